Source: an optimization exercise on an open RTL-to-GDS flow (aim: small area, a short achievable clock period and few clock cycles per item). Production flows keep margins and buffers that such runs may drop.
At most, simulation tests tie the RTL to the original design; equivalence was not proved.
Runs are listed by start time; runs that overlapped did not see each other's results, and the first one shown may already differ from the original design.
The series may have gaps, and a smaller design here may also do less where the tests do not look.
Only the layout flow was run in runs 2 to 13, 21, 24 and 26; the RTL was not checked for function there.

[flow/constraint.sdc]
create_clock -name core_clock -period 7.5 [get_ports {clk}]
set_input_delay 1.5000 -clock core_clock [delete_from_list [all_inputs] [get_ports {clk}]]
set_output_delay 1.5000 -clock core_clock [all_outputs]
set_load 0.01 [all_outputs]
[flow/config.mk]
export PLATFORM = sky130hd
export DESIGN_NAME = irrigation_pump_controller
export DESIGN_NICKNAME = irrigation_pump_controller
export VERILOG_FILES = /design/flow/design.v
export SDC_FILE = /design/flow/constraint.sdc
export NUM_CORES = 4
export LEC_CHECK = 0
export CAP_MARGIN = 20
export CORE_MARGIN = 2
export CORE_UTILIZATION = 40
export SLEW_MARGIN = 20
[flow/run.sh]
#!/bin/bash
# synth_recipe.tcl (not shown) runs the flow's synth.tcl, then flattens the netlist and writes it again
# the make line also repeats each setting of config.mk as NAME=value (left out here)
make -C /OpenROAD-flow-scripts/flow DESIGN_CONFIG=/design/flow/config.mk WORK_HOME=/design/flow/orfs CLKGATE_MAP_FILE= SYNTH_SCRIPT=/design/flow/synth_recipe.tcl finish
[flow/design.v]
`timescale 1ns / 1ps
package ipc_pkg;
  localparam int unsigned TEMP_W   = 8;
  localparam int unsigned HUM_W    = 8;
  localparam int unsigned SOIL_W   = 7;
  localparam int unsigned SECS_W   = 16;
  localparam int unsigned FLOW_W   = 8;
  localparam int unsigned TOTAL_W  = 32;
  localparam int unsigned WATER_W  = 32;
  localparam int unsigned CFG_IDX_W  = 3;
  localparam int unsigned CFG_DATA_W = 16;
  localparam int unsigned IN_DATA_W  = 24;
  localparam int unsigned OUT_DATA_W = 40;
  localparam logic [TEMP_W-1:0] TEMP_THR_RST     = 8'd30;
  localparam logic [HUM_W-1:0]  HUM_THR_RST      = 8'd20;
  localparam logic [SOIL_W-1:0] MOIST_THR_RST    = 7'd35;
  localparam logic [SECS_W-1:0] MIN_RUN_RST      = 16'd10;
  localparam logic [SECS_W-1:0] MAX_RUN_RST      = 16'd20;
  localparam logic [SECS_W-1:0] REST_RST         = 16'd60;
  localparam logic [FLOW_W-1:0] FLOW_RST         = 8'd1;
  localparam logic KIND_TICK = 1'b0;
  localparam logic KIND_EVAL = 1'b1;
  typedef enum logic [CFG_IDX_W-1:0] {
    REG_TEMP_THR  = 3'd0,
    REG_HUM_THR   = 3'd1,
    REG_MOIST_THR = 3'd2,
    REG_MIN_RUN   = 3'd3,
    REG_MAX_RUN   = 3'd4,
    REG_REST      = 3'd5,
    REG_FLOW      = 3'd6
  } ipc_reg_idx_t;
  typedef struct packed {
    logic [TEMP_W-1:0] temp_threshold;
    logic [HUM_W-1:0]  humidity_threshold;
    logic [SOIL_W-1:0] moisture_threshold;
    logic [SECS_W-1:0] min_run_seconds;
    logic [SECS_W-1:0] max_run_seconds;
    logic [SECS_W-1:0] rest_seconds;
    logic [FLOW_W-1:0] flow_per_second;
  } ipc_cfg_t;
  typedef struct packed {
    logic              kind;
    logic [TEMP_W-1:0] temperature;
    logic [HUM_W-1:0]  humidity;
    logic [SOIL_W-1:0] soil_level;
    logic              manual;
  } ipc_item_t;
  typedef struct packed {
    logic               timer_active;
    logic [SECS_W-1:0]  elapsed_seconds;
    logic               motor_running;
    logic               rest_flag;
    logic               minimum_pending;
    logic               limit_reached;
    logic [TOTAL_W-1:0] total_seconds;
  } ipc_state_t;
  typedef struct packed {
    logic               pump_on;
    logic               resting;
    logic [TOTAL_W:0]   secs;
  } ipc_snap_t;
  typedef struct packed {
    logic               pump_on;
    logic               resting;
    logic [WATER_W-1:0] water_used;
  } ipc_result_t;
endpackage
`timescale 1ns / 1ps
module ipc_regs (
  input  logic                           clk,
  input  logic                           rst,
  input  logic                           wr_en,
  input  logic [ipc_pkg::CFG_IDX_W-1:0]  wr_index,
  input  logic [ipc_pkg::CFG_DATA_W-1:0] wr_data,
  output ipc_pkg::ipc_cfg_t              cfg
);
  always_ff @(posedge clk) begin
    if (rst) begin
      cfg.temp_threshold     <= ipc_pkg::TEMP_THR_RST;
      cfg.humidity_threshold <= ipc_pkg::HUM_THR_RST;
      cfg.moisture_threshold <= ipc_pkg::MOIST_THR_RST;
      cfg.min_run_seconds    <= ipc_pkg::MIN_RUN_RST;
      cfg.max_run_seconds    <= ipc_pkg::MAX_RUN_RST;
      cfg.rest_seconds       <= ipc_pkg::REST_RST;
      cfg.flow_per_second    <= ipc_pkg::FLOW_RST;
    end else if (wr_en) begin
      case (wr_index)
        ipc_pkg::REG_TEMP_THR:  cfg.temp_threshold     <= wr_data[ipc_pkg::TEMP_W-1:0];
        ipc_pkg::REG_HUM_THR:   cfg.humidity_threshold <= wr_data[ipc_pkg::HUM_W-1:0];
        ipc_pkg::REG_MOIST_THR: cfg.moisture_threshold <= wr_data[ipc_pkg::SOIL_W-1:0];
        ipc_pkg::REG_MIN_RUN:   cfg.min_run_seconds    <= wr_data[ipc_pkg::SECS_W-1:0];
        ipc_pkg::REG_MAX_RUN:   cfg.max_run_seconds    <= wr_data[ipc_pkg::SECS_W-1:0];
        ipc_pkg::REG_REST:      cfg.rest_seconds       <= wr_data[ipc_pkg::SECS_W-1:0];
        ipc_pkg::REG_FLOW:      cfg.flow_per_second    <= wr_data[ipc_pkg::FLOW_W-1:0];
        default: ;
      endcase
    end
  end
endmodule
`timescale 1ns / 1ps
module ipc_core (
  input  logic                clk,
  input  logic                rst,
  input  logic                step,
  input  ipc_pkg::ipc_item_t  item,
  input  ipc_pkg::ipc_cfg_t   cfg,
  output ipc_pkg::ipc_state_t state,
  output ipc_pkg::ipc_snap_t  snap
);
  ipc_pkg::ipc_state_t state_next;
  logic [ipc_pkg::SECS_W-1:0] elapsed_inc;
  logic [ipc_pkg::TOTAL_W:0]  total_sum;
  logic [ipc_pkg::TOTAL_W-1:0] total_sat;
  logic need;
  logic pending_eff;
  logic limit_eff;
  logic [ipc_pkg::TOTAL_W:0] secs_next;
  assign elapsed_inc = (state.elapsed_seconds == {ipc_pkg::SECS_W{1'b1}}) ?
                       state.elapsed_seconds : state.elapsed_seconds + 1'b1;
  assign total_sum = {1'b0, state.total_seconds} +
                     {{(ipc_pkg::TOTAL_W + 1 - ipc_pkg::SECS_W){1'b0}}, state.elapsed_seconds};
  assign total_sat = total_sum[ipc_pkg::TOTAL_W] ? {ipc_pkg::TOTAL_W{1'b1}} : total_sum[ipc_pkg::TOTAL_W-1:0];
  assign need = (item.temperature > cfg.temp_threshold) ||
                (item.humidity < cfg.humidity_threshold) ||
                (item.soil_level < cfg.moisture_threshold);
  assign pending_eff = state.timer_active ? state.minimum_pending : 1'b1;
  assign limit_eff   = state.timer_active ? state.limit_reached : 1'b0;
  always_comb begin
    state_next = state;
    if (item.kind == ipc_pkg::KIND_TICK) begin
      if (state.timer_active) begin
        state_next.elapsed_seconds = elapsed_inc;
        if (state.motor_running) begin
          if (elapsed_inc > cfg.min_run_seconds) state_next.minimum_pending = 1'b0;
          if (elapsed_inc > cfg.max_run_seconds) state_next.limit_reached = 1'b1;
        end else if (elapsed_inc >= cfg.rest_seconds) begin
          state_next.timer_active    = 1'b0;
          state_next.elapsed_seconds = '0;
          state_next.rest_flag       = 1'b0;
        end
      end
    end else if (item.manual) begin
      if (state.motor_running) begin
        state_next.total_seconds   = total_sat;
        state_next.elapsed_seconds = '0;
        state_next.timer_active    = 1'b0;
      end
      state_next.rest_flag     = 1'b0;
      state_next.motor_running = 1'b0;
    end else begin
      state_next.minimum_pending = pending_eff;
      state_next.limit_reached   = limit_eff;
      if (state.rest_flag) begin
        state_next.motor_running = 1'b0;
      end else if (state.motor_running && pending_eff) begin
        state_next.motor_running = 1'b1;
      end else if (need && !limit_eff) begin
        state_next.motor_running = 1'b1;
        if (!state.timer_active) begin
          state_next.timer_active    = 1'b1;
          state_next.elapsed_seconds = '0;
        end
      end else if (state.motor_running) begin
        state_next.total_seconds   = total_sat;
        state_next.motor_running   = 1'b0;
        state_next.elapsed_seconds = '0;
        state_next.rest_flag       = 1'b1;
      end
    end
  end
  assign secs_next = {1'b0, state_next.total_seconds} +
                     (state_next.motor_running ?
                      {{(ipc_pkg::TOTAL_W + 1 - ipc_pkg::SECS_W){1'b0}}, state_next.elapsed_seconds} :
                      {(ipc_pkg::TOTAL_W + 1){1'b0}});
  always_ff @(posedge clk) begin
    if (rst) begin
      state.timer_active    <= 1'b0;
      state.elapsed_seconds <= '0;
      state.motor_running   <= 1'b0;
      state.rest_flag       <= 1'b0;
      state.minimum_pending <= 1'b1;
      state.limit_reached   <= 1'b0;
      state.total_seconds   <= '0;
    end else if (step) begin
      state <= state_next;
    end
  end
  always_ff @(posedge clk) begin
    if (step) begin
      snap.pump_on <= state_next.motor_running;
      snap.resting <= state_next.rest_flag;
      snap.secs    <= secs_next;
    end
  end
endmodule
`timescale 1ns / 1ps
module ipc_water (
  input  logic                             clk,
  input  logic                             load,
  input  ipc_pkg::ipc_snap_t               snap,
  input  logic [ipc_pkg::FLOW_W-1:0]       flow,
  output ipc_pkg::ipc_result_t             result
);
  localparam int unsigned PROD_W = ipc_pkg::TOTAL_W + 1 + ipc_pkg::FLOW_W;
  logic [PROD_W-1:0]  product;
  logic [ipc_pkg::WATER_W-1:0] water_sat;
  assign product   = PROD_W'(snap.secs) * PROD_W'(flow);
  assign water_sat = (|product[PROD_W-1:ipc_pkg::WATER_W]) ? {ipc_pkg::WATER_W{1'b1}} :
                     product[ipc_pkg::WATER_W-1:0];
  always_ff @(posedge clk) begin
    if (load) begin
      result.pump_on    <= snap.pump_on;
      result.resting    <= snap.resting;
      result.water_used <= water_sat;
    end
  end
endmodule
`timescale 1ns / 1ps
module irrigation_pump_controller (
  input  logic                           clk,
  input  logic                           rst,
  input  logic                           s_axis_tvalid,
  output logic                           s_axis_tready,
  input  logic [ipc_pkg::IN_DATA_W-1:0]  s_axis_tdata,
  input  logic                           s_axis_tuser,
  output logic                           m_axis_tvalid,
  input  logic                           m_axis_tready,
  output logic [ipc_pkg::OUT_DATA_W-1:0] m_axis_tdata,
  input  logic                           cfg_valid,
  output logic                           cfg_ready,
  input  logic [ipc_pkg::CFG_IDX_W-1:0]  cfg_index,
  input  logic [ipc_pkg::CFG_DATA_W-1:0] cfg_data
);
  ipc_pkg::ipc_cfg_t    cfg;
  ipc_pkg::ipc_item_t   item;
  ipc_pkg::ipc_state_t  state;
  ipc_pkg::ipc_snap_t   snap;
  ipc_pkg::ipc_result_t result;
  logic in_valid;
  logic snap_valid;
  logic out_valid;
  logic out_ready;
  logic snap_ready;
  logic in_ready;
  logic step;
  logic load_out;
  assign cfg_ready = 1'b1;
  ipc_regs u_regs (
    .clk      (clk),
    .rst      (rst),
    .wr_en    (cfg_valid && cfg_ready),
    .wr_index (cfg_index),
    .wr_data  (cfg_data),
    .cfg      (cfg)
  );
  assign out_ready  = !out_valid || m_axis_tready;
  assign snap_ready = !snap_valid || out_ready;
  assign in_ready   = !in_valid || snap_ready;
  assign step       = in_valid && snap_ready;
  assign load_out   = snap_valid && out_ready;
  assign s_axis_tready = in_ready;
  always_ff @(posedge clk) begin
    if (rst) begin
      in_valid   <= 1'b0;
      snap_valid <= 1'b0;
      out_valid  <= 1'b0;
    end else begin
      if (in_ready)   in_valid   <= s_axis_tvalid;
      if (snap_ready) snap_valid <= in_valid;
      if (out_ready)  out_valid  <= snap_valid;
    end
  end
  always_ff @(posedge clk) begin
    if (s_axis_tvalid && in_ready) begin
      item.kind        <= s_axis_tuser;
      item.temperature <= s_axis_tdata[7:0];
      item.humidity    <= s_axis_tdata[15:8];
      item.soil_level  <= s_axis_tdata[22:16];
      item.manual      <= s_axis_tdata[23];
    end
  end
  ipc_core u_core (
    .clk   (clk),
    .rst   (rst),
    .step  (step),
    .item  (item),
    .cfg   (cfg),
    .state (state),
    .snap  (snap)
  );
  ipc_water u_water (
    .clk    (clk),
    .load   (load_out),
    .snap   (snap),
    .flow   (cfg.flow_per_second),
    .result (result)
  );
  assign m_axis_tvalid = out_valid;
  assign m_axis_tdata  = {{(ipc_pkg::OUT_DATA_W - ipc_pkg::WATER_W - 2){1'b0}}, result.water_used,
                          result.resting, result.pump_on};
endmodule
==> results.py, run 1 <==
metrics = {
    "sta": {
        "worstMarginPinSlew_ns": 1.07,
        "grt_setup_unrepaired": "no",
        "finalSetupViolCount": 0,
        "fmax_ghz": 0.143,
        "hold_viol": 0,
        "max-slew-margin-rel_pct": 28.5,
        "finalCritPeriodShare_pct": 93.2,
        "slew_viol_final": 0,
        "period_minus_slack_ns": 6.99,
        "fin_skew_ns": 0.0243,
        "fin_tns_setup_ns": 0,
    },
    "place": {
        "portBuffers": 84,
        "dp_hpwl_mm": 42.2,
        "place.gp.congestion": 0.924,
    },
    "synthesis": {
        "ys_warn_count": 4,
        "synth_cells": 2509,
        "synth_edf_count": 94,
        "yosysSeqAreaShare_pct": 25.8,
        "synth_flop_cell": "dfxtp_1",
        "synth_seq_cells": 229,
        "synth.avg_cell_area_um2": 8.54,
        "synthArstFlopShare_pct": 0,
        "synth_area_um2": 21400,
        "yosysUniqueCellTypes": 79,
    },
    "hold_path": {
        "hold_depth": 0,
        "hp-class": "flop to flop",
        "worstHoldEndpoint": "u_water.result[32]",
        "worstHoldStart": "u_core.snap[33]",
    },
    "layout": {
        "drive_above_1_share_pct": 4.92,
        "num-nets-final": 2959,
        "area_delta_synth_final_pct": 12.0,
        "diodes": 0,
        "ff_latch_area_um2": 5530,
        "fillerInstances": 5129,
        "multi_input_area_um2": 14300,
    },
    "detailed_routing": {
        "drt-pass1-iter-count": 7,
        "wl_per_cell_um": 16.7,
        "viasPerCell": 5.30,
        "drcViolationCount": 0,
        "routed_wl_mm": 54.7,
        "num_vias": 17300,
        "drt-initial-drc-count": 1165,
        "ant_nets": 0,
    },
    "worst_setup_path": {
        "worst_setup_path_end_kind": "flop",
        "start_kind": "flop",
        "critical-path-top-delay-family": "compound AO/OA/AOI/OAI gates",
        "worstPathRequired_ns": 7.80,
        "rr_startpoint": "u_core.state[36]",
        "r2r-end": "u_core.snap[24]",
        "worst_path_most_repeated_cell": "a21o_1",
        "setup.worst_path.class": "flop to flop",
        "cp.arrival_ns": 7.29,
        "cpPeakStageDelay_ns": 0.57,
        "cp_slowest_cell": "dfxtp_1",
        "cp_num_buf_inv": 3,
        "timing.reg2reg.setup_slack_ns": 0.51,
        "critPathMaxFanout": 10,
        "worstRegToRegCells": 31,
    },
    "global_route": {
        "grt_antenna_before_repair": 0,
        "grt_pass1_vias": 17300,
        "grt_usage_pct": 19.6,
        "grt-ovfl-total": 0,
        "grt_pass1_wl_mm": 90.0,
        "grt_max_degree": 79,
    },
    "floorplanning": {
        "die_area_um2": 55400,
        "rows": 84,
        "fp.dieW_um": 235,
        "core_area_um2": 52800,
        "num_io_pins": 92,
        "initial_utilization_pct": 40.6,
        "fp.dieH_um": 235,
    },
    "cts": {
        "h-tree-depth": 1,
        "cts_tree": "built",
        "clk_latency_ns": 0.58,
        "cts_root_buf": "clkbuf_16",
        "numClockSinks": 229,
        "cts_buffer_depth": 3,
        "holdBufCountCts": 0,
        "clkTransAtPathRegs_ns": 0.06,
        "numCtsBuffers": 28,
    },
    "flow_run": {
        "max_cap_viol_count": 0,
    },
    "status": {
        "status": "complete, no violations",
    },
}
==> state kept, by name, indices dropped and copies added, names as in the netlist <==
name,cells
in_valid,1
item,25
out_valid,1
snap_valid,1
u_core.snap,35
u_core.state,53
u_regs.cfg,79
u_water.result,34
==> placed cells by master, fill, tap and decap left out, types with 19 or more instances in the layout <==
master and count:
xnor2_1 49, nor3_1 25, a21o_1 45, clkbuf_16 29, edfxtp_1 94, and3_1 19, o21ai_0 80, and2_1 205
dfxtp_1 132, clkdlybuf4s50_1 83, fa_1 188, nor2b_1 24, ha_1 162, nand2b_1 22, nand4_1 35, nor2_1 149
buf_4 41, a21oi_1 215, nand3_1 39, nand2_1 346, xor2_1 29, inv_1 309
==> synth_stat cells (25+ instances only) <==
master    count  share of area, %
nand2_1     347               6.1
inv_1       310               5.4
a21oi_1     215               5.0
and2_1      205               6.0
fa_1        188                18
ha_1        163               9.5
nor2_1      150               2.6
dfxtp_1     135                13
edfxtp_1     94                13
o21ai_0      80               1.9
clkbuf_1     79               1.4
xnor2_1      50               2.0
a21o_1       45               1.6
nand3_1      39              0.91
nand4_1      35               1.0
xor2_1       30               1.2
nor3_1       26              0.61
nor2b_1      25              0.73
==> cell type report <==
type / count / share of cell area, %
flip-flops and latches: 229 / 23.0
inverters: 311 / 4.86
multi-input cells: 1865 / 59.6
clock buffers: 36 / 3.22
well taps: 688 / 3.59
clock inverters: 16 / 0.902
repair buffers: 124 / 4.74
==> worst max-delay path by stage <==
| stage | startpoint | to | slack (ns) | depth (start not counted) |
|---|---|---|---|---|
| after floorplan | u_core.state[40] | u_core.snap[28] | 1.30 | 33 |
| after global placement | u_core.state[40] | u_core.snap[24] | 0.44 | 29 |
| after detailed placement | u_core.state[40] | u_core.snap[24] | 0.34 | 29 |
| after CTS | u_core.state[40] | u_core.snap[24] | 0.29 | 29 |
| after global routing | u_core.state[42] | u_core.snap[32] | 0.08 | 31 |
| final | u_core.state[36] | u_core.snap[24] | 0.51 | 31 |
==> worst reg2reg max path, delay by kind of cell (launching register included) <==
family / cells / cell delay, ns
AOI/OAI and AO/OA: 13 / 2.48
and+or+nand+nor: 9 / 1.80
adders and majority gates: 4 / 1.20
DFF: 1 / 0.57
buffers and inverters: 3 / 0.35
xor gates and xnor gates: 2 / 0.30
==> routing by layer <==
metal	track usage [%]	part of all wire [%]	up-vias
met1	26.2	46	8441
met3	1.99	3.8	85
li1	-	-	8407
met4	5.31	2.4	0
met2	33.9	48	406
met5	0	0	-
==> cells by family after synthesis <==
kind of cell / after synthesis / share of synthesized area, %
AOI/OAI and AO/OA: 488 / 14.1
xor gates and xnor gates: 80 / 3.27
other: 2 / 0.0351
adders and majority gates: 351 / 27.1
muxes: 20 / 0.970
and+or+nand+nor: 919 / 21.1
DFF: 229 / 25.8
buffers and inverters: 420 / 7.66
==> what timing repair did <==
item | CTS | global route
setup buffers | 0 | 3
gates resized for setup | 0 | 8
setup endpoints to repair | 0 | 8
endpoints found under the hold margin | 0 | 0
==> stage by stage <==
stage | hold slack, ns | util (%) | cell area, um2 | instances | setup slack [ns]
floorplan | 0.400 | - | 21400 | 2514 | 1.30
global placement | 0.427 | 43.5 | 23000 | 3214 | 0.444
detailed placement | 0.410 | 43.5 | 23000 | 3214 | 0.341
CTS | 0.424 | 45.4 | 24000 | 3266 | 0.295
global route | 0.452 | 45.5 | 24000 | 3269 | 0.0811
finish | 0.429 | 45.5 | 24000 | 3269 | 0.512
Testbench counts, summed over its fixed seeds: cycles 20,024, items 20,000.
Power of run 1 is not shown: the default activity estimate is doubtful for this run.
==> run 2, diff against run 1 <==
==> flow/design.v (replaced) <==
`timescale 1ns / 1ps
package ipc_pkg;
  localparam int unsigned TEMP_W   = 8;
  localparam int unsigned HUM_W    = 8;
  localparam int unsigned SOIL_W   = 7;
  localparam int unsigned SECS_W   = 16;
  localparam int unsigned FLOW_W   = 8;
  localparam int unsigned TOTAL_W  = 32;
  localparam int unsigned WATER_W  = 32;
  localparam int unsigned CFG_IDX_W  = 3;
  localparam int unsigned CFG_DATA_W = 16;
  localparam int unsigned IN_DATA_W  = 24;
  localparam int unsigned OUT_DATA_W = 40;
  localparam logic [TEMP_W-1:0] TEMP_THR_RST     = 8'd30;
  localparam logic [HUM_W-1:0]  HUM_THR_RST      = 8'd20;
  localparam logic [SOIL_W-1:0] MOIST_THR_RST    = 7'd35;
  localparam logic [SECS_W-1:0] MIN_RUN_RST      = 16'd10;
  localparam logic [SECS_W-1:0] MAX_RUN_RST      = 16'd20;
  localparam logic [SECS_W-1:0] REST_RST         = 16'd60;
  localparam logic [FLOW_W-1:0] FLOW_RST         = 8'd1;
  localparam logic KIND_TICK = 1'b0;
  localparam logic KIND_EVAL = 1'b1;
  typedef enum logic [CFG_IDX_W-1:0] {
    REG_TEMP_THR  = 3'd0,
    REG_HUM_THR   = 3'd1,
    REG_MOIST_THR = 3'd2,
    REG_MIN_RUN   = 3'd3,
    REG_MAX_RUN   = 3'd4,
    REG_REST      = 3'd5,
    REG_FLOW      = 3'd6
  } ipc_reg_idx_t;
  typedef struct packed {
    logic [TEMP_W-1:0] temp_threshold;
    logic [HUM_W-1:0]  humidity_threshold;
    logic [SOIL_W-1:0] moisture_threshold;
    logic [SECS_W-1:0] min_run_seconds;
    logic [SECS_W-1:0] max_run_seconds;
    logic [SECS_W-1:0] rest_seconds;
    logic [FLOW_W-1:0] flow_per_second;
  } ipc_cfg_t;
  typedef struct packed {
    logic              kind;
    logic [TEMP_W-1:0] temperature;
    logic [HUM_W-1:0]  humidity;
    logic [SOIL_W-1:0] soil_level;
    logic              manual;
  } ipc_item_t;
  typedef struct packed {
    logic               timer_active;
    logic [SECS_W-1:0]  elapsed_seconds;
    logic               motor_running;
    logic               rest_flag;
    logic               minimum_pending;
    logic               limit_reached;
    logic [TOTAL_W-1:0] total_seconds;
  } ipc_state_t;
  typedef struct packed {
    logic               pump_on;
    logic               resting;
    logic [TOTAL_W:0]   secs;
  } ipc_snap_t;
  typedef struct packed {
    logic               pump_on;
    logic               resting;
    logic [WATER_W-1:0] water_used;
  } ipc_result_t;
endpackage
`timescale 1ns / 1ps
module ipc_regs (
  input  logic                           clk,
  input  logic                           rst,
  input  logic                           wr_en,
  input  logic [ipc_pkg::CFG_IDX_W-1:0]  wr_index,
  input  logic [ipc_pkg::CFG_DATA_W-1:0] wr_data,
  output ipc_pkg::ipc_cfg_t              cfg
);
  always_ff @(posedge clk) begin
    if (rst) begin
      cfg.temp_threshold     <= ipc_pkg::TEMP_THR_RST;
      cfg.humidity_threshold <= ipc_pkg::HUM_THR_RST;
      cfg.moisture_threshold <= ipc_pkg::MOIST_THR_RST;
      cfg.min_run_seconds    <= ipc_pkg::MIN_RUN_RST;
      cfg.max_run_seconds    <= ipc_pkg::MAX_RUN_RST;
      cfg.rest_seconds       <= ipc_pkg::REST_RST;
      cfg.flow_per_second    <= ipc_pkg::FLOW_RST;
    end else if (wr_en) begin
      case (wr_index)
        ipc_pkg::REG_TEMP_THR:  cfg.temp_threshold     <= wr_data[ipc_pkg::TEMP_W-1:0];
        ipc_pkg::REG_HUM_THR:   cfg.humidity_threshold <= wr_data[ipc_pkg::HUM_W-1:0];
        ipc_pkg::REG_MOIST_THR: cfg.moisture_threshold <= wr_data[ipc_pkg::SOIL_W-1:0];
        ipc_pkg::REG_MIN_RUN:   cfg.min_run_seconds    <= wr_data[ipc_pkg::SECS_W-1:0];
        ipc_pkg::REG_MAX_RUN:   cfg.max_run_seconds    <= wr_data[ipc_pkg::SECS_W-1:0];
        ipc_pkg::REG_REST:      cfg.rest_seconds       <= wr_data[ipc_pkg::SECS_W-1:0];
        ipc_pkg::REG_FLOW:      cfg.flow_per_second    <= wr_data[ipc_pkg::FLOW_W-1:0];
        default: ;
      endcase
    end
  end
endmodule
`timescale 1ns / 1ps
module irrigation_pump_controller (
  input  logic                           clk,
  input  logic                           rst,
  input  logic                           s_axis_tvalid,
  output logic                           s_axis_tready,
  input  logic [ipc_pkg::IN_DATA_W-1:0]  s_axis_tdata,
  input  logic                           s_axis_tuser,
  output logic                           m_axis_tvalid,
  input  logic                           m_axis_tready,
  output logic [ipc_pkg::OUT_DATA_W-1:0] m_axis_tdata,
  input  logic                           cfg_valid,
  output logic                           cfg_ready,
  input  logic [ipc_pkg::CFG_IDX_W-1:0]  cfg_index,
  input  logic [ipc_pkg::CFG_DATA_W-1:0] cfg_data
);
  ipc_pkg::ipc_cfg_t cfg;
  assign cfg_ready = 1'b1;
  ipc_regs u_regs (
    .clk      (clk),
    .rst      (rst),
    .wr_en    (cfg_valid),
    .wr_index (cfg_index),
    .wr_data  (cfg_data),
    .cfg      (cfg)
  );
  logic        timer_active;
  logic [15:0] elapsed;
  logic        motor;
  logic        resting;
  logic        pending;
  logic        limit;
  logic [31:0] secs;
  logic [31:0] water;
  logic        out_valid;
  logic [3:0]  cnt;         
  logic        held;        
  logic busy, accept;
  assign busy          = |cnt;
  assign s_axis_tready = !busy && (!out_valid || m_axis_tready);
  assign accept        = s_axis_tvalid && s_axis_tready;
  logic is_tick, is_manual, is_auto, need;
  assign is_tick   = !s_axis_tuser;
  assign is_manual = s_axis_tuser && s_axis_tdata[23];
  assign is_auto   = s_axis_tuser && !s_axis_tdata[23];
  assign need = (s_axis_tdata[7:0] > cfg.temp_threshold) ||
                (s_axis_tdata[15:8] < cfg.humidity_threshold) ||
                (s_axis_tdata[22:16] < cfg.moisture_threshold);
  logic        e_max;
  logic [15:0] e_inc;
  logic        gt_min, gt_max, ge_rest;
  assign e_max   = &elapsed;
  assign e_inc   = e_max ? elapsed : elapsed + 16'd1;
  assign gt_min  = e_inc > cfg.min_run_seconds;
  assign gt_max  = e_inc > cfg.max_run_seconds;
  assign ge_rest = e_inc >= cfg.rest_seconds;
  logic pend_eff, limit_eff, keep_run, start;
  assign pend_eff  = !timer_active || pending;
  assign limit_eff = timer_active && limit;
  assign keep_run  = motor && pend_eff;
  assign start     = !resting && !keep_run && need && !limit_eff;   
  logic [15:0] secs_add;
  logic [32:0] secs_sum;
  logic [31:0] secs_sat;
  assign secs_add = motor ? {15'd0, !e_max} : elapsed;
  assign secs_sum = {1'b0, secs} + {17'd0, secs_add};
  assign secs_sat = secs_sum[32] ? 32'hFFFF_FFFF : secs_sum[31:0];
  logic restart;    
  assign restart = accept && is_auto && start && !motor && timer_active;
  logic flow_wr;
  assign flow_wr = cfg_valid && (cfg_index == 3'd6);
  logic [2:0]  bit_i;
  logic        f_bit;
  logic [32:0] w_a;
  logic [31:0] w_b;
  logic [32:0] w_sum;
  logic [31:0] w_sat;
  assign bit_i = cnt[2:0] - 3'd1;
  assign f_bit = cfg.flow_per_second[bit_i];
  assign w_a   = busy ? {water, 1'b0} : {1'b0, water};
  assign w_b   = busy ? (f_bit ? secs : 32'd0) : {24'd0, cfg.flow_per_second};
  assign w_sum = w_a + {1'b0, w_b};
  assign w_sat = (w_sum[32] || (busy && water[31])) ? 32'hFFFF_FFFF : w_sum[31:0];
  always_ff @(posedge clk) begin
    if (rst) begin
      timer_active <= 1'b0;
      elapsed      <= '0;
      motor        <= 1'b0;
      resting      <= 1'b0;
      pending      <= 1'b1;
      limit        <= 1'b0;
      secs         <= '0;
      water        <= '0;
      out_valid    <= 1'b0;
      cnt          <= '0;
      held         <= 1'b0;
    end else begin
      if (m_axis_tready) out_valid <= 1'b0;
      if (cnt == 4'd1 && held) begin
        out_valid <= 1'b1;
        held      <= 1'b0;
      end
      if (busy) begin
        cnt   <= cnt - 4'd1;
        water <= w_sat;
      end
      if (flow_wr) begin
        cnt   <= 4'd8;
        water <= '0;
      end
      if (accept) begin
        out_valid <= !restart;
        if (restart) begin
          held  <= 1'b1;
          cnt   <= 4'd8;
          water <= '0;
        end
        if (is_tick) begin
          if (timer_active) begin
            elapsed <= e_inc;
            if (motor) begin
              secs  <= secs_sat;
              if (!e_max) water <= w_sat;
              if (gt_min) pending <= 1'b0;
              if (gt_max) limit <= 1'b1;
            end else if (ge_rest) begin
              timer_active <= 1'b0;
              elapsed      <= '0;
              resting      <= 1'b0;
            end
          end
        end else if (is_manual) begin
          if (motor) begin
            elapsed      <= '0;
            timer_active <= 1'b0;
          end
          resting <= 1'b0;
          motor   <= 1'b0;
        end else begin
          pending <= pend_eff;
          limit   <= limit_eff;
          if (resting) begin
            motor <= 1'b0;
          end else if (keep_run) begin
            motor <= 1'b1;
          end else if (need && !limit_eff) begin
            motor <= 1'b1;
            if (!timer_active) begin
              timer_active <= 1'b1;
              elapsed      <= '0;
            end else if (!motor) begin
              secs <= secs_sat;
            end
          end else if (motor) begin
            motor   <= 1'b0;
            elapsed <= '0;
            resting <= 1'b1;
          end
        end
      end
    end
  end
  assign m_axis_tvalid = out_valid;
  assign m_axis_tdata  = {6'd0, water, resting, motor};
endmodule
==> run 2 against run 1 <==
  * Still clean on timing, DRC and antenna
  * Via count is 39% lower
  * Design area is 44% lower
  * Register-to-register slack better by 1.6 ns
  * First-iteration DRC count fell by 26%
  * Wire length shrank 42%
  * Synthesized area shrank 45%
  * Critical path type unchanged
  * Largest cell class unchanged
==> results.py, run 2 <==
metrics = {
    "status": {
        "status": "complete, no violations",
    },
    "sta": {
        "grt_setup_unrepaired": "no",
        "fmax_ghz": 0.187,
        "finalCritPeriodShare_pct": 71.2,
        "hold_viol": 0,
        "worstMarginPinSlew_ns": 0.957,
        "finalSetupViolCount": 0,
        "slew_viol_final": 0,
        "fin_tns_setup_ns": 0,
        "max-slew-margin-rel_pct": 36.0,
        "period_minus_slack_ns": 5.34,
        "fin_skew_ns": 0.0170,
        "whs_ns": 0.455,
    },
    "flow_run": {
        "max_cap_viol_count": 0,
    },
    "worst_setup_path": {
        "worstRegToRegCells": 15,
        "cp-startpoint": "cnt[0]",
        "setup.worst_path.class": "flop to flop",
        "timing.reg2reg.setup_slack_ns": 2.16,
        "cp.arrival_ns": 5.72,
        "endpoint": "water[23]",
        "critPathMaxFanout": 42,
        "worst_setup_path_end_kind": "flop",
        "r2r-end": "water[23]",
        "rr_startpoint": "cnt[0]",
        "start_kind": "flop",
        "worstPathRequired_ns": 7.88,
    },
    "cts": {
        "clk_latency_ns": 0.44,
        "cts_resized": 0,
        "holdBufCountCts": 0,
        "cts_root_buf": "clkbuf_16",
        "numCtsBuffers": 17,
        "cts_tree": "built",
        "cts_buffer_depth": 2,
        "h-tree-depth": 4,
        "cts_setup_buffers": 0,
        "clkTransAtPathRegs_ns": 0.08,
        "numClockSinks": 170,
    },
    "global_route": {
        "grt_pass1_wl_mm": 52.2,
        "grt_pass1_vias": 10200,
        "grt_usage_pct": 20.9,
        "grt_max_degree": 67,
        "grt_antenna_before_repair": 0,
        "grt-ovfl-total": 0,
    },
    "layout": {
        "area_delta_synth_final_pct": 13.7,
        "reg_top3": "u_regs.cfg x79, secs x32, water x32",
        "layoutNonFillerInstCount": 1978,
        "diodes": 0,
        "layout_commonest_cell": "nand2_1",
        "num-nets-final": 1746,
        "drive_above_1_share_pct": 4.91,
        "ff_latch_area_um2": 3400,
        "fillerInstances": 2928,
        "largest_reg_flops": 79,
        "top_register": "u_regs.cfg",
        "final_cell_mix": "310 x nand2_1, 170 x dfxtp_1, 141 x a21oi_1",
        "multi_input_area_um2": 7790,
        "fin_area_um2": 13500,
    },
    "detailed_routing": {
        "drt-initial-drc-count": 865,
        "ant_nets": 0,
        "drt-pass1-iter-count": 5,
        "viasPerCell": 5.39,
        "routed_wl_mm": 31.7,
        "drcViolationCount": 0,
        "wl_per_cell_um": 16.0,
        "num_vias": 10700,
    },
    "synthesis": {
        "synth_top_area_share_pct": 28.7,
        "synthArstFlopShare_pct": 0,
        "synth_cells": 1534,
        "synth.area.top_cells": "dfxtp_1 29%, ha_1 13%, nand2_1 9.8%, a21oi_1 5.9%, a21o_1 3.0%",
        "synth_area_um2": 11900,
        "synth.most_common_cell": "nand2_1",
        "synth_top_area_cell": "dfxtp_1",
        "yosysSeqAreaShare_pct": 28.7,
        "synth_seq_cells": 170,
        "synth_flop_cell": "dfxtp_1",
        "yosysUniqueCellTypes": 80,
        "ys_warn_count": 2,
        "synth_edf_count": 0,
        "synth.avg_cell_area_um2": 7.74,
        "synth_common_cells": "310 x nand2_1, 170 x dfxtp_1, 141 x a21oi_1",
    },
    "floorplanning": {
        "fp.dieH_um": 176,
        "rows": 63,
        "fp.dieW_um": 176,
        "core_area_um2": 29400,
        "die_area_um2": 31100,
        "initial_utilization_pct": 40.4,
        "num_io_pins": 92,
    },
    "hold_path": {
        "worstHoldStart": "held",
        "hp-class": "flop to flop",
        "hold_depth": 2,
    },
    "place": {
        "dp_cells": 1946,
        "placed_area_um2": 12900,
        "place.gp.congestion": 0.838,
        "dp_hpwl_mm": 23.7,
        "portBuffers": 84,
    },
}
run 2: final cells by class:
cell class | instances | share of cell area [%]
flip-flops and latches | 170 | 25.2
multi-input cells | 1205 | 57.7
repair buffers | 91 | 6.60
clock inverters | 15 | 1.18
well taps | 390 | 3.62
inverters | 90 | 2.50
clock buffers | 17 | 3.15
run 2: how the worst min path moves through the flow:
stage | to | slack, ns
after global routing | u_regs.cfg[64] | 0.47
after global placement | u_regs.cfg[15] | 0.44
after CTS | held | 0.45
after floorplan | held | 0.43
final | held | 0.46
after detailed placement | held | 0.44
run 2: through the flow:
stage	setup WS, ns	util (%)
after global routing	1.82	45.9
after floorplan	3.07	-
after detailed placement	2.28	43.9
after global placement	2.36	43.9
after CTS	2.25	45.9
final	2.16	45.9
run 2: routing by layer:
metal	GRT usage, %	share of wire, %	vias up
met3	2.71	4.2	21
met5	0	0	-
li1	-	-	5462
met1	28.9	49	4931
met2	34.4	46	244
met4	5.06	1.0	0
run 2: cell families after synthesis:
group / count (synthesis) / synth area share, %
AO/OA/AOI/OAI: 419 / 23.4
XOR/XNOR: 62 / 4.58
adder cells (fa/ha/maj): 122 / 13.0
buffers and inverters: 164 / 5.83
AND/OR/NAND/NOR: 583 / 23.2
flip-flops: 170 / 28.7
multiplexers: 12 / 1.24
other: 2 / 0.0633
run 2: critical path, cell delays in order (launching register included):
cell      delay, ns
dfxtp_1        0.38
inv_1          0.13
ha_1           0.28
nor3b_4        0.52
buf_4          0.54
a22o_1         0.25
ha_1           0.23
fa_1           0.26
a211oi_1       0.09
o21a_1         0.25
a211oi_1       0.53
or3_1          0.29
a41oi_2        0.22
a31oi_4        0.67
and3_1         0.46
a221o_1        0.17
Power of run 2 is not shown: the default activity estimate is doubtful for this run.
==> run 3, diff against run 2 <==
--- a/flow/design.v
+++ b/flow/design.v
@@ -129,13 +129,16 @@
   logic        resting;
   logic        pending;
   logic        limit;
-  logic [31:0] secs;
-  logic [31:0] water;
+  logic [31:0] secs;        
+  logic        secs_ovf;    
+  logic [31:0] water;       
+  logic        water_ovf;   
   logic        out_valid;
-  logic [3:0]  cnt;         
+  logic        busy;        
+  logic [2:0]  bit_i;       
+  logic        f_bit;       
   logic        held;        
-  logic busy, accept;
-  assign busy          = |cnt;
+  logic accept;
   assign s_axis_tready = !busy && (!out_valid || m_axis_tready);
   assign accept        = s_axis_tvalid && s_axis_tready;
   logic is_tick, is_manual, is_auto, need;
@@ -153,33 +156,26 @@
   assign gt_min  = e_inc > cfg.min_run_seconds;
   assign gt_max  = e_inc > cfg.max_run_seconds;
   assign ge_rest = e_inc >= cfg.rest_seconds;
-  logic pend_eff, limit_eff, keep_run, start;
+  logic pend_eff, limit_eff, keep_run;
   assign pend_eff  = !timer_active || pending;
   assign limit_eff = timer_active && limit;
   assign keep_run  = motor && pend_eff;
-  assign start     = !resting && !keep_run && need && !limit_eff;   
   logic [15:0] secs_add;
   logic [32:0] secs_sum;
-  logic [31:0] secs_sat;
   assign secs_add = motor ? {15'd0, !e_max} : elapsed;
   assign secs_sum = {1'b0, secs} + {17'd0, secs_add};
-  assign secs_sat = secs_sum[32] ? 32'hFFFF_FFFF : secs_sum[31:0];
   logic restart;    
-  assign restart = accept && is_auto && start && !motor && timer_active;
+  assign restart = accept && is_auto && !resting && !motor && need && !limit_eff && timer_active;
   logic flow_wr;
   assign flow_wr = cfg_valid && (cfg_index == 3'd6);
-  logic [2:0]  bit_i;
-  logic        f_bit;
   logic [32:0] w_a;
   logic [31:0] w_b;
   logic [32:0] w_sum;
-  logic [31:0] w_sat;
-  assign bit_i = cnt[2:0] - 3'd1;
-  assign f_bit = cfg.flow_per_second[bit_i];
+  logic [2:0]  bit_n;
   assign w_a   = busy ? {water, 1'b0} : {1'b0, water};
   assign w_b   = busy ? (f_bit ? secs : 32'd0) : {24'd0, cfg.flow_per_second};
   assign w_sum = w_a + {1'b0, w_b};
-  assign w_sat = (w_sum[32] || (busy && water[31])) ? 32'hFFFF_FFFF : w_sum[31:0];
+  assign bit_n = bit_i - 3'd1;
   always_ff @(posedge clk) begin
     if (rst) begin
       timer_active <= 1'b0;
@@ -189,37 +185,54 @@
       pending      <= 1'b1;
       limit        <= 1'b0;
       secs         <= '0;
+      secs_ovf     <= 1'b0;
       water        <= '0;
+      water_ovf    <= 1'b0;
       out_valid    <= 1'b0;
-      cnt          <= '0;
+      busy         <= 1'b0;
+      bit_i        <= '0;
+      f_bit        <= 1'b0;
       held         <= 1'b0;
     end else begin
       if (m_axis_tready) out_valid <= 1'b0;
-      if (cnt == 4'd1 && held) begin
-        out_valid <= 1'b1;
-        held      <= 1'b0;
-      end
       if (busy) begin
-        cnt   <= cnt - 4'd1;
-        water <= w_sat;
+        water     <= w_sum[31:0];
+        water_ovf <= water_ovf || w_sum[32] || (f_bit && secs_ovf);
+        bit_i     <= bit_n;
+        f_bit     <= cfg.flow_per_second[bit_n];
+        if (bit_i == 3'd0) begin
+          busy      <= 1'b0;
+          out_valid <= held;
+          held      <= 1'b0;
+        end
       end
       if (flow_wr) begin
-        cnt   <= 4'd8;
-        water <= '0;
+        busy      <= 1'b1;
+        bit_i     <= 3'd7;
+        f_bit     <= cfg_data[7];
+        water     <= '0;
+        water_ovf <= 1'b0;
       end
       if (accept) begin
         out_valid <= !restart;
         if (restart) begin
-          held  <= 1'b1;
-          cnt   <= 4'd8;
-          water <= '0;
+          held      <= 1'b1;
+          busy      <= 1'b1;
+          bit_i     <= 3'd7;
+          f_bit     <= cfg.flow_per_second[7];
+          water     <= '0;
+          water_ovf <= 1'b0;
         end
         if (is_tick) begin
           if (timer_active) begin
             elapsed <= e_inc;
             if (motor) begin
-              secs  <= secs_sat;
-              if (!e_max) water <= w_sat;
+              secs     <= secs_sum[31:0];
+              secs_ovf <= secs_ovf || secs_sum[32];
+              if (!e_max) begin
+                water     <= w_sum[31:0];
+                water_ovf <= water_ovf || w_sum[32];
+              end
               if (gt_min) pending <= 1'b0;
               if (gt_max) limit <= 1'b1;
             end else if (ge_rest) begin
@@ -248,7 +261,8 @@
               timer_active <= 1'b1;
               elapsed      <= '0;
             end else if (!motor) begin
-              secs <= secs_sat;
+              secs     <= secs_sum[31:0];
+              secs_ovf <= secs_ovf || secs_sum[32];
             end
           end else if (motor) begin
             motor   <= 1'b0;
@@ -260,5 +274,5 @@
     end
   end
   assign m_axis_tvalid = out_valid;
-  assign m_axis_tdata  = {6'd0, water, resting, motor};
+  assign m_axis_tdata  = {6'd0, water | {32{water_ovf}}, resting, motor};
 endmodule
==> run 3 against run 2 <==
  * Sequential cell count increased by 3
  * Largest cell class unchanged
  * Hold slack got worse by 0.0016 ns
  * Cell count decreased by 1.2%
  * Non-clock buffer count increased by 3
  * Still clean
  * Critical endpoint is now elapsed[7]
  * Fmax increased by 18%
==> results.py, run 3 <==
metrics = {
    "worst_setup_path": {
        "crit_chain": "and4_1, and3_1, nand3_2, nor3_4, nor2_1, and2_1, nand4_1, xnor2_1, ha_1, a21o_1, a21oi_1, nor2b_1, o21ai_0, o211ai_1, a31oi_1, and3_1, a21oi_1, o21ai_0",
        "cpPeakStageDelay_ns": 0.61,
        "worst_setup_path_end_kind": "flop",
        "setup.worst_path.class": "flop to flop",
        "timing.reg2reg.setup_slack_ns": 2.96,
        "cp_slowest_cell": "and3_1",
        "r2r-end": "elapsed[7]",
        "rr_startpoint": "elapsed[9]",
        "start_kind": "flop",
        "worstPathRequired_ns": 7.86,
        "worstRegToRegCells": 18,
        "cp.arrival_ns": 4.90,
        "critPathMaxFanout": 14,
    },
    "detailed_routing": {
        "wl_per_cell_um": 15.6,
        "num_vias": 10500,
        "drt-initial-drc-count": 706,
        "ant_nets": 0,
        "drt-pass1-iter-count": 5,
        "routed_wl_mm": 30.4,
        "drcViolationCount": 0,
        "viasPerCell": 5.36,
    },
    "layout": {
        "fillerInstances": 2933,
        "layoutNonFillerInstCount": 1954,
        "fin_util_pct": 46.1,
        "drive_above_1_share_pct": 8.31,
        "diodes": 0,
        "reg_top3": "u_regs.cfg x79, secs x32, water x32",
        "num-nets-final": 1722,
        "area_delta_synth_final_pct": 14.1,
        "top_register": "u_regs.cfg",
        "largest_reg_flops": 79,
        "final_cell_mix": "225 x nand2_1, 172 x dfxtp_1, 147 x a21oi_1",
        "layout_commonest_cell": "nand2_1",
    },
    "global_route": {
        "grt_max_degree": 57,
        "grt_antenna_before_repair": 0,
        "grt-ovfl-total": 0,
        "grt_pass1_wl_mm": 50.3,
        "grt_pass1_vias": 9796,
        "grt_usage_pct": 20.0,
    },
    "floorplanning": {
        "rows": 63,
        "core_area_um2": 29400,
        "die_area_um2": 31100,
        "initial_utilization_pct": 40.4,
        "num_io_pins": 92,
        "fp.dieW_um": 176,
        "fp.dieH_um": 176,
    },
    "status": {
        "status": "complete, no violations",
    },
    "sta": {
        "max-slew-margin-rel_pct": 35.9,
        "finalCritPeriodShare_pct": 60.6,
        "hold_viol": 0,
        "grt_setup_unrepaired": "no",
        "finalSetupViolCount": 0,
        "period_minus_slack_ns": 4.54,
        "worstMarginPinSlew_ns": 0.958,
        "fmax_ghz": 0.220,
        "fin_tns_setup_ns": 0,
        "slew_viol_final": 0,
        "whs_ns": 0.453,
        "fin_skew_ns": 0.0141,
    },
    "cts": {
        "cts_resized": 0,
        "numClockSinks": 173,
        "cts_root_buf": "clkbuf_16",
        "cts_setup_buffers": 0,
        "holdBufCountCts": 0,
        "cts_buffer_depth": 2,
        "clk_latency_ns": 0.44,
        "h-tree-depth": 4,
        "numCtsBuffers": 17,
        "cts_tree": "built",
        "clkTransAtPathRegs_ns": 0.07,
    },
    "synthesis": {
        "synth.most_common_cell": "nand2_1",
        "synth.area.top_cells": "dfxtp_1 29%, ha_1 13%, nand2_1 7.1%, a21oi_1 6.2%, inv_1 3.0%",
        "synth_comb_area_leader": "compound AO/OA/AOI/OAI gates",
        "synth.avg_cell_area_um2": 7.88,
        "ys_warn_count": 2,
        "synth.area.mux_share_pct": 3.99,
        "yosysSeqAreaShare_pct": 29.2,
        "synth-simple-area-share_pct": 21.6,
        "synth_common_cells": "225 x nand2_1, 173 x dfxtp_1, 147 x a21oi_1",
        "synth_xor_area_share_pct": 4.65,
        "synthAdderAreaFrac_pct": 13.0,
        "synthArstFlopShare_pct": 0,
        "synth_top_area_cell": "dfxtp_1",
        "synth_area_um2": 11900,
        "synth_compound_area_share_pct": 21.7,
        "synth_cells": 1508,
        "synth_flop_cell": "dfxtp_1",
        "synth_edf_count": 0,
        "synth_seq_cells": 173,
        "synth_top_area_share_pct": 29.2,
        "yosysUniqueCellTypes": 75,
    },
    "hold_path": {
        "worstHoldStart": "u_regs.cfg[48]",
        "hold_depth": 2,
        "hp-class": "flop to flop",
        "worstHoldEndpoint": "u_regs.cfg[48]",
    },
    "place": {
        "portBuffers": 84,
        "dp_hpwl_mm": 22.9,
        "dp_cells": 1922,
        "place.gp.congestion": 0.863,
    },
    "flow_run": {
        "max_cap_viol_count": 0,
    },
}
-- run 3: cell count changes in the layout (fill, tap and decap cells not counted), moves of 15 or more --
cell and delta:
a211oi_1 -15, a22oi_1 +24, and2_1 -25, and3_1 +24, mux2_2 +29, nand2_1 -85
nor2_1 +21, o21ai_0 -19, or2_2 +28
-- run 3: critical path: cells and delay by family, from the launching register on --
family | cells | cell delay [ns]
AO/OA/AOI/OAI | 7 | 1.40
XOR/XNOR | 1 | 0.22
adder cells (fa/ha/maj) | 1 | 0.32
flip-flops | 1 | 0.41
AND/OR/NAND/NOR | 9 | 2.08
-- run 3: cell type report --
class                           instances  area [um2]  share of cell area, %
Clock inverter                         11         111                  0.821
Timing Repair Buffer                   94         913                   6.74
Sequential cell                       173        3460                   25.6
Tap cell                              390         488                   3.60
Multi-Input combinational cell       1167        7750                   57.2
Inverter                               98         368                   2.71
Clock buffer                           21         460                   3.40
-- run 3: cells by family (layout without fill, tap and decap cells) --
family          count (synthesis)  after routing
compound gates                397            397
xor+xnor                       63             63
fa+ha+maj                     122            122
buf+inv                       173            224
flops                         173            173
mux                            41             41
other cells                     2              7
simple gates                  537            537
-- run 3: worst max path at each step --
stage / endpoint / from / slack [ns] / depth (start not counted)
after CTS: elapsed[7] / elapsed[9] / 3.05 / 18
final: elapsed[7] / elapsed[9] / 2.96 / 18
after global placement: elapsed[11] / s_axis_tdata[1] / 2.94 / 11
after floorplan: secs[24] / elapsed[8] / 3.81 / 19
after detailed placement: elapsed[7] / s_axis_tdata[1] / 2.87 / 11
after global routing: elapsed[7] / elapsed[6] / 2.47 / 18
-- run 3: metrics by stage --
stage / worst slack [ns] / instance area [um2]
4_1_cts: 3.05 / 13600
3_3_place_gp: 2.94 / 13000
2_1_floorplan: 3.81 / 11900
3_5_place_dp: 2.87 / 13000
5_1_grt: 2.47 / 13600
6_report: 2.96 / 13600
-- run 3: per-layer routing --
| layer | up-vias | global-route usage (%) | part of all wire, % |
|---|---|---|---|
| met4 | 0 | 5.03 | 1.0 |
| met5 | - | 0 | 0 |
| met3 | 19 | 3.32 | 4.3 |
| li1 | 5378 | - | - |
| met1 | 4881 | 28.1 | 50 |
| met2 | 194 | 31.7 | 45 |
Power of run 3 is not shown: the default activity estimate is doubtful for this run.
==> run 4, diff against run 3 <==
--- a/flow/config.mk
+++ b/flow/config.mk
@@ -8,4 +8,5 @@
 export CAP_MARGIN = 20
 export CORE_MARGIN = 2
 export CORE_UTILIZATION = 40
+export SETUP_SLACK_MARGIN = 4.0
 export SLEW_MARGIN = 20
==> run 4 against run 3 <==
  * Register-to-register slack better by 0.96 ns
  * Setup slack better by 0.96 ns
  * Design area is 8.9% higher
  * Highest routed layer unchanged
  * Cell count grew 2.7%
  * Still clean on timing, DRC and antenna
==> results.py, run 4 <==
metrics = {
    "synthesis": {
        "synth_top_area_share_pct": 29.2,
        "yosysUniqueCellTypes": 75,
        "synth.most_common_cell": "nand2_1",
        "synth_top_area_cell": "dfxtp_1",
        "synth_flop_cell": "dfxtp_1",
        "synth_common_cells": "225 x nand2_1, 173 x dfxtp_1, 147 x a21oi_1",
        "synth.area.top_cells": "dfxtp_1 29%, ha_1 13%, nand2_1 7.1%, a21oi_1 6.2%, inv_1 3.0%",
        "ys_warn_count": 2,
        "synth_seq_cells": 173,
        "synth_edf_count": 0,
        "synth.avg_cell_area_um2": 7.88,
        "synth_cells": 1508,
        "yosysSeqAreaShare_pct": 29.2,
        "synthArstFlopShare_pct": 0,
        "synth_area_um2": 11900,
    },
    "layout": {
        "layout_commonest_cell": "nand2_1",
        "layoutNonFillerInstCount": 2006,
        "diodes": 0,
        "fin_util_pct": 50.2,
        "final_cell_mix": "217 x nand2_1, 163 x dfxtp_1, 135 x a21oi_1",
        "num-nets-final": 1774,
        "drive_above_1_share_pct": 17.7,
        "largest_reg_flops": 79,
        "area_delta_synth_final_pct": 24.3,
        "fillerInstances": 2816,
        "multi_input_area_um2": 8360,
        "top_register": "u_regs.cfg",
        "reg_top3": "u_regs.cfg x79, secs x32, water x32",
        "ff_latch_area_um2": 3490,
        "fin_area_um2": 14800,
    },
    "place": {
        "dp_cells": 1921,
        "placed_area_um2": 13000,
        "dp_hpwl_mm": 23.0,
        "place.gp.congestion": 0.878,
        "portBuffers": 84,
    },
    "detailed_routing": {
        "routed_wl_mm": 33.1,
        "wl_per_cell_um": 16.5,
        "viasPerCell": 5.39,
        "drt-initial-drc-count": 682,
        "ant_nets": 0,
        "drcViolationCount": 0,
        "drt-pass1-iter-count": 5,
        "num_vias": 10800,
    },
    "worst_setup_path": {
        "cp.arrival_ns": 3.88,
        "setup.worst_path.class": "flop to flop",
        "worstPathRequired_ns": 7.80,
        "crit_chain": "and4_4, and3_4, nand3_4, or3_4, nand2_2, o21ai_2, ha_2, a211o_1, a2111oi_4, o31ai_4, a311o_1, a31o_4, buf_4, nand3_2, xor2_1, nor2_1",
        "cpPeakStageDelay_ns": 0.39,
        "start_kind": "flop",
        "worst_setup_path_end_kind": "flop",
        "critical-path-top-delay-family": "compound AO/OA/AOI/OAI gates",
        "cp_slowest_cell": "a2111oi_4",
        "cp_num_buf_inv": 1,
        "critPathMaxFanout": 4,
    },
    "cts": {
        "numClockSinks": 173,
        "clkTransAtPathRegs_ns": 0.08,
        "cts_root_buf": "clkbuf_16",
        "cts_buffer_depth": 2,
        "numCtsBuffers": 17,
        "holdBufCountCts": 0,
        "cts_tree": "built",
        "clk_latency_ns": 0.44,
        "h-tree-depth": 4,
    },
    "global_route": {
        "grt_pass1_vias": 10200,
        "grt_usage_pct": 20.8,
        "grt_pass1_wl_mm": 52.1,
        "grt_max_degree": 83,
        "grt-ovfl-total": 0,
        "grt_antenna_before_repair": 0,
    },
    "floorplanning": {
        "num_io_pins": 92,
        "die_area_um2": 31100,
        "initial_utilization_pct": 40.4,
        "fp.dieH_um": 176,
        "rows": 63,
        "core_area_um2": 29400,
        "fp.dieW_um": 176,
    },
    "status": {
        "status": "complete, no violations",
    },
    "sta": {
        "grt_setup_unrepaired": "yes",
        "hold_viol": 0,
        "fin_skew_ns": 0.0194,
        "max-slew-margin-rel_pct": 35.6,
        "finalSetupViolCount": 0,
        "fin_tns_setup_ns": 0,
        "finalCritPeriodShare_pct": 47.8,
        "period_minus_slack_ns": 3.58,
        "fmax_ghz": 0.279,
        "slew_viol_final": 0,
        "worstMarginPinSlew_ns": 0.961,
    },
    "hold_path": {
        "hp-class": "flop to flop",
    },
    "flow_run": {
        "max_cap_viol_count": 0,
    },
}
-- run 4: cell counts after synthesis --
No cell type changed its count.
-- run 4: layout make-up --
type	instances	area share, %
clock buffer	18	2.91
clock inverter	14	1.17
inverter	98	2.49
multi-input combinational	1169	56.6
sequential	173	23.6
tap	390	3.31
timing repair buffer	144	9.92
-- run 4: timing repair --
action	in CTS	in global routing
pin swaps	24	73
gates cloned	2	4
hold endpoints to repair	0	0
setup buffers	24	23
endpoints found under the setup margin	121	87
gates resized for setup	61	100
-- run 4: final timing paths --
| kind | from | slack, ns | depth (start not counted) | end |
|---|---|---|---|---|
| max | elapsed[9] | 3.92 | 16 | secs[17] |
| min | u_regs.cfg[52] | 0.46 | 2 | u_regs.cfg[52] |
| max reg2reg | elapsed[9] | 3.92 | 16 | secs[17] |
| min reg2reg | u_regs.cfg[52] | 0.46 | 2 | u_regs.cfg[52] |
-- run 4: cells by family after synthesis --
group	after synthesis	share of synthesized area, %
AO/OA/AOI/OAI	397	21.7
XOR/XNOR	63	4.65
adder cells (fa/ha/maj)	122	13.0
buffers and inverters	173	5.90
flip-flops	173	29.2
multiplexers	41	3.99
other	2	0.0632
AND/OR/NAND/NOR	537	21.6
-- run 4: worst min-delay path: stages (launching register included) --
cell	delay (ns)
dfxtp_1	0.31
nand2_1	0.05
a21oi_1	0.05
-- run 4: stage by stage --
step / hold slack [ns] / setup WS (ns)
after floorplan: 0.432 / 3.95
after global routing: 0.470 / 3.76
after detailed placement: 0.447 / 3.08
after global placement: 0.440 / 3.08
final: 0.456 / 3.92
after CTS: 0.459 / 3.87
-- run 4: metal layers --
| layer | vias up | track usage [%] | share of wire, % | wire (um) |
|---|---|---|---|---|
| li1 | 5474 | - | - | - |
| met1 | 5091 | 28.6 | 48 | 15800 |
| met2 | 215 | 34.0 | 46 | 15400 |
| met3 | 36 | 3.04 | 4.3 | 1430 |
| met4 | 0 | 5.44 | 1.4 | 475 |
| met5 | - | 0 | 0 | 0 |
Power of run 4 is not shown: the default activity estimate is doubtful for this run.
==> run 5, diff against run 4 <==
--- a/flow/design.v
+++ b/flow/design.v
@@ -74,27 +74,68 @@
   input  logic [ipc_pkg::CFG_DATA_W-1:0] wr_data,
   output ipc_pkg::ipc_cfg_t              cfg
 );
+  logic [15:0] d0, d1;       
+  assign d0 = wr_data & {16{!rst}};
+  assign d1 = wr_data | {16{rst}};
+  function automatic logic [15:0] pick(input logic [15:0] rv);
+    pick = (d1 & rv) | (d0 & ~rv);
+  endfunction
+  logic [6:0] we;
+  always_comb
+    for (int k = 0; k < 7; k++) we[k] = rst || (wr_en && wr_index == 3'(k));
+  logic [15:0] v_t, v_h, v_m, v_mn, v_mx, v_rs, v_f;
+  assign v_t  = pick(16'(ipc_pkg::TEMP_THR_RST));
+  assign v_h  = pick(16'(ipc_pkg::HUM_THR_RST));
+  assign v_m  = pick(16'(ipc_pkg::MOIST_THR_RST));
+  assign v_mn = pick(ipc_pkg::MIN_RUN_RST);
+  assign v_mx = pick(ipc_pkg::MAX_RUN_RST);
+  assign v_rs = pick(ipc_pkg::REST_RST);
+  assign v_f  = pick(16'(ipc_pkg::FLOW_RST));
   always_ff @(posedge clk) begin
-    if (rst) begin
-      cfg.temp_threshold     <= ipc_pkg::TEMP_THR_RST;
-      cfg.humidity_threshold <= ipc_pkg::HUM_THR_RST;
-      cfg.moisture_threshold <= ipc_pkg::MOIST_THR_RST;
-      cfg.min_run_seconds    <= ipc_pkg::MIN_RUN_RST;
-      cfg.max_run_seconds    <= ipc_pkg::MAX_RUN_RST;
-      cfg.rest_seconds       <= ipc_pkg::REST_RST;
-      cfg.flow_per_second    <= ipc_pkg::FLOW_RST;
-    end else if (wr_en) begin
-      case (wr_index)
-        ipc_pkg::REG_TEMP_THR:  cfg.temp_threshold     <= wr_data[ipc_pkg::TEMP_W-1:0];
-        ipc_pkg::REG_HUM_THR:   cfg.humidity_threshold <= wr_data[ipc_pkg::HUM_W-1:0];
-        ipc_pkg::REG_MOIST_THR: cfg.moisture_threshold <= wr_data[ipc_pkg::SOIL_W-1:0];
-        ipc_pkg::REG_MIN_RUN:   cfg.min_run_seconds    <= wr_data[ipc_pkg::SECS_W-1:0];
-        ipc_pkg::REG_MAX_RUN:   cfg.max_run_seconds    <= wr_data[ipc_pkg::SECS_W-1:0];
-        ipc_pkg::REG_REST:      cfg.rest_seconds       <= wr_data[ipc_pkg::SECS_W-1:0];
-        ipc_pkg::REG_FLOW:      cfg.flow_per_second    <= wr_data[ipc_pkg::FLOW_W-1:0];
-        default: ;
-      endcase
+    if (we[ipc_pkg::REG_TEMP_THR])  cfg.temp_threshold     <= v_t[ipc_pkg::TEMP_W-1:0];
+    if (we[ipc_pkg::REG_HUM_THR])   cfg.humidity_threshold <= v_h[ipc_pkg::HUM_W-1:0];
+    if (we[ipc_pkg::REG_MOIST_THR]) cfg.moisture_threshold <= v_m[ipc_pkg::SOIL_W-1:0];
+    if (we[ipc_pkg::REG_MIN_RUN])   cfg.min_run_seconds    <= v_mn;
+    if (we[ipc_pkg::REG_MAX_RUN])   cfg.max_run_seconds    <= v_mx;
+    if (we[ipc_pkg::REG_REST])      cfg.rest_seconds       <= v_rs;
+    if (we[ipc_pkg::REG_FLOW])      cfg.flow_per_second    <= v_f[ipc_pkg::FLOW_W-1:0];
+  end
+endmodule
+`timescale 1ns / 1ps
+module bk_add #(parameter int W = 32) (
+  input  logic [W-1:0] a, b,
+  input  logic         ci,
+  output logic [W-1:0] s,
+  output logic         co
+);
+  localparam int L = $clog2(W);
+  logic [W-1:0] p0, g0;
+  logic [W-1:0] gg [0:2*L];
+  logic [W-1:0] pp [0:2*L];
+  assign p0 = a ^ b;
+  assign g0 = a & b;
+  always_comb begin
+    logic [W-1:0] g, p;
+    g = g0; p = p0;
+    g[0] = g0[0] | (p0[0] & ci);
+    for (int l = 0; l < L; l++) begin
+      for (int i = 0; i < W; i++) begin
+        if (((i + 1) % (2 << l)) == 0) begin
+          g[i] = g[i] | (p[i] & g[i - (1 << l)]);
+          p[i] = p[i] & p[i - (1 << l)];
+        end
+      end
     end
+    for (int l = L - 2; l >= 0; l--) begin
+      for (int i = 0; i < W; i++) begin
+        if (((i + 1) % (2 << l)) == (1 << l) && i >= (2 << l)) begin
+          g[i] = g[i] | (p[i] & g[i - (1 << l)]);
+          p[i] = p[i] & p[i - (1 << l)];
+        end
+      end
+    end
+    s  = p0 ^ {g[W-2:0], ci};
+    co = g[W-1];
   end
 endmodule
 `timescale 1ns / 1ps
@@ -163,7 +204,8 @@
   logic [15:0] secs_add;
   logic [32:0] secs_sum;
   assign secs_add = motor ? {15'd0, !e_max} : elapsed;
-  assign secs_sum = {1'b0, secs} + {17'd0, secs_add};
+  bk_add #(32) u_secs_add (.a(secs), .b({16'd0, secs_add}), .ci(1'b0),
+                           .s(secs_sum[31:0]), .co(secs_sum[32]));
   logic restart;    
   assign restart = accept && is_auto && !resting && !motor && need && !limit_eff && timer_active;
   logic flow_wr;
@@ -174,7 +216,8 @@
   logic [2:0]  bit_n;
   assign w_a   = busy ? {water, 1'b0} : {1'b0, water};
   assign w_b   = busy ? (f_bit ? secs : 32'd0) : {24'd0, cfg.flow_per_second};
-  assign w_sum = w_a + {1'b0, w_b};
+  bk_add #(32) u_water_add (.a(w_a[31:0]), .b(w_b), .ci(1'b0),
+                            .s(w_sum[31:0]), .co(w_sum[32]));
   assign bit_n = bit_i - 3'd1;
   always_ff @(posedge clk) begin
     if (rst) begin
@@ -197,7 +240,7 @@
       if (m_axis_tready) out_valid <= 1'b0;
       if (busy) begin
         water     <= w_sum[31:0];
-        water_ovf <= water_ovf || w_sum[32] || (f_bit && secs_ovf);
+        water_ovf <= water_ovf || w_sum[32] || water[31] || (f_bit && secs_ovf);
         bit_i     <= bit_n;
         f_bit     <= cfg.flow_per_second[bit_n];
         if (bit_i == 3'd0) begin
==> run 5 against run 4 <==
  * Still clean
  * Hold slack improved by 0.0038 ns
  * Setup slack worse by 0.23 ns
  * Non-clock buffer count grew 27
  * Die area shrank 4.7%
  * Design area about the same
  * Core utilization rose by 2.9 points
  * Sequential cell count did not move
  * Critical path type unchanged
  * Critical endpoint is now secs[27]
  * Largest cell class unchanged
==> results.py, run 5 <==
metrics = {
    "place": {
        "placed_area_um2": 12600,
        "portBuffers": 84,
        "place.gp.congestion": 0.852,
        "dp_hpwl_mm": 19.2,
    },
    "hold_path": {
        "hp-class": "flop to flop",
    },
    "sta": {
        "max-slew-margin-rel_pct": 33.2,
        "fmax_ghz": 0.263,
        "finalCritPeriodShare_pct": 50.8,
        "slew_viol_final": 0,
        "finalSetupViolCount": 0,
        "worstMarginPinSlew_ns": 1.00,
        "period_minus_slack_ns": 3.81,
        "grt_setup_unrepaired": "yes",
        "fin_skew_ns": 0.0115,
        "hold_viol": 0,
        "fin_tns_setup_ns": 0,
    },
    "detailed_routing": {
        "drt-initial-drc-count": 429,
        "drt-pass1-iter-count": 7,
        "num_vias": 8913,
        "routed_wl_mm": 29.1,
        "drcViolationCount": 0,
        "wl_per_cell_um": 17.2,
        "ant_nets": 0,
        "viasPerCell": 5.27,
    },
    "layout": {
        "num-nets-final": 1498,
        "fin_area_um2": 14800,
        "layout_commonest_cell": "ha_1",
        "largest_reg_flops": 79,
        "drive_above_1_share_pct": 27.7,
        "final_cell_mix": "104 x ha_1, 98 x inv_1, 83 x dfxtp_1",
        "fillerInstances": 2456,
        "area_delta_synth_final_pct": 30.5,
        "reg_top3": "u_regs.cfg x79, secs x32, water x32",
        "diodes": 0,
        "top_register": "u_regs.cfg",
    },
    "synthesis": {
        "synth_common_cells": "126 x ha_1, 101 x inv_1, 94 x dfxtp_1",
        "synth_top_area_share_pct": 21.0,
        "synth_area_um2": 11300,
        "synth_cells": 1150,
        "synth.most_common_cell": "ha_1",
        "synth_flop_cell": "dfxtp_1",
        "synthArstFlopShare_pct": 0,
        "synth.area.top_cells": "edfxtp_1 21%, dfxtp_1 17%, ha_1 14%, fa_1 4.2%, inv_1 3.4%",
        "synth.avg_cell_area_um2": 9.83,
        "synth_seq_cells": 173,
        "synth_edf_count": 79,
        "synth_top_area_cell": "edfxtp_1",
        "yosysSeqAreaShare_pct": 37.6,
        "yosysUniqueCellTypes": 75,
        "ys_warn_count": 3,
    },
    "global_route": {
        "grt_max_degree": 48,
        "grt-ovfl-total": 0,
        "grt_pass1_vias": 8803,
        "grt_pass1_wl_mm": 45.3,
        "grt_usage_pct": 19.6,
        "grt_antenna_before_repair": 0,
    },
    "floorplanning": {
        "fp.dieW_um": 172,
        "num_io_pins": 92,
        "initial_utilization_pct": 40.7,
        "fp.dieH_um": 172,
        "die_area_um2": 29600,
        "core_area_um2": 27800,
        "rows": 61,
    },
    "status": {
        "status": "complete, no violations",
    },
    "worst_setup_path": {
        "cpPeakStageDelay_ns": 0.37,
        "cp.arrival_ns": 4.11,
        "cp_slowest_cell": "o41a_4",
        "worstPathRequired_ns": 7.80,
        "worst_setup_path_end_kind": "flop",
        "start_kind": "flop",
        "worst_path_most_repeated_cell": "and3_4",
        "critPathMaxFanout": 4,
        "crit_chain": "and4_4, nand4_1, nor3_4, and3_4, a21oi_2, ha_2, inv_2, fa_2, nor2b_2, o31a_1, o41a_4, o211a_4, a21o_1, or4b_4, inv_4, and3_4, ha_4, o21ai_2, xor2_1, nor2_1",
        "setup.worst_path.class": "flop to flop",
    },
    "cts": {
        "numClockSinks": 173,
        "cts_tree": "built",
        "cts_buffer_depth": 2,
        "h-tree-depth": 4,
        "clk_latency_ns": 0.44,
        "numCtsBuffers": 17,
        "cts_root_buf": "clkbuf_16",
        "clkTransAtPathRegs_ns": 0.07,
        "holdBufCountCts": 0,
    },
    "flow_run": {
        "max_cap_viol_count": 0,
    },
}
run 5: cell count changes after synthesis, sizes merged, moves of 28 or more:
cell    previous run  this run
a21oi            151        61
nor2              88        53
dfxtp            173        94
edfxtp             0        79
a22o               9        37
nand2            225        82
run 5: worst max-delay path, delay by kind of cell, from the launching register on:
family / cells / cell delay (ns)
AND/OR/NAND/NOR: 8 / 1.34
XOR/XNOR: 1 / 0.15
adder cells (fa/ha/maj): 3 / 0.54
flip-flops: 1 / 0.35
buffers and inverters: 2 / 0.09
AO/OA/AOI/OAI: 6 / 1.22
run 5: repair_timing:
| item | 4_1_cts | 5_1_grt |
|---|---|---|
| pin swaps | 94 | 54 |
| setup buffers | 61 | 14 |
| cloned | 7 | 4 |
| gates resized for setup | 187 | 58 |
| setup endpoints to repair | 125 | 88 |
run 5: final cells by class:
cell class	count	area [um2]	share of cell area, %
multi-input combinational	833	7340	49.8
sequential	173	4290	29.0
timing repair buffer	171	1690	11.4
tap	378	473	3.21
clock buffer	17	425	2.88
inverter	102	393	2.66
clock inverter	15	139	0.941
timing repair inverter	1	8.76	0.0594
run 5: through the flow:
step           cells  hold slack (ns)  util (%)  setup slack [ns]
4_1_cts         1672            0.458      51.5              3.57
3_3_place_gp    1572            0.445      45.2              2.72
5_1_grt         1690            0.491      53.1              3.49
2_1_floorplan   1155            0.430         -              3.82
3_5_place_dp    1572            0.446      45.2              2.66
6_report        1690            0.460      53.1              3.69
run 5: worst paths after layout:
check        slack, ns  startpoint       end  depth (start not counted)
max               3.69  elapsed[6]  secs[27]                         20
min               0.46    secs_ovf  secs_ovf                          2
max reg2reg       3.69  elapsed[6]  secs[27]                         20
min reg2reg       0.46    secs_ovf  secs_ovf                          2
run 5: routing by layer:
layer  up-vias  track usage [%]  wire length [um]
met5         -                0                 0
met4         0             6.36               910
met1      4285             24.5             12700
met2       185             34.7             14400
li1       4389                -                 -
met3        54             3.25              1060
run 5: logic make-up after synthesis:
kind of cell	Yosys count	synth area share (%)
and+or+nand+nor	346	16.4
AOI/OAI and AO/OA	245	14.9
DFF	173	37.6
buffers and inverters	153	5.51
adders and majority gates	150	18.2
xor gates and xnor gates	44	3.41
muxes	37	3.85
other	2	0.0664
Power of run 5 is not shown: the default activity estimate is doubtful for this run.
==> run 6, diff against run 5 <==
--- a/flow/config.mk
+++ b/flow/config.mk
@@ -5,6 +5,7 @@
 export SDC_FILE = /design/flow/constraint.sdc
 export NUM_CORES = 4
 export LEC_CHECK = 0
+export ABC_CLOCK_PERIOD_IN_PS = 3500
 export CAP_MARGIN = 20
 export CORE_MARGIN = 2
 export CORE_UTILIZATION = 40
==> run 6 against run 5 <==
  * Non-clock buffer count unchanged
  * Synthesized cell count unchanged
  * Wire length unchanged
  * Setup slack unchanged
  * Die area is the same
  * First-iteration DRC count stayed put
  * Cell count unchanged
  * Fmax unchanged
  * Via count stayed put
  * Design area stayed put
==> results.py, run 6 <==
metrics = {
    "status": {
        "status": "complete, no violations",
    },
    "worst_setup_path": {
        "worstPathRequired_ns": 7.80,
        "crit_chain": "and4_4, nand4_1, nor3_4, and3_4, a21oi_2, ha_2, inv_2, fa_2, nor2b_2, o31a_1, o41a_4, o211a_4, a21o_1, or4b_4, inv_4, and3_4, ha_4, o21ai_2, xor2_1, nor2_1",
        "critPathMaxFanout": 4,
        "worst_path_most_repeated_cell": "and3_4",
        "cpPeakStageDelay_ns": 0.37,
        "cp_num_buf_inv": 2,
        "cp_slowest_cell": "o41a_4",
        "start_kind": "flop",
        "cp.arrival_ns": 4.11,
        "worst_setup_path_end_kind": "flop",
        "setup.worst_path.class": "flop to flop",
        "critical-path-top-delay-family": "simple AND/OR/NAND/NOR gates",
    },
    "global_route": {
        "grt_antenna_before_repair": 0,
        "grt-ovfl-total": 0,
        "grt_pass1_vias": 8803,
        "grt_pass1_wl_mm": 45.3,
        "grt_max_degree": 48,
        "grt_usage_pct": 19.6,
    },
    "sta": {
        "finalCritPeriodShare_pct": 50.8,
        "max-slew-margin-rel_pct": 33.2,
        "fin_tns_setup_ns": 0,
        "fin_skew_ns": 0.0115,
        "worstMarginPinSlew_ns": 1.00,
        "fmax_ghz": 0.263,
        "period_minus_slack_ns": 3.81,
        "slew_viol_final": 0,
        "hold_viol": 0,
        "grt_setup_unrepaired": "yes",
        "finalSetupViolCount": 0,
    },
    "cts": {
        "cts_buffer_depth": 2,
        "h-tree-depth": 4,
        "clkTransAtPathRegs_ns": 0.07,
        "cts_tree": "built",
        "clk_latency_ns": 0.44,
        "numCtsBuffers": 17,
        "numClockSinks": 173,
        "cts_root_buf": "clkbuf_16",
        "holdBufCountCts": 0,
    },
    "detailed_routing": {
        "drt-pass1-iter-count": 7,
        "routed_wl_mm": 29.1,
        "top_layer": "met4",
        "wl_met1_mm": 12.7,
        "drcViolationCount": 0,
        "viasPerCell": 5.27,
        "num_vias": 8913,
        "wl_met2_mm": 14.4,
        "drt-initial-drc-count": 429,
        "wl_per_cell_um": 17.2,
        "ant_nets": 0,
        "dr_wl_met3_mm": 1.06,
    },
    "layout": {
        "area_delta_synth_final_pct": 30.5,
        "fin_util_pct": 53.1,
        "num-nets-final": 1498,
        "ff_latch_area_um2": 4290,
        "layout_commonest_cell": "ha_1",
        "reg_top3": "u_regs.cfg x79, secs x32, water x32",
        "largest_reg_flops": 79,
        "fin_area_um2": 14800,
        "top_register": "u_regs.cfg",
        "drive_above_1_share_pct": 27.7,
        "final_cell_mix": "104 x ha_1, 98 x inv_1, 83 x dfxtp_1",
        "multi_input_area_um2": 7340,
        "diodes": 0,
        "fillerInstances": 2456,
    },
    "place": {
        "portBuffers": 84,
        "placed_area_um2": 12600,
        "dp_hpwl_mm": 19.2,
        "place.gp.congestion": 0.852,
    },
    "synthesis": {
        "ys_warn_count": 3,
        "synth_compound_area_share_pct": 14.9,
        "synth.avg_cell_area_um2": 9.83,
        "yosysSeqAreaShare_pct": 37.6,
        "synth_cells": 1150,
        "synth_area_um2": 11300,
        "synth.area.top_cells": "edfxtp_1 21%, dfxtp_1 17%, ha_1 14%, fa_1 4.2%, inv_1 3.4%",
        "synth.most_common_cell": "ha_1",
        "yosysUniqueCellTypes": 75,
        "synth_xor_area_share_pct": 3.41,
        "synth-simple-area-share_pct": 16.4,
        "synth_top_area_share_pct": 21.0,
        "synth_flop_cell": "dfxtp_1",
        "synth_edf_count": 79,
        "synthAdderAreaFrac_pct": 18.2,
        "synth_seq_cells": 173,
        "synth_comb_area_leader": "adder cells",
        "synthArstFlopShare_pct": 0,
        "synth.area.mux_share_pct": 3.85,
        "synth_top_area_cell": "edfxtp_1",
        "synth_common_cells": "126 x ha_1, 101 x inv_1, 94 x dfxtp_1",
    },
    "floorplanning": {
        "num_io_pins": 92,
        "die_area_um2": 29600,
        "initial_utilization_pct": 40.7,
        "fp.dieH_um": 172,
        "core_area_um2": 27800,
        "rows": 61,
        "fp.dieW_um": 172,
    },
    "flow_run": {
        "max_cap_viol_count": 0,
    },
    "hold_path": {
        "hp-class": "flop to flop",
    },
}
[run 6: cell counts in the layout (fill, tap and decap cells not counted)]
Identical to the previous run, type by type.
[run 6: timing repair]
action | in CTS | in global routing
setup buffers | 61 | 14
resized for setup | 187 | 58
endpoints found under the hold margin | 0 | 0
setup endpoints to repair | 125 | 88
gates cloned | 7 | 4
pin swaps | 94 | 54
[run 6: path summary, 6_finish.rpt]
path               to  cells after the start       start  slack (ns)
max          secs[27]                     20  elapsed[6]        3.69
min          secs_ovf                      2    secs_ovf        0.46
max reg2reg  secs[27]                     20  elapsed[6]        3.69
min reg2reg  secs_ovf                      2    secs_ovf        0.46
[run 6: metal layers]
| metal | vias up | global-route usage (%) |
|---|---|---|
| met1 | 4285 | 24.5 |
| met4 | 0 | 6.36 |
| met2 | 185 | 34.7 |
| li1 | 4389 | - |
| met3 | 54 | 3.25 |
| met5 | - | 0 |
[run 6: worst register-to-register path, cell delays in order (launching register included)]
cell and delay [ns]:
dfxtp_4 0.35, and4_4 0.24, nand4_1 0.17, nor3_4 0.17
and3_4 0.22, a21oi_2 0.05, ha_2 0.19, inv_2 0.05
fa_2 0.20, nor2b_2 0.05, o31a_1 0.30, o41a_4 0.37
o211a_4 0.25, a21o_1 0.20, or4b_4 0.26, inv_4 0.04
and3_4 0.18, ha_4 0.15, o21ai_2 0.05, xor2_1 0.15
nor2_1 0.05
[run 6: kinds of logic after synthesis]
| family | Yosys count |
|---|---|
| muxes | 37 |
| DFF | 173 |
| adders and majority gates | 150 |
| other | 2 |
| and+or+nand+nor | 346 |
| xor gates and xnor gates | 44 |
| buffers and inverters | 153 |
| AOI/OAI and AO/OA | 245 |
[run 6: final cells by class]
| class | instances | share of cell area (%) |
|---|---|---|
| clock buffers | 17 | 2.88 |
| clock inverters | 15 | 0.941 |
| inverters | 102 | 2.66 |
| multi-input cells | 833 | 49.8 |
| flip-flops and latches | 173 | 29.0 |
| well taps | 378 | 3.21 |
| repair buffers | 171 | 11.4 |
| repair inverters | 1 | 0.0594 |
[run 6: stage by stage]
step / instances / setup slack, ns / hold slack [ns]
2_1_floorplan: 1155 / 3.82 / 0.430
3_3_place_gp: 1572 / 2.72 / 0.445
3_5_place_dp: 1572 / 2.66 / 0.446
4_1_cts: 1672 / 3.57 / 0.458
5_1_grt: 1690 / 3.49 / 0.491
6_report: 1690 / 3.69 / 0.460
Power of run 6 is not shown: the default activity estimate is doubtful for this run.
==> run 7, diff against run 6 <==
--- a/flow/design.v
+++ b/flow/design.v
@@ -166,6 +166,7 @@
   );
   logic        timer_active;
   logic [15:0] elapsed;
+  logic        e_sat;       
   logic        motor;
   logic        resting;
   logic        pending;
@@ -176,6 +177,7 @@
   logic        water_ovf;   
   logic        out_valid;
   logic        busy;        
+  logic        clr;         
   logic [2:0]  bit_i;       
   logic        f_bit;       
   logic        held;        
@@ -189,40 +191,41 @@
   assign need = (s_axis_tdata[7:0] > cfg.temp_threshold) ||
                 (s_axis_tdata[15:8] < cfg.humidity_threshold) ||
                 (s_axis_tdata[22:16] < cfg.moisture_threshold);
-  logic        e_max;
   logic [15:0] e_inc;
   logic        gt_min, gt_max, ge_rest;
-  assign e_max   = &elapsed;
-  assign e_inc   = e_max ? elapsed : elapsed + 16'd1;
-  assign gt_min  = e_inc > cfg.min_run_seconds;
-  assign gt_max  = e_inc > cfg.max_run_seconds;
-  assign ge_rest = e_inc >= cfg.rest_seconds;
-  logic pend_eff, limit_eff, keep_run;
+  assign e_inc   = e_sat ? elapsed : elapsed + 16'd1;
+  assign gt_min  = (elapsed >= cfg.min_run_seconds) && !(e_sat && &cfg.min_run_seconds);
+  assign gt_max  = (elapsed >= cfg.max_run_seconds) && !(e_sat && &cfg.max_run_seconds);
+  assign ge_rest = e_sat || (elapsed >= cfg.rest_seconds) || (e_inc == cfg.rest_seconds);
+  logic pend_eff, limit_eff, keep_run, start, run_end;
   assign pend_eff  = !timer_active || pending;
   assign limit_eff = timer_active && limit;
   assign keep_run  = motor && pend_eff;
+  assign start     = !resting && !keep_run && need && !limit_eff;
+  assign run_end   = !resting && !keep_run && !(need && !limit_eff) && motor;
+  logic restart;    
+  assign restart = accept && is_auto && start && !motor && timer_active;
+  logic flow_wr;
+  assign flow_wr = cfg_valid && (cfg_index == 3'd6);
   logic [15:0] secs_add;
   logic [32:0] secs_sum;
-  assign secs_add = motor ? {15'd0, !e_max} : elapsed;
+  assign secs_add = clr ? elapsed : {15'd0, !e_sat};
   bk_add #(32) u_secs_add (.a(secs), .b({16'd0, secs_add}), .ci(1'b0),
                            .s(secs_sum[31:0]), .co(secs_sum[32]));
-  logic restart;    
-  assign restart = accept && is_auto && !resting && !motor && need && !limit_eff && timer_active;
-  logic flow_wr;
-  assign flow_wr = cfg_valid && (cfg_index == 3'd6);
-  logic [32:0] w_a;
+  logic [31:0] w_a;
   logic [31:0] w_b;
   logic [32:0] w_sum;
   logic [2:0]  bit_n;
-  assign w_a   = busy ? {water, 1'b0} : {1'b0, water};
+  assign w_a   = busy ? {water[30:0], 1'b0} : water;
   assign w_b   = busy ? (f_bit ? secs : 32'd0) : {24'd0, cfg.flow_per_second};
-  bk_add #(32) u_water_add (.a(w_a[31:0]), .b(w_b), .ci(1'b0),
+  bk_add #(32) u_water_add (.a(w_a), .b(w_b), .ci(1'b0),
                             .s(w_sum[31:0]), .co(w_sum[32]));
   assign bit_n = bit_i - 3'd1;
   always_ff @(posedge clk) begin
     if (rst) begin
       timer_active <= 1'b0;
       elapsed      <= '0;
+      e_sat        <= 1'b0;
       motor        <= 1'b0;
       resting      <= 1'b0;
       pending      <= 1'b1;
@@ -233,12 +236,23 @@
       water_ovf    <= 1'b0;
       out_valid    <= 1'b0;
       busy         <= 1'b0;
+      clr          <= 1'b0;
       bit_i        <= '0;
       f_bit        <= 1'b0;
       held         <= 1'b0;
     end else begin
       if (m_axis_tready) out_valid <= 1'b0;
-      if (busy) begin
+      if (clr) begin
+        clr       <= 1'b0;
+        water     <= '0;
+        water_ovf <= 1'b0;
+        bit_i     <= 3'd7;
+        f_bit     <= cfg.flow_per_second[7];
+        if (held) begin
+          secs     <= secs_sum[31:0];
+          secs_ovf <= secs_ovf || secs_sum[32];
+        end
+      end else if (busy) begin
         water     <= w_sum[31:0];
         water_ovf <= water_ovf || w_sum[32] || water[31] || (f_bit && secs_ovf);
         bit_i     <= bit_n;
@@ -250,29 +264,24 @@
         end
       end
       if (flow_wr) begin
-        busy      <= 1'b1;
-        bit_i     <= 3'd7;
-        f_bit     <= cfg_data[7];
-        water     <= '0;
-        water_ovf <= 1'b0;
+        busy <= 1'b1;
+        clr  <= 1'b1;
       end
       if (accept) begin
         out_valid <= !restart;
         if (restart) begin
-          held      <= 1'b1;
-          busy      <= 1'b1;
-          bit_i     <= 3'd7;
-          f_bit     <= cfg.flow_per_second[7];
-          water     <= '0;
-          water_ovf <= 1'b0;
+          held <= 1'b1;
+          busy <= 1'b1;
+          clr  <= 1'b1;
         end
         if (is_tick) begin
           if (timer_active) begin
             elapsed <= e_inc;
+            e_sat   <= &elapsed[15:1];
             if (motor) begin
               secs     <= secs_sum[31:0];
               secs_ovf <= secs_ovf || secs_sum[32];
-              if (!e_max) begin
+              if (!e_sat) begin
                 water     <= w_sum[31:0];
                 water_ovf <= water_ovf || w_sum[32];
               end
@@ -281,12 +290,14 @@
             end else if (ge_rest) begin
               timer_active <= 1'b0;
               elapsed      <= '0;
+              e_sat        <= 1'b0;
               resting      <= 1'b0;
             end
           end
         end else if (is_manual) begin
           if (motor) begin
             elapsed      <= '0;
+            e_sat        <= 1'b0;
             timer_active <= 1'b0;
           end
           resting <= 1'b0;
@@ -294,22 +305,14 @@
         end else begin
           pending <= pend_eff;
           limit   <= limit_eff;
-          if (resting) begin
-            motor <= 1'b0;
-          end else if (keep_run) begin
-            motor <= 1'b1;
-          end else if (need && !limit_eff) begin
-            motor <= 1'b1;
-            if (!timer_active) begin
-              timer_active <= 1'b1;
-              elapsed      <= '0;
-            end else if (!motor) begin
-              secs     <= secs_sum[31:0];
-              secs_ovf <= secs_ovf || secs_sum[32];
-            end
-          end else if (motor) begin
+          if (start) begin
+            motor        <= 1'b1;
+            timer_active <= 1'b1;
+          end
+          if (run_end) begin
             motor   <= 1'b0;
             elapsed <= '0;
+            e_sat   <= 1'b0;
             resting <= 1'b1;
           end
         end
--- a/flow/config.mk
+++ b/flow/config.mk
@@ -5,7 +5,6 @@
 export SDC_FILE = /design/flow/constraint.sdc
 export NUM_CORES = 4
 export LEC_CHECK = 0
-export ABC_CLOCK_PERIOD_IN_PS = 3500
 export CAP_MARGIN = 20
 export CORE_MARGIN = 2
 export CORE_UTILIZATION = 40
==> run 7 against run 6 <==
  * Still clean on timing, DRC and antenna
  * Fmax grew 2.0%
  * Critical path depth fell by 2
  * Register-to-register slack improved by 0.07 ns
  * Non-clock buffer count shrank 37
  * Sequential share of layout area grew 0.11 points
  * Core utilization down 3.3 points
  * Critical endpoint is now water[30]
  * Largest cell class unchanged
==> results.py, run 7 <==
metrics = {
    "hold_path": {
        "worstHoldStart": "held",
        "hp-class": "flop to flop",
        "worstHoldEndpoint": "held",
        "hold_depth": 2,
    },
    "sta": {
        "grt_setup_unrepaired": "yes",
        "fin_skew_ns": 0.0276,
        "hold_viol": 0,
        "max-slew-margin-rel_pct": 38.6,
        "period_minus_slack_ns": 3.73,
        "worstMarginPinSlew_ns": 0.919,
        "fmax_ghz": 0.268,
        "fin_tns_setup_ns": 0,
        "slew_viol_final": 0,
        "finalCritPeriodShare_pct": 49.8,
        "finalSetupViolCount": 0,
        "timing.final.ws_setup_ns": 3.77,
    },
    "layout": {
        "final_cell_mix": "110 x ha_1, 98 x inv_1, 93 x nand2_1",
        "top_register": "u_regs.cfg",
        "num-nets-final": 1561,
        "diodes": 0,
        "area_delta_synth_final_pct": 22.5,
        "reg_top3": "u_regs.cfg x79, secs x32, water x32",
        "largest_reg_flops": 79,
        "drive_above_1_share_pct": 19.2,
        "layout_commonest_cell": "ha_1",
    },
    "flow_run": {
        "max_cap_viol_count": 0,
    },
    "floorplanning": {
        "rows": 63,
        "core_area_um2": 29700,
        "num_io_pins": 92,
        "fp.dieW_um": 178,
        "die_area_um2": 31600,
        "fp.dieH_um": 178,
        "initial_utilization_pct": 40.6,
    },
    "cts": {
        "cts_buffer_depth": 2,
        "cts_tree": "built",
        "holdBufCountCts": 0,
        "h-tree-depth": 4,
        "clk_latency_ns": 0.45,
        "clkTransAtPathRegs_ns": 0.08,
        "numCtsBuffers": 17,
        "cts_root_buf": "clkbuf_16",
        "numClockSinks": 175,
    },
    "global_route": {
        "grt_pass1_wl_mm": 48.7,
        "grt-ovfl-total": 0,
        "grt_usage_pct": 19.6,
        "grt_pass1_vias": 9350,
        "grt_max_degree": 78,
        "grt_antenna_before_repair": 0,
    },
    "worst_setup_path": {
        "r2r-end": "water[30]",
        "setup.worst_path.class": "flop to flop",
        "timing.reg2reg.setup_slack_ns": 3.77,
        "worstPathRequired_ns": 7.79,
        "rr_startpoint": "busy",
        "critPathMaxFanout": 5,
        "cp.arrival_ns": 4.02,
        "worstRegToRegCells": 18,
        "worst_setup_path_end_kind": "flop",
        "start_kind": "flop",
    },
    "place": {
        "portBuffers": 84,
        "dp_hpwl_mm": 21.1,
        "place.gp.congestion": 0.857,
        "pre_cts_ws_ns": 2.90,
    },
    "synthesis": {
        "synth_area_um2": 12100,
        "synth.area.top_cells": "edfxtp_1 20%, dfxtp_1 16%, ha_1 13%, fa_1 4.0%, inv_1 3.1%",
        "synth_cells": 1274,
        "synth_flop_cell": "dfxtp_1",
        "synth_common_cells": "126 x ha_1, 100 x inv_1, 96 x dfxtp_1",
        "synth_edf_count": 79,
        "yosysSeqAreaShare_pct": 35.6,
        "synth.avg_cell_area_um2": 9.48,
        "yosysUniqueCellTypes": 77,
        "synth_top_area_cell": "edfxtp_1",
        "synthArstFlopShare_pct": 0,
        "synth_top_area_share_pct": 19.6,
        "synth_seq_cells": 175,
        "synth.most_common_cell": "ha_1",
        "ys_warn_count": 3,
    },
    "detailed_routing": {
        "drt-initial-drc-count": 487,
        "wl_per_cell_um": 17.1,
        "drcViolationCount": 0,
        "ant_nets": 0,
        "num_vias": 9560,
        "viasPerCell": 5.42,
        "routed_wl_mm": 30.3,
        "drt-pass1-iter-count": 5,
    },
    "status": {
        "status": "complete, no violations",
    },
}
run 7: cell count changes after synthesis, moves of 13 or more:
cell | before | now
nor2_1 | 51 | 89
a22oi_1 | 1 | 25
clkbuf_1 | 31 | 48
and2_1 | 6 | 20
o21ai_0 | 49 | 30
nand2_1 | 81 | 94
a21o_1 | 20 | 38
nor2b_1 | 46 | 30
nand4_1 | 15 | 31
a22o_1 | 37 | 9
run 7: worst max path at each step:
stage / endpoint / start / slack, ns
after global placement: water[30] / busy / 2.95
after floorplan: water[30] / busy / 3.69
final: water[30] / busy / 3.77
after CTS: water[30] / busy / 3.75
after global routing: water[30] / busy / 3.61
after detailed placement: water[30] / busy / 2.90
run 7: critical path: stages, from the launching register on:
cell and delay [ns]:
dfxtp_4 0.37, buf_12 0.13, and2_4 0.15, a22o_1 0.12
ha_1 0.15, inv_2 0.04, fa_2 0.37, nor2b_4 0.16
o31ai_4 0.09, a21oi_2 0.22, a31oi_4 0.12, o31a_1 0.28
or3_4 0.39, a21oi_4 0.15, a31oi_2 0.11, fa_2 0.52
inv_1 0.04, a22oi_1 0.13, nor2_1 0.06
run 7: stage by stage:
| stage | hold WS, ns | utilization (%) | cell area [um2] | instances |
|---|---|---|---|---|
| 2_1_floorplan | 0.437 | - | 12200 | 1279 |
| 3_3_place_gp | 0.460 | 44.5 | 13200 | 1690 |
| 3_5_place_dp | 0.469 | 44.5 | 13200 | 1690 |
| 4_1_cts | 0.479 | 48.6 | 14400 | 1750 |
| 5_1_grt | 0.506 | 49.8 | 14800 | 1765 |
| 6_report | 0.481 | 49.8 | 14800 | 1765 |
run 7: area by class of cell:
| class | instances | area, um2 |
|---|---|---|
| fill | 2697 | 14900 |
| clock buffer | 17 | 425 |
| sequential | 175 | 4310 |
| timing repair buffer | 134 | 1390 |
| tap | 390 | 488 |
| multi-input combinational | 934 | 7640 |
| inverter | 100 | 383 |
| clock inverter | 15 | 156 |
run 7: repair_timing:
action                     CTS  global route
pin swaps                   45            50
setup buffers               24            13
setup endpoints to repair   95            60
gates resized for setup     93            57
gates cloned                 4             2
run 7: cells by family after synthesis:
| logic type | share of synthesized area (%) |
|---|---|
| AND/OR/NAND/NOR | 18.2 |
| AO/OA/AOI/OAI | 16.0 |
| flip-flops | 35.6 |
| buffers and inverters | 5.88 |
| adder cells (fa/ha/maj) | 17.0 |
| XOR/XNOR | 3.84 |
| multiplexers | 3.50 |
| other | 0.0622 |
run 7: routing by layer:
metal / vias up / global-route usage (%) / wire length (um)
li1: 4745 / - / -
met1: 4560 / 25.7 / 13900
met2: 224 / 33.4 / 14600
met3: 31 / 2.93 / 1260
met4: 0 / 5.40 / 448
met5: - / 0 / 0
Power of run 7 is not shown: the default activity estimate is doubtful for this run.
==> run 8, diff against run 7 <==
--- a/flow/design.v
+++ b/flow/design.v
@@ -194,9 +194,9 @@
   logic [15:0] e_inc;
   logic        gt_min, gt_max, ge_rest;
   assign e_inc   = e_sat ? elapsed : elapsed + 16'd1;
-  assign gt_min  = (elapsed >= cfg.min_run_seconds) && !(e_sat && &cfg.min_run_seconds);
-  assign gt_max  = (elapsed >= cfg.max_run_seconds) && !(e_sat && &cfg.max_run_seconds);
-  assign ge_rest = e_sat || (elapsed >= cfg.rest_seconds) || (e_inc == cfg.rest_seconds);
+  assign gt_min  = e_inc > cfg.min_run_seconds;
+  assign gt_max  = e_inc > cfg.max_run_seconds;
+  assign ge_rest = e_inc >= cfg.rest_seconds;
   logic pend_eff, limit_eff, keep_run, start, run_end;
   assign pend_eff  = !timer_active || pending;
   assign limit_eff = timer_active && limit;
==> run 8 against run 7 <==
  * Design area down 3.9%
  * Via count is 6.7% lower
  * Setup slack improved by 0.19 ns
  * Cell count fell by 3.1%
  * Critical endpoint is now water[20]
  * Register-to-register slack better by 0.19 ns
==> results.py, run 8 <==
metrics = {
    "sta": {
        "slew_viol_final": 0,
        "finalSetupViolCount": 0,
        "worstMarginPinSlew_ns": 0.974,
        "fin_tns_setup_ns": 0,
        "max-slew-margin-rel_pct": 34.9,
        "hold_viol": 0,
        "finalCritPeriodShare_pct": 47.3,
        "period_minus_slack_ns": 3.55,
        "fin_skew_ns": 0.0192,
        "grt_setup_unrepaired": "yes",
        "fmax_ghz": 0.282,
    },
    "synthesis": {
        "yosysUniqueCellTypes": 79,
        "synth_top_area_cell": "edfxtp_1",
        "ys_warn_count": 3,
        "synth_seq_cells": 175,
        "synth.avg_cell_area_um2": 9.56,
        "synth_cells": 1219,
        "synth_area_um2": 11700,
        "yosysSeqAreaShare_pct": 36.8,
        "synth.most_common_cell": "ha_1",
        "synth_edf_count": 79,
        "synth_top_area_share_pct": 20.4,
        "synth_flop_cell": "dfxtp_1",
        "synth_common_cells": "126 x ha_1, 98 x inv_1, 96 x dfxtp_1",
        "synth.area.top_cells": "edfxtp_1 20%, dfxtp_1 16%, ha_1 14%, fa_1 4.1%, a21oi_1 3.4%",
        "synthArstFlopShare_pct": 0,
    },
    "global_route": {
        "grt_max_degree": 69,
        "grt_antenna_before_repair": 2,
        "grt-ovfl-total": 0,
        "grt_pass1_vias": 8630,
        "grt_pass1_wl_mm": 44.9,
        "grt_usage_pct": 18.4,
    },
    "worst_setup_path": {
        "critical-path-top-delay-family": "compound AO/OA/AOI/OAI gates",
        "worst_setup_path_end_kind": "flop",
        "setup.worst_path.class": "flop to flop",
        "worstRegToRegCells": 17,
        "cp.arrival_ns": 3.84,
        "timing.reg2reg.setup_slack_ns": 3.95,
        "r2r-end": "water[20]",
        "cp_slowest_cell": "fa_1",
        "cp-startpoint": "f_bit",
        "cp_num_buf_inv": 4,
        "rr_startpoint": "f_bit",
        "crit_chain": "buf_12, and2_4, a22o_1, ha_2, inv_2, fa_2, nor2b_4, o2111ai_2, a211oi_2, o21ai_2, a21oi_2, buf_4, inv_2, fa_1, a2bb2oi_2, o22a_1, nor2_1",
        "start_kind": "flop",
        "worstPathRequired_ns": 7.80,
        "worst_path_most_repeated_cell": "inv_2",
        "critPathMaxFanout": 7,
        "cpPeakStageDelay_ns": 0.58,
    },
    "status": {
        "status": "complete, no violations",
    },
    "floorplanning": {
        "die_area_um2": 30500,
        "num_io_pins": 92,
        "fp.dieH_um": 175,
        "core_area_um2": 28700,
        "initial_utilization_pct": 40.6,
        "rows": 62,
        "fp.dieW_um": 175,
    },
    "hold_path": {
        "hp-class": "flop to flop",
        "worstHoldStart": "secs_ovf",
        "hold_depth": 2,
        "worstHoldEndpoint": "secs_ovf",
    },
    "detailed_routing": {
        "ant_nets": 0,
        "drt-pass1-iter-count": 5,
        "routed_wl_mm": 28.2,
        "drt-initial-drc-count": 483,
        "wl_per_cell_um": 16.5,
        "viasPerCell": 5.21,
        "drcViolationCount": 0,
        "num_vias": 8917,
    },
    "cts": {
        "numCtsBuffers": 17,
        "numClockSinks": 175,
        "cts_tree": "built",
        "cts_root_buf": "clkbuf_16",
        "h-tree-depth": 4,
        "clk_latency_ns": 0.44,
        "cts_buffer_depth": 2,
        "clkTransAtPathRegs_ns": 0.08,
    },
    "place": {
        "dp_hpwl_mm": 19.4,
        "portBuffers": 84,
        "placed_area_um2": 12700,
        "place.gp.congestion": 0.846,
    },
    "layout": {
        "num-nets-final": 1513,
        "top_register": "u_regs.cfg",
        "final_cell_mix": "116 x ha_1, 96 x inv_1, 94 x nand2_1",
        "fin_area_um2": 14200,
        "diodes": 0,
        "area_delta_synth_final_pct": 21.9,
        "reg_top3": "u_regs.cfg x79, secs x32, water x32",
        "largest_reg_flops": 79,
        "drive_above_1_share_pct": 18.7,
        "fillerInstances": 2698,
        "multi_input_area_um2": 7070,
        "layout_commonest_cell": "ha_1",
        "ff_latch_area_um2": 4310,
    },
    "flow_run": {
        "max_cap_viol_count": 0,
    },
}
## run 8: cell count changes after synthesis, sizes merged, moves of 5 or more
cell	delta
a31oi	-8
a31o	+5
xnor2	-7
o211ai	-6
nand3b	+13
or3	-5
a21oi	+22
nand4	-18
clkbuf	-12
a221oi	-9
o2111ai	-6
o21ai	-12
## run 8: per-layer routing
| layer | track usage (%) | wire [um] | up-vias |
|---|---|---|---|
| met5 | 0 | 0 | - |
| met1 | 26.0 | 13800 | 4244 |
| li1 | - | - | 4457 |
| met3 | 2.42 | 973 | 33 |
| met4 | 5.90 | 552 | 0 |
| met2 | 29.2 | 12900 | 183 |
## run 8: layout make-up
| type | instances | share of cell area (%) |
|---|---|---|
| multi-input combinational | 889 | 49.7 |
| sequential | 175 | 30.3 |
| timing repair buffer | 131 | 9.73 |
| tap | 384 | 3.38 |
| clock buffer | 17 | 2.99 |
| inverter | 100 | 2.73 |
| clock inverter | 15 | 1.11 |
## run 8: kinds of logic (layout without fill, tap and decap cells)
| logic type | Yosys count | count (layout) | synth area share [%] |
|---|---|---|---|
| other | 2 | 7 | 0.0644 |
| adder cells (fa/ha/maj) | 150 | 150 | 17.6 |
| buffers and inverters | 162 | 263 | 5.91 |
| XOR/XNOR | 48 | 48 | 3.61 |
| AND/OR/NAND/NOR | 405 | 405 | 18.2 |
| multiplexers | 37 | 37 | 3.72 |
| flip-flops | 175 | 175 | 36.8 |
| AO/OA/AOI/OAI | 240 | 242 | 14.0 |
## run 8: worst min-delay path, cell delays in order (launching register included)
cell and delay, ns:
dfxtp_1 0.31, inv_1 0.05, o22ai_1 0.06
## run 8: what timing repair did
item / 4_1_cts / 5_1_grt
setup endpoints to repair: 94 / 66
hold buffers: 0 / 0
pin swaps: 10 / 30
resized for setup: 54 / 53
cloned: 5 / 2
setup buffers: 16 / 19
## run 8: metrics by stage
stage	setup WS (ns)	instances	utilization, %	hold WS [ns]
finish	3.95	1711	49.5	0.469
detailed placement	3.04	1637	44.4	0.460
global placement	3.10	1637	44.4	0.466
CTS	3.94	1690	48.0	0.472
floorplan	3.99	1224	-	0.440
global route	3.85	1711	49.5	0.514
## run 8: worst max path at each step
| stage | slack [ns] | depth (start not counted) | end |
|---|---|---|---|
| final | 3.95 | 17 | water[20] |
| after global placement | 3.10 | 8 | elapsed[9] |
| after global routing | 3.85 | 17 | water[20] |
| after CTS | 3.94 | 17 | water[29] |
| after detailed placement | 3.04 | 8 | elapsed[9] |
| after floorplan | 3.99 | 16 | water[29] |
Power of run 8 is not shown: the default activity estimate is doubtful for this run.
==> run 9, diff against run 8 <==
==> flow/flow/run.sh (new file) <==
#!/bin/bash
# Own layout flow: the standard synthesis and layout, with two layout choices changed:
# the port buffers are the smallest buffer (every port still gets one), and clock tree
# synthesis inserts no dummy loads. Each tool's output goes to a log of its own.
set -euo pipefail
bash standard.sh synth > synth.log 2>&1
export BUFFER_PORTS_ARGS="-buffer_cell sky130_fd_sc_hd__buf_1"
export CTS_ARGS="-sink_clustering_enable -repair_clock_nets -dont_use_dummy_load"
bash standard.sh > layout.log 2>&1
==> flow/standard.sh (new file) <==
#!/bin/bash
# synth_recipe.tcl (not shown) runs the flow's synth.tcl, then flattens the netlist and writes it again
# the make line also repeats each setting of config.mk as NAME=value (left out here)
make -C /OpenROAD-flow-scripts/flow DESIGN_CONFIG=/design/flow/config.mk WORK_HOME=/design/flow/orfs CLKGATE_MAP_FILE= SYNTH_SCRIPT=/design/flow/synth_recipe.tcl "${@:-finish}"
removed: flow/run.sh
==> run 9 against run 8 <==
  * Clock-buffer cell count unchanged
  * Via count decreased by 0.73%
  * Design area decreased by 5.6%
  * Critical path type unchanged
==> results.py, run 9 <==
metrics = {
    "global_route": {
        "grt_usage_pct": 17.9,
        "grt_pass1_vias": 8523,
        "grt-ovfl-total": 0,
        "grt_pass1_wl_mm": 44.2,
        "grt_antenna_before_repair": 0,
        "grt_max_degree": 73,
    },
    "cts": {
        "holdBufCountCts": 0,
        "cts_root_buf": "clkbuf_16",
        "cts_buffer_depth": 2,
        "cts_tree": "built",
        "numCtsBuffers": 17,
        "h-tree-depth": 4,
        "clk_latency_ns": 0.44,
        "numClockSinks": 175,
        "clkTransAtPathRegs_ns": 0.07,
    },
    "synthesis": {
        "yosysUniqueCellTypes": 79,
        "synth_top_area_share_pct": 20.4,
        "synth_seq_cells": 175,
        "synthArstFlopShare_pct": 0,
        "synth.avg_cell_area_um2": 9.56,
        "ys_warn_count": 3,
        "synth_common_cells": "126 x ha_1, 98 x inv_1, 96 x dfxtp_1",
        "synth.most_common_cell": "ha_1",
        "synth_top_area_cell": "edfxtp_1",
        "synth_area_um2": 11700,
        "yosysSeqAreaShare_pct": 36.8,
        "synth.area.top_cells": "edfxtp_1 20%, dfxtp_1 16%, ha_1 14%, fa_1 4.1%, a21oi_1 3.4%",
        "synth_edf_count": 79,
        "synth_cells": 1219,
        "synth_flop_cell": "dfxtp_1",
    },
    "status": {
        "status": "complete, no violations",
    },
    "detailed_routing": {
        "num_vias": 8852,
        "drt-initial-drc-count": 635,
        "ant_nets": 0,
        "drcViolationCount": 0,
        "viasPerCell": 5.23,
        "drt-pass1-iter-count": 5,
        "wl_per_cell_um": 16.1,
        "routed_wl_mm": 27.3,
    },
    "worst_setup_path": {
        "start_kind": "flop",
        "worst_setup_path_end_kind": "flop",
        "worstRegToRegCells": 17,
        "rr_startpoint": "busy",
        "cp.arrival_ns": 3.75,
        "critPathMaxFanout": 8,
        "cpPeakStageDelay_ns": 0.52,
        "cp_slowest_cell": "fa_1",
        "worstPathRequired_ns": 7.77,
        "crit_chain": "buf_12, clkinv_16, a22o_1, ha_2, inv_2, fa_2, nor2b_4, o2111ai_2, a211oi_2, o21ai_2, a21oi_2, buf_4, inv_1, fa_1, a2bb2oi_2, o22a_1, nor2_1",
        "timing.reg2reg.setup_slack_ns": 4.02,
        "r2r-end": "water[20]",
        "setup.worst_path.class": "flop to flop",
    },
    "sta": {
        "max-slew-margin-rel_pct": 39.9,
        "worstMarginPinSlew_ns": 0.900,
        "hold_viol": 0,
        "finalCritPeriodShare_pct": 46.4,
        "slew_viol_final": 0,
        "fin_skew_ns": 0.0323,
        "finalSetupViolCount": 0,
        "timing.final.ws_setup_ns": 4.02,
        "fmax_ghz": 0.287,
        "grt_setup_unrepaired": "yes",
        "period_minus_slack_ns": 3.48,
        "fin_tns_setup_ns": 0,
    },
    "layout": {
        "diodes": 0,
        "fin_util_pct": 46.7,
        "largest_reg_flops": 79,
        "layout_commonest_cell": "ha_1",
        "final_cell_mix": "114 x ha_1, 95 x inv_1, 94 x nand2_1",
        "drive_above_1_share_pct": 17.6,
        "top_register": "u_regs.cfg",
        "num-nets-final": 1511,
        "reg_top3": "u_regs.cfg x79, secs x32, water x32",
        "area_delta_synth_final_pct": 15.0,
    },
    "floorplanning": {
        "die_area_um2": 30500,
        "num_io_pins": 92,
        "rows": 62,
        "fp.dieH_um": 175,
        "core_area_um2": 28700,
        "initial_utilization_pct": 40.6,
        "fp.dieW_um": 175,
    },
    "hold_path": {
        "worstHoldStart": "secs_ovf",
        "worstHoldEndpoint": "secs_ovf",
        "hold_depth": 2,
        "hp-class": "flop to flop",
    },
    "place": {
        "portBuffers": 84,
        "place.gp.congestion": 0.833,
        "pre_cts_ws_ns": 2.59,
        "dp_hpwl_mm": 19.4,
    },
    "flow_run": {
        "max_cap_viol_count": 0,
    },
}
-- run 9: cell counts after synthesis --
Identical to the previous run, type by type.
-- run 9: what timing repair did --
action | in CTS | in global routing
endpoints found under the hold margin | 0 | 0
gates resized for setup | 39 | 57
setup endpoints to repair | 52 | 47
setup buffers | 14 | 23
cloned | 2 | 1
pin swaps | 12 | 35
-- run 9: kinds of logic (layout without fill, tap and decap cells) --
family / after synthesis / count (layout) / share of synthesized area [%]
AO/OA/AOI/OAI: 240 / 240 / 14.0
multiplexers: 37 / 37 / 3.72
AND/OR/NAND/NOR: 405 / 405 / 18.2
buffers and inverters: 162 / 248 / 5.91
flip-flops: 175 / 175 / 36.8
other: 2 / 7 / 0.0644
adder cells (fa/ha/maj): 150 / 150 / 17.6
XOR/XNOR: 48 / 48 / 3.61
-- run 9: worst max-delay path by stage --
stage,start,end,slack (ns),cells past startpoint
6_report,busy,water[20],4.02,17
4_1_cts,busy,water[29],3.99,16
2_1_floorplan,busy,water[29],3.99,16
3_5_place_dp,busy,water[29],2.59,18
5_1_grt,busy,water[20],3.89,17
3_3_place_gp,busy,water[29],2.67,18
-- run 9: metal layers --
metal	track usage [%]	wire length (um)	share of wire, %
met2	28.3	12500	46
met5	0	0	0
met4	4.79	306	1.1
met1	25.6	13500	50
met3	2.81	971	3.6
-- run 9: per-stage QoR --
step	instance area (um2)	hold slack (ns)	std cells
5_1_grt	13400	0.509	1694
3_5_place_dp	12200	0.471	1637
4_1_cts	13000	0.479	1670
2_1_floorplan	11700	0.440	1224
3_3_place_gp	12200	0.466	1637
6_report	13400	0.484	1694
-- run 9: critical path: cells and delay by family (launching register included) --
kind	cells	cell delay [ns]
buf+inv	5	0.45
simple gates	2	0.18
flops	1	0.38
fa+ha+maj	3	1.07
compound gates	7	1.26
-- run 9: cell type report --
class	instances	area, um2
Inverter	100	402
Tap cell	384	480
Clock buffer	17	425
Fill cell	2775	15300
Sequential cell	175	4320
Multi-Input combinational cell	887	7010
Timing Repair inverter	1	11.3
Timing Repair Buffer	130	761
Power of run 9 is not shown: the default activity estimate is doubtful for this run.
==> run 10, diff against run 9 <==
--- a/flow/design.v
+++ b/flow/design.v
@@ -194,9 +194,13 @@
   logic [15:0] e_inc;
   logic        gt_min, gt_max, ge_rest;
   assign e_inc   = e_sat ? elapsed : elapsed + 16'd1;
-  assign gt_min  = e_inc > cfg.min_run_seconds;
+  logic [15:0] lim_a;
+  logic        cmp_a;
+  assign lim_a   = motor ? cfg.min_run_seconds : cfg.rest_seconds;
+  assign cmp_a   = (e_inc > lim_a) || (!motor && e_inc == lim_a);
+  assign gt_min  = cmp_a;
   assign gt_max  = e_inc > cfg.max_run_seconds;
-  assign ge_rest = e_inc >= cfg.rest_seconds;
+  assign ge_rest = cmp_a;
   logic pend_eff, limit_eff, keep_run, start, run_end;
   assign pend_eff  = !timer_active || pending;
   assign limit_eff = timer_active && limit;
==> run 10 against run 9 <==
  * Clock skew is 0.0067 ns higher
  * Core utilization rose by 1.8 points
  * Non-clock buffer count rose by 14
  * Cell count is 5.4% lower
  * Critical endpoint is now elapsed[13]
  * Synthesized cell count shrank 8.0%
  * Critical path depth fell by 1
  * Fmax decreased by 4.0%
  * Wire length down 2.0%
  * Sequential cell count unchanged
  * Clock-buffer cell count did not move
  * Design area is 1.9% lower
==> results.py, run 10 <==
metrics = {
    "status": {
        "status": "complete, no violations",
    },
    "sta": {
        "fin_skew_ns": 0.0390,
        "hold_viol": 0,
        "finalCritPeriodShare_pct": 48.3,
        "period_minus_slack_ns": 3.62,
        "timing.final.ws_setup_ns": 3.88,
        "slew_viol_final": 0,
        "grt_setup_unrepaired": "yes",
        "max-slew-margin-rel_pct": 43.2,
        "finalSetupViolCount": 0,
        "whs_ns": 0.471,
        "worstMarginPinSlew_ns": 0.851,
        "fmax_ghz": 0.276,
        "fin_tns_setup_ns": 0,
    },
    "layout": {
        "diodes": 0,
        "fin_util_pct": 48.5,
        "drive_above_1_share_pct": 19.3,
        "top_register": "u_regs.cfg",
        "multi_input_area_um2": 6780,
        "layout_commonest_cell": "ha_1",
        "num-nets-final": 1415,
        "reg_top3": "u_regs.cfg x79, secs x32, water x32",
        "largest_reg_flops": 79,
        "ff_latch_area_um2": 4320,
        "area_delta_synth_final_pct": 18.7,
        "final_cell_mix": "101 x ha_1, 88 x dfxtp_1, 82 x nor2_1, 82 x buf_1, 81 x nand2_1",
        "fillerInstances": 2525,
    },
    "synthesis": {
        "synth_flop_cell": "dfxtp_1",
        "synth_area_um2": 11100,
        "synthAdderAreaFrac_pct": 16.8,
        "synth_common_cells": "110 x ha_1, 96 x dfxtp_1, 85 x nor2_1",
        "ys_warn_count": 3,
        "synth.area.top_cells": "edfxtp_1 21%, dfxtp_1 17%, ha_1 12%, fa_1 4.3%, mux2_2 3.3%",
        "yosysSeqAreaShare_pct": 38.8,
        "synth_xor_area_share_pct": 3.79,
        "synth_compound_area_share_pct": 14.6,
        "synth_edf_count": 79,
        "synth_cells": 1121,
        "synthArstFlopShare_pct": 0,
        "synth.area.mux_share_pct": 5.29,
        "synth.avg_cell_area_um2": 9.88,
        "synth-simple-area-share_pct": 16.0,
        "synth.most_common_cell": "ha_1",
        "yosysUniqueCellTypes": 59,
        "synth_top_area_cell": "edfxtp_1",
        "synth_seq_cells": 175,
        "synth_top_area_share_pct": 21.4,
        "synth_comb_area_leader": "adder cells",
    },
    "cts": {
        "numClockSinks": 175,
        "cts_tree": "built",
        "holdBufCountCts": 0,
        "numCtsBuffers": 17,
        "cts_root_buf": "clkbuf_16",
        "cts_buffer_depth": 2,
        "clkTransAtPathRegs_ns": 0.07,
        "clk_latency_ns": 0.45,
        "h-tree-depth": 4,
    },
    "floorplanning": {
        "fp.dieH_um": 170,
        "fp.dieW_um": 170,
        "num_io_pins": 92,
        "core_area_um2": 27100,
        "die_area_um2": 29000,
        "initial_utilization_pct": 40.9,
        "rows": 60,
    },
    "place": {
        "place.gp.congestion": 0.834,
        "pre_cts_ws_ns": 3.04,
        "portBuffers": 84,
        "dp_hpwl_mm": 18.7,
    },
    "worst_setup_path": {
        "cp.arrival_ns": 3.98,
        "worst_setup_path_end_kind": "flop",
        "setup.worst_path.class": "flop to flop",
        "start_kind": "flop",
        "worstPathRequired_ns": 7.86,
        "critPathMaxFanout": 3,
    },
    "detailed_routing": {
        "wl_per_cell_um": 16.7,
        "wl_met1_mm": 13.2,
        "top_layer": "met4",
        "drcViolationCount": 0,
        "drt-initial-drc-count": 560,
        "routed_wl_mm": 26.8,
        "num_vias": 8427,
        "viasPerCell": 5.26,
        "dr_wl_met3_um": 812,
        "drt-pass1-iter-count": 5,
        "wl_met2_mm": 12.3,
        "ant_nets": 0,
    },
    "hold_path": {
        "hp-class": "flop to flop",
    },
    "global_route": {
        "grt_pass1_wl_mm": 42.6,
        "grt_max_degree": 63,
        "grt_pass1_vias": 8167,
        "grt-ovfl-total": 0,
        "grt_usage_pct": 18.8,
        "grt_antenna_before_repair": 0,
    },
    "flow_run": {
        "max_cap_viol_count": 0,
    },
}
==> run 10: changes by cell type after synthesis, moves of 7 or more <==
cell,before,now
a21oi_1,79,47
inv_1,98,69
ha_1,126,110
mux2i_1,4,18
a22o_1,7,20
nand3b_1,13,0
nand2_1,94,83
o21ai_0,12,20
nor2_1,92,85
==> run 10: logic make-up after synthesis <==
logic type               after synthesis
XOR/XNOR                              48
multiplexers                          52
AO/OA/AOI/OAI                        229
flip-flops                           175
buffers and inverters                127
other                                  2
AND/OR/NAND/NOR                      354
adder cells (fa/ha/maj)              134
==> run 10: area by class of cell <==
class,instances,share of cell area [%]
multi-input cells,824,51.6
flip-flops and latches,175,32.8
well taps,372,3.54
inverters,69,2.11
repair inverters,1,0.0666
clock buffers,17,3.23
repair buffers,144,6.65
==> run 10: final timing paths <==
kind	slack, ns	cells after the start	start	to
worst min-delay path	0.47	2	held	held
worst min register to register	0.47	2	held	held
worst max-delay path	3.88	16	elapsed[4]	elapsed[13]
worst max register to register	3.88	16	elapsed[4]	elapsed[13]
==> run 10: timing repair <==
action	CTS	global route
setup buffers	28	20
pin swaps	19	33
setup endpoints to repair	63	123
resized for setup	63	61
gates cloned	2	2
==> run 10: per-layer routing <==
metal / global-route usage [%] / vias up
li1: - / 4198
met1: 26.3 / 4060
met2: 30.2 / 144
met3: 2.86 / 25
met4: 5.17 / 0
met5: 0 / -
==> run 10: critical path, cell delays in order, from the launching register on <==
cell and delay (ns):
dfxtp_4 0.34, and3_4 0.18, and3_4 0.19, nand4_1 0.16, buf_6 0.18, nor2_4 0.09
nand3_2 0.11, xnor2_2 0.22, ha_1 0.28, a21o_1 0.16, a21o_1 0.16, a21oi_2 0.13
o21ai_2 0.10, o31a_4 0.30, or4_4 0.50, or3_4 0.37, o21ai_1 0.07
==> run 10: through the flow <==
| step | area (um2) | instances |
|---|---|---|
| after detailed placement | 11700 | 1533 |
| after global routing | 13200 | 1602 |
| after global placement | 11700 | 1533 |
| final | 13200 | 1602 |
| after floorplan | 11200 | 1126 |
| after CTS | 12700 | 1580 |
Power of run 10 is not shown: the default activity estimate is doubtful for this run.
==> run 11, diff against run 10 <==
--- a/flow/config.mk
+++ b/flow/config.mk
@@ -8,5 +8,7 @@
 export CAP_MARGIN = 20
 export CORE_MARGIN = 2
 export CORE_UTILIZATION = 40
+export CTS_CLUSTER_DIAMETER = 200
+export CTS_CLUSTER_SIZE = 40
 export SETUP_SLACK_MARGIN = 4.0
 export SLEW_MARGIN = 20
==> run 11 against run 10 <==
  * Highest routed layer unchanged
  * Critical path depth unchanged
  * Fmax is the same
  * Setup slack did not move
  * First-iteration DRC count unchanged
  * Sequential share of layout area unchanged
  * Clock-buffer cell count stayed put
  * Critical endpoint unchanged
  * Global-route usage is the same
  * Cell count did not move
==> results.py, run 11 <==
metrics = {
    "place": {
        "place.gp.congestion": 0.834,
        "placed_area_um2": 11700,
        "dp_hpwl_mm": 18.7,
        "portBuffers": 84,
        "pre_cts_ws_ns": 3.04,
    },
    "synthesis": {
        "synth_area_um2": 11100,
        "synth_edf_count": 79,
        "synthArstFlopShare_pct": 0,
        "yosysSeqAreaShare_pct": 38.8,
        "yosysUniqueCellTypes": 59,
        "synth_top_area_cell": "edfxtp_1",
        "ys_warn_count": 3,
        "synth-simple-area-share_pct": 16.0,
        "synth_comb_area_leader": "adder cells",
        "synth.avg_cell_area_um2": 9.88,
        "synthAdderAreaFrac_pct": 16.8,
        "synth_seq_cells": 175,
        "synth_common_cells": "110 x ha_1, 96 x dfxtp_1, 85 x nor2_1",
        "synth_xor_area_share_pct": 3.79,
        "synth.most_common_cell": "ha_1",
        "synth_compound_area_share_pct": 14.6,
        "synth.area.mux_share_pct": 5.29,
        "synth_top_area_share_pct": 21.4,
        "synth_cells": 1121,
        "synth.area.top_cells": "edfxtp_1 21%, dfxtp_1 17%, ha_1 12%, fa_1 4.3%, mux2_2 3.3%",
        "synth_flop_cell": "dfxtp_1",
    },
    "worst_setup_path": {
        "setup.worst_path.class": "flop to flop",
        "start_kind": "flop",
        "cp.arrival_ns": 3.98,
        "critPathMaxFanout": 3,
        "worst_setup_path_end_kind": "flop",
        "worstPathRequired_ns": 7.86,
    },
    "layout": {
        "top_register": "u_regs.cfg",
        "fillerInstances": 2525,
        "num-nets-final": 1415,
        "ff_latch_area_um2": 4320,
        "largest_reg_flops": 79,
        "fin_util_pct": 48.5,
        "area_delta_synth_final_pct": 18.7,
        "layout_commonest_cell": "ha_1",
        "fin_area_um2": 13200,
        "multi_input_area_um2": 6780,
        "drive_above_1_share_pct": 19.3,
        "diodes": 0,
        "reg_top3": "u_regs.cfg x79, secs x32, water x32",
        "final_cell_mix": "101 x ha_1, 88 x dfxtp_1, 82 x nor2_1, 82 x buf_1, 81 x nand2_1",
    },
    "floorplanning": {
        "fp.dieH_um": 170,
        "fp.dieW_um": 170,
        "die_area_um2": 29000,
        "core_area_um2": 27100,
        "rows": 60,
        "initial_utilization_pct": 40.9,
        "num_io_pins": 92,
    },
    "global_route": {
        "grt_usage_pct": 18.8,
        "grt_pass1_vias": 8167,
        "grt-ovfl-total": 0,
        "grt_max_degree": 63,
        "grt_antenna_before_repair": 0,
        "grt_pass1_wl_mm": 42.6,
    },
    "detailed_routing": {
        "wl_per_cell_um": 16.7,
        "drt-pass1-iter-count": 5,
        "routed_wl_mm": 26.8,
        "drcViolationCount": 0,
        "ant_nets": 0,
        "drt-initial-drc-count": 560,
        "num_vias": 8427,
        "viasPerCell": 5.26,
    },
    "sta": {
        "period_minus_slack_ns": 3.62,
        "max-slew-margin-rel_pct": 43.2,
        "finalCritPeriodShare_pct": 48.3,
        "fin_skew_ns": 0.0390,
        "finalSetupViolCount": 0,
        "hold_viol": 0,
        "worstMarginPinSlew_ns": 0.851,
        "slew_viol_final": 0,
        "fmax_ghz": 0.276,
        "fin_tns_setup_ns": 0,
        "grt_setup_unrepaired": "yes",
        "timing.final.ws_setup_ns": 3.88,
    },
    "cts": {
        "holdBufCountCts": 0,
        "cts_tree": "built",
        "h-tree-depth": 4,
        "cts_buffer_depth": 2,
        "cts_root_buf": "clkbuf_16",
        "clkTransAtPathRegs_ns": 0.07,
        "numClockSinks": 175,
        "numCtsBuffers": 17,
        "clk_latency_ns": 0.45,
    },
    "flow_run": {
        "max_cap_viol_count": 0,
    },
    "hold_path": {
        "hp-class": "flop to flop",
    },
    "status": {
        "status": "complete, no violations",
    },
}
## run 11: cell counts in the layout (fill, tap and decap cells not counted)
No cell type changed its count.
## run 11: repair_timing
action / in CTS / in global routing
endpoints found under the setup margin: 63 / 123
pin swaps: 19 / 33
gates resized for setup: 63 / 61
gates cloned: 2 / 2
setup buffers: 28 / 20
## run 11: cells by family after synthesis
family / Yosys count
other: 2
XOR/XNOR: 48
flip-flops: 175
AO/OA/AOI/OAI: 229
AND/OR/NAND/NOR: 354
multiplexers: 52
adder cells (fa/ha/maj): 134
buffers and inverters: 127
## run 11: per-layer routing
layer  global-route usage [%]  part of all wire (%)  up-vias
met5                        0                     0        -
met4                     5.17                   1.4        0
met3                     2.86                   3.0       25
met2                     30.2                    46      144
met1                     26.3                    49     4060
li1                         -                     -     4198
## run 11: worst max-delay path, cell delays in order (launching register included)
cell and delay, ns:
dfxtp_4 0.34, and3_4 0.18, and3_4 0.19, nand4_1 0.16, buf_6 0.18, nor2_4 0.09, nand3_2 0.11, xnor2_2 0.22
ha_1 0.28, a21o_1 0.16, a21o_1 0.16, a21oi_2 0.13, o21ai_2 0.10, o31a_4 0.30, or4_4 0.50, or3_4 0.37
o21ai_1 0.07
## run 11: area by class of cell
cell class / count / area share (%)
well taps: 372 / 3.54
repair buffers: 144 / 6.65
flip-flops and latches: 175 / 32.8
repair inverters: 1 / 0.0666
multi-input cells: 824 / 51.6
inverters: 69 / 2.11
clock buffers: 17 / 3.23
## run 11: worst paths after layout
check,to,slack (ns),depth (start not counted),from
worst min register to register,held,0.47,2,held
worst max register to register,elapsed[13],3.88,16,elapsed[4]
worst min-delay path,held,0.47,2,held
worst max-delay path,elapsed[13],3.88,16,elapsed[4]
## run 11: through the flow
stage	cells	hold WS, ns
after floorplan	1126	0.437
after global placement	1533	0.460
after detailed placement	1533	0.463
after CTS	1580	0.472
after global routing	1602	0.499
final	1602	0.471
Power of run 11 is not shown: the default activity estimate is doubtful for this run.
==> run 12, diff against run 11 <==
--- a/flow/config.mk
+++ b/flow/config.mk
@@ -8,7 +8,5 @@
 export CAP_MARGIN = 20
 export CORE_MARGIN = 2
 export CORE_UTILIZATION = 40
-export CTS_CLUSTER_DIAMETER = 200
-export CTS_CLUSTER_SIZE = 40
-export SETUP_SLACK_MARGIN = 4.0
+export SETUP_SLACK_MARGIN = 4.4
 export SLEW_MARGIN = 20
==> run 12 against run 11 <==
  * Clock-buffer cell count unchanged
  * Register-to-register slack better by 0.03 ns
  * Sequential share of layout area shrank 0.56 points
  * Core utilization rose by 0.95 points
  * Synthesized area is the same
  * Design area is 2.0% higher
  * Sequential cell count unchanged
  * Still clean on timing, DRC and antenna
  * Non-clock buffer count shrank 5
  * Wire length is 1.3% higher
  * Synthesized cell count did not move
==> results.py, run 12 <==
metrics = {
    "detailed_routing": {
        "dr_wl_met3_um": 913,
        "wl_met2_mm": 12.8,
        "ant_nets": 0,
        "viasPerCell": 5.29,
        "wl_per_cell_um": 17.0,
        "drcViolationCount": 0,
        "drt-initial-drc-count": 482,
        "num_vias": 8446,
        "top_layer": "met4",
        "drt-pass1-iter-count": 5,
        "wl_met1_mm": 13.1,
        "routed_wl_mm": 27.1,
    },
    "synthesis": {
        "yosysUniqueCellTypes": 59,
        "synth_seq_cells": 175,
        "synthArstFlopShare_pct": 0,
        "synth.avg_cell_area_um2": 9.88,
        "synth_area_um2": 11100,
        "synth_common_cells": "110 x ha_1, 96 x dfxtp_1, 85 x nor2_1",
        "synth_flop_cell": "dfxtp_1",
        "ys_warn_count": 3,
        "synth_edf_count": 79,
        "synth.most_common_cell": "ha_1",
        "synth_cells": 1121,
        "synth_top_area_share_pct": 21.4,
        "yosysSeqAreaShare_pct": 38.8,
        "synth_top_area_cell": "edfxtp_1",
        "synth.area.top_cells": "edfxtp_1 21%, dfxtp_1 17%, ha_1 12%, fa_1 4.3%, mux2_2 3.3%",
    },
    "sta": {
        "slew_viol_final": 0,
        "grt_setup_unrepaired": "yes",
        "finalSetupViolCount": 0,
        "period_minus_slack_ns": 3.60,
        "whs_ns": 0.477,
        "worstMarginPinSlew_ns": 0.750,
        "finalCritPeriodShare_pct": 48.0,
        "max-slew-margin-rel_pct": 49.9,
        "fin_tns_setup_ns": 0,
        "fmax_ghz": 0.278,
        "hold_viol": 0,
        "fin_skew_ns": 0.0403,
    },
    "worst_setup_path": {
        "cp.arrival_ns": 3.89,
        "worstRegToRegCells": 16,
        "cp-startpoint": "busy",
        "worstPathRequired_ns": 7.79,
        "timing.reg2reg.setup_slack_ns": 3.90,
        "critPathMaxFanout": 8,
        "start_kind": "flop",
        "endpoint": "water[30]",
        "rr_startpoint": "busy",
        "r2r-end": "water[30]",
        "setup.worst_path.class": "flop to flop",
        "worst_setup_path_end_kind": "flop",
    },
    "cts": {
        "cts_tree": "built",
        "clkTransAtPathRegs_ns": 0.06,
        "clk_latency_ns": 0.45,
        "cts_root_buf": "clkbuf_16",
        "cts_buffer_depth": 2,
        "numCtsBuffers": 17,
        "h-tree-depth": 4,
        "numClockSinks": 175,
        "holdBufCountCts": 0,
    },
    "place": {
        "placed_area_um2": 11900,
        "portBuffers": 84,
        "place.gp.congestion": 0.824,
        "dp_hpwl_mm": 18.8,
    },
    "global_route": {
        "grt_antenna_before_repair": 0,
        "grt_usage_pct": 19.3,
        "grt_pass1_vias": 8425,
        "grt_pass1_wl_mm": 44.3,
        "grt-ovfl-total": 0,
        "grt_max_degree": 60,
    },
    "floorplanning": {
        "rows": 60,
        "num_io_pins": 92,
        "fp.dieW_um": 170,
        "die_area_um2": 29000,
        "fp.dieH_um": 170,
        "core_area_um2": 27100,
        "initial_utilization_pct": 40.9,
    },
    "flow_run": {
        "max_cap_viol_count": 0,
    },
    "layout": {
        "fin_area_um2": 13400,
        "fin_util_pct": 49.5,
        "diodes": 0,
        "layout_commonest_cell": "ha_1",
        "area_delta_synth_final_pct": 21.0,
        "final_cell_mix": "100 x ha_1, 85 x dfxtp_1, 80 x nor2_1, 80 x buf_1",
        "fillerInstances": 2478,
        "reg_top3": "u_regs.cfg x79, secs x32, water x32",
        "num-nets-final": 1410,
        "drive_above_1_share_pct": 22.5,
        "largest_reg_flops": 79,
        "top_register": "u_regs.cfg",
    },
    "hold_path": {
        "hp-class": "flop to flop",
    },
    "status": {
        "status": "complete, no violations",
    },
}
-- run 12: cell counts after synthesis --
Identical to the previous run, type by type.
-- run 12: critical path: stages (launching register included) --
cell,delay (ns)
dfxtp_4,0.45
and2_4,0.20
a22o_1,0.13
ha_2,0.17
inv_2,0.04
fa_2,0.36
nor2b_4,0.16
o2111ai_4,0.15
a31oi_4,0.27
o2111ai_2,0.15
a31oi_2,0.27
o21ai_2,0.11
a21oi_2,0.19
a31oi_2,0.12
fa_2,0.54
a2bb2oi_2,0.13
nor2_1,0.04
-- run 12: worst min path at each step --
stage | startpoint | endpoint | depth (start not counted)
after floorplan | secs_ovf | secs_ovf | 2
after global placement | held | held | 2
after detailed placement | held | held | 2
after CTS | held | held | 2
after global routing | held | held | 2
final | held | held | 2
-- run 12: repair_timing --
action | in CTS | in global routing
setup buffers | 31 | 13
resized for setup | 88 | 51
pin swaps | 40 | 25
endpoints found under the setup margin | 106 | 91
gates cloned | 3 | 1
-- run 12: final cells by class --
class	count	area, um2	area share (%)
clock buffer	17	425	3.17
multi-input combinational	825	7010	52.3
tap	372	465	3.47
sequential	175	4330	32.3
timing repair buffer	139	908	6.77
inverter	69	268	2.00
-- run 12: layer usage --
layer,vias to the layer above,global-route usage (%)
met3,20,2.93
met1,4089,26.8
met5,-,0
li1,4180,-
met2,157,32.0
met4,0,4.09
-- run 12: through the flow --
step,worst slack (ns),cells
2_1_floorplan,4.05,1126
3_3_place_gp,3.20,1532
3_5_place_dp,3.16,1532
4_1_cts,3.99,1583
5_1_grt,3.80,1597
6_report,3.90,1597
-- run 12: cell families after synthesis --
logic type,Yosys count,share of synthesized area [%]
buf+inv,127,4.68
flops,175,38.8
compound gates,229,14.6
other cells,2,0.0678
mux,52,5.29
simple gates,354,16.0
fa+ha+maj,134,16.8
xor+xnor,48,3.79
Power of run 12 is not shown: the default activity estimate is doubtful for this run.
==> run 13, diff against run 12 <==
--- a/flow/config.mk
+++ b/flow/config.mk
@@ -7,6 +7,6 @@
 export LEC_CHECK = 0
 export CAP_MARGIN = 20
 export CORE_MARGIN = 2
-export CORE_UTILIZATION = 40
-export SETUP_SLACK_MARGIN = 4.4
+export CORE_UTILIZATION = 60
+export SETUP_SLACK_MARGIN = 4.0
 export SLEW_MARGIN = 20
==> run 13 against run 12 <==
  * Wire length down 3.6%
  * Hold slack worse by 0.0054 ns
  * Global-route usage is 7.2 points higher
  * Clock skew down 0.0059 ns
  * Synthesized area did not move
  * Cell count down 8.8%
  * Design area is 3.1% lower
==> results.py, run 13 <==
metrics = {
    "worst_setup_path": {
        "critPathMaxFanout": 7,
        "cp.arrival_ns": 3.89,
        "worst_setup_path_end_kind": "flop",
        "start_kind": "flop",
        "setup.worst_path.class": "flop to flop",
        "worstPathRequired_ns": 7.78,
    },
    "synthesis": {
        "synth_seq_cells": 175,
        "yosysUniqueCellTypes": 59,
        "synth_top_area_cell": "edfxtp_1",
        "synth.area.mux_share_pct": 5.29,
        "synth.avg_cell_area_um2": 9.88,
        "synth_top_area_share_pct": 21.4,
        "synth_edf_count": 79,
        "synth.area.top_cells": "edfxtp_1 21%, dfxtp_1 17%, ha_1 12%, fa_1 4.3%, mux2_2 3.3%",
        "synth_compound_area_share_pct": 14.6,
        "synth_comb_area_leader": "adder cells",
        "synthArstFlopShare_pct": 0,
        "synth_flop_cell": "dfxtp_1",
        "synthAdderAreaFrac_pct": 16.8,
        "yosysSeqAreaShare_pct": 38.8,
        "ys_warn_count": 3,
        "synth.most_common_cell": "ha_1",
        "synth_cells": 1121,
        "synth_common_cells": "110 x ha_1, 96 x dfxtp_1, 85 x nor2_1",
        "synth_area_um2": 11100,
        "synth_xor_area_share_pct": 3.79,
        "synth-simple-area-share_pct": 16.0,
    },
    "layout": {
        "diodes": 0,
        "reg_top3": "u_regs.cfg x79, secs x32, water x32",
        "multi_input_area_um2": 6800,
        "final_cell_mix": "99 x ha_1, 87 x dfxtp_1, 83 x buf_1",
        "top_register": "u_regs.cfg",
        "ff_latch_area_um2": 4320,
        "fillerInstances": 1376,
        "layout_commonest_cell": "ha_1",
        "largest_reg_flops": 79,
        "area_delta_synth_final_pct": 17.3,
        "num-nets-final": 1413,
        "drive_above_1_share_pct": 19.5,
    },
    "flow_run": {
        "max_cap_viol_count": 0,
    },
    "floorplanning": {
        "core_area_um2": 18000,
        "die_area_um2": 19600,
        "rows": 49,
        "num_io_pins": 92,
        "fp.dieW_um": 140,
        "initial_utilization_pct": 61.5,
        "fp.dieH_um": 140,
    },
    "global_route": {
        "grt_max_degree": 84,
        "grt_antenna_before_repair": 0,
        "grt_pass1_wl_mm": 41.4,
        "grt_usage_pct": 26.5,
        "grt_pass1_vias": 8137,
        "grt-ovfl-total": 0,
    },
    "place": {
        "portBuffers": 84,
        "place.gp.congestion": 0.885,
        "dp_hpwl_mm": 18.0,
    },
    "sta": {
        "fin_skew_ns": 0.0343,
        "hold_viol": 0,
        "finalCritPeriodShare_pct": 48.2,
        "worstMarginPinSlew_ns": 0.923,
        "max-slew-margin-rel_pct": 38.5,
        "grt_setup_unrepaired": "yes",
        "period_minus_slack_ns": 3.61,
        "finalSetupViolCount": 0,
        "fmax_ghz": 0.277,
        "fin_tns_setup_ns": 0,
        "slew_viol_final": 0,
    },
    "cts": {
        "holdBufCountCts": 0,
        "h-tree-depth": 4,
        "cts_buffer_depth": 2,
        "clkTransAtPathRegs_ns": 0.06,
        "cts_tree": "built",
        "numClockSinks": 175,
        "clk_latency_ns": 0.44,
        "numCtsBuffers": 17,
        "cts_root_buf": "clkbuf_16",
    },
    "detailed_routing": {
        "viasPerCell": 5.88,
        "drcViolationCount": 0,
        "drt-initial-drc-count": 505,
        "routed_wl_mm": 26.1,
        "drt-pass1-iter-count": 5,
        "wl_per_cell_um": 17.9,
        "ant_nets": 0,
        "num_vias": 8564,
    },
    "status": {
        "status": "complete, no violations",
    },
    "hold_path": {
        "hp-class": "flop to flop",
    },
}
-- run 13: cell counts after synthesis --
Identical to the previous run, type by type.
-- run 13: kinds of logic after synthesis --
| family | count (synthesis) |
|---|---|
| buffers and inverters | 127 |
| xor gates and xnor gates | 48 |
| AOI/OAI and AO/OA | 229 |
| other | 2 |
| and+or+nand+nor | 354 |
| muxes | 52 |
| DFF | 175 |
| adders and majority gates | 134 |
-- run 13: through the flow --
| step | setup WS (ns) | util [%] | hold WS (ns) | cell area (um2) | cells |
|---|---|---|---|---|---|
| CTS | 3.98 | 69.7 | 0.476 | 12600 | 1433 |
| floorplan | 4.00 | - | 0.437 | 11200 | 1126 |
| finish | 3.89 | 72.1 | 0.472 | 13000 | 1457 |
| global placement | 3.16 | 64.0 | 0.459 | 11500 | 1390 |
| detailed placement | 3.06 | 64.0 | 0.465 | 11500 | 1390 |
| global route | 3.76 | 72.1 | 0.505 | 13000 | 1457 |
-- run 13: worst paths after layout --
path	startpoint	endpoint	slack [ns]	cells after the start
worst max-delay path	busy	water[27]	3.89	17
worst min-delay path	held	held	0.47	2
worst max register to register	busy	water[27]	3.89	17
worst min register to register	held	held	0.47	2
-- run 13: area by class of cell --
| cell class | count | share of cell area [%] |
|---|---|---|
| Sequential cell | 175 | 33.3 |
| Multi-Input combinational cell | 824 | 52.3 |
| Tap cell | 229 | 2.21 |
| Timing Repair Buffer | 143 | 6.88 |
| Inverter | 69 | 2.05 |
| Clock buffer | 17 | 3.27 |
-- run 13: repair_timing --
item                                    in CTS  in global routing
gates cloned                                 2                  2
pin swaps                                   21                 20
gates resized for setup                     71                 48
endpoints found under the setup margin      49                 60
hold endpoints to repair                     0                  0
setup buffers                               24                 22
-- run 13: metal layers --
| metal | wire [um] | track usage [%] | part of all wire, % | vias to the layer above |
|---|---|---|---|---|
| met1 | 11400 | 35.8 | 43 | 4101 |
| met3 | 1390 | 4.06 | 5.3 | 36 |
| met4 | 574 | 8.11 | 2.2 | 0 |
| met5 | 0 | 0 | 0 | - |
| li1 | - | - | - | 4194 |
| met2 | 12800 | 44.4 | 49 | 233 |
-- run 13: critical path, cell delays in order, from the launching register on --
cell	delay, ns
dfxtp_4	0.40
buf_12	0.11
buf_12	0.12
buf_6	0.14
mux2_2	0.37
ha_1	0.29
o21ai_0	0.28
nand2b_1	0.17
o2111ai_2	0.14
a31oi_2	0.15
o21ai_2	0.19
buf_4	0.15
nand2_4	0.05
a31o_4	0.23
fa_2	0.33
xor2_1	0.16
a22oi_1	0.15
nor2_1	0.05
Power of run 13 is not shown: the default activity estimate is doubtful for this run.
==> run 14, diff against run 13 <==
--- a/flow/design.v
+++ b/flow/design.v
@@ -102,13 +102,12 @@
   end
 endmodule
 `timescale 1ns / 1ps
-module bk_add #(parameter int W = 32) (
+module bk_add #(parameter int W = 32, parameter int L = 5) (
   input  logic [W-1:0] a, b,
   input  logic         ci,
   output logic [W-1:0] s,
   output logic         co
 );
-  localparam int L = $clog2(W);
   logic [W-1:0] p0, g0;
   logic [W-1:0] gg [0:2*L];
   logic [W-1:0] pp [0:2*L];
@@ -194,13 +193,9 @@
   logic [15:0] e_inc;
   logic        gt_min, gt_max, ge_rest;
   assign e_inc   = e_sat ? elapsed : elapsed + 16'd1;
-  logic [15:0] lim_a;
-  logic        cmp_a;
-  assign lim_a   = motor ? cfg.min_run_seconds : cfg.rest_seconds;
-  assign cmp_a   = (e_inc > lim_a) || (!motor && e_inc == lim_a);
-  assign gt_min  = cmp_a;
+  assign gt_min  = e_inc > cfg.min_run_seconds;
   assign gt_max  = e_inc > cfg.max_run_seconds;
-  assign ge_rest = cmp_a;
+  assign ge_rest = e_inc >= cfg.rest_seconds;
   logic pend_eff, limit_eff, keep_run, start, run_end;
   assign pend_eff  = !timer_active || pending;
   assign limit_eff = timer_active && limit;
--- a/flow/config.mk
+++ b/flow/config.mk
@@ -7,6 +7,6 @@
 export LEC_CHECK = 0
 export CAP_MARGIN = 20
 export CORE_MARGIN = 2
-export CORE_UTILIZATION = 60
+export CORE_UTILIZATION = 40
 export SETUP_SLACK_MARGIN = 4.0
 export SLEW_MARGIN = 20
==> run 14 against run 13 <==
  * Synthesized cell count is 8.7% higher
  * Via count is 3.4% higher
  * Core utilization is 25 points lower
  * Wire length is 4.5% higher
  * Sequential share of layout area is 1.1 points lower
  * Still clean
  * Register-to-register slack better by 0.13 ns
==> results.py, run 14 <==
metrics = {
    "detailed_routing": {
        "num_vias": 8852,
        "drt-pass1-iter-count": 5,
        "viasPerCell": 5.23,
        "wl_per_cell_um": 16.1,
        "routed_wl_mm": 27.3,
        "drt-initial-drc-count": 635,
        "ant_nets": 0,
        "drcViolationCount": 0,
    },
    "worst_setup_path": {
        "critPathMaxFanout": 8,
        "cp-startpoint": "busy",
        "worstPathRequired_ns": 7.77,
        "worst_setup_path_end_kind": "flop",
        "r2r-end": "water[20]",
        "timing.reg2reg.setup_slack_ns": 4.02,
        "worstRegToRegCells": 17,
        "cp.arrival_ns": 3.75,
        "start_kind": "flop",
        "rr_startpoint": "busy",
        "setup.worst_path.class": "flop to flop",
    },
    "layout": {
        "largest_reg_flops": 79,
        "top_register": "u_regs.cfg",
        "diodes": 0,
        "final_cell_mix": "114 x ha_1, 95 x inv_1, 94 x nand2_1",
        "drive_above_1_share_pct": 17.6,
        "reg_top3": "u_regs.cfg x79, secs x32, water x32",
        "layoutNonFillerInstCount": 1694,
        "layout_commonest_cell": "ha_1",
        "area_delta_synth_final_pct": 15.0,
        "num-nets-final": 1511,
    },
    "place": {
        "portBuffers": 84,
        "dp_hpwl_mm": 19.4,
        "dp_cells": 1637,
        "pre_cts_ws_ns": 2.59,
        "place.gp.congestion": 0.833,
    },
    "sta": {
        "worstMarginPinSlew_ns": 0.900,
        "finalSetupViolCount": 0,
        "fin_skew_ns": 0.0323,
        "max-slew-margin-rel_pct": 39.9,
        "fmax_ghz": 0.287,
        "slew_viol_final": 0,
        "fin_tns_setup_ns": 0,
        "whs_ns": 0.484,
        "timing.final.ws_setup_ns": 4.02,
        "period_minus_slack_ns": 3.48,
        "grt_setup_unrepaired": "yes",
        "hold_viol": 0,
        "finalCritPeriodShare_pct": 46.4,
    },
    "synthesis": {
        "synth_common_cells": "126 x ha_1, 98 x inv_1, 96 x dfxtp_1",
        "synth_edf_count": 79,
        "synth.avg_cell_area_um2": 9.56,
        "synth_xor_area_share_pct": 3.61,
        "synth_seq_cells": 175,
        "synth-simple-area-share_pct": 18.2,
        "synth_flop_cell": "dfxtp_1",
        "synth_top_area_share_pct": 20.4,
        "synth_cells": 1219,
        "synthAdderAreaFrac_pct": 17.6,
        "synth_top_area_cell": "edfxtp_1",
        "synth.area.top_cells": "edfxtp_1 20%, dfxtp_1 16%, ha_1 14%, fa_1 4.1%, a21oi_1 3.4%",
        "synth.area.mux_share_pct": 3.72,
        "synth.most_common_cell": "ha_1",
        "synth_comb_area_leader": "simple AND/OR/NAND/NOR gates",
        "yosysUniqueCellTypes": 79,
        "yosysSeqAreaShare_pct": 36.8,
        "synthArstFlopShare_pct": 0,
        "ys_warn_count": 3,
        "synth_area_um2": 11700,
        "synth_compound_area_share_pct": 14.0,
    },
    "floorplanning": {
        "fp.dieH_um": 175,
        "initial_utilization_pct": 40.6,
        "rows": 62,
        "num_io_pins": 92,
        "core_area_um2": 28700,
        "fp.dieW_um": 175,
        "die_area_um2": 30500,
    },
    "cts": {
        "numCtsBuffers": 17,
        "cts_buffer_depth": 2,
        "clkTransAtPathRegs_ns": 0.07,
        "clk_latency_ns": 0.44,
        "cts_root_buf": "clkbuf_16",
        "h-tree-depth": 4,
        "numClockSinks": 175,
        "cts_tree": "built",
    },
    "hold_path": {
        "hold_depth": 2,
        "worstHoldStart": "secs_ovf",
        "hp-class": "flop to flop",
        "worstHoldEndpoint": "secs_ovf",
    },
    "global_route": {
        "grt_pass1_vias": 8523,
        "grt_antenna_before_repair": 0,
        "grt_usage_pct": 17.9,
        "grt_max_degree": 73,
        "grt_pass1_wl_mm": 44.2,
        "grt-ovfl-total": 0,
    },
    "flow_run": {
        "max_cap_viol_count": 0,
    },
    "status": {
        "status": "complete, no violations",
    },
}
==> run 14: cell families after synthesis <==
logic type      count (synthesis)
mux                            37
fa+ha+maj                     150
flops                         175
compound gates                240
other cells                     2
xor+xnor                       48
simple gates                  405
buf+inv                       162
==> run 14: worst max-delay path by stage <==
stage | end | slack (ns) | depth (start not counted)
2_1_floorplan | water[29] | 3.99 | 16
3_3_place_gp | water[29] | 2.67 | 18
3_5_place_dp | water[29] | 2.59 | 18
4_1_cts | water[29] | 3.99 | 16
5_1_grt | water[20] | 3.89 | 17
6_report | water[20] | 4.02 | 17
==> run 14: critical path, cell delays in order (launching register included) <==
cell,delay (ns)
dfxtp_4,0.38
buf_12,0.16
clkinv_16,0.05
a22o_1,0.14
ha_2,0.17
inv_2,0.04
fa_2,0.38
nor2b_4,0.14
o2111ai_2,0.16
a211oi_2,0.35
o21ai_2,0.12
a21oi_2,0.22
buf_4,0.15
inv_1,0.05
fa_1,0.52
a2bb2oi_2,0.13
o22a_1,0.14
nor2_1,0.04
==> run 14: through the flow <==
| step | instance area [um2] | util [%] |
|---|---|---|
| final | 13400 | 46.7 |
| after detailed placement | 12200 | 42.6 |
| after global placement | 12200 | 42.6 |
| after global routing | 13400 | 46.7 |
| after CTS | 13000 | 45.2 |
| after floorplan | 11700 | - |
==> run 14: area by class of cell <==
cell class,instances,area (um2)
repair inverters,1,11.3
fillers,2775,15300
flip-flops and latches,175,4320
inverters,100,402
repair buffers,130,761
well taps,384,480
multi-input cells,887,7010
clock buffers,17,425
==> run 14: layer usage <==
layer  vias up  share of wire [%]  track usage, %
met4         0                1.1            4.79
met3        25                3.6            2.81
met2       166                 46            28.3
met1      4231                 50            25.6
met5         -                  0               0
li1       4430                  -               -
==> run 14: timing repair <==
item                                    CTS  global route
resized for setup                        39            57
gates cloned                              2             1
endpoints found under the setup margin   52            47
setup buffers                            14            23
pin swaps                                12            35
hold buffers                              0             0
Testbench counts for the RTL of run 14, summed over its fixed seeds: cycles 20,316, items 20,000.
Power of run 14 is not shown: the default activity estimate is doubtful for this run.
==> run 15, diff against run 14 <==
--- a/flow/design.v
+++ b/flow/design.v
@@ -72,7 +72,9 @@
   input  logic                           wr_en,
   input  logic [ipc_pkg::CFG_IDX_W-1:0]  wr_index,
   input  logic [ipc_pkg::CFG_DATA_W-1:0] wr_data,
-  output ipc_pkg::ipc_cfg_t              cfg
+  output ipc_pkg::ipc_cfg_t              cfg,
+  output logic [ipc_pkg::SECS_W-1:0]     rest_m1,    
+  output logic                           rest_zero   
 );
   logic [15:0] d0, d1;       
   assign d0 = wr_data & {16{!rst}};
@@ -98,6 +100,7 @@
     if (we[ipc_pkg::REG_MIN_RUN])   cfg.min_run_seconds    <= v_mn;
     if (we[ipc_pkg::REG_MAX_RUN])   cfg.max_run_seconds    <= v_mx;
     if (we[ipc_pkg::REG_REST])      cfg.rest_seconds       <= v_rs;
+    if (we[ipc_pkg::REG_REST])      {rest_zero, rest_m1}   <= {1'b0, v_rs} - 17'd1;
     if (we[ipc_pkg::REG_FLOW])      cfg.flow_per_second    <= v_f[ipc_pkg::FLOW_W-1:0];
   end
 endmodule
@@ -154,6 +157,8 @@
   input  logic [ipc_pkg::CFG_DATA_W-1:0] cfg_data
 );
   ipc_pkg::ipc_cfg_t cfg;
+  logic [15:0]       rest_m1;
+  logic              rest_zero;
   assign cfg_ready = 1'b1;
   ipc_regs u_regs (
     .clk      (clk),
@@ -161,7 +166,9 @@
     .wr_en    (cfg_valid),
     .wr_index (cfg_index),
     .wr_data  (cfg_data),
-    .cfg      (cfg)
+    .cfg      (cfg),
+    .rest_m1  (rest_m1),
+    .rest_zero(rest_zero)
   );
   logic        timer_active;
   logic [15:0] elapsed;
@@ -193,9 +200,13 @@
   logic [15:0] e_inc;
   logic        gt_min, gt_max, ge_rest;
   assign e_inc   = e_sat ? elapsed : elapsed + 16'd1;
-  assign gt_min  = e_inc > cfg.min_run_seconds;
-  assign gt_max  = e_inc > cfg.max_run_seconds;
-  assign ge_rest = e_inc >= cfg.rest_seconds;
+  logic [15:0] lim_a;
+  logic        cmp_a;
+  assign lim_a   = motor ? cfg.min_run_seconds : rest_m1;
+  assign cmp_a   = elapsed >= lim_a;
+  assign gt_min  = cmp_a && !(e_sat && &cfg.min_run_seconds);
+  assign gt_max  = (elapsed >= cfg.max_run_seconds) && !(e_sat && &cfg.max_run_seconds);
+  assign ge_rest = cmp_a || rest_zero;
   logic pend_eff, limit_eff, keep_run, start, run_end;
   assign pend_eff  = !timer_active || pending;
   assign limit_eff = timer_active && limit;
--- a/flow/flow/run.sh
+++ b/flow/flow/run.sh
@@ -5,5 +5,5 @@
 set -euo pipefail
 bash standard.sh synth > synth.log 2>&1
 export BUFFER_PORTS_ARGS="-buffer_cell sky130_fd_sc_hd__buf_1"
-export CTS_ARGS="-sink_clustering_enable -repair_clock_nets -dont_use_dummy_load"
+export CTS_ARGS="-sink_clustering_enable -repair_clock_nets -dont_use_dummy_load -buf_list sky130_fd_sc_hd__clkbuf_8"
 bash standard.sh > layout.log 2>&1
==> run 15 against run 14 <==
  * Fmax decreased by 0.76%
  * Die area shrank 1.0%
  * Critical path depth down 2
  * Critical path type unchanged
  * Highest routed layer unchanged
==> results.py, run 15 <==
metrics = {
    "sta": {
        "fin_skew_ns": 0.0444,
        "worstMarginPinSlew_ns": 1.02,
        "finalSetupViolCount": 0,
        "fin_tns_setup_ns": 0,
        "fmax_ghz": 0.285,
        "finalCritPeriodShare_pct": 46.8,
        "slew_viol_final": 0,
        "hold_viol": 0,
        "period_minus_slack_ns": 3.51,
        "max-slew-margin-rel_pct": 31.6,
        "grt_setup_unrepaired": "yes",
    },
    "synthesis": {
        "synth_cells": 1227,
        "synth.most_common_cell": "nand2_1",
        "synth_area_um2": 11500,
        "synth.avg_cell_area_um2": 9.40,
        "yosysUniqueCellTypes": 70,
        "synth_top_area_cell": "edfxtp_1",
        "synth.area.top_cells": "edfxtp_1 21%, dfxtp_1 17%, ha_1 12%, nand2_1 4.9%, fa_1 4.2%",
        "synthArstFlopShare_pct": 0,
        "yosysSeqAreaShare_pct": 37.5,
        "synth_common_cells": "152 x nand2_1, 111 x ha_1, 96 x dfxtp_1",
        "synth_edf_count": 80,
        "synth_seq_cells": 176,
        "ys_warn_count": 3,
        "synth_flop_cell": "dfxtp_1",
        "synth_top_area_share_pct": 20.8,
    },
    "place": {
        "placed_area_um2": 12200,
        "portBuffers": 84,
        "place.gp.congestion": 0.801,
        "dp_hpwl_mm": 19.3,
    },
    "global_route": {
        "grt_antenna_before_repair": 0,
        "grt_pass1_vias": 8574,
        "grt_max_degree": 66,
        "grt_usage_pct": 18.1,
        "grt_pass1_wl_mm": 44.2,
        "grt-ovfl-total": 0,
    },
    "detailed_routing": {
        "wl_per_cell_um": 16.2,
        "num_vias": 8819,
        "drcViolationCount": 0,
        "ant_nets": 0,
        "drt-pass1-iter-count": 5,
        "routed_wl_mm": 27.4,
        "viasPerCell": 5.22,
        "drt-initial-drc-count": 408,
    },
    "cts": {
        "holdBufCountCts": 0,
        "numClockSinks": 176,
        "numCtsBuffers": 17,
        "cts_tree": "built",
        "h-tree-depth": 4,
        "clk_latency_ns": 0.49,
        "cts_buffer_depth": 2,
        "cts_root_buf": "clkbuf_8",
        "clkTransAtPathRegs_ns": 0.09,
    },
    "layout": {
        "final_cell_mix": "151 x nand2_1, 96 x ha_1, 92 x dfxtp_1",
        "drive_above_1_share_pct": 16.0,
        "fillerInstances": 2757,
        "top_register": "u_regs.cfg",
        "area_delta_synth_final_pct": 13.1,
        "diodes": 0,
        "layout_commonest_cell": "nand2_1",
        "largest_reg_flops": 63,
        "reg_top3": "u_regs.cfg x63, secs x32, water x32",
        "fin_area_um2": 13000,
        "num-nets-final": 1491,
    },
    "hold_path": {
        "hp-class": "flop to flop",
    },
    "worst_setup_path": {
        "worst_setup_path_end_kind": "flop",
        "worstPathRequired_ns": 7.84,
        "critPathMaxFanout": 8,
        "start_kind": "flop",
        "cp.arrival_ns": 3.85,
        "setup.worst_path.class": "flop to flop",
    },
    "floorplanning": {
        "num_io_pins": 92,
        "core_area_um2": 28500,
        "fp.dieW_um": 174,
        "fp.dieH_um": 174,
        "die_area_um2": 30200,
        "initial_utilization_pct": 40.4,
        "rows": 62,
    },
    "flow_run": {
        "max_cap_viol_count": 0,
    },
    "status": {
        "status": "complete, no violations",
    },
}
==> run 15: changes by cell type in the layout (fill, tap and decap cells not counted), sizes merged, moves of 11 or more <==
| cell | delta |
|---|---|
| nor2 | -20 |
| nand2 | +58 |
| a21o | -14 |
| buf | -12 |
| xor2 | -13 |
| a211oi | +30 |
| ha | -15 |
| or4 | +12 |
| mux2i | +15 |
| a22oi | -26 |
| o21ai | +18 |
| xnor2 | +11 |
| nand3b | -12 |
| inv | -27 |
==> run 15: final timing paths <==
check                                 end      start  cells after the start  slack, ns
worst max-delay path            water[30]       busy                     15       3.99
worst min-delay path            water[12]  water[12]                      2       0.49
worst max register to register  water[30]       busy                     15       3.99
worst min register to register  water[12]  water[12]                      2       0.49
==> run 15: final cells by class <==
cell class	count	area (um2)	share of cell area [%]
inverter	74	290	2.23
sequential	176	4340	33.2
multi-input combinational	920	7050	54.0
clock buffer	17	234	1.79
timing repair buffer	118	653	5.01
tap	384	480	3.68
==> run 15: logic make-up (layout without fill, tap and decap cells) <==
group,after synthesis,in the layout,share of synthesized area [%]
other,2,7,0.0651
and+or+nand+nor,439,440,19.0
buffers and inverters,137,209,4.98
muxes,52,52,5.06
adders and majority gates,135,135,16.2
AOI/OAI and AO/OA,240,240,13.7
DFF,176,176,37.5
xor gates and xnor gates,46,46,3.49
==> run 15: routing by layer <==
layer	vias to the layer above	GRT usage (%)	part of all wire, %
met5	-	0	0
met4	0	4.24	1.1
met3	23	2.28	3.5
met2	143	30.3	47
met1	4169	24.8	48
li1	4484	-	-
==> run 15: what timing repair did <==
action,CTS,global route
cloned,2,1
pin swaps,7,24
setup buffers,9,12
resized for setup,22,62
endpoints found under the setup margin,45,29
==> run 15: metrics by stage <==
| stage | hold slack, ns | instances | worst slack [ns] | util, % |
|---|---|---|---|---|
| after floorplan | 0.442 | 1232 | 3.98 | - |
| after global placement | 0.468 | 1648 | 3.22 | 42.7 |
| after detailed placement | 0.473 | 1648 | 3.12 | 42.7 |
| after CTS | 0.486 | 1676 | 4.00 | 44.2 |
| after global routing | 0.507 | 1689 | 3.91 | 45.7 |
| final | 0.489 | 1689 | 3.99 | 45.7 |
==> run 15: critical path: stages (launching register included) <==
cell and delay (ns):
dfxtp_4 0.44, buf_12 0.15, buf_12 0.13, mux2_2 0.36, ha_4 0.29, and4_4 0.24
and3_1 0.18, o311ai_2 0.12, a21oi_2 0.19, a41oi_2 0.14, buf_4 0.16, o31a_1 0.24
fa_2 0.52, nor2_1 0.04, a21oi_1 0.13, nor2_1 0.05
Testbench counts for the RTL of run 15, summed over its fixed seeds: cycles 20,316, items 20,000.
Power of run 15 is not shown: the default activity estimate is doubtful for this run.
==> run 16, diff against run 15 <==
--- a/flow/flow/run.sh
+++ b/flow/flow/run.sh
@@ -5,5 +5,5 @@
 set -euo pipefail
 bash standard.sh synth > synth.log 2>&1
 export BUFFER_PORTS_ARGS="-buffer_cell sky130_fd_sc_hd__buf_1"
-export CTS_ARGS="-sink_clustering_enable -repair_clock_nets -dont_use_dummy_load -buf_list sky130_fd_sc_hd__clkbuf_8"
+export CTS_ARGS="-sink_clustering_enable -repair_clock_nets -dont_use_dummy_load"
 bash standard.sh > layout.log 2>&1
--- a/flow/config.mk
+++ b/flow/config.mk
@@ -8,5 +8,5 @@
 export CAP_MARGIN = 20
 export CORE_MARGIN = 2
 export CORE_UTILIZATION = 40
-export SETUP_SLACK_MARGIN = 4.0
+export SETUP_SLACK_MARGIN = 3.8
 export SLEW_MARGIN = 20
==> run 16 against run 15 <==
  * Still clean
  * Design area fell by 1.2%
  * First-iteration DRC count rose by 5.9%
  * Via count fell by 1.2%
  * Die area did not move
  * Clock skew fell by 0.0067 ns
  * Setup slack got worse by 0.073 ns
  * Non-clock buffer count fell by 4
  * Global-route usage fell by 0.39 points
  * Sequential cell count did not move
  * Largest cell class unchanged
==> results.py, run 16 <==
metrics = {
    "status": {
        "status": "complete, no violations",
    },
    "detailed_routing": {
        "drcViolationCount": 0,
        "num_vias": 8717,
        "wl_per_cell_um": 15.7,
        "drt-initial-drc-count": 432,
        "viasPerCell": 5.18,
        "ant_nets": 0,
        "drt-pass1-iter-count": 4,
        "routed_wl_mm": 26.4,
    },
    "place": {
        "dp_hpwl_mm": 19.6,
        "place.gp.congestion": 0.785,
        "pre_cts_ws_ns": 2.59,
        "portBuffers": 84,
        "placed_area_um2": 12200,
    },
    "hold_path": {
        "hp-class": "flop to flop",
    },
    "worst_setup_path": {
        "worstPathRequired_ns": 7.86,
        "cp-startpoint": "busy",
        "cpPeakStageDelay_ns": 0.57,
        "crit_chain": "buf_4, buf_6, mux2_2, ha_1, and4_1, and3_1, o311ai_4, a21oi_2, buf_4, o41ai_4, o21bai_2, fa_2, nand2_1, a21oi_1",
        "rr_startpoint": "busy",
        "r2r-end": "water[24]",
        "worst_setup_path_end_kind": "flop",
        "cp.arrival_ns": 3.94,
        "critPathMaxFanout": 10,
        "worst_path_most_repeated_cell": "buf_4",
        "endpoint": "water[24]",
        "worstRegToRegCells": 14,
        "timing.reg2reg.setup_slack_ns": 3.92,
        "setup.worst_path.class": "flop to flop",
        "cp_slowest_cell": "fa_2",
        "start_kind": "flop",
    },
    "layout": {
        "diodes": 0,
        "layout_commonest_cell": "nand2_1",
        "final_cell_mix": "152 x nand2_1, 110 x ha_1, 93 x dfxtp_1",
        "num-nets-final": 1486,
        "area_delta_synth_final_pct": 11.8,
        "top_register": "u_regs.cfg",
        "fin_area_um2": 12900,
        "reg_top3": "u_regs.cfg x63, secs x32, water x32",
        "drive_above_1_share_pct": 12.5,
        "largest_reg_flops": 63,
    },
    "synthesis": {
        "synth_common_cells": "152 x nand2_1, 111 x ha_1, 96 x dfxtp_1",
        "synth_top_area_cell": "edfxtp_1",
        "synth_area_um2": 11500,
        "synth.area.top_cells": "edfxtp_1 21%, dfxtp_1 17%, ha_1 12%, nand2_1 4.9%, fa_1 4.2%",
        "yosysSeqAreaShare_pct": 37.5,
        "synthArstFlopShare_pct": 0,
        "yosysUniqueCellTypes": 70,
        "synth_edf_count": 80,
        "synth_top_area_share_pct": 20.8,
        "synth_cells": 1227,
        "synth.most_common_cell": "nand2_1",
        "synth_flop_cell": "dfxtp_1",
        "synth.avg_cell_area_um2": 9.40,
        "ys_warn_count": 3,
        "synth_seq_cells": 176,
    },
    "sta": {
        "grt_setup_unrepaired": "yes",
        "slew_viol_final": 0,
        "timing.final.ws_setup_ns": 3.92,
        "whs_ns": 0.477,
        "fin_tns_setup_ns": 0,
        "fmax_ghz": 0.279,
        "max-slew-margin-rel_pct": 34.5,
        "fin_skew_ns": 0.0377,
        "period_minus_slack_ns": 3.58,
        "worstMarginPinSlew_ns": 0.980,
        "hold_viol": 0,
        "finalSetupViolCount": 0,
        "finalCritPeriodShare_pct": 47.7,
    },
    "floorplanning": {
        "initial_utilization_pct": 40.4,
        "fp.dieW_um": 174,
        "rows": 62,
        "num_io_pins": 92,
        "core_area_um2": 28500,
        "fp.dieH_um": 174,
        "die_area_um2": 30200,
    },
    "global_route": {
        "grt_usage_pct": 17.7,
        "grt-ovfl-total": 0,
        "grt_pass1_wl_mm": 43.0,
        "grt_max_degree": 66,
        "grt_pass1_vias": 8413,
        "grt_antenna_before_repair": 0,
    },
    "flow_run": {
        "max_cap_viol_count": 0,
    },
    "cts": {
        "numClockSinks": 176,
        "cts_tree": "built",
        "clkTransAtPathRegs_ns": 0.07,
        "cts_root_buf": "clkbuf_16",
        "clk_latency_ns": 0.44,
        "holdBufCountCts": 0,
        "cts_buffer_depth": 2,
        "h-tree-depth": 4,
        "numCtsBuffers": 17,
    },
}
==> run 16: changes by cell type in the layout (fill, tap and decap cells not counted), sizes merged <==
cell    previous run  this run
buf              114       112
or2               48        47
clkbuf            20        18
==> run 16: area by class of cell <==
| class | count | area [um2] |
|---|---|---|
| clock buffers | 17 | 425 |
| fillers | 2790 | 15700 |
| inverters | 74 | 280 |
| multi-input cells | 919 | 6770 |
| flip-flops and latches | 176 | 4340 |
| well taps | 384 | 480 |
| repair buffers | 114 | 603 |
==> run 16: cells by family (layout without fill, tap and decap cells) <==
group,count (synthesis),after routing,share of synthesized area (%)
AO/OA/AOI/OAI,240,240,13.7
XOR/XNOR,46,46,3.49
adder cells (fa/ha/maj),135,135,16.2
buffers and inverters,137,205,4.98
flip-flops,176,176,37.5
multiplexers,52,52,5.06
other,2,7,0.0651
AND/OR/NAND/NOR,439,439,19.0
==> run 16: what timing repair did <==
item / 4_1_cts / 5_1_grt
endpoints found under the setup margin: 48 / 22
pin swaps: 4 / 9
setup buffers: 9 / 7
cloned: 1 / 0
gates resized for setup: 16 / 21
==> run 16: per-layer routing <==
layer | global-route usage, % | wire length, um
met1 | 24.2 | 13000
met2 | 28.8 | 12000
met3 | 3.25 | 967
met4 | 4.55 | 421
met5 | 0 | 0
==> run 16: worst min-delay path by stage <==
| stage | start | cells past startpoint | to | slack (ns) |
|---|---|---|---|---|
| 3_5_place_dp | secs_ovf | 2 | secs_ovf | 0.47 |
| 6_report | secs_ovf | 2 | secs_ovf | 0.48 |
| 5_1_grt | water[12] | 2 | water[12] | 0.50 |
| 4_1_cts | secs_ovf | 2 | secs_ovf | 0.48 |
| 3_3_place_gp | secs_ovf | 2 | secs_ovf | 0.46 |
| 2_1_floorplan | secs_ovf | 2 | secs_ovf | 0.44 |
==> run 16: through the flow <==
| step | std cells | util (%) |
|---|---|---|
| floorplan | 1232 | - |
| global placement | 1650 | 42.6 |
| detailed placement | 1650 | 42.6 |
| CTS | 1677 | 44.7 |
| global route | 1684 | 45.2 |
| finish | 1684 | 45.2 |
==> run 16: worst max-delay path: cells and delay by family (launching register included) <==
kind                       cells  cell delay (ns)
and+or+nand+nor                3             0.51
buffers and inverters          3             0.50
muxes                          1             0.35
DFF                            1             0.39
adders and majority gates      2             0.92
AOI/OAI and AO/OA              5             0.85
Power of run 16 is not shown: the default activity estimate is doubtful for this run.
==> run 17, diff against run 16 <==
--- a/flow/config.mk
+++ b/flow/config.mk
@@ -8,5 +8,5 @@
 export CAP_MARGIN = 20
 export CORE_MARGIN = 2
 export CORE_UTILIZATION = 40
-export SETUP_SLACK_MARGIN = 3.8
+export SETUP_SLACK_MARGIN = 3.6
 export SLEW_MARGIN = 20
==> run 17 against run 16 <==
  * Global-route usage grew 0.18 points
  * Synthesized area is the same
  * Fmax shrank 5.3%
  * Hold slack gained 0.0046 ns
  * Still clean
  * Setup slack lost 0.20 ns
==> results.py, run 17 <==
metrics = {
    "worst_setup_path": {
        "cpPeakStageDelay_ns": 0.49,
        "setup.worst_path.class": "flop to flop",
        "critPathMaxFanout": 16,
        "cp_slowest_cell": "fa_1",
        "worst_setup_path_end_kind": "flop",
        "worstPathRequired_ns": 7.78,
        "crit_chain": "buf_12, and2_4, a22o_1, ha_1, inv_1, fa_1, nand2b_1, a21oi_1, o21a_1, o311ai_1, a21oi_2, a41oi_2, o31a_1, fa_1, nor2_1, a21oi_1, nor2_1",
        "start_kind": "flop",
        "cp.arrival_ns": 4.06,
    },
    "global_route": {
        "grt_usage_pct": 17.8,
        "grt_antenna_before_repair": 1,
        "grt_pass1_vias": 8617,
        "grt_max_degree": 66,
        "grt-ovfl-total": 0,
        "grt_pass1_wl_mm": 43.7,
    },
    "floorplanning": {
        "core_area_um2": 28500,
        "initial_utilization_pct": 40.4,
        "die_area_um2": 30200,
        "rows": 62,
        "fp.dieH_um": 174,
        "fp.dieW_um": 174,
        "num_io_pins": 92,
    },
    "cts": {
        "cts_buffer_depth": 2,
        "numCtsBuffers": 17,
        "clkTransAtPathRegs_ns": 0.07,
        "cts_tree": "built",
        "holdBufCountCts": 0,
        "numClockSinks": 176,
        "clk_latency_ns": 0.44,
        "h-tree-depth": 4,
        "cts_root_buf": "clkbuf_16",
    },
    "detailed_routing": {
        "drcViolationCount": 0,
        "num_vias": 8647,
        "routed_wl_mm": 26.2,
        "viasPerCell": 5.17,
        "wl_per_cell_um": 15.6,
        "ant_nets": 0,
        "drt-initial-drc-count": 335,
        "drt-pass1-iter-count": 4,
    },
    "layout": {
        "final_cell_mix": "152 x nand2_1, 111 x ha_1, 93 x dfxtp_1",
        "largest_reg_flops": 63,
        "layoutNonFillerInstCount": 1672,
        "reg_top3": "u_regs.cfg x63, secs x32, water x32",
        "drive_above_1_share_pct": 10.6,
        "multi_input_area_um2": 6680,
        "diodes": 0,
        "num-nets-final": 1474,
        "top_register": "u_regs.cfg",
        "fillerInstances": 2805,
        "area_delta_synth_final_pct": 10.2,
        "layout_commonest_cell": "nand2_1",
        "ff_latch_area_um2": 4340,
    },
    "sta": {
        "worstMarginPinSlew_ns": 1.14,
        "period_minus_slack_ns": 3.78,
        "timing.final.ws_setup_ns": 3.72,
        "fin_tns_setup_ns": 0,
        "max-slew-margin-rel_pct": 23.7,
        "fin_skew_ns": 0.0324,
        "finalCritPeriodShare_pct": 50.4,
        "slew_viol_final": 0,
        "hold_viol": 0,
        "finalSetupViolCount": 0,
        "whs_ns": 0.481,
        "grt_setup_unrepaired": "yes",
        "fmax_ghz": 0.265,
    },
    "synthesis": {
        "synth_seq_cells": 176,
        "synth.area.top_cells": "edfxtp_1 21%, dfxtp_1 17%, ha_1 12%, nand2_1 4.9%, fa_1 4.2%",
        "synth.avg_cell_area_um2": 9.40,
        "synth_common_cells": "152 x nand2_1, 111 x ha_1, 96 x dfxtp_1",
        "ys_warn_count": 3,
        "yosysSeqAreaShare_pct": 37.5,
        "synth.most_common_cell": "nand2_1",
        "synthArstFlopShare_pct": 0,
        "synth_area_um2": 11500,
        "synth_cells": 1227,
        "synth_flop_cell": "dfxtp_1",
        "synth_edf_count": 80,
        "yosysUniqueCellTypes": 70,
        "synth_top_area_cell": "edfxtp_1",
        "synth_top_area_share_pct": 20.8,
    },
    "place": {
        "place.gp.congestion": 0.816,
        "dp_cells": 1650,
        "pre_cts_ws_ns": 2.70,
        "dp_hpwl_mm": 19.6,
        "portBuffers": 84,
    },
    "status": {
        "status": "complete, no violations",
    },
    "flow_run": {
        "max_cap_viol_count": 0,
    },
    "hold_path": {
        "hp-class": "flop to flop",
    },
}
[run 17: per-layer routing]
metal / global-route usage [%] / up-vias / share of wire, %
met5: 0 / - / 0
met4: 5.39 / 0 / 1.2
met3: 2.70 / 20 / 3.4
met2: 29.3 / 141 / 47
met1: 24.3 / 4042 / 49
li1: - / 4444 / -
[run 17: logic make-up (layout without fill, tap and decap cells)]
kind of cell    after synthesis  after routing  synth area share (%)
simple gates                439            439                  19.0
compound gates              240            240                  13.7
flops                       176            176                  37.5
buf+inv                     137            193                  4.98
fa+ha+maj                   135            135                  16.2
mux                          52             52                  5.06
xor+xnor                     46             46                  3.49
other cells                   2              7                0.0651
[run 17: final cells by class]
type / count / area share [%]
clock buffer: 17 / 3.35
inverter: 74 / 2.19
multi-input combinational: 919 / 52.5
sequential: 176 / 34.1
tap: 384 / 3.78
timing repair buffer: 102 / 4.04
[run 17: final timing paths]
kind	from	endpoint	slack, ns	cells past startpoint
max reg2reg	busy	water[30]	3.72	17
min reg2reg	water[17]	water[17]	0.48	2
max	busy	water[30]	3.72	17
min	water[17]	water[17]	0.48	2
[run 17: what timing repair did]
action	in CTS	in global routing
gates resized for setup	11	3
setup buffers	1	2
cloned	2	0
pin swaps	1	1
endpoints found under the hold margin	0	0
endpoints found under the setup margin	24	15
[run 17: per-stage QoR]
step	area, um2	util, %
final	12700	44.5
after global routing	12700	44.5
after CTS	12700	44.4
after detailed placement	12200	42.6
after global placement	12200	42.6
after floorplan	11600	-
[run 17: worst max-delay path: cells and delay by family, from the launching register on]
family / cells / cell delay (ns)
AOI/OAI and AO/OA: 8 / 1.55
adders and majority gates: 3 / 1.02
buffers and inverters: 2 / 0.20
DFF: 1 / 0.39
and+or+nand+nor: 4 / 0.47
Power of run 17 is not shown: the default activity estimate is doubtful for this run.
==> run 18, diff against run 17 <==
--- a/flow/config.mk
+++ b/flow/config.mk
@@ -8,5 +8,5 @@
 export CAP_MARGIN = 20
 export CORE_MARGIN = 2
 export CORE_UTILIZATION = 40
-export SETUP_SLACK_MARGIN = 3.6
+export SETUP_SLACK_MARGIN = 4.0
 export SLEW_MARGIN = 20
==> run 18 against run 17 <==
  * Still clean on timing, DRC and antenna
  * Register-to-register slack better by 0.32 ns
  * Hold slack improved by 0.0060 ns
  * Sequential share of layout area is 1.6 points lower
  * Global-route usage up 0.25 points
  * Non-clock buffer count up 18
  * First-iteration DRC count up 32%
  * Core utilization is 2.2 points higher
  * Setup slack better by 0.32 ns
  * Fmax up 9.2%
  * Critical path type unchanged
  * Highest routed layer unchanged
==> results.py, run 18 <==
metrics = {
    "synthesis": {
        "synthArstFlopShare_pct": 0,
        "yosysUniqueCellTypes": 70,
        "synth_common_cells": "152 x nand2_1, 111 x ha_1, 96 x dfxtp_1",
        "synth_seq_cells": 176,
        "synth_flop_cell": "dfxtp_1",
        "synth.avg_cell_area_um2": 9.40,
        "synth_area_um2": 11500,
        "synth_edf_count": 80,
        "yosysSeqAreaShare_pct": 37.5,
        "ys_warn_count": 3,
        "synth_top_area_share_pct": 20.8,
        "synth.area.top_cells": "edfxtp_1 21%, dfxtp_1 17%, ha_1 12%, nand2_1 4.9%, fa_1 4.2%",
        "synth_cells": 1227,
        "synth.most_common_cell": "nand2_1",
        "synth_top_area_cell": "edfxtp_1",
    },
    "layout": {
        "layout_commonest_cell": "nand2_1",
        "drive_above_1_share_pct": 16.5,
        "reg_top3": "u_regs.cfg x63, secs x32, water x32",
        "top_register": "u_regs.cfg",
        "fillerInstances": 2730,
        "final_cell_mix": "152 x nand2_1, 93 x ha_1, 92 x dfxtp_1",
        "area_delta_synth_final_pct": 15.6,
        "num-nets-final": 1493,
        "largest_reg_flops": 63,
        "multi_input_area_um2": 7110,
        "diodes": 0,
        "fin_util_pct": 46.7,
        "ff_latch_area_um2": 4340,
    },
    "worst_setup_path": {
        "worst_setup_path_end_kind": "flop",
        "cpPeakStageDelay_ns": 0.56,
        "cp_slowest_cell": "fa_2",
        "worstRegToRegCells": 14,
        "rr_startpoint": "busy",
        "cp.arrival_ns": 3.83,
        "worst_path_most_repeated_cell": "a21oi_2",
        "setup.worst_path.class": "flop to flop",
        "r2r-end": "water[24]",
        "crit_chain": "buf_12, mux2_4, ha_4, o21ai_2, a21oi_2, o21a_1, o311ai_2, a21oi_2, buf_4, o41ai_4, o21bai_2, fa_2, nand2_1, a21oi_2",
        "cp_num_buf_inv": 2,
        "critical-path-top-delay-family": "compound AO/OA/AOI/OAI gates",
        "worstPathRequired_ns": 7.87,
        "start_kind": "flop",
        "timing.reg2reg.setup_slack_ns": 4.04,
        "critPathMaxFanout": 7,
    },
    "sta": {
        "finalSetupViolCount": 0,
        "slew_viol_final": 0,
        "grt_setup_unrepaired": "yes",
        "finalCritPeriodShare_pct": 46.1,
        "max-slew-margin-rel_pct": 26.2,
        "fin_tns_setup_ns": 0,
        "fin_skew_ns": 0.0290,
        "period_minus_slack_ns": 3.46,
        "hold_viol": 0,
        "worstMarginPinSlew_ns": 1.10,
        "whs_ns": 0.487,
        "timing.final.ws_setup_ns": 4.04,
        "fmax_ghz": 0.289,
    },
    "detailed_routing": {
        "drcViolationCount": 0,
        "num_vias": 8903,
        "drt-pass1-iter-count": 6,
        "ant_nets": 0,
        "routed_wl_mm": 27.7,
        "drt-initial-drc-count": 442,
        "wl_per_cell_um": 16.4,
        "viasPerCell": 5.26,
    },
    "hold_path": {
        "hp-class": "flop to flop",
        "worstHoldEndpoint": "water[18]",
        "hold_depth": 2,
        "worstHoldStart": "water[18]",
    },
    "flow_run": {
        "max_cap_viol_count": 0,
    },
    "global_route": {
        "grt_pass1_vias": 8642,
        "grt_usage_pct": 18.1,
        "grt_antenna_before_repair": 0,
        "grt_pass1_wl_mm": 44.3,
        "grt_max_degree": 66,
        "grt-ovfl-total": 0,
    },
    "floorplanning": {
        "fp.dieW_um": 174,
        "core_area_um2": 28500,
        "initial_utilization_pct": 40.4,
        "die_area_um2": 30200,
        "rows": 62,
        "num_io_pins": 92,
        "fp.dieH_um": 174,
    },
    "status": {
        "status": "complete, no violations",
    },
    "place": {
        "place.gp.congestion": 0.801,
        "portBuffers": 84,
        "dp_hpwl_mm": 19.3,
        "pre_cts_ws_ns": 3.12,
    },
    "cts": {
        "h-tree-depth": 4,
        "clkTransAtPathRegs_ns": 0.08,
        "cts_tree": "built",
        "clk_latency_ns": 0.44,
        "numCtsBuffers": 17,
        "numClockSinks": 176,
        "cts_root_buf": "clkbuf_16",
        "cts_buffer_depth": 2,
    },
}
==> run 18: cell types whose count changed in the layout (fill, tap and decap cells not counted), moves of 6 or more <==
cell,delta
ha_1,-18
mux2_2,-6
buf_4,+11
a21oi_2,+9
a21oi_1,-9
mux2_4,+6
ha_4,+14
==> run 18: how the worst max path moves through the flow <==
stage           from            endpoint  slack, ns  depth (start not counted)
2_1_floorplan    rst  u_regs.rest_m1[14]       3.98                         10
3_3_place_gp   f_bit           water[30]       3.22                         16
3_5_place_dp   f_bit           water[30]       3.12                         16
4_1_cts         busy           water[30]       3.98                         14
5_1_grt         busy           water[24]       3.95                         14
6_report        busy           water[24]       4.04                         14
==> run 18: area by class of cell <==
type / count / share of cell area, %
Timing Repair Buffer: 120 / 5.25
Sequential cell: 176 / 32.5
Multi-Input combinational cell: 920 / 53.3
Inverter: 74 / 2.16
Tap cell: 384 / 3.60
Clock buffer: 17 / 3.19
==> run 18: cell families (layout without fill, tap and decap cells) <==
group                      count (synthesis)  after routing  share of synthesized area, %
muxes                                     52             52                          5.06
buffers and inverters                    137            211                          4.98
adders and majority gates                135            135                          16.2
AOI/OAI and AO/OA                        240            240                          13.7
DFF                                      176            176                          37.5
xor gates and xnor gates                  46             46                          3.49
other                                      2              7                        0.0651
and+or+nand+nor                          439            440                          19.0
==> run 18: through the flow <==
stage / instances / area (um2)
final: 1691 / 13300
after global placement: 1648 / 12200
after detailed placement: 1648 / 12200
after floorplan: 1232 / 11600
after CTS: 1676 / 12800
after global routing: 1691 / 13300
==> run 18: worst min-delay path, delay by kind of cell (launching register included) <==
kind	cells	cell delay [ns]
AOI/OAI and AO/OA	1	0.05
and+or+nand+nor	1	0.06
DFF	1	0.33
==> run 18: what timing repair did <==
action / in CTS / in global routing
setup buffers: 9 / 13
cloned: 2 / 2
endpoints found under the setup margin: 46 / 26
pin swaps: 7 / 27
hold buffers: 0 / 0
gates resized for setup: 24 / 69
==> run 18: routing by layer <==
layer,wire length [um],part of all wire (%),up-vias,track usage (%)
met5,0,0,-,0
li1,-,-,4484,-
met3,983,3.5,24,2.65
met4,449,1.6,0,4.66
met1,13200,48,4217,24.6
met2,13100,47,178,30.3
Power of run 18 is not shown: the default activity estimate is doubtful for this run.
==> run 19, diff against run 18 <==
--- a/flow/flow/run.sh
+++ b/flow/flow/run.sh
@@ -5,5 +5,5 @@
 set -euo pipefail
 bash standard.sh synth > synth.log 2>&1
 export BUFFER_PORTS_ARGS="-buffer_cell sky130_fd_sc_hd__buf_1"
-export CTS_ARGS="-sink_clustering_enable -repair_clock_nets -dont_use_dummy_load"
+export CTS_ARGS="-sink_clustering_enable -repair_clock_nets -dont_use_dummy_load -sink_clustering_size 40 -sink_clustering_max_diameter 150"
 bash standard.sh > layout.log 2>&1
==> run 19 against run 18 <==
  * Die area did not move
  * Clock-buffer cell count did not move
  * Hold slack did not move
  * Sequential cell count did not move
  * Wire length did not move
  * Sequential share of layout area did not move
  * Critical path depth did not move
  * Core utilization did not move
  * Synthesized area did not move
  * Critical path type unchanged
==> results.py, run 19 <==
metrics = {
    "status": {
        "status": "complete, no violations",
    },
    "worst_setup_path": {
        "r2r-end": "water[24]",
        "critPathMaxFanout": 7,
        "timing.reg2reg.setup_slack_ns": 4.04,
        "start_kind": "flop",
        "worstPathRequired_ns": 7.87,
        "worst_setup_path_end_kind": "flop",
        "setup.worst_path.class": "flop to flop",
        "worstRegToRegCells": 14,
        "cp.arrival_ns": 3.83,
        "rr_startpoint": "busy",
    },
    "place": {
        "dp_hpwl_mm": 19.3,
        "dp_cells": 1648,
        "portBuffers": 84,
        "placed_area_um2": 12200,
        "place.gp.congestion": 0.801,
    },
    "cts": {
        "cts_root_buf": "clkbuf_16",
        "clk_latency_ns": 0.44,
        "numClockSinks": 176,
        "cts_buffer_depth": 2,
        "numCtsBuffers": 17,
        "holdBufCountCts": 0,
        "h-tree-depth": 4,
        "clkTransAtPathRegs_ns": 0.08,
        "cts_tree": "built",
    },
    "sta": {
        "slew_viol_final": 0,
        "fin_tns_setup_ns": 0,
        "finalSetupViolCount": 0,
        "grt_setup_unrepaired": "yes",
        "period_minus_slack_ns": 3.46,
        "worstMarginPinSlew_ns": 1.10,
        "finalCritPeriodShare_pct": 46.1,
        "fmax_ghz": 0.289,
        "whs_ns": 0.487,
        "max-slew-margin-rel_pct": 26.2,
        "fin_skew_ns": 0.0290,
        "hold_viol": 0,
    },
    "synthesis": {
        "yosysUniqueCellTypes": 70,
        "synth_cells": 1227,
        "synth_xor_area_share_pct": 3.49,
        "synth_comb_area_leader": "simple AND/OR/NAND/NOR gates",
        "synthAdderAreaFrac_pct": 16.2,
        "yosysSeqAreaShare_pct": 37.5,
        "synth_flop_cell": "dfxtp_1",
        "synthArstFlopShare_pct": 0,
        "synth.avg_cell_area_um2": 9.40,
        "synth_seq_cells": 176,
        "synth-simple-area-share_pct": 19.0,
        "synth_top_area_share_pct": 20.8,
        "ys_warn_count": 3,
        "synth_compound_area_share_pct": 13.7,
        "synth_edf_count": 80,
        "synth_top_area_cell": "edfxtp_1",
        "synth.area.top_cells": "edfxtp_1 21%, dfxtp_1 17%, ha_1 12%, nand2_1 4.9%, fa_1 4.2%",
        "synth_common_cells": "152 x nand2_1, 111 x ha_1, 96 x dfxtp_1",
        "synth_area_um2": 11500,
        "synth.area.mux_share_pct": 5.07,
        "synth.most_common_cell": "nand2_1",
    },
    "global_route": {
        "grt_usage_pct": 18.1,
        "grt_pass1_vias": 8642,
        "grt_pass1_wl_mm": 44.3,
        "grt-ovfl-total": 0,
        "grt_antenna_before_repair": 0,
        "grt_max_degree": 66,
    },
    "floorplanning": {
        "core_area_um2": 28500,
        "fp.dieH_um": 174,
        "fp.dieW_um": 174,
        "die_area_um2": 30200,
        "num_io_pins": 92,
        "rows": 62,
        "initial_utilization_pct": 40.4,
    },
    "hold_path": {
        "hp-class": "flop to flop",
        "hold_depth": 2,
        "worstHoldEndpoint": "water[18]",
        "worstHoldStart": "water[18]",
    },
    "detailed_routing": {
        "num_vias": 8903,
        "drt-initial-drc-count": 442,
        "routed_wl_mm": 27.7,
        "drcViolationCount": 0,
        "viasPerCell": 5.26,
        "ant_nets": 0,
        "wl_per_cell_um": 16.4,
        "drt-pass1-iter-count": 6,
    },
    "layout": {
        "num-nets-final": 1493,
        "layoutNonFillerInstCount": 1691,
        "area_delta_synth_final_pct": 15.6,
        "reg_top3": "u_regs.cfg x63, secs x32, water x32",
        "final_cell_mix": "152 x nand2_1, 93 x ha_1, 92 x dfxtp_1",
        "fillerInstances": 2730,
        "drive_above_1_share_pct": 16.5,
        "diodes": 0,
        "layout_commonest_cell": "nand2_1",
        "largest_reg_flops": 63,
        "fin_area_um2": 13300,
        "top_register": "u_regs.cfg",
    },
    "flow_run": {
        "max_cap_viol_count": 0,
    },
}
run 19: cell counts after synthesis:
No cell type changed its count.
run 19: layout make-up:
| cell class | instances | area [um2] | share of cell area [%] |
|---|---|---|---|
| Clock buffer | 17 | 425 | 3.19 |
| Inverter | 74 | 288 | 2.16 |
| Multi-Input combinational cell | 920 | 7110 | 53.3 |
| Sequential cell | 176 | 4340 | 32.5 |
| Tap cell | 384 | 480 | 3.60 |
| Timing Repair Buffer | 120 | 701 | 5.25 |
run 19: worst max path at each step:
stage / startpoint / end / slack, ns
floorplan: rst / u_regs.rest_m1[14] / 3.98
global placement: f_bit / water[30] / 3.22
detailed placement: f_bit / water[30] / 3.12
CTS: busy / water[30] / 3.98
global route: busy / water[24] / 3.95
finish: busy / water[24] / 4.04
run 19: per-stage QoR:
| stage | util [%] | worst slack, ns |
|---|---|---|
| after CTS | 45.0 | 3.98 |
| final | 46.7 | 4.04 |
| after detailed placement | 42.7 | 3.12 |
| after global routing | 46.7 | 3.95 |
| after global placement | 42.7 | 3.22 |
| after floorplan | - | 3.98 |
run 19: cell families (layout without fill, tap and decap cells):
group,Yosys count,in the layout
and+or+nand+nor,439,440
other,2,7
AOI/OAI and AO/OA,240,240
muxes,52,52
DFF,176,176
adders and majority gates,135,135
xor gates and xnor gates,46,46
buffers and inverters,137,211
run 19: critical path, cell delays in order, from the launching register on:
cell,delay [ns]
dfxtp_4,0.42
buf_12,0.15
mux2_4,0.32
ha_4,0.26
o21ai_2,0.16
a21oi_2,0.04
o21a_1,0.20
o311ai_2,0.32
a21oi_2,0.13
buf_4,0.16
o41ai_4,0.36
o21bai_2,0.14
fa_2,0.56
nand2_1,0.06
a21oi_2,0.13
run 19: repair_timing:
action / CTS / global route
setup buffers: 9 / 13
pin swaps: 7 / 27
cloned: 2 / 2
gates resized for setup: 24 / 69
endpoints found under the setup margin: 46 / 26
run 19: layer usage:
layer	wire [um]	global-route usage [%]	vias to the layer above
met2	13100	30.3	178
met5	0	0	-
li1	-	-	4484
met4	449	4.66	0
met1	13200	24.6	4217
met3	983	2.65	24
Power of run 19 is not shown: the default activity estimate is doubtful for this run.
==> run 20, diff against run 19 <==
--- a/flow/design.v
+++ b/flow/design.v
@@ -184,8 +184,9 @@
   logic        out_valid;
   logic        busy;        
   logic        clr;         
-  logic [2:0]  bit_i;       
-  logic        f_bit;       
+  logic        find;        
+  logic [4:0]  bit_j;       
+  logic        s_bit;       
   logic        held;        
   logic accept;
   assign s_axis_tready = !busy && (!out_valid || m_axis_tready);
@@ -223,14 +224,21 @@
   bk_add #(32) u_secs_add (.a(secs), .b({16'd0, secs_add}), .ci(1'b0),
                            .s(secs_sum[31:0]), .co(secs_sum[32]));
   logic [31:0] w_a;
-  logic [31:0] w_b;
+  logic [7:0]  w_b;
   logic [32:0] w_sum;
-  logic [2:0]  bit_n;
+  logic [4:0]  bit_n;
+  assign bit_n = bit_j - 5'd1;
   assign w_a   = busy ? {water[30:0], 1'b0} : water;
-  assign w_b   = busy ? (f_bit ? secs : 32'd0) : {24'd0, cfg.flow_per_second};
-  bk_add #(32) u_water_add (.a(w_a), .b(w_b), .ci(1'b0),
+  assign w_b   = cfg.flow_per_second & {8{!busy || s_bit}};
+  bk_add #(32) u_water_add (.a(w_a), .b({24'd0, w_b}), .ci(1'b0),
                             .s(w_sum[31:0]), .co(w_sum[32]));
-  assign bit_n = bit_i - 3'd1;
+  logic [7:0] nib_nz;
+  logic [2:0] nib_top;
+  always_comb begin
+    for (int k = 0; k < 8; k++) nib_nz[k] = |secs[4*k +: 4];
+    nib_top = 3'd0;
+    for (int k = 1; k < 8; k++) if (nib_nz[k]) nib_top = 3'(k);
+  end
   always_ff @(posedge clk) begin
     if (rst) begin
       timer_active <= 1'b0;
@@ -247,27 +255,37 @@
       out_valid    <= 1'b0;
       busy         <= 1'b0;
       clr          <= 1'b0;
-      bit_i        <= '0;
-      f_bit        <= 1'b0;
+      find         <= 1'b0;
+      bit_j        <= '0;
+      s_bit        <= 1'b0;
       held         <= 1'b0;
     end else begin
       if (m_axis_tready) out_valid <= 1'b0;
       if (clr) begin
         clr       <= 1'b0;
+        find      <= 1'b1;
         water     <= '0;
         water_ovf <= 1'b0;
-        bit_i     <= 3'd7;
-        f_bit     <= cfg.flow_per_second[7];
         if (held) begin
           secs     <= secs_sum[31:0];
           secs_ovf <= secs_ovf || secs_sum[32];
         end
+      end else if (find) begin
+        find      <= 1'b0;
+        bit_j     <= {nib_top, 2'b11};
+        s_bit     <= secs[{nib_top, 2'b11}];
+        water_ovf <= secs_ovf && (|cfg.flow_per_second);
+        if (secs_ovf || !(|nib_nz)) begin
+          busy      <= 1'b0;
+          out_valid <= held;
+          held      <= 1'b0;
+        end
       end else if (busy) begin
         water     <= w_sum[31:0];
-        water_ovf <= water_ovf || w_sum[32] || water[31] || (f_bit && secs_ovf);
-        bit_i     <= bit_n;
-        f_bit     <= cfg.flow_per_second[bit_n];
-        if (bit_i == 3'd0) begin
+        water_ovf <= water_ovf || w_sum[32] || water[31];
+        bit_j     <= bit_n;
+        s_bit     <= secs[bit_n];
+        if (bit_j == 5'd0) begin
           busy      <= 1'b0;
           out_valid <= held;
           held      <= 1'b0;
--- a/flow/flow/run.sh
+++ b/flow/flow/run.sh
@@ -5,5 +5,5 @@
 set -euo pipefail
 bash standard.sh synth > synth.log 2>&1
 export BUFFER_PORTS_ARGS="-buffer_cell sky130_fd_sc_hd__buf_1"
-export CTS_ARGS="-sink_clustering_enable -repair_clock_nets -dont_use_dummy_load -sink_clustering_size 40 -sink_clustering_max_diameter 150"
+export CTS_ARGS="-sink_clustering_enable -repair_clock_nets -dont_use_dummy_load"
 bash standard.sh > layout.log 2>&1
==> run 20 against run 19 <==
  * Synthesized area fell by 1.1%
  * Setup slack improved by 0.0071 ns
  * Sequential cell count rose by 3
  * Global-route usage rose by 0.30 points
  * Wire length fell by 0.84%
  * Core utilization fell by 1.3 points
  * First-iteration DRC count fell by 3.4%
  * Die area fell by 1.1%
  * Highest routed layer unchanged
==> results.py, run 20 <==
metrics = {
    "status": {
        "status": "complete, no violations",
    },
    "worst_setup_path": {
        "cp_slowest_cell": "buf_2",
        "critical-path-top-delay-family": "buffers and inverters",
        "setup.worst_path.class": "primary input to output port",
        "cpPeakStageDelay_ns": 0.16,
        "worstPathRequired_ns": 6.00,
        "r2r-end": "elapsed[1]",
        "cp.arrival_ns": 1.95,
        "timing.reg2reg.setup_slack_ns": 4.14,
        "crit_chain": "buf_6, nor2b_4, nor2_2, buf_2",
        "worst_setup_path_end_kind": "output port",
        "rr_startpoint": "motor",
        "critPathMaxFanout": 3,
        "cp_num_buf_inv": 2,
        "start_kind": "primary input",
        "worstRegToRegCells": 10,
    },
    "sta": {
        "hold_viol": 0,
        "fmax_ghz": 0.290,
        "period_minus_slack_ns": 3.45,
        "max-slew-margin-rel_pct": 36.0,
        "finalCritPeriodShare_pct": 46.0,
        "grt_setup_unrepaired": "no",
        "worstMarginPinSlew_ns": 0.958,
        "slew_viol_final": 0,
        "finalSetupViolCount": 0,
        "fin_tns_setup_ns": 0,
        "fin_skew_ns": 0.0353,
    },
    "global_route": {
        "grt_pass1_wl_mm": 45.2,
        "grt_pass1_vias": 8761,
        "grt_antenna_before_repair": 0,
        "grt_max_degree": 66,
        "grt_usage_pct": 18.4,
        "grt-ovfl-total": 0,
    },
    "detailed_routing": {
        "viasPerCell": 5.32,
        "drcViolationCount": 0,
        "drt-initial-drc-count": 427,
        "num_vias": 9095,
        "drt-pass1-iter-count": 5,
        "ant_nets": 0,
        "routed_wl_mm": 27.5,
        "wl_per_cell_um": 16.1,
    },
    "layout": {
        "layout_commonest_cell": "nand2_1",
        "diodes": 0,
        "area_delta_synth_final_pct": 11.2,
        "num-nets-final": 1494,
        "reg_top3": "u_regs.cfg x63, secs x32, water x32",
        "top_register": "u_regs.cfg",
        "fillerInstances": 2768,
        "drive_above_1_share_pct": 9.61,
        "fin_util_pct": 45.4,
        "largest_reg_flops": 63,
        "final_cell_mix": "151 x nand2_1, 99 x ha_1, 96 x nor2_1",
    },
    "floorplanning": {
        "fp.dieH_um": 173,
        "die_area_um2": 29900,
        "num_io_pins": 92,
        "rows": 61,
        "initial_utilization_pct": 40.8,
        "fp.dieW_um": 173,
        "core_area_um2": 27900,
    },
    "flow_run": {
        "max_cap_viol_count": 0,
    },
    "synthesis": {
        "yosysUniqueCellTypes": 68,
        "synth_flop_cell": "dfxtp_1",
        "yosysSeqAreaShare_pct": 38.4,
        "synth_cells": 1273,
        "ys_warn_count": 3,
        "synth_top_area_cell": "edfxtp_1",
        "synth_edf_count": 80,
        "synth_top_area_share_pct": 21.1,
        "synth_area_um2": 11400,
        "synthArstFlopShare_pct": 0,
        "synth.avg_cell_area_um2": 8.96,
        "synth.area.top_cells": "edfxtp_1 21%, dfxtp_1 17%, ha_1 11%, nand2_1 5.0%, a21oi_1 3.9%",
        "synth.most_common_cell": "nand2_1",
        "synth_seq_cells": 179,
        "synth_common_cells": "151 x nand2_1, 99 x dfxtp_1, 99 x ha_1, 99 x nor2_1, 90 x a21oi_1",
    },
    "cts": {
        "numClockSinks": 179,
        "clk_latency_ns": 0.44,
        "holdBufCountCts": 0,
        "numCtsBuffers": 17,
        "cts_root_buf": "clkbuf_16",
        "cts_buffer_depth": 2,
        "clkTransAtPathRegs_ns": 0.05,
        "h-tree-depth": 4,
        "cts_tree": "built",
    },
    "place": {
        "portBuffers": 84,
        "dp_hpwl_mm": 20.0,
        "place.gp.congestion": 0.835,
    },
    "hold_path": {
        "hp-class": "flop to flop",
        "worstHoldEndpoint": "pending",
        "worstHoldStart": "pending",
        "hold_depth": 1,
    },
}
-- run 20: layer usage --
| layer | GRT usage, % | vias up | routed length [um] | part of all wire [%] |
|---|---|---|---|---|
| li1 | - | 4607 | - | - |
| met1 | 24.5 | 4288 | 13000 | 47 |
| met2 | 29.9 | 168 | 12700 | 46 |
| met3 | 3.72 | 32 | 1240 | 4.5 |
| met4 | 6.07 | 0 | 548 | 2.0 |
| met5 | 0 | - | 0 | 0 |
-- run 20: cell families after synthesis --
kind of cell,after synthesis,share of synthesized area [%]
AND/OR/NAND/NOR,469,20.5
AO/OA/AOI/OAI,279,15.6
flip-flops,179,38.4
buffers and inverters,149,5.29
adder cells (fa/ha/maj),111,13.0
XOR/XNOR,42,3.23
multiplexers,42,3.89
other,2,0.0658
-- run 20: stage by stage --
stage / hold WS [ns] / instances / area [um2] / worst slack [ns]
floorplan: 0.417 / 1278 / 11500 / 4.00
global placement: 0.435 / 1687 / 12000 / 3.00
detailed placement: 0.447 / 1687 / 12000 / 2.95
CTS: 0.460 / 1707 / 12600 / 4.00
global route: 0.488 / 1710 / 12700 / 4.00
finish: 0.458 / 1710 / 12700 / 4.05
-- run 20: worst max-delay path by stage --
stage                  start            endpoint  slack (ns)  cells past startpoint
2_1_floorplan           busy           water[31]        4.00                     19
3_3_place_gp             rst  u_regs.rest_m1[14]        3.00                     10
3_5_place_dp             rst  u_regs.rest_m1[14]        2.95                     10
4_1_cts        m_axis_tready       s_axis_tready        4.00                      4
5_1_grt                motor          elapsed[1]        4.00                     10
6_report       m_axis_tready       s_axis_tready        4.05                      4
-- run 20: what timing repair did --
| item | 4_1_cts | 5_1_grt |
|---|---|---|
| endpoints found under the setup margin | 68 | 44 |
| gates cloned | 1 | 0 |
| pin swaps | 4 | 4 |
| endpoints found under the hold margin | 0 | 0 |
| gates resized for setup | 20 | 20 |
| setup buffers | 2 | 3 |
-- run 20: layout make-up --
cell class	instances	area, um2	share of cell area, %
multi-input cells	950	6560	51.8
flip-flops and latches	179	4400	34.7
repair buffers	102	500	3.95
well taps	378	473	3.73
clock buffers	17	425	3.36
inverters	84	320	2.53
Testbench counts for the RTL of run 20, summed over its fixed seeds: cycles 20,364, items 20,000.
Power of run 20 is not shown: the default activity estimate is doubtful for this run.
==> run 21, diff against run 20 <==
--- a/flow/design.v
+++ b/flow/design.v
@@ -188,6 +188,7 @@
   logic [4:0]  bit_j;       
   logic        s_bit;       
   logic        held;        
+  logic        rep;         
   logic accept;
   assign s_axis_tready = !busy && (!out_valid || m_axis_tready);
   assign accept        = s_axis_tvalid && s_axis_tready;
@@ -228,8 +229,8 @@
   logic [32:0] w_sum;
   logic [4:0]  bit_n;
   assign bit_n = bit_j - 5'd1;
-  assign w_a   = busy ? {water[30:0], 1'b0} : water;
-  assign w_b   = cfg.flow_per_second & {8{!busy || s_bit}};
+  assign w_a   = (busy && !rep) ? {water[30:0], 1'b0} : water;
+  assign w_b   = cfg.flow_per_second & {8{!busy || rep || s_bit}};
   bk_add #(32) u_water_add (.a(w_a), .b({24'd0, w_b}), .ci(1'b0),
                             .s(w_sum[31:0]), .co(w_sum[32]));
   logic [7:0] nib_nz;
@@ -259,17 +260,35 @@
       bit_j        <= '0;
       s_bit        <= 1'b0;
       held         <= 1'b0;
+      rep          <= 1'b0;
     end else begin
       if (m_axis_tready) out_valid <= 1'b0;
       if (clr) begin
         clr       <= 1'b0;
-        find      <= 1'b1;
-        water     <= '0;
-        water_ovf <= 1'b0;
         if (held) begin
           secs     <= secs_sum[31:0];
           secs_ovf <= secs_ovf || secs_sum[32];
         end
+        if (!rep) begin
+          find      <= 1'b1;
+          water     <= '0;
+          water_ovf <= 1'b0;
+        end else if (bit_j == 5'd0) begin
+          busy      <= 1'b0;
+          out_valid <= held;
+          held      <= 1'b0;
+          rep       <= 1'b0;
+        end
+      end else if (rep) begin
+        water     <= w_sum[31:0];
+        water_ovf <= water_ovf || w_sum[32];
+        bit_j     <= bit_n;
+        if (bit_j == 5'd1) begin
+          busy      <= 1'b0;
+          out_valid <= held;
+          held      <= 1'b0;
+          rep       <= 1'b0;
+        end
       end else if (find) begin
         find      <= 1'b0;
         bit_j     <= {nib_top, 2'b11};
@@ -294,13 +313,16 @@
       if (flow_wr) begin
         busy <= 1'b1;
         clr  <= 1'b1;
+        rep  <= 1'b0;
       end
       if (accept) begin
         out_valid <= !restart;
         if (restart) begin
-          held <= 1'b1;
-          busy <= 1'b1;
-          clr  <= 1'b1;
+          held  <= 1'b1;
+          busy  <= 1'b1;
+          clr   <= 1'b1;
+          rep   <= elapsed[15:4] == 12'd0;
+          bit_j <= {1'b0, elapsed[3:0]};
         end
         if (is_tick) begin
           if (timer_active) begin
==> run 21 against run 20 <==
  * Critical path depth did not move
  * Non-clock buffer count rose by 15
  * Still clean on timing, DRC and antenna
  * Cell count rose by 2.4%
  * Global-route usage rose by 0.70 points
  * Clock skew fell by 0.0064 ns
  * Synthesized cell count rose by 1.6%
  * First-iteration DRC count rose by 69%
  * Sequential share of layout area fell by 1.3 points
  * Critical path type unchanged
  * Design area rose by 4.5%
  * Wire length rose by 4.5%
  * Sequential cell count rose by 1
  * Setup slack got worse by 0.030 ns
==> results.py, run 21 <==
metrics = {
    "global_route": {
        "grt-ovfl-total": 0,
        "grt_pass1_wl_mm": 46.5,
        "grt_pass1_vias": 8868,
        "grt_max_degree": 87,
        "grt_antenna_before_repair": 1,
        "grt_usage_pct": 19.1,
    },
    "floorplanning": {
        "fp.dieW_um": 173,
        "rows": 62,
        "fp.dieH_um": 173,
        "num_io_pins": 92,
        "die_area_um2": 30100,
        "core_area_um2": 28500,
        "initial_utilization_pct": 40.4,
    },
    "layout": {
        "final_cell_mix": "181 x nand2_1, 97 x nor2_1, 94 x dfxtp_1",
        "num-nets-final": 1529,
        "reg_top3": "u_regs.cfg x63, secs x32, water x32",
        "drive_above_1_share_pct": 14.1,
        "ff_latch_area_um2": 4420,
        "area_delta_synth_final_pct": 15.3,
        "fillerInstances": 2794,
        "top_register": "u_regs.cfg",
        "largest_reg_flops": 63,
        "multi_input_area_um2": 7030,
        "layout_commonest_cell": "nand2_1",
    },
    "sta": {
        "max-slew-margin-rel_pct": 37.7,
        "fin_tns_setup_ns": 0,
        "hold_viol": 0,
        "grt_setup_unrepaired": "yes",
        "slew_viol_final": 0,
        "finalSetupViolCount": 0,
        "finalCritPeriodShare_pct": 46.4,
        "fin_skew_ns": 0.0288,
        "worstMarginPinSlew_ns": 0.933,
        "fmax_ghz": 0.287,
        "period_minus_slack_ns": 3.48,
    },
    "worst_setup_path": {
        "setup.worst_path.class": "primary input to output port",
        "cp_slowest_cell": "nor2b_4",
        "cp.arrival_ns": 1.98,
        "worst_setup_path_end_kind": "output port",
        "worst_path_most_repeated_cell": "buf_2",
        "critPathMaxFanout": 2,
        "timing.reg2reg.setup_slack_ns": 4.10,
        "cpPeakStageDelay_ns": 0.15,
        "start_kind": "primary input",
        "cp-startpoint": "m_axis_tready",
        "rr_startpoint": "clr",
        "worstPathRequired_ns": 6.00,
        "crit_chain": "buf_2, nor2b_4, nor2_2, buf_2",
    },
    "synthesis": {
        "synth.area.top_cells": "edfxtp_1 21%, dfxtp_1 17%, ha_1 11%, nand2_1 6.3%, nor2_1 3.3%",
        "synthArstFlopShare_pct": 0,
        "yosysUniqueCellTypes": 70,
        "ys_warn_count": 3,
        "synth_cells": 1293,
        "synth_top_area_cell": "edfxtp_1",
        "synth.avg_cell_area_um2": 8.89,
        "synth_edf_count": 80,
        "synth_seq_cells": 180,
        "synth_area_um2": 11500,
        "yosysSeqAreaShare_pct": 38.3,
        "synth_top_area_share_pct": 20.9,
        "synth.most_common_cell": "nand2_1",
        "synth_common_cells": "192 x nand2_1, 101 x nor2_1, 100 x dfxtp_1, 100 x ha_1, 80 x edfxtp_1",
        "synth_flop_cell": "dfxtp_1",
    },
    "cts": {
        "cts_buffer_depth": 2,
        "h-tree-depth": 4,
        "holdBufCountCts": 0,
        "clkTransAtPathRegs_ns": 0.06,
        "numClockSinks": 180,
        "cts_root_buf": "clkbuf_16",
        "cts_tree": "built",
        "numCtsBuffers": 17,
        "clk_latency_ns": 0.44,
    },
    "detailed_routing": {
        "viasPerCell": 5.41,
        "num_vias": 9470,
        "drt-initial-drc-count": 722,
        "ant_nets": 0,
        "routed_wl_mm": 28.7,
        "drt-pass1-iter-count": 5,
        "drcViolationCount": 0,
        "wl_per_cell_um": 16.4,
    },
    "place": {
        "portBuffers": 84,
        "dp_hpwl_mm": 20.3,
        "place.gp.congestion": 0.833,
    },
    "hold_path": {
        "hp-class": "flop to flop",
        "worstHoldStart": "secs[16]",
    },
    "flow_run": {
        "max_cap_viol_count": 0,
    },
    "status": {
        "status": "complete, no violations",
    },
}
-- run 21: cell count changes in the layout (fill, tap and decap cells not counted), moves of 15 or more --
| cell | delta |
|---|---|
| a22oi_1 | +22 |
| nand3_1 | +24 |
| ha_1 | -15 |
| inv_1 | -28 |
| a21oi_1 | -28 |
| nand2_1 | +30 |
-- run 21: worst paths after layout --
path                         to  cells past startpoint
setup / recovery  s_axis_tready                      4
hold / removal         secs[16]                      2
setup reg to reg       secs[24]                     16
hold reg to reg        secs[16]                      2
-- run 21: routing by layer --
layer | track usage (%) | wire [um]
met2 | 31.0 | 13400
met4 | 5.01 | 350
met1 | 26.5 | 13800
met3 | 3.03 | 1160
met5 | 0 | 0
-- run 21: layout make-up --
type	instances	area share, %
Multi-Input combinational cell	997	53.1
Clock buffer	17	3.21
Sequential cell	180	33.4
Antenna cell	1	0.0189
Tap cell	384	3.63
Timing Repair Buffer	117	5.11
Inverter	55	1.60
-- run 21: per-stage QoR --
step | utilization (%) | hold WS, ns | cell area [um2] | setup slack, ns | instances
3_3_place_gp | 43.1 | 0.488 | 12300 | 3.23 | 1705
5_1_grt | 46.5 | 0.537 | 13300 | 3.92 | 1750
2_1_floorplan | - | 0.461 | 11800 | 3.74 | 1298
3_5_place_dp | 43.1 | 0.501 | 12300 | 3.25 | 1705
4_1_cts | 45.4 | 0.509 | 12900 | 4.00 | 1735
6_report | 46.6 | 0.504 | 13300 | 4.02 | 1751
-- run 21: cell families (layout without fill, tap and decap cells) --
| kind of cell | count (synthesis) | in the layout | synth area share (%) |
|---|---|---|---|
| xor+xnor | 46 | 46 | 3.57 |
| buf+inv | 123 | 189 | 4.36 |
| mux | 32 | 32 | 3.28 |
| simple gates | 547 | 549 | 23.5 |
| flops | 180 | 180 | 38.3 |
| fa+ha+maj | 112 | 112 | 13.0 |
| other cells | 2 | 8 | 0.0654 |
| compound gates | 251 | 251 | 14.0 |
-- run 21: repair_timing --
| item | in CTS | in global routing |
|---|---|---|
| setup buffers | 12 | 12 |
| pin swaps | 8 | 31 |
| resized for setup | 28 | 49 |
| cloned | 1 | 3 |
| setup endpoints to repair | 77 | 70 |
-- run 21: worst max-delay path: cells and delay by family --
family | cells | cell delay (ns)
buffers and inverters | 2 | 0.27
and+or+nand+nor | 2 | 0.22
Power of run 21 is not shown: the default activity estimate is doubtful for this run.
==> run 22, diff against run 21 <==
==> flow/design.v: back to that of run 20 <==
--- a/flow/flow/run.sh
+++ b/flow/flow/run.sh
@@ -5,5 +5,5 @@
 set -euo pipefail
 bash standard.sh synth > synth.log 2>&1
 export BUFFER_PORTS_ARGS="-buffer_cell sky130_fd_sc_hd__buf_1"
-export CTS_ARGS="-sink_clustering_enable -repair_clock_nets -dont_use_dummy_load"
+export CTS_ARGS="-sink_clustering_enable -repair_clock_nets -dont_use_dummy_load -root_buf sky130_fd_sc_hd__clkbuf_16 -buf_list sky130_fd_sc_hd__clkbuf_8"
 bash standard.sh > layout.log 2>&1
--- a/flow/config.mk
+++ b/flow/config.mk
@@ -8,5 +8,5 @@
 export CAP_MARGIN = 20
 export CORE_MARGIN = 2
 export CORE_UTILIZATION = 40
-export SETUP_SLACK_MARGIN = 4.0
+export SETUP_SLACK_MARGIN = 4.2
 export SLEW_MARGIN = 20
==> run 22 against run 21 <==
  * Still clean
  * Cell count down 1.6%
  * Core utilization decreased by 0.15 points
  * Global-route usage fell by 0.61 points
  * Clock skew rose by 0.024 ns
  * Critical path depth did not move
  * Fmax grew 2.9%
  * Setup slack better by 0.098 ns
  * Wire length fell by 2.4%
==> results.py, run 22 <==
metrics = {
    "cts": {
        "clk_latency_ns": 0.41,
        "numClockSinks": 179,
        "numCtsBuffers": 17,
        "cts_root_buf": "clkbuf_16",
        "cts_tree": "built",
        "cts_buffer_depth": 2,
        "h-tree-depth": 4,
        "clkTransAtPathRegs_ns": 0.07,
    },
    "sta": {
        "timing.final.ws_setup_ns": 4.12,
        "max-slew-margin-rel_pct": 38.7,
        "period_minus_slack_ns": 3.38,
        "fin_tns_setup_ns": 0,
        "finalSetupViolCount": 0,
        "worstMarginPinSlew_ns": 0.917,
        "hold_viol": 0,
        "fmax_ghz": 0.295,
        "fin_skew_ns": 0.0523,
        "grt_setup_unrepaired": "yes",
        "slew_viol_final": 0,
        "finalCritPeriodShare_pct": 45.1,
    },
    "place": {
        "pre_cts_ws_ns": 3.18,
        "portBuffers": 84,
        "dp_hpwl_mm": 19.9,
        "dp_cells": 1685,
        "place.gp.congestion": 0.838,
    },
    "global_route": {
        "met2_usage_pct": 30.9,
        "top_usage_layer": "met2",
        "grt_max_degree": 41,
        "grt-ovfl-total": 0,
        "grtUsageMet3_pct": 3.08,
        "grt_usage_pct": 18.5,
        "grt_pass1_vias": 8632,
        "grtUsageMet1_pct": 25.1,
        "grt_antenna_before_repair": 1,
        "grt_pass1_wl_mm": 45.1,
    },
    "synthesis": {
        "synth.avg_cell_area_um2": 8.96,
        "yosysSeqAreaShare_pct": 38.4,
        "synth_top_area_cell": "edfxtp_1",
        "synth_seq_cells": 179,
        "synth_flop_cell": "dfxtp_1",
        "synthArstFlopShare_pct": 0,
        "yosysUniqueCellTypes": 68,
        "synth.most_common_cell": "nand2_1",
        "synth_top_area_share_pct": 21.1,
        "ys_warn_count": 3,
        "synth_area_um2": 11400,
        "synth_cells": 1273,
        "synth_common_cells": "151 x nand2_1, 99 x dfxtp_1, 99 x ha_1, 99 x nor2_1, 90 x a21oi_1",
        "synth_edf_count": 80,
        "synth.area.top_cells": "edfxtp_1 21%, dfxtp_1 17%, ha_1 11%, nand2_1 5.0%, a21oi_1 3.9%",
    },
    "layout": {
        "layoutNonFillerInstCount": 1723,
        "layout_commonest_cell": "nand2_1",
        "final_cell_mix": "150 x nand2_1, 94 x nor2_1, 94 x dfxtp_1",
        "num-nets-final": 1507,
        "area_delta_synth_final_pct": 13.6,
        "fin_util_pct": 46.4,
        "drive_above_1_share_pct": 13.8,
        "top_register": "u_regs.cfg",
        "diodes": 0,
        "reg_top3": "u_regs.cfg x63, secs x32, water x32",
        "largest_reg_flops": 63,
    },
    "detailed_routing": {
        "drt-initial-drc-count": 513,
        "wl_per_cell_um": 16.3,
        "drcViolationCount": 0,
        "routed_wl_mm": 28.0,
        "ant_nets": 0,
        "num_vias": 9196,
        "drt-pass1-iter-count": 5,
        "viasPerCell": 5.34,
    },
    "floorplanning": {
        "core_area_um2": 27900,
        "die_area_um2": 29900,
        "rows": 61,
        "num_io_pins": 92,
        "fp.dieH_um": 173,
        "initial_utilization_pct": 40.8,
        "fp.dieW_um": 173,
    },
    "hold_path": {
        "hold_depth": 1,
        "worstHoldEndpoint": "pending",
        "worstHoldStart": "pending",
        "hp-class": "flop to flop",
    },
    "worst_setup_path": {
        "r2r-end": "water[19]",
        "timing.reg2reg.setup_slack_ns": 4.35,
        "critPathMaxFanout": 2,
        "start_kind": "primary input",
        "worstPathRequired_ns": 6.00,
        "rr_startpoint": "busy",
        "worstRegToRegCells": 13,
        "cp.arrival_ns": 1.88,
        "worst_setup_path_end_kind": "output port",
        "setup.worst_path.class": "primary input to output port",
    },
    "flow_run": {
        "max_cap_viol_count": 0,
    },
    "status": {
        "status": "complete, no violations",
    },
}
[run 22: how the worst max path moves through the flow]
stage	from	to	cells past startpoint
global route	m_axis_tready	s_axis_tready	4
finish	m_axis_tready	s_axis_tready	4
global placement	rst	u_regs.rest_m1[14]	10
floorplan	busy	water[31]	19
detailed placement	rst	u_regs.rest_m1[12]	10
CTS	m_axis_tready	s_axis_tready	4
[run 22: layout make-up]
| cell class | count | area, um2 |
|---|---|---|
| flip-flops and latches | 179 | 4400 |
| well taps | 378 | 473 |
| repair buffers | 114 | 699 |
| clock buffers | 17 | 245 |
| inverters | 84 | 328 |
| multi-input cells | 951 | 6820 |
| fillers | 2695 | 15000 |
[run 22: logic make-up after synthesis]
logic type	after synthesis	share of synthesized area, %
XOR/XNOR	42	3.23
flip-flops	179	38.4
other	2	0.0658
adder cells (fa/ha/maj)	111	13.0
AO/OA/AOI/OAI	279	15.6
multiplexers	42	3.89
buffers and inverters	149	5.29
AND/OR/NAND/NOR	469	20.5
[run 22: routing by layer]
metal	up-vias	wire [um]
met5	-	13
met4	2	262
met3	16	997
met2	183	13300
met1	4359	13500
li1	4636	-
[run 22: repair_timing]
item,4_1_cts,5_1_grt
endpoints found under the hold margin,0,0
pin swaps,7,13
resized for setup,33,33
gates cloned,4,1
endpoints found under the setup margin,76,102
hold buffers,0,0
setup buffers,5,11
[run 22: stage by stage]
step	instance area (um2)	hold WS (ns)
finish	13000	0.446
global route	13000	0.459
CTS	12800	0.446
detailed placement	12200	0.430
global placement	12200	0.435
floorplan	11700	0.417
[run 22: critical path, stage by stage]
cell     delay, ns
buf_6         0.10
nor2b_4       0.11
nor2_2        0.05
buf_2         0.13
Testbench counts for the RTL of run 22, summed over its fixed seeds: cycles 20,364, items 20,000.
Power of run 22 is not shown: the default activity estimate is doubtful for this run.
==> run 23, diff against run 22 <==
--- a/flow/config.mk
+++ b/flow/config.mk
@@ -8,5 +8,5 @@
 export CAP_MARGIN = 20
 export CORE_MARGIN = 2
 export CORE_UTILIZATION = 40
-export SETUP_SLACK_MARGIN = 4.2
+export SETUP_SLACK_MARGIN = 4.0
 export SLEW_MARGIN = 20
==> run 23 against run 22 <==
  * Setup slack got worse by 0.057 ns
  * Critical path depth did not move
  * Synthesized cell count did not move
  * Register-to-register slack got worse by 0.19 ns
  * Global-route usage fell by 0.19 points
  * Clock skew rose by 0.0023 ns
  * Hold slack improved by 0.010 ns
  * Sequential share of layout area rose by 1.2 points
  * Highest routed layer is now met4
  * Design area fell by 3.5%
  * Non-clock buffer count fell by 10
  * Largest cell class unchanged
  * Core utilization fell by 1.6 points
  * Cell count fell by 0.64%
==> results.py, run 23 <==
metrics = {
    "synthesis": {
        "ys_warn_count": 3,
        "synth_area_um2": 11400,
        "synth.most_common_cell": "nand2_1",
        "synth_edf_count": 80,
        "synth_top_area_cell": "edfxtp_1",
        "synthArstFlopShare_pct": 0,
        "synth_seq_cells": 179,
        "synth.avg_cell_area_um2": 8.96,
        "yosysSeqAreaShare_pct": 38.4,
        "synth_common_cells": "151 x nand2_1, 99 x dfxtp_1, 99 x ha_1, 99 x nor2_1, 90 x a21oi_1",
        "synth.area.top_cells": "edfxtp_1 21%, dfxtp_1 17%, ha_1 11%, nand2_1 5.0%, a21oi_1 3.9%",
        "synth_cells": 1273,
        "synth_flop_cell": "dfxtp_1",
        "synth_top_area_share_pct": 21.1,
        "yosysUniqueCellTypes": 68,
    },
    "detailed_routing": {
        "dr_wl_met3_mm": 1.27,
        "wl_met2_mm": 12.7,
        "top_layer": "met4",
        "wl_met1_mm": 12.9,
        "ant_nets": 0,
        "viasPerCell": 5.34,
        "drt-pass1-iter-count": 5,
        "wl_per_cell_um": 16.0,
        "routed_wl_mm": 27.4,
        "num_vias": 9147,
        "drcViolationCount": 0,
        "drt-initial-drc-count": 487,
    },
    "layout": {
        "num-nets-final": 1496,
        "area_delta_synth_final_pct": 9.70,
        "reg_top3": "u_regs.cfg x63, secs x32, water x32",
        "diodes": 0,
        "top_register": "u_regs.cfg",
        "drive_above_1_share_pct": 9.60,
        "fillerInstances": 2796,
        "layout_commonest_cell": "nand2_1",
        "largest_reg_flops": 63,
        "final_cell_mix": "151 x nand2_1, 99 x ha_1, 96 x nor2_1, 96 x dfxtp_1, 89 x a21oi_1",
    },
    "floorplanning": {
        "num_io_pins": 92,
        "core_area_um2": 27900,
        "initial_utilization_pct": 40.8,
        "fp.dieH_um": 173,
        "rows": 61,
        "die_area_um2": 29900,
        "fp.dieW_um": 173,
    },
    "cts": {
        "h-tree-depth": 4,
        "clkTransAtPathRegs_ns": 0.07,
        "numClockSinks": 179,
        "holdBufCountCts": 0,
        "clk_latency_ns": 0.41,
        "cts_tree": "built",
        "numCtsBuffers": 17,
        "cts_root_buf": "clkbuf_16",
        "cts_buffer_depth": 2,
    },
    "sta": {
        "grt_setup_unrepaired": "yes",
        "period_minus_slack_ns": 3.44,
        "slew_viol_final": 0,
        "worstMarginPinSlew_ns": 0.943,
        "hold_viol": 0,
        "max-slew-margin-rel_pct": 37.0,
        "fin_skew_ns": 0.0547,
        "fin_tns_setup_ns": 0,
        "timing.final.ws_setup_ns": 4.06,
        "finalSetupViolCount": 0,
        "finalCritPeriodShare_pct": 45.9,
        "fmax_ghz": 0.291,
    },
    "status": {
        "status": "complete, no violations",
    },
    "worst_setup_path": {
        "cp_slowest_cell": "buf_1",
        "worst_setup_path_end_kind": "output port",
        "crit_chain": "buf_1, nor2b_2, nor2_2, buf_1",
        "setup.worst_path.class": "primary input to output port",
        "cp.arrival_ns": 1.94,
        "cp_num_buf_inv": 2,
        "critPathMaxFanout": 2,
        "worstPathRequired_ns": 6.00,
        "critical-path-top-delay-family": "buffers and inverters",
        "start_kind": "primary input",
        "cpPeakStageDelay_ns": 0.17,
        "worst_path_most_repeated_cell": "buf_1",
    },
    "place": {
        "place.gp.congestion": 0.835,
        "portBuffers": 84,
        "pre_cts_ws_ns": 2.95,
        "dp_hpwl_mm": 20.0,
    },
    "hold_path": {
        "hp-class": "flop to flop",
    },
    "global_route": {
        "grt_pass1_vias": 8706,
        "grt_max_degree": 66,
        "grt_antenna_before_repair": 0,
        "grt-ovfl-total": 0,
        "grt_pass1_wl_mm": 45.0,
        "grt_usage_pct": 18.3,
    },
    "flow_run": {
        "max_cap_viol_count": 0,
    },
}
==> run 23: cell counts after synthesis <==
Identical to the previous run, type by type.
==> run 23: path summary, 6_finish.rpt <==
check                              startpoint  cells past startpoint  slack (ns)       endpoint
worst min register to register        pending                      1        0.46        pending
worst min-delay path                  pending                      1        0.46        pending
worst max register to register          e_sat                     13        4.16       secs[15]
worst max-delay path            m_axis_tready                      4        4.06  s_axis_tready
==> run 23: logic make-up after synthesis <==
group           after synthesis  share of synthesized area, %
other cells                   2                        0.0658
compound gates              279                          15.6
simple gates                469                          20.5
flops                       179                          38.4
xor+xnor                     42                          3.23
buf+inv                     149                          5.29
fa+ha+maj                   111                          13.0
mux                          42                          3.89
==> run 23: per-layer routing <==
metal / up-vias / GRT usage [%]
met1: 4316 / 24.3
met4: 0 / 6.14
met2: 189 / 29.8
li1: 4608 / -
met3: 34 / 3.67
met5: - / 0
==> run 23: layout make-up <==
type	instances	area, um2	share of cell area, %
Timing Repair Buffer	104	519	4.15
Sequential cell	179	4390	35.1
Inverter	84	320	2.56
Multi-Input combinational cell	950	6560	52.4
Tap cell	378	473	3.78
Clock buffer	17	245	1.96
==> run 23: metrics by stage <==
step                std cells  util, %  hold WS, ns  area (um2)
floorplan                1278        -        0.417       11500
global placement         1687     43.1        0.435       12000
detailed placement       1687     43.1        0.447       12000
CTS                      1707     44.4        0.464       12400
global route             1712     44.8        0.492       12500
finish                   1712     44.8        0.456       12500
==> run 23: worst register-to-register path: cells and delay by family, from the launching register on <==
family | cells | cell delay, ns
AOI/OAI and AO/OA | 6 | 1.28
adders and majority gates | 3 | 1.00
DFF | 1 | 0.45
and+or+nand+nor | 2 | 0.25
xor gates and xnor gates | 1 | 0.14
muxes | 1 | 0.11
==> run 23: repair_timing <==
item | 4_1_cts | 5_1_grt
resized for setup | 19 | 15
hold endpoints to repair | 0 | 0
setup endpoints to repair | 69 | 49
setup buffers | 2 | 5
gates cloned | 1 | 0
pin swaps | 2 | 4
Power of run 23 is not shown: the default activity estimate is doubtful for this run.
==> run 24, diff against run 23 <==
==> flow/design.v: back to that of run 21 <==
==> run 24 against run 23 <==
  * Design area increased by 4.7%
  * Hold slack better by 0.051 ns
  * Critical path depth up 5
  * Core utilization up 1.2 points
  * Still clean
  * Register-to-register slack got worse by 0.10 ns
  * Sequential share of layout area decreased by 1.3 points
  * Global-route usage grew 0.68 points
  * Highest routed layer unchanged
  * Fmax down 1.6%
  * Clock-buffer cell count unchanged
  * Cell count grew 2.5%
  * Synthesized cell count grew 1.6%
  * Die area is 0.72% higher
==> results.py, run 24 <==
metrics = {
    "status": {
        "status": "complete, no violations",
    },
    "worst_setup_path": {
        "worst_path_most_repeated_cell": "or3_4",
        "cpPeakStageDelay_ns": 0.38,
        "cp_slowest_cell": "or3_4",
        "crit_chain": "clkbuf_16, or2_4, nor2_4, nand2_2, or3_4, or3_4, or3_4, or3_4, xnor2_2",
        "worst_setup_path_end_kind": "flop",
        "setup.worst_path.class": "primary input to flop",
        "start_kind": "primary input",
        "cp.arrival_ns": 3.65,
        "critPathMaxFanout": 23,
        "worstPathRequired_ns": 7.66,
    },
    "cts": {
        "holdBufCountCts": 0,
        "numCtsBuffers": 17,
        "clkTransAtPathRegs_ns": 0.11,
        "cts_buffer_depth": 2,
        "clk_latency_ns": 0.40,
        "h-tree-depth": 4,
        "cts_root_buf": "clkbuf_16",
        "cts_tree": "built",
        "numClockSinks": 180,
    },
    "sta": {
        "fin_tns_setup_ns": 0,
        "fmax_ghz": 0.286,
        "finalSetupViolCount": 0,
        "period_minus_slack_ns": 3.50,
        "grt_setup_unrepaired": "yes",
        "finalCritPeriodShare_pct": 46.6,
        "fin_skew_ns": 0.0400,
        "hold_viol": 0,
        "slew_viol_final": 0,
        "worstMarginPinSlew_ns": 0.919,
        "max-slew-margin-rel_pct": 38.7,
    },
    "layout": {
        "final_cell_mix": "183 x nand2_1, 97 x nor2_1, 94 x dfxtp_1",
        "largest_reg_flops": 63,
        "area_delta_synth_final_pct": 14.0,
        "top_register": "u_regs.cfg",
        "drive_above_1_share_pct": 14.4,
        "reg_top3": "u_regs.cfg x63, secs x32, water x32",
        "fillerInstances": 2827,
        "num-nets-final": 1532,
        "layout_commonest_cell": "nand2_1",
        "fin_util_pct": 46.0,
    },
    "detailed_routing": {
        "viasPerCell": 5.41,
        "dr_wl_met3_mm": 1.05,
        "wl_per_cell_um": 16.3,
        "top_layer": "met4",
        "wl_met1_mm": 13.7,
        "drt-pass1-iter-count": 5,
        "ant_nets": 0,
        "drcViolationCount": 0,
        "routed_wl_mm": 28.6,
        "drt-initial-drc-count": 641,
        "num_vias": 9481,
        "wl_met2_mm": 13.6,
    },
    "floorplanning": {
        "core_area_um2": 28500,
        "die_area_um2": 30100,
        "initial_utilization_pct": 40.4,
        "num_io_pins": 92,
        "fp.dieW_um": 173,
        "fp.dieH_um": 173,
        "rows": 62,
    },
    "synthesis": {
        "synth_top_area_share_pct": 20.9,
        "synth_edf_count": 80,
        "synth_seq_cells": 180,
        "synth.avg_cell_area_um2": 8.89,
        "yosysSeqAreaShare_pct": 38.3,
        "synth.area.top_cells": "edfxtp_1 21%, dfxtp_1 17%, ha_1 11%, nand2_1 6.3%, nor2_1 3.3%",
        "synthArstFlopShare_pct": 0,
        "synth.most_common_cell": "nand2_1",
        "synth_area_um2": 11500,
        "synth_top_area_cell": "edfxtp_1",
        "synth_flop_cell": "dfxtp_1",
        "synth_cells": 1293,
        "yosysUniqueCellTypes": 70,
        "synth_common_cells": "192 x nand2_1, 101 x nor2_1, 100 x dfxtp_1, 100 x ha_1, 80 x edfxtp_1",
        "ys_warn_count": 3,
    },
    "global_route": {
        "grt_max_degree": 87,
        "grt_usage_pct": 19.0,
        "grt_pass1_vias": 8875,
        "grt-ovfl-total": 0,
        "grt_antenna_before_repair": 1,
        "grt_pass1_wl_mm": 46.3,
    },
    "flow_run": {
        "max_cap_viol_count": 0,
    },
    "hold_path": {
        "hp-class": "flop to flop",
    },
    "place": {
        "place.gp.congestion": 0.833,
        "portBuffers": 84,
        "dp_hpwl_mm": 20.3,
    },
}
==> run 24: cell count changes in the layout (fill, tap and decap cells not counted), moves of 13 or more <==
cell,delta
nand2_1,+32
a21oi_1,-31
inv_1,-27
nand3_1,+24
a22oi_1,+22
ha_1,-15
buf_4,+13
==> run 24: cell type report <==
cell class	instances	area, um2	share of cell area (%)
multi-input cells	997	7050	53.8
flip-flops and latches	180	4420	33.8
repair buffers	120	684	5.22
well taps	384	480	3.67
clock buffers	17	245	1.87
inverters	55	211	1.61
diodes	1	2.50	0.0191
==> run 24: kinds of logic after synthesis <==
kind of cell / Yosys count / share of synthesized area (%)
simple gates: 547 / 23.5
compound gates: 251 / 14.0
flops: 180 / 38.3
buf+inv: 123 / 4.36
fa+ha+maj: 112 / 13.0
xor+xnor: 46 / 3.57
mux: 32 / 3.28
other cells: 2 / 0.0654
==> run 24: layer usage <==
layer | up-vias | track usage (%)
met5 | - | 0
met2 | 220 | 31.2
met4 | 0 | 3.95
met1 | 4512 | 26.2
li1 | 4734 | -
met3 | 15 | 3.36
==> run 24: what timing repair did <==
item	4_1_cts	5_1_grt
setup buffers	11	16
pin swaps	6	30
gates cloned	1	3
endpoints found under the setup margin	81	72
resized for setup	29	49
==> run 24: worst paths after layout <==
kind | slack (ns) | start | cells after the start | end
max | 4.00 | rst | 9 | u_regs.rest_m1[12]
min | 0.51 | secs[16] | 2 | secs[16]
max reg2reg | 4.06 | rep | 18 | water[31]
min reg2reg | 0.51 | secs[16] | 2 | secs[16]
==> run 24: worst max-delay path, delay by kind of cell <==
kind / cells / cell delay [ns]
buffers and inverters: 1 / 0.16
xor gates and xnor gates: 1 / 0.13
and+or+nand+nor: 7 / 1.86
==> run 24: through the flow <==
step / cell area (um2) / worst slack, ns / hold WS (ns) / cells
2_1_floorplan: 11800 / 3.74 / 0.461 / 1298
3_3_place_gp: 12300 / 3.23 / 0.488 / 1705
3_5_place_dp: 12300 / 3.25 / 0.501 / 1705
4_1_cts: 12700 / 4.00 / 0.511 / 1734
5_1_grt: 13100 / 3.92 / 0.540 / 1753
6_report: 13100 / 4.00 / 0.507 / 1754
Power of run 24 is not shown: the default activity estimate is doubtful for this run.
==> run 25, diff against run 24 <==
==> flow/design.v: back to that of run 20 <==
--- a/flow/config.mk
+++ b/flow/config.mk
@@ -8,5 +8,5 @@
 export CAP_MARGIN = 20
 export CORE_MARGIN = 2
 export CORE_UTILIZATION = 40
-export SETUP_SLACK_MARGIN = 4.0
+export SETUP_SLACK_MARGIN = 3.9
 export SLEW_MARGIN = 20
==> run 25 against run 24 <==
  * Via count fell by 5.1%
  * Setup slack got worse by 0.040 ns
  * Hold slack lost 0.045 ns
  * Sequential cell count fell by 1
  * Die area fell by 0.72%
  * Synthesized area is 0.74% lower
  * Cell count fell by 2.7%
  * Non-clock buffer count is 21 lower
  * Critical path type is now primary input to output port
  * Critical endpoint is now s_axis_tready
  * Largest cell class unchanged
  * Highest routed layer is now met5
==> results.py, run 25 <==
metrics = {
    "layout": {
        "final_cell_mix": "151 x nand2_1, 99 x ha_1, 96 x nor2_1, 96 x dfxtp_1, 89 x a21oi_1",
        "largest_reg_flops": 63,
        "area_delta_synth_final_pct": 8.85,
        "num-nets-final": 1491,
        "diodes": 0,
        "fin_util_pct": 44.4,
        "drive_above_1_share_pct": 9.10,
        "layoutNonFillerInstCount": 1707,
        "layout_commonest_cell": "nand2_1",
        "top_register": "u_regs.cfg",
        "reg_top3": "u_regs.cfg x63, secs x32, water x32",
    },
    "worst_setup_path": {
        "crit_chain": "buf_1, nor2b_2, nor2_2, buf_1",
        "start_kind": "primary input",
        "worstRegToRegCells": 16,
        "critPathMaxFanout": 3,
        "setup.worst_path.class": "primary input to output port",
        "rr_startpoint": "s_bit",
        "cp.arrival_ns": 2.04,
        "r2r-end": "water[31]",
        "cp_slowest_cell": "nor2b_2",
        "worst_path_most_repeated_cell": "buf_1",
        "worstPathRequired_ns": 6.00,
        "timing.reg2reg.setup_slack_ns": 4.08,
        "worst_setup_path_end_kind": "output port",
        "cpPeakStageDelay_ns": 0.21,
    },
    "sta": {
        "fmax_ghz": 0.283,
        "grt_setup_unrepaired": "yes",
        "hold_viol": 0,
        "finalSetupViolCount": 0,
        "finalCritPeriodShare_pct": 47.2,
        "period_minus_slack_ns": 3.54,
        "max-slew-margin-rel_pct": 39.2,
        "slew_viol_final": 0,
        "fin_skew_ns": 0.0596,
        "timing.final.ws_setup_ns": 3.96,
        "worstMarginPinSlew_ns": 0.911,
        "fin_tns_setup_ns": 0,
    },
    "cts": {
        "numClockSinks": 179,
        "numCtsBuffers": 17,
        "cts_root_buf": "clkbuf_16",
        "clkTransAtPathRegs_ns": 0.07,
        "clk_latency_ns": 0.41,
        "cts_tree": "built",
        "holdBufCountCts": 0,
        "h-tree-depth": 4,
        "cts_buffer_depth": 2,
    },
    "synthesis": {
        "synthArstFlopShare_pct": 0,
        "synth.most_common_cell": "nand2_1",
        "synth_seq_cells": 179,
        "synth_edf_count": 80,
        "synth_area_um2": 11400,
        "synth.area.top_cells": "edfxtp_1 21%, dfxtp_1 17%, ha_1 11%, nand2_1 5.0%, a21oi_1 3.9%",
        "synth_top_area_cell": "edfxtp_1",
        "synth_flop_cell": "dfxtp_1",
        "synth_top_area_share_pct": 21.1,
        "yosysUniqueCellTypes": 68,
        "synth.avg_cell_area_um2": 8.96,
        "ys_warn_count": 3,
        "synth_cells": 1273,
        "synth_common_cells": "151 x nand2_1, 99 x dfxtp_1, 99 x ha_1, 99 x nor2_1, 90 x a21oi_1",
        "yosysSeqAreaShare_pct": 38.4,
    },
    "detailed_routing": {
        "drcViolationCount": 0,
        "routed_wl_mm": 26.9,
        "ant_nets": 0,
        "viasPerCell": 5.27,
        "num_vias": 8994,
        "drt-pass1-iter-count": 7,
        "drt-initial-drc-count": 449,
        "wl_per_cell_um": 15.7,
    },
    "place": {
        "pre_cts_ws_ns": 3.10,
        "place.gp.congestion": 0.865,
        "dp_cells": 1686,
        "dp_hpwl_mm": 19.8,
        "portBuffers": 84,
    },
    "hold_path": {
        "hp-class": "flop to flop",
        "worstHoldEndpoint": "pending",
        "hold_depth": 1,
        "worstHoldStart": "pending",
    },
    "global_route": {
        "grt_pass1_vias": 8614,
        "grt-ovfl-total": 0,
        "grt_usage_pct": 18.0,
        "grt_max_degree": 74,
        "grt_pass1_wl_mm": 44.3,
        "grt_antenna_before_repair": 1,
    },
    "flow_run": {
        "max_cap_viol_count": 0,
    },
    "floorplanning": {
        "rows": 61,
        "initial_utilization_pct": 40.8,
        "fp.dieW_um": 173,
        "fp.dieH_um": 173,
        "core_area_um2": 27900,
        "num_io_pins": 92,
        "die_area_um2": 29900,
    },
    "status": {
        "status": "complete, no violations",
    },
}
run 25: cell count changes in the layout (fill, tap and decap cells not counted), moves of 10 or more:
cell | previous run | this run
a21oi_1 | 58 | 89
a211oi_1 | 11 | 21
nand2_1 | 183 | 151
or3_1 | 4 | 15
a22o_1 | 0 | 11
mux2_2 | 5 | 15
nand3_1 | 37 | 13
a22oi_1 | 32 | 10
buf_4 | 31 | 14
inv_1 | 54 | 82
ha_1 | 84 | 99
run 25: kinds of logic after synthesis:
kind of cell	Yosys count	synth area share (%)
buffers and inverters	149	5.29
other	2	0.0658
AND/OR/NAND/NOR	469	20.5
AO/OA/AOI/OAI	279	15.6
adder cells (fa/ha/maj)	111	13.0
flip-flops	179	38.4
multiplexers	42	3.89
XOR/XNOR	42	3.23
run 25: how the worst max path moves through the flow:
stage	startpoint	to	slack, ns	cells past startpoint
after floorplan	rst	u_regs.rest_m1[14]	3.88	10
after global placement	s_axis_tdata[1]	elapsed[1]	3.16	9
after detailed placement	s_axis_tdata[1]	elapsed[1]	3.10	9
after CTS	s_bit	water[31]	3.93	16
after global routing	s_bit	water[31]	3.87	16
final	m_axis_tready	s_axis_tready	3.96	4
run 25: cell type report:
cell class / count / area, um2
multi-input combinational: 950 / 6560
tap: 378 / 473
clock buffer: 17 / 245
timing repair buffer: 99 / 433
fill: 2784 / 15500
inverter: 84 / 319
sequential: 179 / 4390
run 25: worst max-delay path: cells and delay by family:
| family | cells | cell delay [ns] |
|---|---|---|
| buf+inv | 2 | 0.24 |
| simple gates | 2 | 0.30 |
run 25: per-stage QoR:
step	hold WS [ns]	instance area (um2)
after floorplan	0.417	11500
after global placement	0.436	12000
after detailed placement	0.441	12000
after CTS	0.458	12300
after global routing	0.464	12400
final	0.462	12400
run 25: layer usage:
layer,vias up,GRT usage (%),share of wire (%)
li1,4591,-,-
met1,4258,23.9,49
met2,123,30.6,47
met3,20,3.28,2.9
met4,2,4.03,1.2
met5,-,0,0.048
run 25: what timing repair did:
action | 4_1_cts | 5_1_grt
endpoints found under the hold margin | 0 | 0
pin swaps | 3 | 3
setup buffers | 3 | 1
gates resized for setup | 12 | 15
gates cloned | 0 | 0
endpoints found under the setup margin | 49 | 47
Testbench counts for the RTL of run 25, summed over its fixed seeds: cycles 20,364, items 20,000.
Power of run 25 is not shown: the default activity estimate is doubtful for this run.
==> run 26, diff against run 25 <==
--- a/flow/design.v
+++ b/flow/design.v
@@ -186,7 +186,6 @@
   logic        clr;         
   logic        find;        
   logic [4:0]  bit_j;       
-  logic        s_bit;       
   logic        held;        
   logic accept;
   assign s_axis_tready = !busy && (!out_valid || m_axis_tready);
@@ -227,7 +226,9 @@
   logic [7:0]  w_b;
   logic [32:0] w_sum;
   logic [4:0]  bit_n;
+  logic        s_bit;
   assign bit_n = bit_j - 5'd1;
+  assign s_bit = secs[bit_j];
   assign w_a   = busy ? {water[30:0], 1'b0} : water;
   assign w_b   = cfg.flow_per_second & {8{!busy || s_bit}};
   bk_add #(32) u_water_add (.a(w_a), .b({24'd0, w_b}), .ci(1'b0),
@@ -257,7 +258,6 @@
       clr          <= 1'b0;
       find         <= 1'b0;
       bit_j        <= '0;
-      s_bit        <= 1'b0;
       held         <= 1'b0;
     end else begin
       if (m_axis_tready) out_valid <= 1'b0;
@@ -273,7 +273,6 @@
       end else if (find) begin
         find      <= 1'b0;
         bit_j     <= {nib_top, 2'b11};
-        s_bit     <= secs[{nib_top, 2'b11}];
         water_ovf <= secs_ovf && (|cfg.flow_per_second);
         if (secs_ovf || !(|nib_nz)) begin
           busy      <= 1'b0;
@@ -284,7 +283,6 @@
         water     <= w_sum[31:0];
         water_ovf <= water_ovf || w_sum[32] || water[31];
         bit_j     <= bit_n;
-        s_bit     <= secs[bit_n];
         if (bit_j == 5'd0) begin
           busy      <= 1'b0;
           out_valid <= held;
--- a/flow/config.mk
+++ b/flow/config.mk
@@ -8,5 +8,5 @@
 export CAP_MARGIN = 20
 export CORE_MARGIN = 2
 export CORE_UTILIZATION = 40
-export SETUP_SLACK_MARGIN = 3.9
+export SETUP_SLACK_MARGIN = 4.0
 export SLEW_MARGIN = 20
==> run 26 against run 25 <==
  * Still clean
  * Clock-buffer cell count stayed put
  * Synthesized area is 0.83% lower
  * Wire length is 0.60% lower
  * Non-clock buffer count is 9 higher
  * Cell count is 2.5% lower
  * Fmax is 17% lower
  * Sequential share of layout area is 0.64 points lower
  * Core utilization is 0.92 points higher
  * Sequential cell count is 1 lower
  * Critical path depth is 17 higher
  * Hold slack better by 0.034 ns
  * Synthesized cell count is 4.2% lower
  * Critical endpoint is now water[26]
==> results.py, run 26 <==
metrics = {
    "sta": {
        "max-slew-margin-rel_pct": 30.5,
        "period_minus_slack_ns": 4.26,
        "grt_setup_unrepaired": "yes",
        "worstMarginPinSlew_ns": 1.04,
        "fmax_ghz": 0.235,
        "hold_viol": 0,
        "finalSetupViolCount": 0,
        "fin_skew_ns": 0.0444,
        "fin_tns_setup_ns": 0,
        "finalCritPeriodShare_pct": 56.7,
        "slew_viol_final": 0,
    },
    "cts": {
        "numClockSinks": 178,
        "cts_buffer_depth": 2,
        "h-tree-depth": 4,
        "cts_tree": "built",
        "clk_latency_ns": 0.39,
        "clkTransAtPathRegs_ns": 0.07,
        "numCtsBuffers": 17,
        "cts_root_buf": "clkbuf_16",
    },
    "layout": {
        "diodes": 0,
        "reg_top3": "u_regs.cfg x63, secs x32, water x32",
        "largest_reg_flops": 63,
        "layout_commonest_cell": "nand2_1",
        "fillerInstances": 2766,
        "num-nets-final": 1449,
        "top_register": "u_regs.cfg",
        "drive_above_1_share_pct": 13.6,
        "final_cell_mix": "116 x nand2_1, 94 x dfxtp_1, 89 x ha_1",
        "area_delta_synth_final_pct": 11.4,
        "fin_area_um2": 12600,
    },
    "floorplanning": {
        "num_io_pins": 92,
        "rows": 61,
        "fp.dieH_um": 172,
        "die_area_um2": 29600,
        "fp.dieW_um": 172,
        "core_area_um2": 27800,
        "initial_utilization_pct": 40.7,
    },
    "synthesis": {
        "synth_cells": 1220,
        "yosysUniqueCellTypes": 77,
        "synth_area_um2": 11300,
        "synthArstFlopShare_pct": 0,
        "synth_edf_count": 80,
        "yosysSeqAreaShare_pct": 38.6,
        "synth_top_area_share_pct": 21.2,
        "synth_top_area_cell": "edfxtp_1",
        "ys_warn_count": 3,
        "synth_seq_cells": 178,
        "synth.area.top_cells": "edfxtp_1 21%, dfxtp_1 17%, ha_1 11%, nand2_1 3.9%, a21oi_1 3.7%",
        "synth.avg_cell_area_um2": 9.27,
        "synth_flop_cell": "dfxtp_1",
        "synth.most_common_cell": "nand2_1",
        "synth_common_cells": "117 x nand2_1, 99 x ha_1, 98 x dfxtp_1",
    },
    "place": {
        "portBuffers": 84,
        "place.gp.congestion": 0.814,
        "placed_area_um2": 12000,
        "dp_hpwl_mm": 19.5,
    },
    "worst_setup_path": {
        "critPathMaxFanout": 6,
        "setup.worst_path.class": "flop to flop",
        "cp_num_buf_inv": 4,
        "worst_setup_path_end_kind": "flop",
        "cp_slowest_cell": "mux4_2",
        "start_kind": "flop",
        "worstPathRequired_ns": 7.73,
        "crit_chain": "buf_6, mux4_2, mux4_2, mux2i_4, nand2_2, buf_4, buf_4, and2_1, ha_1, a21o_1, a21oi_2, o21ai_2, nand4_1, buf_6, or2_4, nor2_2, ha_1, nand2_1, a21oi_2, a21oi_1, nor2_1",
        "cp-startpoint": "bit_j[0]",
        "cpPeakStageDelay_ns": 0.51,
        "critical-path-top-delay-family": "multiplexers",
        "rr_startpoint": "bit_j[0]",
        "timing.reg2reg.setup_slack_ns": 3.24,
        "cp.arrival_ns": 4.49,
    },
    "global_route": {
        "grt_max_degree": 72,
        "grt_usage_pct": 18.6,
        "grt_pass1_wl_mm": 43.5,
        "grt-ovfl-total": 0,
        "grt_antenna_before_repair": 0,
        "grt_pass1_vias": 8496,
    },
    "detailed_routing": {
        "drcViolationCount": 0,
        "viasPerCell": 5.37,
        "num_vias": 8948,
        "wl_per_cell_um": 16.0,
        "drt-pass1-iter-count": 4,
        "drt-initial-drc-count": 556,
        "routed_wl_mm": 26.7,
        "ant_nets": 0,
    },
    "status": {
        "status": "complete, no violations",
    },
    "flow_run": {
        "max_cap_viol_count": 0,
    },
    "hold_path": {
        "hp-class": "flop to flop",
        "worstHoldStart": "secs_ovf",
    },
}
-- run 26: cell types whose count changed after synthesis, moves of 8 or more --
cell | previous run | this run
a211oi_1 | 22 | 11
a22o_1 | 11 | 1
a22oi_1 | 10 | 22
clkbuf_1 | 50 | 42
inv_1 | 82 | 71
mux4_2 | 0 | 10
nand2_1 | 151 | 117
nand3_1 | 13 | 31
nor2_1 | 99 | 90
-- run 26: final timing paths --
| check | cells after the start | end |
|---|---|---|
| worst max-delay path | 21 | water[26] |
| worst min-delay path | 2 | secs_ovf |
| worst max register to register | 21 | water[26] |
| worst min register to register | 2 | secs_ovf |
-- run 26: final cells by class --
class / instances / area [um2] / share of cell area [%]
clock buffers: 17 / 245 / 1.95
inverters: 72 / 279 / 2.21
multi-input cells: 912 / 6700 / 53.1
flip-flops and latches: 178 / 4370 / 34.7
well taps: 378 / 473 / 3.75
repair buffers: 108 / 538 / 4.27
-- run 26: tightest hold or removal path: cells and delay by family (launching register included) --
kind / cells / cell delay, ns
flops: 1 / 0.34
simple gates: 2 / 0.11
-- run 26: cell families (layout without fill, tap and decap cells) --
logic type	Yosys count	count (layout)	share of synthesized area, %
buf+inv	135	197	4.90
xor+xnor	41	41	3.17
flops	178	178	38.6
mux	46	46	5.37
compound gates	256	256	14.5
fa+ha+maj	111	111	13.1
other cells	2	7	0.0664
simple gates	451	451	20.4
-- run 26: metal layers --
layer,vias to the layer above,GRT usage [%],wire (um)
met5,-,0,0
met4,0,5.30,524
met3,29,3.43,1040
met2,172,31.6,12800
met1,4262,24.3,12300
li1,4485,-,-
-- run 26: repair_timing --
item,4_1_cts,5_1_grt
hold buffers,0,0
pin swaps,15,13
resized for setup,33,27
setup buffers,10,5
setup endpoints to repair,54,85
-- run 26: stage by stage --
step	worst slack, ns	util [%]	hold WS [ns]	cells
after floorplan	3.47	-	0.436	1225
after global placement	2.78	43.1	0.486	1633
after detailed placement	2.69	43.1	0.496	1633
after CTS	3.24	44.8	0.505	1660
after global routing	3.04	45.4	0.518	1665
final	3.24	45.4	0.496	1665
Power of run 26 is not shown: the default activity estimate is doubtful for this run.
==> run 27, diff against run 26 <==
--- a/flow/design.v
+++ b/flow/design.v
@@ -180,12 +180,12 @@
   logic [31:0] secs;        
   logic        secs_ovf;    
   logic [31:0] water;       
-  logic        water_ovf;   
   logic        out_valid;
   logic        busy;        
   logic        clr;         
   logic        find;        
   logic [4:0]  bit_j;       
+  logic        s_bit;       
   logic        held;        
   logic accept;
   assign s_axis_tready = !busy && (!out_valid || m_axis_tready);
@@ -226,9 +226,7 @@
   logic [7:0]  w_b;
   logic [32:0] w_sum;
   logic [4:0]  bit_n;
-  logic        s_bit;
   assign bit_n = bit_j - 5'd1;
-  assign s_bit = secs[bit_j];
   assign w_a   = busy ? {water[30:0], 1'b0} : water;
   assign w_b   = cfg.flow_per_second & {8{!busy || s_bit}};
   bk_add #(32) u_water_add (.a(w_a), .b({24'd0, w_b}), .ci(1'b0),
@@ -252,12 +250,12 @@
       secs         <= '0;
       secs_ovf     <= 1'b0;
       water        <= '0;
-      water_ovf    <= 1'b0;
       out_valid    <= 1'b0;
       busy         <= 1'b0;
       clr          <= 1'b0;
       find         <= 1'b0;
       bit_j        <= '0;
+      s_bit        <= 1'b0;
       held         <= 1'b0;
     end else begin
       if (m_axis_tready) out_valid <= 1'b0;
@@ -265,7 +263,6 @@
         clr       <= 1'b0;
         find      <= 1'b1;
         water     <= '0;
-        water_ovf <= 1'b0;
         if (held) begin
           secs     <= secs_sum[31:0];
           secs_ovf <= secs_ovf || secs_sum[32];
@@ -273,16 +270,17 @@
       end else if (find) begin
         find      <= 1'b0;
         bit_j     <= {nib_top, 2'b11};
-        water_ovf <= secs_ovf && (|cfg.flow_per_second);
+        s_bit     <= secs[{nib_top, 2'b11}];
+        water     <= {32{secs_ovf && (|cfg.flow_per_second)}};
         if (secs_ovf || !(|nib_nz)) begin
           busy      <= 1'b0;
           out_valid <= held;
           held      <= 1'b0;
         end
       end else if (busy) begin
-        water     <= w_sum[31:0];
-        water_ovf <= water_ovf || w_sum[32] || water[31];
+        water     <= w_sum[31:0] | {32{w_sum[32] || water[31]}};
         bit_j     <= bit_n;
+        s_bit     <= secs[bit_n];
         if (bit_j == 5'd0) begin
           busy      <= 1'b0;
           out_valid <= held;
@@ -308,8 +306,7 @@
               secs     <= secs_sum[31:0];
               secs_ovf <= secs_ovf || secs_sum[32];
               if (!e_sat) begin
-                water     <= w_sum[31:0];
-                water_ovf <= water_ovf || w_sum[32];
+                water     <= w_sum[31:0] | {32{w_sum[32]}};
               end
               if (gt_min) pending <= 1'b0;
               if (gt_max) limit <= 1'b1;
@@ -346,5 +343,5 @@
     end
   end
   assign m_axis_tvalid = out_valid;
-  assign m_axis_tdata  = {6'd0, water | {32{water_ovf}}, resting, motor};
+  assign m_axis_tdata  = {6'd0, water, resting, motor};
 endmodule
==> run 27 against run 26 <==
  * Die area fell by 1.9%
  * Design area shrank 2.3%
  * Still clean on timing, DRC and antenna
  * Cell count shrank 3.8%
  * Global-route usage rose by 0.54 points
  * Critical path type is now primary input to output port
  * Non-clock buffer count is the same
  * Hold slack got worse by 0.0087 ns
  * Critical path depth shrank 17
==> results.py, run 27 <==
metrics = {
    "cts": {
        "clkTransAtPathRegs_ns": 0.06,
        "numClockSinks": 178,
        "cts_tree": "built",
        "clk_latency_ns": 0.41,
        "h-tree-depth": 4,
        "cts_buffer_depth": 2,
        "numCtsBuffers": 17,
        "holdBufCountCts": 0,
        "cts_root_buf": "clkbuf_16",
    },
    "worst_setup_path": {
        "worstPathRequired_ns": 6.00,
        "cp.arrival_ns": 1.97,
        "critPathMaxFanout": 3,
        "worst_setup_path_end_kind": "output port",
        "start_kind": "primary input",
        "setup.worst_path.class": "primary input to output port",
        "timing.reg2reg.setup_slack_ns": 4.15,
        "worstRegToRegCells": 14,
    },
    "synthesis": {
        "synth_top_area_cell": "edfxtp_1",
        "synth.most_common_cell": "ha_1",
        "synthArstFlopShare_pct": 0,
        "yosysUniqueCellTypes": 72,
        "synth_cells": 1153,
        "synth_common_cells": "99 x ha_1, 98 x dfxtp_1, 97 x nand2_1",
        "synth_edf_count": 80,
        "yosysSeqAreaShare_pct": 39.4,
        "synth_seq_cells": 178,
        "ys_warn_count": 3,
        "synth.avg_cell_area_um2": 9.61,
        "synth_flop_cell": "dfxtp_1",
        "synth_area_um2": 11100,
        "synth_top_area_share_pct": 21.7,
        "synth.area.top_cells": "edfxtp_1 22%, dfxtp_1 18%, ha_1 11%, a21oi_1 3.4%, nand2_1 3.3%",
    },
    "sta": {
        "finalCritPeriodShare_pct": 46.2,
        "fin_tns_setup_ns": 0,
        "finalSetupViolCount": 0,
        "fmax_ghz": 0.288,
        "period_minus_slack_ns": 3.47,
        "hold_viol": 0,
        "slew_viol_final": 0,
        "fin_skew_ns": 0.0473,
        "grt_setup_unrepaired": "yes",
        "timing.final.ws_setup_ns": 4.03,
        "max-slew-margin-rel_pct": 32.3,
        "worstMarginPinSlew_ns": 1.01,
    },
    "global_route": {
        "grt_pass1_vias": 8273,
        "grt-ovfl-total": 0,
        "grt_pass1_wl_mm": 43.7,
        "grt_usage_pct": 19.1,
        "grt_max_degree": 77,
        "grt_antenna_before_repair": 1,
    },
    "detailed_routing": {
        "routed_wl_mm": 27.1,
        "drcViolationCount": 0,
        "viasPerCell": 5.37,
        "drt-pass1-iter-count": 5,
        "num_vias": 8595,
        "ant_nets": 0,
        "drt-initial-drc-count": 499,
        "wl_per_cell_um": 16.9,
    },
    "floorplanning": {
        "initial_utilization_pct": 40.9,
        "num_io_pins": 92,
        "fp.dieH_um": 170,
        "fp.dieW_um": 170,
        "core_area_um2": 27100,
        "die_area_um2": 29100,
        "rows": 60,
    },
    "layout": {
        "top_register": "u_regs.cfg",
        "diodes": 0,
        "area_delta_synth_final_pct": 11.1,
        "num-nets-final": 1391,
        "layout_commonest_cell": "nand2_1",
        "largest_reg_flops": 63,
        "drive_above_1_share_pct": 11.7,
        "reg_top3": "u_regs.cfg x63, secs x32, water x32",
        "final_cell_mix": "97 x nand2_1, 93 x dfxtp_1, 86 x ha_1",
    },
    "place": {
        "pre_cts_ws_ns": 3.02,
        "dp_hpwl_mm": 20.0,
        "place.gp.congestion": 0.832,
        "portBuffers": 84,
    },
    "hold_path": {
        "hold_depth": 2,
        "hp-class": "flop to flop",
    },
    "status": {
        "status": "complete, no violations",
    },
    "flow_run": {
        "max_cap_viol_count": 0,
    },
}
## run 27: changes by cell type after synthesis, moves of 16 or more
cell / before / now
a22oi_1: 22 / 1
o21a_1: 2 / 21
nand2_1: 117 / 97
nor2_1: 90 / 68
nand3_1: 31 / 12
or2_2: 40 / 12
mux2i_1: 19 / 35
## run 27: worst paths after layout
| check | startpoint | end |
|---|---|---|
| hold reg to reg | bit_j[4] | bit_j[4] |
| hold / removal | bit_j[4] | bit_j[4] |
| setup reg to reg | busy | water[31] |
| setup / recovery | m_axis_tready | s_axis_tready |
## run 27: cell families (layout without fill, tap and decap cells)
group                      Yosys count  count (layout)  share of synthesized area [%]
AOI/OAI and AO/OA                  274             274                           16.5
DFF                                178             178                           39.4
and+or+nand+nor                    354             354                           16.6
muxes                               54              54                           5.29
xor gates and xnor gates            49              49                           3.87
adders and majority gates          111             111                           13.3
other                                2               7                         0.0677
buffers and inverters              131             202                           4.98
## run 27: layout make-up
class | count | area (um2)
multi-input combinational | 849 | 6420
sequential | 178 | 4380
timing repair buffer | 108 | 512
timing repair inverter | 1 | 5.00
clock buffer | 17 | 245
tap | 372 | 465
inverter | 76 | 289
fill | 2639 | 14800
## run 27: critical path, stage by stage
cell,delay (ns)
buf_1,0.08
nor2b_2,0.17
nor2_1,0.07
clkbuf_2,0.15
## run 27: routing by layer
metal	vias to the layer above	part of all wire (%)	track usage (%)
li1	4316	-	-
met1	4057	47	25.8
met2	189	46	31.2
met3	31	4.6	4.12
met4	2	1.7	5.13
met5	-	0.048	0
## run 27: through the flow
stage | instances | hold slack, ns | instance area [um2] | util, %
2_1_floorplan | 1158 | 0.451 | 11300 | -
3_5_place_dp | 1569 | 0.481 | 11800 | 43.6
5_1_grt | 1601 | 0.513 | 12300 | 45.4
4_1_cts | 1591 | 0.490 | 12200 | 44.8
6_report | 1601 | 0.487 | 12300 | 45.4
3_3_place_gp | 1569 | 0.473 | 11800 | 43.6
## run 27: what timing repair did
action | in CTS | in global routing
pin swaps | 4 | 15
resized for setup | 14 | 22
cloned | 1 | 0
hold endpoints to repair | 0 | 0
setup endpoints to repair | 61 | 59
setup buffers | 4 | 10
Testbench counts for the RTL of run 27, summed over its fixed seeds: cycles 20,364, items 20,000.
Power of run 27 is not shown: the default activity estimate is doubtful for this run.
==> run 28, diff against run 27 <==
--- a/flow/config.mk
+++ b/flow/config.mk
@@ -8,5 +8,5 @@
 export CAP_MARGIN = 20
 export CORE_MARGIN = 2
 export CORE_UTILIZATION = 40
-export SETUP_SLACK_MARGIN = 4.0
+export SETUP_SLACK_MARGIN = 4.1
 export SLEW_MARGIN = 20
==> run 28 against run 27 <==
  * Via count down 0.70%
  * Critical path depth is the same
  * Design area grew 1.3%
  * Sequential share of layout area is 0.44 points lower
  * First-iteration DRC count rose by 9.4%
  * Critical endpoint unchanged
  * Clock-buffer cell count did not move
  * Register-to-register slack improved by 0.05 ns
  * Largest cell class unchanged
  * Wire length is 2.3% lower
  * Synthesized cell count unchanged
  * Core utilization grew 0.57 points
  * Fmax rose by 0.55%
==> results.py, run 28 <==
metrics = {
    "worst_setup_path": {
        "cp.arrival_ns": 1.95,
        "cp-startpoint": "m_axis_tready",
        "timing.reg2reg.setup_slack_ns": 4.20,
        "r2r-end": "water[31]",
        "setup.worst_path.class": "primary input to output port",
        "worstRegToRegCells": 14,
        "rr_startpoint": "busy",
        "worst_setup_path_end_kind": "output port",
        "critPathMaxFanout": 2,
        "start_kind": "primary input",
        "critical-path-top-delay-family": "buffers and inverters",
        "cpPeakStageDelay_ns": 0.17,
        "worst_path_most_repeated_cell": "buf_6",
        "cp_slowest_cell": "nor2b_4",
        "cp_num_buf_inv": 2,
        "crit_chain": "buf_6, nor2b_4, nor2_4, buf_6",
        "worstPathRequired_ns": 6.00,
    },
    "layout": {
        "num-nets-final": 1398,
        "diodes": 0,
        "largest_reg_flops": 63,
        "top_register": "u_regs.cfg",
        "drive_above_1_share_pct": 13.0,
        "fillerInstances": 2616,
        "layout_commonest_cell": "nand2_1",
        "reg_top3": "u_regs.cfg x63, secs x32, water x32",
        "area_delta_synth_final_pct": 12.4,
        "final_cell_mix": "97 x nand2_1, 93 x dfxtp_1, 84 x ha_1",
    },
    "detailed_routing": {
        "num_vias": 8535,
        "routed_wl_mm": 26.4,
        "viasPerCell": 5.31,
        "drcViolationCount": 0,
        "ant_nets": 0,
        "wl_per_cell_um": 16.4,
        "drt-pass1-iter-count": 4,
        "drt-initial-drc-count": 546,
    },
    "global_route": {
        "top_usage_layer": "met2",
        "met2_usage_pct": 30.3,
        "grt_usage_pct": 18.6,
        "grtUsageMet3_pct": 3.91,
        "grt-ovfl-total": 0,
        "grt_pass1_wl_mm": 42.9,
        "grtUsageMet1_pct": 25.6,
        "grt_max_degree": 78,
        "grt_pass1_vias": 8168,
        "grt_antenna_before_repair": 0,
    },
    "floorplanning": {
        "core_area_um2": 27100,
        "fp.dieW_um": 170,
        "die_area_um2": 29100,
        "fp.dieH_um": 170,
        "rows": 60,
        "initial_utilization_pct": 40.9,
        "num_io_pins": 92,
    },
    "synthesis": {
        "synth_top_area_cell": "edfxtp_1",
        "yosysUniqueCellTypes": 72,
        "synth_cells": 1153,
        "synth_top_area_share_pct": 21.7,
        "synth_flop_cell": "dfxtp_1",
        "synthArstFlopShare_pct": 0,
        "synth_common_cells": "99 x ha_1, 98 x dfxtp_1, 97 x nand2_1",
        "synth_area_um2": 11100,
        "synth.avg_cell_area_um2": 9.61,
        "synth_seq_cells": 178,
        "synth.area.top_cells": "edfxtp_1 22%, dfxtp_1 18%, ha_1 11%, a21oi_1 3.4%, nand2_1 3.3%",
        "ys_warn_count": 3,
        "synth.most_common_cell": "ha_1",
        "synth_edf_count": 80,
        "yosysSeqAreaShare_pct": 39.4,
    },
    "sta": {
        "finalSetupViolCount": 0,
        "slew_viol_final": 0,
        "fin_tns_setup_ns": 0,
        "fin_skew_ns": 0.0413,
        "worstMarginPinSlew_ns": 1.11,
        "grt_setup_unrepaired": "yes",
        "fmax_ghz": 0.290,
        "max-slew-margin-rel_pct": 25.2,
        "period_minus_slack_ns": 3.45,
        "hold_viol": 0,
        "finalCritPeriodShare_pct": 46.0,
    },
    "cts": {
        "h-tree-depth": 4,
        "holdBufCountCts": 0,
        "numClockSinks": 178,
        "clk_latency_ns": 0.39,
        "clkTransAtPathRegs_ns": 0.08,
        "cts_buffer_depth": 2,
        "cts_tree": "built",
        "numCtsBuffers": 17,
        "cts_root_buf": "clkbuf_16",
    },
    "status": {
        "status": "complete, no violations",
    },
    "hold_path": {
        "worstHoldStart": "bit_j[3]",
        "hp-class": "flop to flop",
        "worstHoldEndpoint": "bit_j[3]",
        "hold_depth": 2,
    },
    "place": {
        "portBuffers": 84,
        "dp_hpwl_mm": 19.5,
        "place.gp.congestion": 0.811,
    },
    "flow_run": {
        "max_cap_viol_count": 0,
    },
}
## run 28: logic make-up after synthesis
group | synth area share (%)
AND/OR/NAND/NOR | 16.6
XOR/XNOR | 3.87
other | 0.0677
AO/OA/AOI/OAI | 16.5
adder cells (fa/ha/maj) | 13.3
buffers and inverters | 4.98
multiplexers | 5.29
flip-flops | 39.4
## run 28: per-stage QoR
stage	util, %	cell area (um2)	hold WS [ns]	instances	setup slack [ns]
floorplan	-	11300	0.451	1158	3.93
detailed placement	43.7	11800	0.475	1566	3.41
CTS	45.1	12200	0.488	1588	4.04
global placement	43.7	11800	0.474	1566	3.38
global route	46.0	12500	0.518	1608	4.03
finish	46.0	12500	0.490	1608	4.05
## run 28: worst max-delay path by stage
| stage | endpoint | slack (ns) | cells past startpoint |
|---|---|---|---|
| 2_1_floorplan | water[29] | 3.93 | 18 |
| 3_3_place_gp | water[20] | 3.38 | 9 |
| 3_5_place_dp | secs[29] | 3.41 | 15 |
| 4_1_cts | s_axis_tready | 4.04 | 4 |
| 5_1_grt | s_axis_tready | 4.03 | 4 |
| 6_report | s_axis_tready | 4.05 | 4 |
## run 28: final cells by class
cell class,count,area [um2],area share [%]
multi-input cells,850,6490,52.1
repair buffers,115,597,4.79
well taps,372,465,3.73
clock buffers,17,245,1.97
flip-flops and latches,178,4380,35.1
inverters,76,285,2.29
## run 28: tightest hold or removal path, delay by kind of cell, from the launching register on
family | cells | cell delay, ns
AOI/OAI and AO/OA | 1 | 0.05
DFF | 1 | 0.34
and+or+nand+nor | 1 | 0.06
## run 28: what timing repair did
item                                    in CTS  in global routing
setup buffers                                5                 19
gates resized for setup                     26                 20
endpoints found under the setup margin      61                 66
gates cloned                                 0                  1
pin swaps                                    5                 22
## run 28: per-layer routing
layer | part of all wire [%] | vias to the layer above
li1 | - | 4325
met1 | 48 | 4017
met2 | 47 | 164
met3 | 4.1 | 29
met4 | 1.3 | 0
met5 | 0 | -
Power of run 28 is not shown: the default activity estimate is doubtful for this run.
==> run 29, diff against run 28 <==
--- a/flow/config.mk
+++ b/flow/config.mk
@@ -8,5 +8,5 @@
 export CAP_MARGIN = 20
 export CORE_MARGIN = 2
 export CORE_UTILIZATION = 40
-export SETUP_SLACK_MARGIN = 4.1
+export SETUP_SLACK_MARGIN = 3.95
 export SLEW_MARGIN = 20
==> run 29 against run 28 <==
  * Critical endpoint unchanged
  * Highest routed layer unchanged
  * Critical path depth did not move
  * Die area unchanged
  * Global-route usage is 0.14 points higher
  * Critical path type unchanged
  * Largest cell class unchanged
==> results.py, run 29 <==
metrics = {
    "status": {
        "status": "complete, no violations",
    },
    "synthesis": {
        "synth_flop_cell": "dfxtp_1",
        "synth-simple-area-share_pct": 16.6,
        "synth_xor_area_share_pct": 3.87,
        "synth_comb_area_leader": "simple AND/OR/NAND/NOR gates",
        "synth_top_area_cell": "edfxtp_1",
        "synth_cells": 1153,
        "synth_compound_area_share_pct": 16.5,
        "synth.most_common_cell": "ha_1",
        "yosysUniqueCellTypes": 72,
        "synth_seq_cells": 178,
        "synth_common_cells": "99 x ha_1, 98 x dfxtp_1, 97 x nand2_1",
        "synth.area.top_cells": "edfxtp_1 22%, dfxtp_1 18%, ha_1 11%, a21oi_1 3.4%, nand2_1 3.3%",
        "yosysSeqAreaShare_pct": 39.4,
        "synthAdderAreaFrac_pct": 13.3,
        "synth_edf_count": 80,
        "synth.area.mux_share_pct": 5.29,
        "synth_top_area_share_pct": 21.7,
        "synth_area_um2": 11100,
        "synth.avg_cell_area_um2": 9.61,
        "ys_warn_count": 3,
        "synthArstFlopShare_pct": 0,
    },
    "detailed_routing": {
        "drt-initial-drc-count": 491,
        "drt-pass1-iter-count": 5,
        "viasPerCell": 5.38,
        "ant_nets": 0,
        "wl_per_cell_um": 16.7,
        "num_vias": 8568,
        "drcViolationCount": 0,
        "routed_wl_mm": 26.7,
    },
    "global_route": {
        "grt_pass1_vias": 8080,
        "grt_pass1_wl_mm": 42.7,
        "grt-ovfl-total": 0,
        "grt_antenna_before_repair": 0,
        "grt_usage_pct": 18.8,
        "grt_max_degree": 77,
    },
    "layout": {
        "final_cell_mix": "97 x nand2_1, 93 x dfxtp_1, 90 x ha_1",
        "num-nets-final": 1384,
        "top_register": "u_regs.cfg",
        "diodes": 0,
        "layout_commonest_cell": "nand2_1",
        "largest_reg_flops": 63,
        "area_delta_synth_final_pct": 10.5,
        "drive_above_1_share_pct": 11.3,
        "reg_top3": "u_regs.cfg x63, secs x32, water x32",
    },
    "sta": {
        "period_minus_slack_ns": 3.50,
        "fin_tns_setup_ns": 0,
        "grt_setup_unrepaired": "yes",
        "worstMarginPinSlew_ns": 1.02,
        "finalSetupViolCount": 0,
        "hold_viol": 0,
        "finalCritPeriodShare_pct": 46.6,
        "slew_viol_final": 0,
        "fin_skew_ns": 0.0310,
        "fmax_ghz": 0.286,
        "max-slew-margin-rel_pct": 31.0,
    },
    "cts": {
        "h-tree-depth": 4,
        "numClockSinks": 178,
        "holdBufCountCts": 0,
        "numCtsBuffers": 17,
        "cts_tree": "built",
        "clk_latency_ns": 0.40,
        "cts_root_buf": "clkbuf_16",
        "cts_buffer_depth": 2,
        "clkTransAtPathRegs_ns": 0.06,
    },
    "hold_path": {
        "hold_depth": 2,
        "worstHoldStart": "bit_j[3]",
        "worstHoldEndpoint": "bit_j[3]",
        "hp-class": "flop to flop",
    },
    "place": {
        "portBuffers": 84,
        "place.gp.congestion": 0.810,
        "dp_hpwl_mm": 19.7,
    },
    "floorplanning": {
        "die_area_um2": 29100,
        "initial_utilization_pct": 40.9,
        "num_io_pins": 92,
        "core_area_um2": 27100,
        "rows": 60,
        "fp.dieH_um": 170,
        "fp.dieW_um": 170,
    },
    "worst_setup_path": {
        "worstRegToRegCells": 15,
        "timing.reg2reg.setup_slack_ns": 4.08,
        "worst_setup_path_end_kind": "output port",
        "start_kind": "primary input",
        "rr_startpoint": "s_bit",
        "r2r-end": "water[29]",
        "worstPathRequired_ns": 6.00,
        "setup.worst_path.class": "primary input to output port",
        "critPathMaxFanout": 3,
        "cp.arrival_ns": 2.00,
    },
    "flow_run": {
        "max_cap_viol_count": 0,
    },
}
==> run 29: cell count changes in the layout (fill, tap and decap cells not counted), sizes merged <==
cell	previous run	this run
buf	114	100
or2	13	12
clkbuf	18	19
==> run 29: layout make-up <==
type,instances,area (um2)
inverters,76,285
well taps,372,465
clock buffers,17,245
repair buffers,102,460
flip-flops and latches,178,4380
fillers,2605,14800
multi-input cells,849,6420
==> run 29: cells by family after synthesis <==
family          count (synthesis)
compound gates                274
xor+xnor                       49
flops                         178
fa+ha+maj                     111
other cells                     2
mux                            54
buf+inv                       131
simple gates                  354
==> run 29: critical path, stage by stage <==
cell,delay [ns]
buf_1,0.10
nor2b_4,0.18
nor2_2,0.05
buf_2,0.17
==> run 29: what timing repair did <==
| action | CTS | global route |
|---|---|---|
| pin swaps | 3 | 10 |
| setup buffers | 3 | 8 |
| resized for setup | 12 | 21 |
| setup endpoints to repair | 54 | 51 |
==> run 29: how the worst max path moves through the flow <==
| stage | from | endpoint | slack (ns) | depth (start not counted) |
|---|---|---|---|---|
| finish | m_axis_tready | s_axis_tready | 4.00 | 4 |
| global route | s_bit | water[29] | 3.93 | 15 |
| CTS | m_axis_tready | s_axis_tready | 3.95 | 4 |
| detailed placement | clr | secs[31] | 3.40 | 15 |
| global placement | m_axis_tready | water[24] | 3.35 | 9 |
| floorplan | busy | water[29] | 3.88 | 18 |
==> run 29: per-layer routing <==
layer	wire length (um)	vias to the layer above	global-route usage, %
li1	-	4292	-
met1	12800	4059	25.1
met2	12300	190	30.8
met3	1110	27	3.74
met4	450	0	5.31
met5	0	-	0
==> run 29: through the flow <==
stage                     worst slack [ns]  instances  hold WS [ns]  instance area (um2)  utilization (%)
final                                 4.00       1594         0.487                12300             45.2
after global routing                  3.93       1594         0.507                12300             45.2
after CTS                             3.95       1586         0.485                12100             44.7
after detailed placement              3.40       1566         0.477                11800             43.6
after global placement                3.35       1566         0.472                11800             43.5
after floorplan                       3.88       1158         0.451                11300                -
Power of run 29 is not shown: the default activity estimate is doubtful for this run.

[what the ideal ports hide]
No port has a modelled driver above. Below, the same layouts with a new extraction and two added sets of constraints. Step 1 assumes that a clkbuf_16 drives the clock port and a buf_2 every other input. Step 2 also shifts input and output timing later by t, the mid clock arrival at the registers, as if the neighbouring blocks saw the same clock. a / b / c = ideal / step 1 / step 2; a / b = the first two.
run | t, ns | setup slack, ns | latest minus earliest clock arrival (ns) | worst data-port slew with drivers (ns)
run 1 | 0.623 | 0.512 / 0.512 / 0.512 | 0.027 / 0.027 | 0.05
run 2 | 0.486 | 2.161 / 2.161 / 2.161 | 0.017 / 0.017 | 0.05
run 3 | 0.479 | 2.958 / 2.958 / 2.813 | 0.014 / 0.014 | 0.05
run 4 | 0.482 | 3.919 / 3.919 / 3.594 | 0.020 / 0.020 | 0.06
run 5 | 0.479 | 3.692 / 3.692 / 3.446 | 0.014 / 0.015 | 0.05
run 6 | 0.479 | 3.692 / 3.692 / 3.446 | 0.014 / 0.015 | 0.05
run 7 | 0.483 | 3.766 / 3.766 / 3.587 | 0.029 / 0.029 | 0.04
run 8 | 0.478 | 3.954 / 3.954 / 3.661 | 0.020 / 0.019 | 0.05
run 9 | 0.470 | 4.020 / 4.020 / 3.781 | 0.032 / 0.033 | 0.06
run 10 | 0.480 | 3.877 / 3.877 / 3.670 | 0.043 / 0.043 | 0.05
run 11 | 0.480 | 3.877 / 3.877 / 3.670 | 0.043 / 0.043 | 0.05
run 12 | 0.472 | 3.902 / 3.902 / 3.902 | 0.043 / 0.044 | 0.05
run 13 | 0.468 | 3.886 / 3.886 / 3.702 | 0.035 / 0.035 | 0.05
run 14 | 0.470 | 4.020 / 4.020 / 3.781 | 0.032 / 0.033 | 0.06
run 15 | 0.503 | 3.994 / 3.994 / 3.679 | 0.044 / 0.044 | 0.04
run 16 | 0.470 | 3.920 / 3.920 / 3.601 | 0.038 / 0.038 | 0.04
run 17 | 0.474 | 3.720 / 3.720 / 3.479 | 0.033 / 0.033 | 0.06
run 18 | 0.467 | 4.040 / 4.035 / 3.684 | 0.030 / 0.030 | 0.04
run 19 | 0.467 | 4.040 / 4.035 / 3.684 | 0.030 / 0.030 | 0.04
run 20 | 0.464 | 4.047 / 4.015 / 3.738 | 0.040 / 0.040 | 0.06
run 21 | 0.474 | 4.018 / 3.995 / 3.568 | 0.028 / 0.029 | 0.08
run 22 | 0.427 | 4.116 / 4.076 / 3.836 | 0.053 / 0.053 | 0.07
run 23 | 0.429 | 4.059 / 4.030 / 3.780 | 0.059 / 0.060 | 0.06
run 24 | 0.429 | 4.001 / 4.002 / 3.585 | 0.040 / 0.040 | 0.07
run 25 | 0.429 | 3.961 / 3.938 / 3.705 | 0.060 / 0.060 | 0.07
run 26 | 0.421 | 3.244 / 3.244 / 3.244 | 0.048 / 0.049 | 0.06
run 27 | 0.430 | 4.034 / 4.013 / 3.727 | 0.049 / 0.048 | 0.06
run 28 | 0.420 | 4.053 / 4.021 / 3.740 | 0.048 / 0.048 | 0.07
run 29 | 0.437 | 4.003 / 3.975 / 3.638 | 0.042 / 0.042 | 0.05
After both steps setup and hold are still met in every run listed. For run 21, which loses most, drivers alone change the setup slack by -0.023 ns; drivers and shift together by -0.450 ns.
